This design comes from an exercise in tuning for small area, a short achievable clock period and few clock cycles on the open sky130 flow, not from production work. At most, simulation tests tie the RTL to the original design; equivalence was not proved. Runs are listed by start time; runs that overlapped did not see each other's results, and the first one shown may already differ from the original design. The series may have gaps, and a smaller design here may also do less where the tests do not look. Function not checked in runs 3 to 6, 10 and 13: the RTL went through the layout flow alone.

**flow/run.sh**
```bash
#!/bin/bash
# synth_recipe.tcl (not shown) runs the flow's synth.tcl, then flattens the netlist and writes it again
# the make line also repeats each setting of config.mk as NAME=value (left out here)
make -C /OpenROAD-flow-scripts/flow DESIGN_CONFIG=/design/flow/config.mk WORK_HOME=/design/flow/orfs CLKGATE_MAP_FILE= SYNTH_SCRIPT=/design/flow/synth_recipe.tcl finish
```
**flow/config.mk**
```make
export PLATFORM = sky130hd
export DESIGN_NAME = packet_truncate_ipv4_fixup_unit
export DESIGN_NICKNAME = packet_truncate_ipv4_fixup_unit
export VERILOG_FILES = /design/flow/design.v
export SDC_FILE = /design/flow/constraint.sdc
export NUM_CORES = 4
export LEC_CHECK = 0
export CAP_MARGIN = 20
export CORE_MARGIN = 2
export CORE_UTILIZATION = 40
export PLACE_DENSITY = 0.6
export SLEW_MARGIN = 20
```
**flow/constraint.sdc**
```tcl
create_clock -name core_clock -period 5.5 [get_ports {clk_i}]
set_input_delay 1.1000 -clock core_clock [delete_from_list [all_inputs] [get_ports {clk_i}]]
set_output_delay 1.1000 -clock core_clock [all_outputs]
set_load 0.01 [all_outputs]
```
**flow/design.v**
```verilog
package ptif_pkg;
  localparam int unsigned HEADER_HOLD_BYTES = 60;
  localparam logic REG_ENABLE    = 1'b0;
  localparam logic REG_TRUNC_LEN = 1'b1;
  localparam logic [4:0]  ETH_BASE_LEN = 5'd14;
  localparam logic [4:0]  TAG_LEN      = 5'd4;
  localparam logic [4:0]  TAGGED_IP_OFF = ETH_BASE_LEN + TAG_LEN;
  localparam logic [15:0] TYPE_IPV4    = 16'h0800;
  localparam logic [15:0] TYPE_CTAG    = 16'h8100;
  localparam logic [15:0] TYPE_STAG    = 16'h88A8;
  localparam logic [15:0] POS_TYPE_HI  = 16'd12;
  localparam logic [15:0] POS_TYPE_LO  = 16'd13;
  localparam logic [15:0] POS_INNER_HI = 16'd16;
  localparam logic [15:0] POS_INNER_LO = 16'd17;
  localparam logic [15:0] POS_MAX      = 16'hFFFF;
  localparam logic [3:0] IPV4_VERSION = 4'h4;
  localparam logic [5:0] IPV4_MIN_HDR = 6'd20;
  localparam logic [5:0] OFF_TLEN_HI  = 6'd2;
  localparam logic [5:0] OFF_TLEN_LO  = 6'd3;
  localparam logic [5:0] OFF_CSUM_HI  = 6'd10;
  localparam logic [5:0] OFF_CSUM_LO  = 6'd11;
  localparam logic [15:0] KEEP_MIN_UNTAGGED = 16'(ETH_BASE_LEN) + 16'(IPV4_MIN_HDR);
  localparam logic [15:0] KEEP_MIN_VLAN     = 16'(ETH_BASE_LEN) + 16'(TAG_LEN);
  localparam logic [15:0] KEEP_MIN_TAGGED   = 16'(TAGGED_IP_OFF) + 16'(IPV4_MIN_HDR);
endpackage
import ptif_pkg::*;
module packet_truncate_ipv4_fixup_unit #(
  parameter int unsigned HEADER_HOLD_BYTES = ptif_pkg::HEADER_HOLD_BYTES
) (
  input  logic        clk_i,
  input  logic        rst_ni,
  input  logic        cfg_we_i,
  input  logic        cfg_idx_i,
  input  logic [15:0] cfg_wdata_i,
  input  logic        s_axis_tvalid,
  output logic        s_axis_tready,
  input  logic [23:0] s_axis_tdata,    
  input  logic        s_axis_tlast,
  output logic        m_axis_tvalid,
  input  logic        m_axis_tready,
  output logic [7:0]  m_axis_tdata,    
  output logic        m_axis_tlast
);
  localparam int unsigned IDX_W = $clog2(HEADER_HOLD_BYTES);
  localparam int unsigned CNT_W = $clog2(HEADER_HOLD_BYTES + 1);
  localparam logic [6:0]  HOLD_MAX = 7'(HEADER_HOLD_BYTES);
  logic        en_q;
  logic [15:0] tlen_q;
  logic [15:0] pos_q, pos_d;
  logic        cut_q, cut_d;
  logic [15:0] kept_q, kept_d;
  logic [15:0] eth_q, eth_d;
  logic        vlan_q, vlan_d;
  logic [4:0]  ipoff_q, ipoff_d;
  logic [5:0]  need_q, need_d;
  logic        hold_q, hold_d;
  logic [CNT_W-1:0] hold_cnt_q, hold_cnt_d;
  logic [20:0] csum_q, csum_d;
  logic [15:0] total_q, total_d;
  logic [21:0] s1_q;
  logic [15:0] chk_q;
  logic             rel_active_q, rel_active_d;
  logic             rel_fixed_q, rel_fixed_d;
  logic             rel_mark_q, rel_mark_d;
  logic [CNT_W-1:0] rel_cnt_q, rel_cnt_d;
  logic [IDX_W-1:0] iss_q, iss_d;
  logic             rd_pend_q, rd_pend_d;
  logic [IDX_W-1:0] rd_idx_q, rd_idx_d;
  logic [7:0]       hdr_mem [HEADER_HOLD_BYTES];
  logic             wr_en;
  logic [IDX_W-1:0] wr_addr;
  logic             rd_en;
  logic [7:0]       rd_data_q;
  logic       out_valid_q, out_valid_d;
  logic [7:0] out_byte_q, out_byte_d;
  logic       out_last_q, out_last_d;
  logic       out_load;
  logic       in_acc, out_free, move;
  logic [7:0] b;
  logic [15:0] flen;
  logic        last;
  logic        first;
  logic        cut_e;
  logic [15:0] kept_e, eth_e, eth_v;
  logic        vlan_e, hold_e;
  logic [4:0]  ipoff_e;
  logic [20:0] csum_e;
  logic [5:0]  ihl;
  logic        ihl_ok;
  logic        pos_end;
  logic [16:0] fold1;
  logic [15:0] fold2;
  function automatic [20:0] csum_add(input [20:0] sum, input [5:0] off,
                                     input [7:0] b);
    reg [20:0] addend;
    addend = off[0] ? {13'd0, b} : {5'd0, b, 8'd0};
    if (off == OFF_TLEN_HI || off == OFF_TLEN_LO ||
        off == OFF_CSUM_HI || off == OFF_CSUM_LO) begin
      csum_add = sum;
    end else begin
      csum_add = sum + addend;
    end
  endfunction
  assign b    = s_axis_tdata[7:0];
  assign flen = s_axis_tdata[23:8];
  assign last = s_axis_tlast;
  assign out_free      = !out_valid_q || m_axis_tready;
  assign s_axis_tready = !rel_active_q && !rd_pend_q && out_free;
  assign in_acc        = s_axis_tvalid && s_axis_tready;
  assign move          = rd_pend_q && out_free;
  assign m_axis_tvalid = out_valid_q;
  assign m_axis_tdata  = out_byte_q;
  assign m_axis_tlast  = out_last_q;
  always_ff @(posedge clk_i or negedge rst_ni) begin
    if (!rst_ni) begin
      en_q   <= 1'b0;
      tlen_q <= 16'd0;
    end else if (cfg_we_i) begin
      case (cfg_idx_i)
        REG_ENABLE:    en_q   <= cfg_wdata_i[0];
        REG_TRUNC_LEN: tlen_q <= cfg_wdata_i;
        default:       en_q   <= en_q;
      endcase
    end
  end
  always_comb begin
    first   = (pos_q == 16'd0);
    cut_e   = first ? (en_q && tlen_q != 16'd0 && flen > tlen_q) : cut_q;
    kept_e  = first ? tlen_q : kept_q;
    eth_e   = first ? 16'd0 : eth_q;
    vlan_e  = first ? 1'b0 : vlan_q;
    ipoff_e = first ? 5'd0 : ipoff_q;
    hold_e  = first ? 1'b0 : hold_q;
    csum_e  = first ? 21'd0 : csum_q;
    ihl     = {b[3:0], 2'b00};
    ihl_ok  = b[7:4] == IPV4_VERSION && ihl >= IPV4_MIN_HDR &&
              {1'b0, ihl} <= HOLD_MAX &&
              {1'b0, kept_e} >= 17'(ipoff_e) + 17'(ihl);
    pos_end = ({1'b0, pos_q} + 17'd1) == {1'b0, kept_e};
    eth_v   = eth_e | {8'd0, b};
    pos_d      = pos_q;
    cut_d      = cut_q;
    kept_d     = kept_q;
    eth_d      = eth_q;
    vlan_d     = vlan_q;
    ipoff_d    = ipoff_q;
    need_d     = need_q;
    hold_d     = hold_q;
    hold_cnt_d = hold_cnt_q;
    csum_d     = csum_q;
    total_d    = total_q;
    rel_active_d = rel_active_q;
    rel_fixed_d  = rel_fixed_q;
    rel_mark_d   = rel_mark_q;
    rel_cnt_d    = rel_cnt_q;
    iss_d        = iss_q;
    rd_pend_d    = rd_pend_q;
    rd_idx_d     = rd_idx_q;
    rd_en        = 1'b0;
    wr_en   = 1'b0;
    wr_addr = '0;
    out_load   = 1'b0;
    out_byte_d = out_byte_q;
    out_last_d = out_last_q;
    if (in_acc) begin
      cut_d   = cut_e;
      kept_d  = kept_e;
      eth_d   = eth_e;
      vlan_d  = vlan_e;
      ipoff_d = ipoff_e;
      hold_d  = hold_e;
      csum_d  = csum_e;
      if (cut_e && pos_q >= kept_e) begin
      end else if (hold_e) begin
        wr_en   = 1'b1;
        wr_addr = hold_cnt_q[IDX_W-1:0];
        csum_d  = csum_add(csum_e, 6'(hold_cnt_q), b);
        if (6'(hold_cnt_q) + 6'd1 == need_q) begin
          rel_active_d = 1'b1;
          rel_fixed_d  = 1'b1;
          rel_mark_d   = last || pos_end;
          rel_cnt_d    = hold_cnt_q + CNT_W'(1);
          iss_d        = '0;
          total_d      = kept_e - 16'(ipoff_e);
          hold_d       = 1'b0;
          ipoff_d      = 5'd0;
        end else if (last) begin
          rel_active_d = 1'b1;
          rel_fixed_d  = 1'b0;
          rel_mark_d   = 1'b1;
          rel_cnt_d    = hold_cnt_q + CNT_W'(1);
          iss_d        = '0;
          hold_d       = 1'b0;
        end else begin
          hold_cnt_d = hold_cnt_q + CNT_W'(1);
        end
      end else if (cut_e && ipoff_e != 5'd0 && pos_q == 16'(ipoff_e)) begin
        if (ihl_ok) begin
          hold_d     = 1'b1;
          need_d     = ihl;
          wr_en      = 1'b1;
          wr_addr    = '0;
          csum_d     = {5'd0, b, 8'd0};
          hold_cnt_d = CNT_W'(1);
          if (last) begin
            rel_active_d = 1'b1;
            rel_fixed_d  = 1'b0;
            rel_mark_d   = 1'b1;
            rel_cnt_d    = CNT_W'(1);
            iss_d        = '0;
            hold_d       = 1'b0;
          end
        end else begin
          ipoff_d    = 5'd0;
          out_load   = 1'b1;
          out_byte_d = b;
          out_last_d = last || pos_end;
        end
      end else begin
        if (cut_e) begin
          if (pos_q == POS_TYPE_HI || pos_q == POS_INNER_HI) begin
            eth_d = {b, 8'd0};
          end else if (pos_q == POS_TYPE_LO) begin
            eth_d = eth_v;
            if (eth_v == TYPE_IPV4 && kept_e >= KEEP_MIN_UNTAGGED) begin
              ipoff_d = ETH_BASE_LEN;
            end else if ((eth_v == TYPE_CTAG || eth_v == TYPE_STAG) &&
                         kept_e >= KEEP_MIN_VLAN) begin
              vlan_d = 1'b1;
            end
          end else if (pos_q == POS_INNER_LO && vlan_e) begin
            eth_d  = eth_v;
            vlan_d = 1'b0;
            if (eth_v == TYPE_IPV4 && kept_e >= KEEP_MIN_TAGGED) begin
              ipoff_d = TAGGED_IP_OFF;
            end
          end
        end
        out_load   = 1'b1;
        out_byte_d = b;
        out_last_d = last || (cut_e && pos_end);
      end
      if (last) begin
        pos_d  = 16'd0;
        hold_d = 1'b0;
      end else if (pos_q != POS_MAX) begin
        pos_d = pos_q + 16'd1;
      end
    end
    if (move) begin
      out_load   = 1'b1;
      out_byte_d = rd_data_q;
      if (rel_fixed_q) begin
        case (6'(rd_idx_q))
          OFF_TLEN_HI: out_byte_d = total_q[15:8];
          OFF_TLEN_LO: out_byte_d = total_q[7:0];
          OFF_CSUM_HI: out_byte_d = chk_q[15:8];
          OFF_CSUM_LO: out_byte_d = chk_q[7:0];
          default:     out_byte_d = rd_data_q;
        endcase
      end
      out_last_d = rel_mark_q && (CNT_W'(rd_idx_q) + CNT_W'(1) == rel_cnt_q);
      rd_pend_d  = 1'b0;
    end
    if (rel_active_q && (!rd_pend_q || move)) begin
      rd_en     = 1'b1;
      rd_pend_d = 1'b1;
      rd_idx_d  = iss_q;
      if (CNT_W'(iss_q) + CNT_W'(1) == rel_cnt_q) begin
        rel_active_d = 1'b0;
      end else begin
        iss_d = iss_q + IDX_W'(1);
      end
    end
    if (out_load) begin
      out_valid_d = 1'b1;
    end else if (m_axis_tready) begin
      out_valid_d = 1'b0;
    end else begin
      out_valid_d = out_valid_q;
    end
    fold1 = {1'b0, s1_q[15:0]} + {11'd0, s1_q[21:16]};
    fold2 = fold1[15:0] + {15'd0, fold1[16]};
  end
  always_ff @(posedge clk_i or negedge rst_ni) begin
    if (!rst_ni) begin
      pos_q        <= 16'd0;
      cut_q        <= 1'b0;
      kept_q       <= 16'd0;
      eth_q        <= 16'd0;
      vlan_q       <= 1'b0;
      ipoff_q      <= 5'd0;
      need_q       <= 6'd0;
      hold_q       <= 1'b0;
      hold_cnt_q   <= '0;
      csum_q       <= 21'd0;
      rel_active_q <= 1'b0;
      rel_fixed_q  <= 1'b0;
      rel_mark_q   <= 1'b0;
      rel_cnt_q    <= '0;
      iss_q        <= '0;
      rd_pend_q    <= 1'b0;
      out_valid_q  <= 1'b0;
    end else begin
      pos_q        <= pos_d;
      cut_q        <= cut_d;
      kept_q       <= kept_d;
      eth_q        <= eth_d;
      vlan_q       <= vlan_d;
      ipoff_q      <= ipoff_d;
      need_q       <= need_d;
      hold_q       <= hold_d;
      hold_cnt_q   <= hold_cnt_d;
      csum_q       <= csum_d;
      rel_active_q <= rel_active_d;
      rel_fixed_q  <= rel_fixed_d;
      rel_mark_q   <= rel_mark_d;
      rel_cnt_q    <= rel_cnt_d;
      iss_q        <= iss_d;
      rd_pend_q    <= rd_pend_d;
      out_valid_q  <= out_valid_d;
    end
  end
  always_ff @(posedge clk_i) begin
    rd_idx_q   <= rd_idx_d;
    total_q    <= total_d;
    s1_q       <= {1'b0, csum_q} + {6'd0, total_q};
    chk_q      <= ~fold2;
    out_byte_q <= out_byte_d;
    out_last_q <= out_last_d;
  end
  always_ff @(posedge clk_i) begin
    if (wr_en) begin
      hdr_mem[wr_addr] <= b;
    end
    if (rd_en) begin
      rd_data_q <= hdr_mem[iss_q];
    end
  end
endmodule
```
==> impl_metrics.json, run 1 <==
{
  "crit_chain": "inv_1 > ha_1 > nor4b_2 > nand4_1 > buf_12 > mux2i_1 > ha_1 > a21oi_1 > o21ai_0 > a221oi_1 > o21ai_0 > a211oi_2 > nand2b_1 > nor4_2 > buf_4",
  "worstReg2RegEnd": "hdr_mem[39][0]$_DFFE_PP_",
  "grt_overflow_total": 0,
  "remaining_drc_errors": 0,
  "drt_first_pass_iters": 6,
  "critPathRequiredTime_ns": 5.84,
  "worstHoldEndpoint": "chk_q[15]$_DFF_P_",
  "ys_seq_area_share_pct": 60.05,
  "worst_slew_pin_slew_ns": 1.023,
  "synthCells": 2403,
  "end_kind": "register",
  "synth_ff_type": "edfxtp_1",
  "cts_buffers": 76,
  "critPathSlowestCell": "a211oi_2",
  "root_buffer": "clkbuf_16",
  "finalNetCount": 2713,
  "final.setup_skew_ns": 0.05243,
  "reg2reg_from": "pos_q[0]$_DFFE_PN0P_",
  "core_sq_um": 80160,
  "cp.arrival_ns": 5.54,
  "via_per_inst": 5.793,
  "place.gp.congestion": 0.8869,
  "die_area_sq_um": 82940,
  "synthToLayoutAreaGrowth_pct": 15.74,
  "clockBufferDepth": 3,
  "critPathTopFamily": "compound AO/OA/AOI/OAI gates",
  "cts_max_level": 3,
  "grt_setup_unrepaired": "no",
  "io_buffers": 57,
  "min_from": "s1_q[15]$_DFF_P_",
  "final-setup-viol-count": 0,
  "synth_edf_count": 519,
  "postCtsSetupRepairBufs": 0,
  "crit_type": "register to register",
  "yosysWarnings": 1,
  "layout_min_cycle_time_ns": 5.199,
  "grt_pass1_vias": 21090,
  "reg2reg_slack_ns": 0.30,
  "wl_per_cell_um": 24.53,
  "fill_cells": 7036,
  "min_path_type": "register to register",
  "drt_iter0_markers": 2394,
  "rows": 104,
  "clock_latency_ns": 0.64,
  "num_antenna_cells": 0,
  "grt_use_total_pct": 21.76,
  "clock_sinks": 678,
  "cp_slowest_stage_delay_ns": 0.62,
  "cp_max_fo": 31,
  "reg2reg_depth": 15,
  "wirelength_mm": 90.53,
  "drtAntennaViolNets": 0,
  "start_util_pct": 40.25,
  "grt_antenna_before_repair": 5,
  "path_buf_inv": 3,
  "slew_headroom_pct": 31.63,
  "cts_tree": "built",
  "vias": 21380,
  "status": "complete, no violations",
  "die_x_um": 288,
  "grt_max_degree": 80,
  "clock.fmax_ghz": 0.1923,
  "synth.distinct_cells": 92,
  "clkTransAtPathRegs_ns": 0.06,
  "die_h_um": 288,
  "hold-path-cell-count": 1,
  "netlist_area_sq_um": 32260,
  "layout-drive-gt1-share_pct": 16.81,
  "syn_nets": 2547,
  "hpwlAfterDp_mm": 61.68,
  "ios": 58,
  "maxCapViolations": 0,
  "synthArstFlopShare_pct": 17.85,
  "syn-mean-instance-area_sq_um": 13.43,
  "fin_setup_tns_ns": 0,
  "grt_pass1_wl_mm": 134.8,
  "fin_crit_sh_pct": 94.53,
  "cp-start-kind": "register",
  "ys_ff_latch": 678,
  "slew_violations": 0,
  "hold_violations": 0
}
-- sequential cells by signal, summed over array words and instances, names as in the netlist, 6 cells and up --
signal      flops
chk_q          16
csum_q         21
eth_q          16
hdr_mem       480
hold_cnt_q      6
iss_q           6
kept_q         16
out_byte_q      8
pos_q          16
rd_data_q       8
rd_idx_q        6
rel_cnt_q       6
s1_q           22
tlen_q         16
total_q        16
-- worst reg2reg max path, stage by stage (launching register included) --
cell	delay, ns
dfrtp_1	0.39
inv_1	0.08
ha_1	0.18
nor4b_2	0.35
nand4_1	0.21
buf_12	0.23
mux2i_1	0.25
ha_1	0.29
a21oi_1	0.15
o21ai_0	0.13
a221oi_1	0.55
o21ai_0	0.31
a211oi_2	0.62
nand2b_1	0.61
nor4_2	0.34
buf_4	0.22
-- what timing repair did --
| item | in CTS | in global routing |
|---|---|---|
| hold buffers | 0 | 0 |
| resized for setup | 0 | 1 |
| hold endpoints to repair | 0 | 0 |
| setup endpoints to repair | 0 | 366 |
-- layout by cell type (no fill, tap or decap), types with 14 or more instances in the layout --
cell type        synthesis  final
ha_1                    92     92
dfxtp_1                 38     38
nand3_1                 43     43
a21oi_1                 82     82
o21ai_0                120    118
clkdlybuf4s50_1          0     48
nand2b_1                22     21
buf_4                    1    148
nand4_1                 20     20
nor2_1                 186    186
xor2_1                  32     32
o22ai_1                 26     26
nor4_1                  35     27
dfrtp_1                121    118
nor2b_1                 21     21
xnor2_1                 74     74
clkbuf_1                84     18
mux4_2                  98     98
o211ai_1                14     14
or3_1                   15     15
inv_1                   74     74
a22o_1                  25     25
a31oi_1                 21     21
a22oi_1                 16     16
edfxtp_1               519    519
and3_1                  21     21
mux2i_1                107    107
o31ai_1                 16     16
and2_1                  32     32
o221ai_1                20     20
nand2_1                143    142
mux2_2                  26     26
clkbuf_16                0     76
a21o_1                  21     21
nor3_1                  39     39
-- metrics by stage --
| step | instance area [sq um] | utilization (%) | hold WS, ns | worst slack [ns] | cells |
|---|---|---|---|---|---|
| final | 37340 | 46.58 | 0.4510 | 0.3009 | 3690 |
| after global routing | 37340 | 46.58 | 0.4920 | 0.01048 | 3690 |
| after CTS | 37330 | 46.57 | 0.4439 | 0.1398 | 3689 |
| after detailed placement | 34840 | 43.47 | 0.4467 | 0.1384 | 3550 |
| after global placement | 34840 | 43.47 | 0.4487 | 0.3889 | 3550 |
| after floorplan | 32320 | - | 0.4231 | 0.008440 | 2403 |
-- synth_stat cells (22+ instances only) --
| master | number | area share, % |
|---|---|---|
| dfxtp_1 | 38 | 2.4 |
| clkbuf_1 | 84 | 0.98 |
| nand2_1 | 143 | 1.7 |
| mux4_2 | 98 | 6.8 |
| inv_1 | 74 | 0.86 |
| xor2_1 | 32 | 0.87 |
| xnor2_1 | 74 | 2.0 |
| nor3_1 | 39 | 0.61 |
| buf_1 | 26 | 0.30 |
| and2_1 | 32 | 0.62 |
| o22ai_1 | 26 | 0.50 |
| nand3_1 | 43 | 0.67 |
| nand2b_1 | 22 | 0.43 |
| nor2_1 | 186 | 2.2 |
| mux2i_1 | 107 | 3.3 |
| dfrtp_1 | 121 | 9.4 |
| ha_1 | 92 | 3.6 |
| edfxtp_1 | 519 | 48 |
| o21ai_0 | 120 | 1.9 |
| mux2_2 | 26 | 0.91 |
| nor4_1 | 35 | 0.68 |
| a22o_1 | 25 | 0.68 |
| a21oi_1 | 82 | 1.3 |
-- area by class of cell --
| cell class | instances | area [sq um] | area share [%] |
|---|---|---|---|
| inverter | 75 | 281.5 | 0.7539 |
| multi-input combinational | 1532 | 12200 | 32.66 |
| tap | 1060 | 1326 | 3.552 |
| clock inverter | 43 | 485.5 | 1.300 |
| clock buffer | 96 | 1997 | 5.348 |
| timing repair buffer | 206 | 1672 | 4.477 |
| sequential | 678 | 19380 | 51.91 |
-- kinds of logic after synthesis --
logic type      count (synthesis)  share of synthesized area, %
compound gates                464                         9.785
fa+ha+maj                      98                         3.909
buf+inv                       193                         2.350
mux                           235                         11.25
xor+xnor                      107                         2.947
flops                         678                         60.05
simple gates                  628                         9.707
-- routing by layer --
layer,share of wire [%],global-route usage (%),up-vias
met2,44,32.27,917
met3,9.1,5.547,147
met4,3.4,8.251,2
met1,44,30.75,10720
met5,0.014,0,-
li1,-,-,9595
-- worst max-delay path by stage --
| stage | from | slack (ns) | depth (start not counted) | end |
|---|---|---|---|---|
| final | pos_q[0]$_DFFE_PN0P_ | 0.30 | 15 | hdr_mem[39][0]$_DFFE_PP_ |
| after global routing | pos_q[0]$_DFFE_PN0P_ | 0.01 | 16 | hdr_mem[39][0]$_DFFE_PP_ |
| after CTS | pos_q[0]$_DFFE_PN0P_ | 0.14 | 15 | hdr_mem[39][0]$_DFFE_PP_ |
| after detailed placement | pos_q[0]$_DFFE_PN0P_ | 0.14 | 15 | hdr_mem[39][0]$_DFFE_PP_ |
| after global placement | pos_q[0]$_DFFE_PN0P_ | 0.39 | 15 | hdr_mem[39][2]$_DFFE_PP_ |
| after floorplan | pos_q[0]$_DFFE_PN0P_ | 0.008 | 19 | hdr_mem[46][0]$_DFFE_PP_ |
Testbench counts, summed over its fixed seeds: cycles 259,410.
Power of run 1 is not shown: the default activity estimate is doubtful for this run.
==> run 2: changes to the inputs <==
==> flow/design.v (replaced) <==
package ptif_pkg;
  localparam int unsigned HEADER_HOLD_BYTES = 60;
  localparam int unsigned FIFO_DEPTH = HEADER_HOLD_BYTES;
  localparam int unsigned LAST_QUEUE_DEPTH = 2;
  localparam logic REG_ENABLE    = 1'b0;
  localparam logic REG_TRUNC_LEN = 1'b1;
  localparam logic [4:0]  ETH_BASE_LEN = 5'd14;
  localparam logic [4:0]  TAG_LEN      = 5'd4;
  localparam logic [4:0]  TAGGED_IP_OFF = ETH_BASE_LEN + TAG_LEN;
  localparam logic [15:0] TYPE_IPV4    = 16'h0800;
  localparam logic [15:0] TYPE_CTAG    = 16'h8100;
  localparam logic [15:0] TYPE_STAG    = 16'h88A8;
  localparam logic [15:0] POS_TYPE_HI  = 16'd12;
  localparam logic [15:0] POS_TYPE_LO  = 16'd13;
  localparam logic [15:0] POS_INNER_HI = 16'd16;
  localparam logic [15:0] POS_INNER_LO = 16'd17;
  localparam logic [15:0] POS_MAX      = 16'hFFFF;
  localparam logic [3:0] IPV4_VERSION = 4'h4;
  localparam logic [5:0] IPV4_MIN_HDR = 6'd20;
  localparam logic [5:0] OFF_TLEN_HI  = 6'd2;
  localparam logic [5:0] OFF_TLEN_LO  = 6'd3;
  localparam logic [5:0] OFF_CSUM_HI  = 6'd10;
  localparam logic [5:0] OFF_CSUM_LO  = 6'd11;
  localparam logic [15:0] KEEP_MIN_UNTAGGED = 16'(ETH_BASE_LEN) + 16'(IPV4_MIN_HDR);
  localparam logic [15:0] KEEP_MIN_VLAN     = 16'(ETH_BASE_LEN) + 16'(TAG_LEN);
  localparam logic [15:0] KEEP_MIN_TAGGED   = 16'(TAGGED_IP_OFF) + 16'(IPV4_MIN_HDR);
endpackage
import ptif_pkg::*;
module packet_truncate_ipv4_fixup_unit (
  input  logic        clk_i,
  input  logic        rst_ni,
  input  logic        cfg_we_i,
  input  logic        cfg_idx_i,
  input  logic [15:0] cfg_wdata_i,
  input  logic        s_axis_tvalid,
  output logic        s_axis_tready,
  input  logic [23:0] s_axis_tdata,    
  input  logic        s_axis_tlast,
  output logic        m_axis_tvalid,
  input  logic        m_axis_tready,
  output logic [7:0]  m_axis_tdata,    
  output logic        m_axis_tlast
);
  localparam int unsigned N  = FIFO_DEPTH;
  localparam int unsigned AW = 6;
  localparam int unsigned LQ = LAST_QUEUE_DEPTH;
  localparam int unsigned LW = $clog2(LQ);
  function automatic [AW-1:0] inc(input [AW-1:0] p);
    inc = (p == AW'(N - 1)) ? '0 : p + AW'(1);
  endfunction
  logic        en_q;
  logic [15:0] tlen_q;
  logic        tlen_nz, tlen_is1, k18, k34, k38;
  logic        first_q;
  logic        cut_q;
  logic [15:0] rem_q;           
  logic [4:0]  pc_q;            
  logic        t08_q, t81_q, t88_q;
  logic        vlan_q, arm14_q, arm18_q;
  logic        hsp_q;           
  logic          hold_q;
  logic [3:0]    ihlm_q;        
  logic [5:0]    hoff_q;        
  logic [15:0]   tot_q;         
  logic [AW-1:0] a0_q;          
  logic          fixp_q;        
  logic [3:0]    fcnt_q;
  logic [7:0]    ax_q, ay_q;    
  logic          ac_q;
  logic [1:0]    fin_q;
  logic [7:0]    mem_q [N];
  logic [AW-1:0] wp_q, rp_q;
  logic [AW:0]   cnt_q;
  logic [AW-1:0] lq_q [LQ];
  logic [LW-1:0] lqw_q, lqr_q;
  logic [LW:0]   lqc_q;
  logic       ov_q;
  logic [7:0] ob_q;
  logic       ol_q;
  logic       trdy_q;
  assign s_axis_tready = trdy_q;
  assign m_axis_tvalid = ov_q;
  assign m_axis_tdata  = ob_q;
  assign m_axis_tlast  = ol_q;
  logic [7:0]  b;
  logic [15:0] flen;
  logic        l;
  assign b    = s_axis_tdata[7:0];
  assign flen = s_axis_tdata[23:8];
  assign l    = s_axis_tlast;
  assign tlen_nz  = tlen_q != 16'd0;
  assign tlen_is1 = tlen_q == 16'd1;
  assign k18      = tlen_q >= KEEP_MIN_VLAN;
  assign k34      = tlen_q >= KEEP_MIN_UNTAGGED;
  assign k38      = tlen_q >= KEEP_MIN_TAGGED;
  always_ff @(posedge clk_i or negedge rst_ni) begin
    if (!rst_ni) begin
      en_q   <= 1'b0;
      tlen_q <= 16'd0;
    end else if (cfg_we_i) begin
      if (cfg_idx_i == REG_ENABLE) en_q <= cfg_wdata_i[0];
      else                         tlen_q <= cfg_wdata_i;
    end
  end
  logic in_acc, drop, endc, wr, lastbit;
  logic rem_z, rem_o;
  logic at12, at13, at16, at17;
  logic hs, ihl_ok, start, complete, rel_unfixed;
  logic bx08, bx00, bx81, bx88, bxa8;
  assign in_acc  = s_axis_tvalid && trdy_q;
  assign rem_z   = rem_q == 16'd0;
  assign rem_o   = rem_q == 16'd1;
  assign drop    = !first_q && cut_q && rem_z;
  assign endc    = first_q ? (en_q && tlen_is1 && (flen[15:1] != 15'd0))
                           : (cut_q && rem_o);
  assign wr      = in_acc && !drop;
  assign lastbit = l || endc;
  assign bx08 = b == 8'h08;
  assign bx00 = b == 8'h00;
  assign bx81 = b == 8'h81;
  assign bx88 = b == 8'h88;
  assign bxa8 = b == 8'hA8;
  assign at12 = !first_q && pc_q == 5'd12;
  assign at13 = !first_q && pc_q == 5'd13;
  assign at16 = !first_q && pc_q == 5'd16;
  assign at17 = !first_q && pc_q == 5'd17;
  assign ihl_ok = b[7:4] == IPV4_VERSION && b[3:0] >= 4'd5 &&
                  (rem_q[15:6] != 10'd0 || rem_q[5:2] >= b[3:0]);
  assign hs       = hsp_q && !first_q;
  assign start    = hs && ihl_ok;
  assign complete = hold_q && hoff_q == {ihlm_q, 2'b11};
  assign rel_unfixed = hold_q && !complete && l;
  logic       first_d, cut_d, arm14_d, arm18_d, hsp_d;
  logic [4:0] pc_d;
  always_comb begin
    first_d = first_q;
    cut_d   = cut_q;
    arm14_d = arm14_q;
    arm18_d = arm18_q;
    pc_d    = pc_q;
    if (in_acc) begin
      first_d = l;
      if (first_q) begin
        cut_d   = en_q && tlen_nz && (flen > tlen_q);
        arm14_d = 1'b0;
        arm18_d = 1'b0;
        pc_d    = 5'd1;
      end else begin
        if (pc_q != 5'd31) pc_d = pc_q + 5'd1;
        if (at13) arm14_d = cut_q && t08_q && bx00 && k34;
        if (at17) arm18_d = cut_q && vlan_q && t08_q && bx00 && k38;
      end
    end
    hsp_d = !first_d && cut_d && ((arm14_d && pc_d == 5'd14) ||
                                  (arm18_d && pc_d == 5'd18));
  end
  always_ff @(posedge clk_i or negedge rst_ni) begin
    if (!rst_ni) begin
      first_q <= 1'b1;
      hsp_q   <= 1'b0;
    end else begin
      first_q <= first_d;
      hsp_q   <= hsp_d;
    end
  end
  always_ff @(posedge clk_i) begin
    cut_q   <= cut_d;
    arm14_q <= arm14_d;
    arm18_q <= arm18_d;
    pc_q    <= pc_d;
    if (in_acc) begin
      if (first_q) rem_q <= tlen_q - 16'd1;
      else if (!rem_z) rem_q <= rem_q - 16'd1;
      if (at12 || at16) begin
        t08_q <= bx08;
        t81_q <= bx81;
        t88_q <= bx88;
      end
      if (at13) vlan_q <= cut_q && ((t81_q && bx00) || (t88_q && bxa8)) && k18;
    end
  end
  logic       step;
  logic [7:0] addend, sy, sx;
  logic       sc;
  logic [8:0] ssum;
  always_comb begin
    step   = (in_acc && (start || hold_q)) || fin_q != 2'd0;
    addend = b;
    if (fin_q != 2'd0) addend = 8'd0;
    else if (hold_q && hoff_q[5:4] == 2'b00 && hoff_q[2:1] == 2'b01) begin
      if (hoff_q[3]) addend = 8'd0;
      else           addend = hoff_q[0] ? tot_q[7:0] : tot_q[15:8];
    end
    sy   = (in_acc && start) ? 8'd0 : ay_q;
    sx   = (in_acc && start) ? 8'd0 : ax_q;
    sc   = (in_acc && start) ? 1'b0 : ac_q;
    ssum = {1'b0, sy} + {1'b0, addend} + {8'd0, sc};
  end
  always_ff @(posedge clk_i or negedge rst_ni) begin
    if (!rst_ni) begin
      hold_q <= 1'b0;
      fin_q  <= 2'd0;
    end else begin
      if (fin_q != 2'd0) fin_q <= fin_q - 2'd1;
      if (in_acc) begin
        if (start && !l) hold_q <= 1'b1;
        if (complete) begin
          hold_q <= 1'b0;
          fin_q  <= 2'd3;
        end
        if (rel_unfixed) hold_q <= 1'b0;
      end
    end
  end
  always_ff @(posedge clk_i) begin
    if (step) begin
      ax_q <= ssum[7:0];
      ay_q <= sx;
      ac_q <= ssum[8];
    end
    if (in_acc) begin
      if (start) begin
        ihlm_q <= b[3:0] - 4'd1;
        hoff_q <= 6'd1;
        tot_q  <= rem_q;
        a0_q   <= wp_q;
      end else if (hold_q) begin
        hoff_q <= hoff_q + 6'd1;
      end
    end
  end
  logic       empty, blocked, out_free, rd;
  logic [7:0] rdata, odata;
  logic       at_a0, olast;
  logic       push, pop;
  logic [15:0] fsum;
  logic [15:0] csum;
  assign empty    = cnt_q == '0;
  assign at_a0    = rp_q == a0_q;
  assign blocked  = hold_q && at_a0;
  assign out_free = !ov_q || m_axis_tready;
  assign rd       = !empty && !blocked && out_free;
  always_comb begin
    rdata = 8'd0;
    for (int i = 0; i < N; i++) begin
      rdata = rdata | (mem_q[i] & {8{rp_q == AW'(i)}});
    end
  end
  assign fsum = {ax_q, ay_q};
  assign csum = (fsum == 16'd0) ? 16'd0 : ~fsum;
  always_comb begin
    odata = rdata;
    if (fixp_q) begin
      case (fcnt_q)
        4'd2:    odata = tot_q[15:8];
        4'd3:    odata = tot_q[7:0];
        4'd10:   odata = csum[15:8];
        4'd11:   odata = csum[7:0];
        default: odata = rdata;
      endcase
    end
  end
  assign olast = lqc_q != '0 && rp_q == lq_q[lqr_q];
  assign push  = wr && lastbit;
  assign pop   = rd && olast;
  logic [AW:0] cnt_d;
  logic [LW:0] lqc_d;
  assign cnt_d = cnt_q + (AW+1)'(wr) - (AW+1)'(rd);
  assign lqc_d = lqc_q + (LW+1)'(push) - (LW+1)'(pop);
  for (genvar i = 0; i < N; i++) begin : g_mem
    always_ff @(posedge clk_i) begin
      if (wr && wp_q == AW'(i)) mem_q[i] <= b;
    end
  end
  always_ff @(posedge clk_i) begin
    if (push) lq_q[lqw_q] <= wp_q;
    if (rd) begin
      ob_q <= odata;
      ol_q <= olast;
    end
  end
  always_ff @(posedge clk_i or negedge rst_ni) begin
    if (!rst_ni) begin
      wp_q   <= '0;
      rp_q   <= '0;
      cnt_q  <= '0;
      lqw_q  <= '0;
      lqr_q  <= '0;
      lqc_q  <= '0;
      ov_q   <= 1'b0;
      fixp_q <= 1'b0;
      fcnt_q <= 4'd0;
      trdy_q <= 1'b0;
    end else begin
      if (wr) wp_q <= inc(wp_q);
      if (rd) rp_q <= inc(rp_q);
      cnt_q <= cnt_d;
      if (push) lqw_q <= lqw_q + LW'(1);
      if (pop)  lqr_q <= lqr_q + LW'(1);
      lqc_q <= lqc_d;
      if (rd) ov_q <= 1'b1;
      else if (m_axis_tready) ov_q <= 1'b0;
      if (rd && fixp_q) begin
        if (fcnt_q != 4'd0 || at_a0) fcnt_q <= fcnt_q + 4'd1;
        if (fcnt_q == 4'd11) begin
          fixp_q <= 1'b0;
          fcnt_q <= 4'd0;
        end
      end
      if (in_acc && complete) begin
        fixp_q <= 1'b1;
        fcnt_q <= 4'd0;
      end
      trdy_q <= cnt_d != (AW+1)'(N) && lqc_d != (LW+1)'(LQ) && !(hsp_d && fixp_q);
    end
  end
endmodule
==> impl_metrics.json, run 2 <==
{
  "postCtsSetupRepairBufs": 0,
  "yosys-top-cells-count": "edfxtp_1, nor2_1, a22oi_1, nand2_1, inv_1",
  "synth_ff_type": "edfxtp_1",
  "synth_edf_count": 570,
  "core_sq_um": 66920,
  "fin_crit_sh_pct": 83.99,
  "clockBufferDepth": 3,
  "fin_setup_tns_ns": 0,
  "wirelength_mm": 96.96,
  "synth_most_common_cell": "edfxtp_1",
  "ys_seq_area_share_pct": 68.95,
  "synthToLayoutAreaGrowth_pct": 16.18,
  "syn_nets": 2028,
  "hold_violations": 0,
  "cts_buffers": 68,
  "synth.top_cell.area_share_pct": 63.52,
  "io_buffers": 57,
  "grt_antenna_before_repair": 1,
  "slew_headroom_pct": 18.07,
  "worst_slew_pin_slew_ns": 1.224,
  "grt_setup_unrepaired": "no",
  "ctsHoldBuffers": 0,
  "die_x_um": 263.6,
  "yosys.area_share.simple_pct": 11.26,
  "synth_area_leader_cell": "edfxtp_1",
  "status": "complete, no violations",
  "fill_cells": 5863,
  "cp-start-kind": "register",
  "die_area_sq_um": 69460,
  "final-setup-viol-count": 0,
  "cp.arrival_ns": 5.09,
  "ys_ff_latch": 630,
  "clock.fmax_ghz": 0.2165,
  "slew_violations": 0,
  "clkTransAtPathRegs_ns": 0.06,
  "clock_latency_ns": 0.64,
  "synth-xor-area-share_pct": 2.015,
  "cp_max_fo": 15,
  "wl_per_cell_um": 32.30,
  "largest_register_ffs": 480,
  "maxCapViolations": 0,
  "synth_comb_area_leader": "simple AND/OR/NAND/NOR gates",
  "clock_sinks": 630,
  "yosysWarnings": 2,
  "ys_top_cells_by_area": "edfxtp_1, dfrtp_1, a22oi_1",
  "min_path_type": "register to register",
  "grt_overflow_total": 0,
  "critPathRequiredTime_ns": 5.97,
  "netlist_area_sq_um": 26950,
  "grt_max_degree": 64,
  "hpwlAfterDp_mm": 66.55,
  "end_kind": "register",
  "layout_min_cycle_time_ns": 4.619,
  "root_buffer": "clkbuf_16",
  "synthCells": 1917,
  "place.gp.congestion": 1.007,
  "rows": 95,
  "synthAdderAreaFrac_pct": 3.055,
  "via_per_inst": 6.296,
  "vias": 18900,
  "drt_iter0_markers": 2780,
  "final.setup_skew_ns": 0.04650,
  "regMostFlops": "mem_q",
  "layout_common_cells": "edfxtp_1, nor2_1, a22oi_1, buf_4, nand2_1",
  "grt_pass1_wl_mm": 135.5,
  "start_util_pct": 40.27,
  "remaining_drc_errors": 0,
  "die_h_um": 263.6,
  "drtAntennaViolNets": 0,
  "cts-resized-gates": 0,
  "grt_use_total_pct": 27.57,
  "num_antenna_cells": 0,
  "layout_commonest_cell": "edfxtp_1",
  "synth_compound_area_share_pct": 10.25,
  "crit_type": "register to register",
  "drt_first_pass_iters": 8,
  "ios": 58,
  "finalNetCount": 2188,
  "cts_max_level": 3,
  "layout-drive-gt1-share_pct": 13.48,
  "syn-mean-instance-area_sq_um": 14.06,
  "synth.mux.area_fraction_pct": 2.438,
  "cts_tree": "built",
  "grt_pass1_vias": 17940,
  "synth.distinct_cells": 80,
  "synthArstFlopShare_pct": 8.254
}
[run 2: cell types whose count changed after synthesis, moves of 28 or more]
cell      delta
a22oi_1     +99
mux4_2      -98
o21ai_0     -90
mux2i_1     -74
dfrtp_1     -70
a32oi_1     +59
edfxtp_1    +51
nand2_1     -51
a21oi_1     -47
xnor2_1     -35
ha_1        -31
dfxtp_1     -30
and3_1      +28
[run 2: logic make-up (layout without fill, tap and decap cells)]
logic type,after synthesis,after routing
XOR/XNOR,62,62
buffers and inverters,141,353
adder cells (fa/ha/maj),64,64
multiplexers,62,62
AO/OA/AOI/OAI,366,366
AND/OR/NAND/NOR,592,592
flip-flops,630,630
[run 2: metrics by stage]
stage               cell area (sq um)  cells  utilization (%)  setup slack (ns)  hold WS (ns)
global placement                29080   2876            43.46            0.7822        0.4764
CTS                             31280   3001            46.74            0.8785        0.5042
finish                          31310   3002            46.78            0.8806        0.5046
floorplan                       26950   1917                -             1.218        0.4573
detailed placement              29110   2879            43.51            0.7221        0.4928
global route                    31310   3002            46.78            0.7120        0.5268
[run 2: layout make-up]
class / count / area [sq um] / area share, %
timing repair buffer: 166 / 1348 / 4.304
clock inverter: 40 / 372.9 / 1.191
clock buffer: 82 / 1794 / 5.731
sequential: 630 / 18580 / 59.34
inverter: 65 / 244.0 / 0.7793
multi-input combinational: 1146 / 7878 / 25.16
tap: 873 / 1092 / 3.489
[run 2: worst paths after layout]
path | startpoint | to | slack (ns) | depth (start not counted)
min in group asynchronous | rst_ni | tlen_q[11]$_DFFE_PN0P_ | 0.62 | 2
max in group asynchronous | rst_ni | hold_q$_DFFE_PN0P_ | 4.37 | 2
setup / recovery | rem_q[11]$_DFFE_PP_ | trdy_q$_DFF_PN0_ | 0.88 | 15
hold reg to reg | lqw_q$_DFFE_PN0P_ | lqw_q$_DFFE_PN0P_ | 0.50 | 1
hold / removal | lqw_q$_DFFE_PN0P_ | lqw_q$_DFFE_PN0P_ | 0.50 | 1
setup reg to reg | rem_q[11]$_DFFE_PP_ | trdy_q$_DFF_PN0_ | 0.88 | 15
[run 2: metal layers]
metal | up-vias | GRT usage, % | share of wire, %
li1 | 7847 | - | -
met1 | 9485 | 37.95 | 39
met2 | 1317 | 39.78 | 43
met3 | 252 | 7.071 | 12
met4 | 0 | 15.32 | 6.2
met5 | - | 0 | 0
[run 2: critical path: stages (launching register included)]
cell,delay (ns)
edfxtp_1,0.45
or4_4,0.58
or4b_4,0.56
o41a_4,0.48
inv_1,0.16
ha_1,0.25
inv_1,0.06
ha_1,0.16
inv_1,0.07
fa_1,0.44
nand2b_1,0.18
a221oi_1,0.37
nor2_1,0.07
o311a_1,0.32
and4b_1,0.28
a221oi_2,0.04
Testbench counts for the RTL of run 2, summed over its fixed seeds: cycles 243,794.
Power of run 2 is not shown: the default activity estimate is doubtful for this run.
==> run 3: changes to the inputs <==
--- a/flow/design.v
+++ b/flow/design.v
@@ -48,6 +48,27 @@
   function automatic [AW-1:0] inc(input [AW-1:0] p);
     inc = (p == AW'(N - 1)) ? '0 : p + AW'(1);
   endfunction
+  function automatic [8:0] add8(input [7:0] x, input [7:0] y, input ci);
+    reg [7:0] g, p, gg, pp, gn, pn;
+    reg [8:0] c;
+    g  = x & y;
+    p  = x ^ y;
+    gg = g;
+    pp = p;
+    for (int d = 1; d < 8; d = d * 2) begin
+      gn = gg;
+      pn = pp;
+      for (int i = d; i < 8; i++) begin
+        gn[i] = gg[i] | (pp[i] & gg[i - d]);
+        pn[i] = pp[i] & pp[i - d];
+      end
+      gg = gn;
+      pp = pn;
+    end
+    c[0] = ci;
+    for (int i = 0; i < 8; i++) c[i + 1] = gg[i] | (pp[i] & ci);
+    add8 = {c[8], p ^ c[7:0]};
+  endfunction
   logic        en_q;
   logic [15:0] tlen_q;
   logic        tlen_nz, tlen_is1, k18, k34, k38;
@@ -70,7 +91,7 @@
   logic [1:0]    fin_q;
   logic [7:0]    mem_q [N];
   logic [AW-1:0] wp_q, rp_q;
-  logic [AW:0]   cnt_q;
+  logic          empty_q, full_q;
   logic [AW-1:0] lq_q [LQ];
   logic [LW-1:0] lqw_q, lqr_q;
   logic [LW:0]   lqc_q;
@@ -103,16 +124,19 @@
     end
   end
   logic in_acc, drop, endc, wr, lastbit;
-  logic rem_z, rem_o;
+  logic rem_z, rem_o, rem_t, cut_in;
+  logic drop_q, end_q;    
   logic at12, at13, at16, at17;
   logic hs, ihl_ok, start, complete, rel_unfixed;
   logic bx08, bx00, bx81, bx88, bxa8;
   assign in_acc  = s_axis_tvalid && trdy_q;
   assign rem_z   = rem_q == 16'd0;
   assign rem_o   = rem_q == 16'd1;
-  assign drop    = !first_q && cut_q && rem_z;
+  assign rem_t   = rem_q == 16'd2;
+  assign cut_in  = en_q && tlen_nz && (flen > tlen_q);
+  assign drop    = drop_q;
   assign endc    = first_q ? (en_q && tlen_is1 && (flen[15:1] != 15'd0))
-                           : (cut_q && rem_o);
+                           : end_q;
   assign wr      = in_acc && !drop;
   assign lastbit = l || endc;
   assign bx08 = b == 8'h08;
@@ -141,7 +165,7 @@
     if (in_acc) begin
       first_d = l;
       if (first_q) begin
-        cut_d   = en_q && tlen_nz && (flen > tlen_q);
+        cut_d   = cut_in;
         arm14_d = 1'b0;
         arm18_d = 1'b0;
         pc_d    = 5'd1;
@@ -158,9 +182,20 @@
     if (!rst_ni) begin
       first_q <= 1'b1;
       hsp_q   <= 1'b0;
+      drop_q  <= 1'b0;
+      end_q   <= 1'b0;
     end else begin
       first_q <= first_d;
       hsp_q   <= hsp_d;
+      if (in_acc) begin
+        if (first_q) begin
+          drop_q <= !l && cut_in && tlen_is1;
+          end_q  <= !l && cut_in && tlen_q == 16'd2;
+        end else begin
+          drop_q <= !l && cut_q && (rem_z || rem_o);
+          end_q  <= !l && cut_q && rem_t;
+        end
+      end
     end
   end
   always_ff @(posedge clk_i) begin
@@ -179,29 +214,31 @@
       if (at13) vlan_q <= cut_q && ((t81_q && bx00) || (t88_q && bxa8)) && k18;
     end
   end
-  logic       step;
-  logic [7:0] addend, sy, sx;
-  logic       sc;
+  logic [7:0] ad_q;             
+  logic       s1_q;             
+  logic       step, clr;
   logic [8:0] ssum;
   always_comb begin
-    step   = (in_acc && (start || hold_q)) || fin_q != 2'd0;
-    addend = b;
-    if (fin_q != 2'd0) addend = 8'd0;
-    else if (hold_q && hoff_q[5:4] == 2'b00 && hoff_q[2:1] == 2'b01) begin
-      if (hoff_q[3]) addend = 8'd0;
-      else           addend = hoff_q[0] ? tot_q[7:0] : tot_q[15:8];
-    end
-    sy   = (in_acc && start) ? 8'd0 : ay_q;
-    sx   = (in_acc && start) ? 8'd0 : ax_q;
-    sc   = (in_acc && start) ? 1'b0 : ac_q;
-    ssum = {1'b0, sy} + {1'b0, addend} + {8'd0, sc};
+    step = s1_q || fin_q != 2'd0;
+    clr  = !step && !hold_q && !fixp_q;
+    ssum = add8(ay_q, ad_q, ac_q);
+  end
+  always_ff @(posedge clk_i) begin
+    if (!(in_acc && (hsp_q || hold_q)))
+      ad_q <= 8'd0;
+    else if (hold_q && hoff_q[5:4] == 2'b00 && hoff_q[2:1] == 2'b01)
+      ad_q <= hoff_q[3] ? 8'd0 : hoff_q[0] ? tot_q[7:0] : tot_q[15:8];
+    else
+      ad_q <= b;
   end
   always_ff @(posedge clk_i or negedge rst_ni) begin
     if (!rst_ni) begin
       hold_q <= 1'b0;
       fin_q  <= 2'd0;
+      s1_q   <= 1'b0;
     end else begin
-      if (fin_q != 2'd0) fin_q <= fin_q - 2'd1;
+      s1_q <= in_acc && (hsp_q || hold_q);
+      if (fin_q != 2'd0 && !s1_q) fin_q <= fin_q - 2'd1;
       if (in_acc) begin
         if (start && !l) hold_q <= 1'b1;
         if (complete) begin
@@ -213,13 +250,17 @@
     end
   end
   always_ff @(posedge clk_i) begin
-    if (step) begin
+    if (clr) begin
+      ax_q <= 8'd0;
+      ay_q <= 8'd0;
+      ac_q <= 1'b0;
+    end else if (step) begin
       ax_q <= ssum[7:0];
-      ay_q <= sx;
+      ay_q <= ax_q;
       ac_q <= ssum[8];
     end
     if (in_acc) begin
-      if (start) begin
+      if (hsp_q) begin
         ihlm_q <= b[3:0] - 4'd1;
         hoff_q <= 6'd1;
         tot_q  <= rem_q;
@@ -235,15 +276,20 @@
   logic       push, pop;
   logic [15:0] fsum;
   logic [15:0] csum;
-  assign empty    = cnt_q == '0;
+  assign empty    = empty_q;
   assign at_a0    = rp_q == a0_q;
   assign blocked  = hold_q && at_a0;
   assign out_free = !ov_q || m_axis_tready;
   assign rd       = !empty && !blocked && out_free;
+  logic [7:0] rp_hi, rp_lo;
   always_comb begin
+    for (int k = 0; k < 8; k++) begin
+      rp_hi[k] = rp_q[5:3] == 3'(k);
+      rp_lo[k] = rp_q[2:0] == 3'(k);
+    end
     rdata = 8'd0;
     for (int i = 0; i < N; i++) begin
-      rdata = rdata | (mem_q[i] & {8{rp_q == AW'(i)}});
+      rdata = rdata | (mem_q[i] & {8{rp_hi[i / 8] && rp_lo[i % 8]}});
     end
   end
   assign fsum = {ax_q, ay_q};
@@ -263,10 +309,17 @@
   assign olast = lqc_q != '0 && rp_q == lq_q[lqr_q];
   assign push  = wr && lastbit;
   assign pop   = rd && olast;
-  logic [AW:0] cnt_d;
   logic [LW:0] lqc_d;
-  assign cnt_d = cnt_q + (AW+1)'(wr) - (AW+1)'(rd);
-  assign lqc_d = lqc_q + (LW+1)'(push) - (LW+1)'(pop);
+  logic        empty_d, full_d, lqfull_d;
+  always_comb begin
+    lqc_d = lqc_q;
+    if (push && !pop) lqc_d = (lqc_q == '0) ? (LW+1)'(1) : (LW+1)'(2);
+    if (pop && !push) lqc_d = (lqc_q == (LW+1)'(2)) ? (LW+1)'(1) : '0;
+  end
+  assign empty_d  = (empty_q && !wr) || (inc(rp_q) == wp_q && rd && !wr);
+  assign full_d   = (full_q && !rd) || (inc(wp_q) == rp_q && wr && !rd);
+  assign lqfull_d = (lqc_q == (LW+1)'(LQ) && !pop) ||
+                    (lqc_q == (LW+1)'(LQ - 1) && push && !pop);
   for (genvar i = 0; i < N; i++) begin : g_mem
     always_ff @(posedge clk_i) begin
       if (wr && wp_q == AW'(i)) mem_q[i] <= b;
@@ -283,7 +336,8 @@
     if (!rst_ni) begin
       wp_q   <= '0;
       rp_q   <= '0;
-      cnt_q  <= '0;
+      empty_q <= 1'b1;
+      full_q  <= 1'b0;
       lqw_q  <= '0;
       lqr_q  <= '0;
       lqc_q  <= '0;
@@ -294,7 +348,8 @@
     end else begin
       if (wr) wp_q <= inc(wp_q);
       if (rd) rp_q <= inc(rp_q);
-      cnt_q <= cnt_d;
+      empty_q <= empty_d;
+      full_q  <= full_d;
       if (push) lqw_q <= lqw_q + LW'(1);
       if (pop)  lqr_q <= lqr_q + LW'(1);
       lqc_q <= lqc_d;
@@ -311,7 +366,7 @@
         fixp_q <= 1'b1;
         fcnt_q <= 4'd0;
       end
-      trdy_q <= cnt_d != (AW+1)'(N) && lqc_d != (LW+1)'(LQ) && !(hsp_d && fixp_q);
+      trdy_q <= !full_d && !lqfull_d && !(hsp_d && fixp_q);
     end
   end
 endmodule
--- a/flow/config.mk
+++ b/flow/config.mk
@@ -9,4 +9,5 @@
 export CORE_MARGIN = 2
 export CORE_UTILIZATION = 40
 export PLACE_DENSITY = 0.6
+export SETUP_SLACK_MARGIN = 3.2
 export SLEW_MARGIN = 20
==> impl_metrics.json, run 3 <==
{
  "clockBufferDepth": 3,
  "ys_top_cells_by_area": "edfxtp_1, dfrtp_1, ha_1",
  "syn_nets": 2100,
  "layout-drive-gt1-share_pct": 26.68,
  "critPathLaunch": "rp_q[3]$_DFFE_PN0P_",
  "die_area_sq_um": 70540,
  "grt_pass1_vias": 19290,
  "layout_min_cycle_time_ns": 2.987,
  "cts_max_level": 3,
  "layout_commonest_cell": "edfxtp_1",
  "grt_overflow_total": 0,
  "slew_headroom_pct": 36.79,
  "synthCells": 1996,
  "synth_edf_count": 553,
  "start_util_pct": 40.54,
  "cts_tree": "built",
  "cp_max_fo": 12,
  "synth.distinct_cells": 82,
  "ios": 58,
  "rows": 95,
  "synth_compound_area_share_pct": 11.61,
  "clock_sinks": 636,
  "drt_first_pass_iters": 6,
  "cts_buffers": 69,
  "io_buffers": 57,
  "via_per_inst": 6.392,
  "reg2reg_slack_ns": 2.51,
  "place_ws_ns": 1.252,
  "clkTransAtPathRegs_ns": 0.06,
  "final.setup_skew_ns": 0.03397,
  "vias": 19670,
  "regMostFlops": "mem_q",
  "clock_latency_ns": 0.63,
  "ys_ff_latch": 636,
  "synth_ff_type": "edfxtp_1",
  "synth_area_leader_cell": "edfxtp_1",
  "grt_antenna_before_repair": 3,
  "finalNetCount": 2253,
  "end_kind": "register",
  "synth.top_cell.area_share_pct": 60.67,
  "grt_max_degree": 65,
  "netlist_area_sq_um": 27370,
  "status": "complete, no violations",
  "wirelength_mm": 101.1,
  "min_path_type": "register to register",
  "post-place-cells": 2851,
  "cp-endpoint": "ob_q[5]$_DFFE_PP_",
  "synthArstFlopShare_pct": 7.862,
  "final_cells": 3077,
  "synthToLayoutAreaGrowth_pct": 24.80,
  "grt_setup_unrepaired": "yes",
  "layout_setup_ws_ns": 2.513,
  "num_antenna_cells": 0,
  "fill_cells": 5749,
  "die_h_um": 265.6,
  "synthAdderAreaFrac_pct": 2.633,
  "multi_input_area_sq_um": 9981,
  "worstReg2RegEnd": "ob_q[5]$_DFFE_PP_",
  "final-setup-viol-count": 0,
  "crit_type": "register to register",
  "fin_crit_sh_pct": 54.31,
  "critPathRequiredTime_ns": 5.82,
  "fin_setup_tns_ns": 0,
  "root_buffer": "clkbuf_16",
  "crit_chain": "buf_4 > nor2b_2 > and3_4 > a222oi_1 > nand3_2 > nor4_4 > a21oi_2",
  "grt_pass1_wl_mm": 143.4,
  "reg2reg_depth": 7,
  "synth_comb_area_leader": "compound AO/OA/AOI/OAI gates",
  "reg2reg_from": "rp_q[3]$_DFFE_PN0P_",
  "hold-path-cell-count": 2,
  "hpwlAfterDp_mm": 66.79,
  "cp_slowest_stage_delay_ns": 0.71,
  "cp-start-kind": "register",
  "synth-xor-area-share_pct": 2.194,
  "hold_violations": 0,
  "core_sq_um": 67510,
  "yosysWarnings": 2,
  "drt_iter0_markers": 2781,
  "clock.fmax_ghz": 0.3348,
  "wl_per_cell_um": 32.85,
  "die_x_um": 265.6,
  "layout_common_cells": "edfxtp_1, buf_4, nand2_1, clkbuf_16, a22oi_1",
  "yosys-top-cells-count": "edfxtp_1, nor2_1, clkbuf_1, nand2_1, a22oi_1",
  "remaining_drc_errors": 0,
  "cp.arrival_ns": 3.30,
  "worst_slew_pin_slew_ns": 0.9481,
  "synth_most_common_cell": "edfxtp_1",
  "grt_use_total_pct": 28.52,
  "critPathSlowestCell": "a222oi_1",
  "maxCapViolations": 0,
  "place.gp.congestion": 1.029,
  "slew_violations": 0,
  "drtAntennaViolNets": 0,
  "yosys.area_share.simple_pct": 11.12,
  "synth.mux.area_fraction_pct": 2.121,
  "ys_seq_area_share_pct": 67.66,
  "seqCellArea_sq_um": 18550,
  "largest_register_ffs": 480,
  "syn-mean-instance-area_sq_um": 13.71
}
run 3: how the worst min path moves through the flow:
stage | startpoint | endpoint | slack, ns
6_report | ax_q[2]$_SDFFE_PP0P_ | ax_q[2]$_SDFFE_PP0P_ | 0.50
2_1_floorplan | arm14_q$_DFF_P_ | arm14_q$_DFF_P_ | 0.41
3_5_place_dp | arm14_q$_DFF_P_ | arm14_q$_DFF_P_ | 0.43
4_1_cts | arm14_q$_DFF_P_ | arm14_q$_DFF_P_ | 0.46
5_1_grt | ax_q[2]$_SDFFE_PP0P_ | ax_q[2]$_SDFFE_PP0P_ | 0.52
3_3_place_gp | arm14_q$_DFF_P_ | arm14_q$_DFF_P_ | 0.43
run 3: repair_timing:
item,in CTS,in global routing
hold buffers,0,0
endpoints found under the setup margin,583,188
pin swaps,79,57
setup buffers,78,17
cloned,4,1
gates resized for setup,374,79
run 3: critical path, delay by kind of cell, from the launching register on:
family | cells | cell delay [ns]
AOI/OAI and AO/OA | 2 | 0.89
buffers and inverters | 1 | 0.21
DFF | 1 | 0.44
and+or+nand+nor | 4 | 1.13
run 3: final cells by class:
cell class	instances	area share [%]
well taps	873	3.198
repair buffers	202	5.827
inverters	58	0.7545
flip-flops and latches	636	54.31
clock inverters	33	0.8498
multi-input cells	1182	29.22
clock buffers	93	5.842
run 3: kinds of logic after synthesis:
family / after synthesis
flip-flops: 636
AND/OR/NAND/NOR: 577
AO/OA/AOI/OAI: 426
buffers and inverters: 179
XOR/XNOR: 67
adder cells (fa/ha/maj): 57
multiplexers: 54
run 3: per-layer routing:
metal  track usage [%]  up-vias  wire [um]
met1             37.29     9861      38540
met2             42.90     1329      44680
met3             8.147      320      11040
li1                  -     8157          -
met4             15.62        0       6808
met5                 0        -          0
run 3: through the flow:
| step | hold WS [ns] | util [%] | instance area [sq um] |
|---|---|---|---|
| floorplan | 0.4084 | - | 28060 |
| global placement | 0.4290 | 43.55 | 29400 |
| detailed placement | 0.4325 | 43.55 | 29400 |
| CTS | 0.4576 | 49.75 | 33590 |
| global route | 0.5231 | 50.60 | 34160 |
| finish | 0.5030 | 50.60 | 34160 |
Power of run 3 is not shown: the default activity estimate is doubtful for this run.
==> run 4: changes to the inputs <==
--- a/flow/config.mk
+++ b/flow/config.mk
@@ -11,3 +11,4 @@
 export PLACE_DENSITY = 0.6
 export SETUP_SLACK_MARGIN = 3.2
 export SLEW_MARGIN = 20
+export TNS_END_PERCENT = 0
==> impl_metrics.json, run 4 <==
{
  "status": "complete, no violations",
  "layout_common_cells": "edfxtp_1, nand2_1, buf_4, clkbuf_16",
  "largest_register_ffs": 480,
  "clock_sinks": 636,
  "clkTransAtPathRegs_ns": 0.06,
  "synthArstFlopShare_pct": 7.862,
  "core_sq_um": 67510,
  "clock_latency_ns": 0.64,
  "maxCapViolations": 0,
  "hpwlAfterDp_mm": 63.86,
  "final_cells": 3027,
  "via_per_inst": 6.309,
  "vias": 19100,
  "finalNetCount": 2202,
  "fin_crit_sh_pct": 52.80,
  "yosys-top-cells-count": "edfxtp_1, nor2_1, clkbuf_1, nand2_1, a22oi_1",
  "drt_first_pass_iters": 5,
  "wl_met2_mm": 42.37,
  "io_buffers": 57,
  "grt_max_degree": 67,
  "final.setup_skew_ns": 0.02931,
  "synth.top_cell.area_share_pct": 60.67,
  "die_h_um": 265.6,
  "synth.distinct_cells": 82,
  "drt_iter0_markers": 2728,
  "wl_per_cell_um": 31.82,
  "slew_headroom_pct": 32.35,
  "synth_area_leader_cell": "edfxtp_1",
  "dr_wl_met3_mm": 9.669,
  "yosysWarnings": 2,
  "cp_max_fo": 7,
  "ctsHoldBuffers": 0,
  "cp_slowest_stage_delay_ns": 0.61,
  "synth_ff_type": "edfxtp_1",
  "drtAntennaViolNets": 0,
  "ys_ff_latch": 636,
  "min_path_type": "register to register",
  "netlist_area_sq_um": 27370,
  "ios": 58,
  "hold_violations": 0,
  "grt_setup_unrepaired": "yes",
  "grt_pass1_wl_mm": 136.5,
  "post-place-cells": 2847,
  "met1_length_mm": 38.60,
  "grt_overflow_total": 0,
  "wirelength_mm": 96.31,
  "syn-mean-instance-area_sq_um": 13.71,
  "slew_violations": 0,
  "ys_seq_area_share_pct": 67.66,
  "final-setup-viol-count": 0,
  "place.gp.congestion": 1.033,
  "cts_buffers": 70,
  "crit_type": "register to register",
  "root_buffer": "clkbuf_16",
  "dr.max_layer_used": "met4",
  "die_area_sq_um": 70540,
  "start_util_pct": 40.54,
  "cts_tree": "built",
  "cp-start-kind": "register",
  "ys_top_cells_by_area": "edfxtp_1, dfrtp_1, ha_1",
  "worst_slew_pin_slew_ns": 1.015,
  "regMostFlops": "mem_q",
  "rows": 95,
  "synth_most_common_cell": "edfxtp_1",
  "syn_nets": 2100,
  "grt_pass1_vias": 18630,
  "clockBufferDepth": 3,
  "end_kind": "register",
  "die_x_um": 265.6,
  "clock.fmax_ghz": 0.3444,
  "cts_max_level": 3,
  "synthCells": 1996,
  "grt_use_total_pct": 27.10,
  "fin_setup_tns_ns": 0,
  "layout_commonest_cell": "edfxtp_1",
  "cp.arrival_ns": 3.24,
  "critPathRequiredTime_ns": 5.84,
  "synth_edf_count": 553,
  "layout_min_cycle_time_ns": 2.904,
  "crit_chain": "buf_4 > ha_4 > and3b_1 > and2_4 > a32oi_1 > nand4_1 > nor4_4 > a21oi_2",
  "remaining_drc_errors": 0,
  "layout-drive-gt1-share_pct": 20.44,
  "grt_antenna_before_repair": 4,
  "critPathSlowestCell": "nor4_4",
  "synthToLayoutAreaGrowth_pct": 19.72
}
==> run 4: path summary, 6_finish.rpt <==
check                                    startpoint                     end  slack, ns  cells after the start
worst max-delay path            rp_q[0]$_DFFE_PN0P_       ob_q[5]$_DFFE_PP_       2.60                      8
min in group asynchronous                    rst_ni  tlen_q[13]$_DFFE_PN0P_       0.62                      2
worst min register to register      arm14_q$_DFF_P_         arm14_q$_DFF_P_       0.45                      2
max in group asynchronous                    rst_ni     rp_q[5]$_DFFE_PN0P_       4.31                      2
worst max register to register  rp_q[0]$_DFFE_PN0P_       ob_q[5]$_DFFE_PP_       2.60                      8
worst min-delay path                arm14_q$_DFF_P_         arm14_q$_DFF_P_       0.45                      2
==> run 4: kinds of logic (layout without fill, tap and decap cells) <==
family | count (synthesis) | in the layout | share of synthesized area (%)
multiplexers | 54 | 54 | 2.121
flip-flops | 636 | 636 | 67.66
XOR/XNOR | 67 | 67 | 2.194
other | 0 | 1 | 0
AND/OR/NAND/NOR | 577 | 578 | 11.12
buffers and inverters | 179 | 335 | 2.660
adder cells (fa/ha/maj) | 57 | 57 | 2.633
AO/OA/AOI/OAI | 426 | 426 | 11.61
==> run 4: cell type report <==
cell class              instances  area, sq um
flip-flops and latches        636        18530
well taps                     873         1092
fillers                      5802        34740
multi-input cells            1182         9269
inverters                      58        241.5
repair buffers                150         1381
clock buffers                  89         1874
clock inverters                38        375.4
diodes                          1        2.502
==> run 4: through the flow <==
| stage | hold WS [ns] | area, sq um | worst slack, ns | util, % |
|---|---|---|---|---|
| after detailed placement | 0.4309 | 29140 | 0.9808 | 43.17 |
| after floorplan | 0.4084 | 27750 | 2.920 | - |
| after global routing | 0.5006 | 32770 | 2.663 | 48.54 |
| after CTS | 0.4443 | 32620 | 2.761 | 48.32 |
| final | 0.4542 | 32770 | 2.596 | 48.54 |
| after global placement | 0.4342 | 29140 | 1.121 | 43.16 |
==> run 4: metal layers <==
layer,vias up,global-route usage (%)
met5,-,0
met4,0,14.09
met3,241,5.675
met2,1153,40.48
met1,9660,37.34
li1,8044,-
==> run 4: critical path, delay by kind of cell, from the launching register on <==
kind | cells | cell delay, ns
AO/OA/AOI/OAI | 2 | 0.47
AND/OR/NAND/NOR | 4 | 1.34
adder cells (fa/ha/maj) | 1 | 0.18
buffers and inverters | 1 | 0.16
flip-flops | 1 | 0.45
==> run 4: repair_timing <==
action | in CTS | in global routing
setup endpoints to repair | 555 | 538
pin swaps | 45 | 12
cloned | 2 | 0
setup buffers | 38 | 12
gates resized for setup | 226 | 11
Power of run 4 is not shown: the default activity estimate is doubtful for this run.
==> run 5: changes to the inputs <==
--- a/flow/design.v
+++ b/flow/design.v
@@ -48,6 +48,9 @@
   function automatic [AW-1:0] inc(input [AW-1:0] p);
     inc = (p == AW'(N - 1)) ? '0 : p + AW'(1);
   endfunction
+  function automatic [AW-1:0] dec(input [AW-1:0] p);
+    dec = (p == '0) ? AW'(N - 1) : p - AW'(1);
+  endfunction
   function automatic [8:0] add8(input [7:0] x, input [7:0] y, input ci);
     reg [7:0] g, p, gg, pp, gn, pn;
     reg [8:0] c;
@@ -90,7 +93,12 @@
   logic          ac_q;
   logic [1:0]    fin_q;
   logic [7:0]    mem_q [N];
-  logic [AW-1:0] wp_q, rp_q;
+  logic [AW-1:0] wp_q;
+  logic [2:0]    rph_q;         
+  logic [7:0]    rpl_q;         
+  function automatic rp_is(input [AW-1:0] p);
+    rp_is = rph_q == p[5:3] && rpl_q[p[2:0]];
+  endfunction
   logic          empty_q, full_q;
   logic [AW-1:0] lq_q [LQ];
   logic [LW-1:0] lqw_q, lqr_q;
@@ -277,20 +285,25 @@
   logic [15:0] fsum;
   logic [15:0] csum;
   assign empty    = empty_q;
-  assign at_a0    = rp_q == a0_q;
+  assign at_a0    = rp_is(a0_q);
   assign blocked  = hold_q && at_a0;
   assign out_free = !ov_q || m_axis_tready;
   assign rd       = !empty && !blocked && out_free;
   logic [7:0] rp_hi, rp_lo;
+  logic [7:0] grp [8];
   always_comb begin
     for (int k = 0; k < 8; k++) begin
-      rp_hi[k] = rp_q[5:3] == 3'(k);
-      rp_lo[k] = rp_q[2:0] == 3'(k);
+      rp_hi[k] = rph_q == 3'(k);
+      rp_lo[k] = rpl_q[k];
     end
-    rdata = 8'd0;
-    for (int i = 0; i < N; i++) begin
-      rdata = rdata | (mem_q[i] & {8{rp_hi[i / 8] && rp_lo[i % 8]}});
+    for (int g = 0; g < 8; g++) begin
+      grp[g] = 8'd0;
+      for (int j = 0; j < 8; j++) begin
+        if (g * 8 + j < N) grp[g] = grp[g] | (mem_q[g * 8 + j] & {8{rp_lo[j]}});
+      end
     end
+    rdata = 8'd0;
+    for (int g = 0; g < 8; g++) rdata = rdata | (grp[g] & {8{rp_hi[g]}});
   end
   assign fsum = {ax_q, ay_q};
   assign csum = (fsum == 16'd0) ? 16'd0 : ~fsum;
@@ -306,7 +319,7 @@
       endcase
     end
   end
-  assign olast = lqc_q != '0 && rp_q == lq_q[lqr_q];
+  assign olast = lqc_q != '0 && rp_is(lq_q[lqr_q]);
   assign push  = wr && lastbit;
   assign pop   = rd && olast;
   logic [LW:0] lqc_d;
@@ -316,8 +329,8 @@
     if (push && !pop) lqc_d = (lqc_q == '0) ? (LW+1)'(1) : (LW+1)'(2);
     if (pop && !push) lqc_d = (lqc_q == (LW+1)'(2)) ? (LW+1)'(1) : '0;
   end
-  assign empty_d  = (empty_q && !wr) || (inc(rp_q) == wp_q && rd && !wr);
-  assign full_d   = (full_q && !rd) || (inc(wp_q) == rp_q && wr && !rd);
+  assign empty_d  = (empty_q && !wr) || (rp_is(dec(wp_q)) && rd && !wr);
+  assign full_d   = (full_q && !rd) || (rp_is(inc(wp_q)) && wr && !rd);
   assign lqfull_d = (lqc_q == (LW+1)'(LQ) && !pop) ||
                     (lqc_q == (LW+1)'(LQ - 1) && push && !pop);
   for (genvar i = 0; i < N; i++) begin : g_mem
@@ -335,7 +348,8 @@
   always_ff @(posedge clk_i or negedge rst_ni) begin
     if (!rst_ni) begin
       wp_q   <= '0;
-      rp_q   <= '0;
+      rph_q  <= '0;
+      rpl_q  <= 8'd1;
       empty_q <= 1'b1;
       full_q  <= 1'b0;
       lqw_q  <= '0;
@@ -347,7 +361,15 @@
       trdy_q <= 1'b0;
     end else begin
       if (wr) wp_q <= inc(wp_q);
-      if (rd) rp_q <= inc(rp_q);
+      if (rd) begin
+        if (rph_q == 3'((N - 1) / 8) && rpl_q[(N - 1) % 8]) begin
+          rph_q <= '0;
+          rpl_q <= 8'd1;
+        end else begin
+          if (rpl_q[7]) rph_q <= rph_q + 3'd1;
+          rpl_q <= {rpl_q[6:0], rpl_q[7]};
+        end
+      end
       empty_q <= empty_d;
       full_q  <= full_d;
       if (push) lqw_q <= lqw_q + LW'(1);
--- a/flow/config.mk
+++ b/flow/config.mk
@@ -9,6 +9,6 @@
 export CORE_MARGIN = 2
 export CORE_UTILIZATION = 40
 export PLACE_DENSITY = 0.6
-export SETUP_SLACK_MARGIN = 3.2
+export SETUP_SLACK_MARGIN = 3.3
 export SLEW_MARGIN = 20
 export TNS_END_PERCENT = 0
==> impl_metrics.json, run 5 <==
{
  "status": "complete, no violations",
  "seqCellArea_sq_um": 18690,
  "syn-mean-instance-area_sq_um": 14.39,
  "synth_edf_count": 553,
  "clkTransAtPathRegs_ns": 0.06,
  "grt_pass1_vias": 16920,
  "synthToLayoutAreaGrowth_pct": 18.52,
  "worst_slew_pin_slew_ns": 0.8928,
  "clock.fmax_ghz": 0.3718,
  "clockBufferDepth": 3,
  "grt_overflow_total": 0,
  "synth.distinct_cells": 76,
  "final-setup-viol-count": 0,
  "io_buffers": 57,
  "maxCapViolations": 0,
  "cp-start-kind": "register",
  "final_area_sq_um": 31450,
  "path_buf_inv": 1,
  "regMostFlops": "mem_q",
  "place.gp.congestion": 0.8829,
  "end_kind": "register",
  "wirelength_mm": 75.76,
  "die_area_sq_um": 68410,
  "drt_iter0_markers": 1783,
  "fin_crit_sh_pct": 48.90,
  "drt_first_pass_iters": 6,
  "grt_antenna_before_repair": 1,
  "final.setup_skew_ns": 0.04327,
  "start_util_pct": 40.36,
  "via_per_inst": 5.959,
  "cp_max_fo": 40,
  "layout_commonest_cell": "edfxtp_1",
  "min_path_type": "register to register",
  "cts_tree": "built",
  "hold_violations": 0,
  "die_h_um": 261.5,
  "drtAntennaViolNets": 0,
  "largest_register_ffs": 480,
  "multi_input_area_sq_um": 8004,
  "ctsHoldBuffers": 0,
  "yosys-top-cells-count": "edfxtp_1, a22oi_1, nor2_1, nand2_1, clkbuf_1",
  "grt_use_total_pct": 22.26,
  "layout_common_cells": "edfxtp_1, a22oi_1, nand2_1, clkbuf_16, nor2_4",
  "ys_top_cells_by_area": "edfxtp_1, a22oi_1, dfrtp_1",
  "clock_latency_ns": 0.63,
  "crit_chain": "buf_12 > a22oi_1 > nand4_1 > a222oi_1 > o2111a_1 > a31oi_1",
  "syn_nets": 1950,
  "clock_sinks": 641,
  "layout-drive-gt1-share_pct": 16.83,
  "layout_min_cycle_time_ns": 2.689,
  "synth_ff_type": "edfxtp_1",
  "cp_slowest_stage_delay_ns": 0.77,
  "fill_cells": 5572,
  "grt_pass1_wl_mm": 111.0,
  "synth_most_common_cell": "edfxtp_1",
  "hpwlAfterDp_mm": 47.10,
  "yosysWarnings": 3,
  "grt_setup_unrepaired": "yes",
  "critPathTopFamily": "compound AO/OA/AOI/OAI gates",
  "fin_hold_ws_ns": 0.4570,
  "ys_seq_area_share_pct": 70.28,
  "critPathSlowestCell": "a222oi_1",
  "core_sq_um": 65750,
  "synth_area_leader_cell": "edfxtp_1",
  "synth.top_cell.area_share_pct": 62.59,
  "cts_buffers": 68,
  "ys_ff_latch": 641,
  "remaining_drc_errors": 0,
  "synthArstFlopShare_pct": 8.580,
  "fin_setup_tns_ns": 0,
  "finalNetCount": 2041,
  "grt_max_degree": 61,
  "cp.arrival_ns": 3.00,
  "synthCells": 1844,
  "critPathRequiredTime_ns": 5.81,
  "ios": 58,
  "dpl_cell_area_sq_um": 28350,
  "slew_violations": 0,
  "num_antenna_cells": 0,
  "vias": 17010,
  "netlist_area_sq_um": 26530,
  "wl_per_cell_um": 26.54,
  "slew_headroom_pct": 39.93,
  "die_x_um": 261.5,
  "crit_type": "register to register",
  "cts_max_level": 3,
  "root_buffer": "clkbuf_16",
  "rows": 94
}
## run 5: cell count changes in the layout (fill, tap and decap cells not counted), moves of 13 or more
cell and change:
a21oi_1 -15, a32oi_1 -58, a41oi_1 +13, and3_1 -43, and2_4 -17, a22oi_1 +169, nor2_2 -28, nand3_1 -30
a22o_1 -15, buf_4 -36, nor2_4 +28
## run 5: stage by stage
stage          worst slack, ns  instances  utilization [%]
2_1_floorplan            2.881       1844                -
3_3_place_gp             1.546       2694            43.10
3_5_place_dp             1.449       2695            43.12
4_1_cts                  2.853       2853            47.57
5_1_grt                  2.834       2854            47.83
6_report                 2.811       2854            47.83
## run 5: logic make-up (layout without fill, tap and decap cells)
logic type	after synthesis	count (layout)	synth area share [%]
buffers and inverters	156	302	2.287
and+or+nand+nor	410	410	7.526
adders and majority gates	59	59	2.811
xor gates and xnor gates	59	59	1.948
muxes	52	52	2.377
AOI/OAI and AO/OA	467	467	12.77
DFF	641	641	70.28
## run 5: what timing repair did
item | 4_1_cts | 5_1_grt
endpoints found under the setup margin | 584 | 581
setup buffers | 29 | 0
pin swaps | 19 | 14
resized for setup | 106 | 34
gates cloned | 4 | 1
## run 5: layer usage
metal | up-vias | share of wire [%] | track usage, %
li1 | 7500 | - | -
met1 | 8532 | 41 | 30.30
met2 | 838 | 47 | 34.56
met3 | 137 | 9.1 | 5.120
met4 | 0 | 3.4 | 9.091
met5 | - | 0 | 0
## run 5: final cells by class
class | instances | area share (%)
well taps | 864 | 3.438
repair buffers | 124 | 4.281
flip-flops and latches | 641 | 59.43
multi-input cells | 1047 | 25.45
clock buffers | 88 | 5.750
inverters | 53 | 0.6446
clock inverters | 37 | 1.003
## run 5: final timing paths
path                                           start  slack, ns  cells after the start                    end
min in group asynchronous                     rst_ni       0.64                      2  fcnt_q[1]$_DFFE_PN0P_
worst min-delay path                 arm14_q$_DFF_P_       0.46                      1        arm14_q$_DFF_P_
worst max register to register  rpl_q[4]$_DFFE_PN0P_       2.81                      6      ob_q[7]$_DFFE_PP_
worst max-delay path            rpl_q[4]$_DFFE_PN0P_       2.81                      6      ob_q[7]$_DFFE_PP_
max in group asynchronous                     rst_ni       4.22                      2   rph_q[2]$_DFFE_PN0P_
worst min register to register       arm14_q$_DFF_P_       0.46                      1        arm14_q$_DFF_P_
Power of run 5 is not shown: the default activity estimate is doubtful for this run.
==> run 6: changes to the inputs <==
--- a/flow/config.mk
+++ b/flow/config.mk
@@ -7,8 +7,8 @@
 export LEC_CHECK = 0
 export CAP_MARGIN = 20
 export CORE_MARGIN = 2
-export CORE_UTILIZATION = 40
-export PLACE_DENSITY = 0.6
+export CORE_UTILIZATION = 55
+export PLACE_DENSITY = 0.7
 export SETUP_SLACK_MARGIN = 3.3
 export SLEW_MARGIN = 20
 export TNS_END_PERCENT = 0
==> impl_metrics.json, run 6 <==
{
  "use_met1_pct": 41.13,
  "slew_violations": 0,
  "largest_register_ffs": 480,
  "hold_violations": 0,
  "yosys-top-cells-count": "edfxtp_1, a22oi_1, nor2_1, nand2_1, clkbuf_1",
  "fill_cells": 3357,
  "grt_pass1_vias": 16960,
  "path_buf_inv": 1,
  "drt_first_pass_iters": 8,
  "synth_area_leader_cell": "edfxtp_1",
  "clock_latency_ns": 0.65,
  "ys_top_cells_by_area": "edfxtp_1, a22oi_1, dfrtp_1",
  "vias": 17410,
  "grt_antenna_before_repair": 1,
  "clock_sinks": 641,
  "seqCellArea_sq_um": 18680,
  "regMostFlops": "mem_q",
  "drtAntennaViolNets": 0,
  "met3_usage_pct": 7.726,
  "num_antenna_cells": 0,
  "grt_util_met2_pct": 46.67,
  "status": "complete, no violations",
  "place.gp.congestion": 0.9537,
  "synth.distinct_cells": 76,
  "critPathTopFamily": "compound AO/OA/AOI/OAI gates",
  "finalNetCount": 2030,
  "ios": 58,
  "syn-mean-instance-area_sq_um": 14.39,
  "critPathSlowestCell": "a222oi_1",
  "final.setup_skew_ns": 0.03678,
  "grt_overflow_total": 0,
  "yosysWarnings": 3,
  "fin_setup_tns_ns": 0,
  "worst_slew_pin_slew_ns": 1.074,
  "final-setup-viol-count": 0,
  "remaining_drc_errors": 0,
  "grt_busiest_layer": "met2",
  "synth.top_cell.area_share_pct": 62.59,
  "crit_chain": "buf_12 > a22oi_2 > nand4_1 > a222oi_1 > o2111a_1 > a31oi_1",
  "cp_max_fo": 34,
  "synthArstFlopShare_pct": 8.580,
  "rows": 80,
  "multi_input_area_sq_um": 7956,
  "layout-drive-gt1-share_pct": 16.04,
  "start_util_pct": 55.69,
  "synthToLayoutAreaGrowth_pct": 16.20,
  "cp_slowest_stage_delay_ns": 0.93,
  "fin_crit_sh_pct": 50.38,
  "io_buffers": 57,
  "grt_pass1_wl_mm": 110.1,
  "maxCapViolations": 0,
  "layout_min_cycle_time_ns": 2.771,
  "cts_buffers": 61,
  "postLayoutCoreUtil_pct": 64.71,
  "root_buffer": "clkbuf_16",
  "critPathRequiredTime_ns": 5.80,
  "synthCells": 1844,
  "grt_setup_unrepaired": "yes",
  "drt_iter0_markers": 2481,
  "layout_common_cells": "edfxtp_1, a22oi_1, nand2_1, clkbuf_16, nor2_4",
  "crit_type": "register to register",
  "grt_use_total_pct": 30.15,
  "die_x_um": 223.6,
  "hpwlAfterDp_mm": 46.69,
  "synth_most_common_cell": "edfxtp_1",
  "cts_tree": "built",
  "ctsHoldBuffers": 0,
  "cp.depth": 6,
  "layout_commonest_cell": "edfxtp_1",
  "reg2reg_slack_ns": 2.73,
  "synth_ff_type": "edfxtp_1",
  "die_h_um": 223.6,
  "clockBufferDepth": 3,
  "synth_edf_count": 553,
  "clock.fmax_ghz": 0.3609,
  "slew_headroom_pct": 28.00,
  "cp.arrival_ns": 3.08,
  "core_sq_um": 47650,
  "min_path_type": "register to register",
  "wirelength_mm": 74.88,
  "cts_max_level": 2,
  "via_per_inst": 6.718,
  "ys_ff_latch": 641,
  "cp-start-kind": "register",
  "reg2reg_depth": 6,
  "clkTransAtPathRegs_ns": 0.06,
  "wl_per_cell_um": 28.90,
  "netlist_area_sq_um": 26530,
  "die_area_sq_um": 50010,
  "syn_nets": 1950,
  "end_kind": "register",
  "hold-path-cell-count": 1,
  "ys_seq_area_share_pct": 70.28,
  "grt_max_degree": 66
}
[run 6: cell types whose count changed in the layout (fill, tap and decap cells not counted), sizes merged, moves of 3 or more]
cell           before  now
buf                72   69
bufinv              2    7
clkbuf             89   82
dlygate4sd2         4   13
clkdlybuf4s50      43   35
inv                58   53
[run 6: layout make-up]
type / count / share of cell area, %
clock buffer: 82 / 5.475
clock inverter: 33 / 1.104
inverter: 53 / 0.6574
multi-input combinational: 1047 / 25.81
sequential: 641 / 60.59
tap: 615 / 2.496
timing repair buffer: 120 / 3.872
[run 6: logic make-up (layout without fill, tap and decap cells)]
logic type	count (synthesis)	count (layout)	synth area share (%)
buf+inv	156	288	2.287
compound gates	467	467	12.77
flops	641	641	70.28
xor+xnor	59	59	1.948
mux	52	52	2.377
simple gates	410	410	7.526
fa+ha+maj	59	59	2.811
[run 6: final timing paths]
kind                                       from                     end
setup / recovery           rpl_q[7]$_DFFE_PN0P_       ob_q[0]$_DFFE_PP_
hold / removal                  arm14_q$_DFF_P_         arm14_q$_DFF_P_
setup reg to reg           rpl_q[7]$_DFFE_PN0P_       ob_q[0]$_DFFE_PP_
hold reg to reg                 arm14_q$_DFF_P_         arm14_q$_DFF_P_
max in group asynchronous                rst_ni    rpl_q[2]$_DFFE_PN0P_
min in group asynchronous                rst_ni  tlen_q[11]$_DFFE_PN0P_
[run 6: repair_timing]
item                                    CTS  global route
gates cloned                              3             0
gates resized for setup                 108            11
hold endpoints to repair                  0             0
endpoints found under the setup margin  585           577
pin swaps                                20             6
setup buffers                            26             0
[run 6: stage by stage]
stage / instance area, sq um / setup WS, ns / instances / hold slack [ns]
after global routing: 30830 / 2.817 / 2591 / 0.4853
final: 30830 / 2.729 / 2591 / 0.4538
after detailed placement: 28040 / 1.831 / 2447 / 0.4409
after global placement: 28040 / 1.455 / 2447 / 0.4432
after floorplan: 26950 / 2.881 / 1844 / 0.4255
after CTS: 30790 / 2.934 / 2591 / 0.4552
[run 6: routing by layer]
layer  up-vias  part of all wire, %
li1       7441                    -
met1      8660                   39
met2      1094                   46
met3       210                   11
met4         2                  4.3
met5         -                0.019
Power of run 6 is not shown: the default activity estimate is doubtful for this run.
==> run 7: changes to the inputs <==
--- a/flow/design.v
+++ b/flow/design.v
@@ -134,6 +134,7 @@
   logic in_acc, drop, endc, wr, lastbit;
   logic rem_z, rem_o, rem_t, cut_in;
   logic drop_q, end_q;    
+  logic drop_d, wok_q;    
   logic at12, at13, at16, at17;
   logic hs, ihl_ok, start, complete, rel_unfixed;
   logic bx08, bx00, bx81, bx88, bxa8;
@@ -145,7 +146,7 @@
   assign drop    = drop_q;
   assign endc    = first_q ? (en_q && tlen_is1 && (flen[15:1] != 15'd0))
                            : end_q;
-  assign wr      = in_acc && !drop;
+  assign wr      = s_axis_tvalid && wok_q;
   assign lastbit = l || endc;
   assign bx08 = b == 8'h08;
   assign bx00 = b == 8'h00;
@@ -186,6 +187,13 @@
     hsp_d = !first_d && cut_d && ((arm14_d && pc_d == 5'd14) ||
                                   (arm18_d && pc_d == 5'd18));
   end
+  always_comb begin
+    drop_d = drop_q;
+    if (in_acc) begin
+      if (first_q) drop_d = !l && cut_in && tlen_is1;
+      else         drop_d = !l && cut_q && (rem_z || rem_o);
+    end
+  end
   always_ff @(posedge clk_i or negedge rst_ni) begin
     if (!rst_ni) begin
       first_q <= 1'b1;
@@ -195,14 +203,10 @@
     end else begin
       first_q <= first_d;
       hsp_q   <= hsp_d;
+      drop_q <= drop_d;
       if (in_acc) begin
-        if (first_q) begin
-          drop_q <= !l && cut_in && tlen_is1;
-          end_q  <= !l && cut_in && tlen_q == 16'd2;
-        end else begin
-          drop_q <= !l && cut_q && (rem_z || rem_o);
-          end_q  <= !l && cut_q && rem_t;
-        end
+        if (first_q) end_q <= !l && cut_in && tlen_q == 16'd2;
+        else         end_q <= !l && cut_q && rem_t;
       end
     end
   end
@@ -323,7 +327,8 @@
   assign push  = wr && lastbit;
   assign pop   = rd && olast;
   logic [LW:0] lqc_d;
-  logic        empty_d, full_d, lqfull_d;
+  logic        empty_d, full_d, lqfull_d, trdy_d;
+  assign trdy_d = !full_d && !lqfull_d && !(hsp_d && fixp_q);
   always_comb begin
     lqc_d = lqc_q;
     if (push && !pop) lqc_d = (lqc_q == '0) ? (LW+1)'(1) : (LW+1)'(2);
@@ -359,6 +364,7 @@
       fixp_q <= 1'b0;
       fcnt_q <= 4'd0;
       trdy_q <= 1'b0;
+      wok_q  <= 1'b0;
     end else begin
       if (wr) wp_q <= inc(wp_q);
       if (rd) begin
@@ -388,7 +394,8 @@
         fixp_q <= 1'b1;
         fcnt_q <= 4'd0;
       end
-      trdy_q <= !full_d && !lqfull_d && !(hsp_d && fixp_q);
+      trdy_q <= trdy_d;
+      wok_q  <= trdy_d && !drop_d;
     end
   end
 endmodule
--- a/flow/config.mk
+++ b/flow/config.mk
@@ -7,8 +7,8 @@
 export LEC_CHECK = 0
 export CAP_MARGIN = 20
 export CORE_MARGIN = 2
-export CORE_UTILIZATION = 55
-export PLACE_DENSITY = 0.7
-export SETUP_SLACK_MARGIN = 3.3
+export CORE_UTILIZATION = 40
+export CTS_BUF_LIST = sky130_fd_sc_hd__clkbuf_8
+export PLACE_DENSITY = 0.6
+export SETUP_SLACK_MARGIN = 3.1
 export SLEW_MARGIN = 20
-export TNS_END_PERCENT = 0
==> impl_metrics.json, run 7 <==
{
  "hpwlAfterDp_mm": 45.78,
  "worstReg2RegEnd": "ob_q[2]$_DFFE_PP_",
  "cp.arrival_ns": 3.00,
  "die_area_sq_um": 68760,
  "path_buf_inv": 2,
  "slew_headroom_pct": 40.14,
  "ys_top_cells_by_area": "edfxtp_1, a22oi_1, dfrtp_1",
  "clock_latency_ns": 0.75,
  "reg2reg_depth": 7,
  "fin_setup_tns_ns": 0,
  "via_per_inst": 5.952,
  "synth_edf_count": 553,
  "clock.fmax_ghz": 0.3925,
  "largest_register_ffs": 480,
  "root_buffer": "clkbuf_8",
  "remaining_drc_errors": 0,
  "finalNetCount": 2190,
  "synthToLayoutAreaGrowth_pct": 22.64,
  "ios": 58,
  "final-setup-viol-count": 0,
  "drt_first_pass_iters": 7,
  "ys_seq_area_share_pct": 70.01,
  "ctsHoldBuffers": 0,
  "rows": 94,
  "grt_max_degree": 66,
  "crit_type": "register to register",
  "min_path_type": "register to register",
  "syn_nets": 1994,
  "critPathSlowestCell": "a222oi_1",
  "synthArstFlopShare_pct": 8.723,
  "end_kind": "register",
  "place.gp.congestion": 0.8917,
  "wirelength_mm": 79.80,
  "wl_per_cell_um": 26.24,
  "cp-start-kind": "register",
  "vias": 18100,
  "netlist_area_sq_um": 26670,
  "layout_min_cycle_time_ns": 2.547,
  "cts_tree": "built",
  "slew_violations": 0,
  "synth.top_cell.area_share_pct": 62.26,
  "cp_common_cell": "buf_12",
  "final.setup_skew_ns": 0.05890,
  "critPathTopFamily": "compound AO/OA/AOI/OAI gates",
  "yosysWarnings": 3,
  "clkTransAtPathRegs_ns": 0.06,
  "layout_commonest_cell": "edfxtp_1",
  "critPathLaunch": "rpl_q[5]$_DFFE_PN0P_",
  "maxCapViolations": 0,
  "reg2reg_from": "rpl_q[5]$_DFFE_PN0P_",
  "synth_most_common_cell": "edfxtp_1",
  "die_x_um": 262.2,
  "synthCells": 1888,
  "cts_buffers": 105,
  "critPathRequiredTime_ns": 5.96,
  "layout_common_cells": "edfxtp_1, a22oi_1, nand2_1, clkbuf_8, buf_4",
  "fin_crit_sh_pct": 46.32,
  "cp_max_fo": 6,
  "hold_violations": 0,
  "cp_slowest_stage_delay_ns": 0.61,
  "grt_pass1_vias": 17780,
  "yosys-top-cells-count": "edfxtp_1, a22oi_1, nor2_1, nand2_1, clkbuf_1",
  "grt_antenna_before_repair": 1,
  "status": "complete, no violations",
  "die_h_um": 262.2,
  "layout-drive-gt1-share_pct": 26.11,
  "synth_ff_type": "edfxtp_1",
  "drtAntennaViolNets": 0,
  "drt_iter0_markers": 1950,
  "worst_slew_pin_slew_ns": 0.8979,
  "clock_sinks": 642,
  "grt_setup_unrepaired": "yes",
  "grt_pass1_wl_mm": 115.8,
  "clockBufferDepth": 3,
  "syn-mean-instance-area_sq_um": 14.13,
  "reg2reg_slack_ns": 2.95,
  "cp-endpoint": "ob_q[2]$_DFFE_PP_",
  "cp.depth": 7,
  "cts_max_level": 3,
  "crit_chain": "buf_12 > buf_12 > a22oi_1 > nand4_1 > a222oi_1 > mux2_4 > a21oi_1",
  "ys_ff_latch": 642,
  "synth_area_leader_cell": "edfxtp_1",
  "core_sq_um": 65860,
  "synth.distinct_cells": 69,
  "grt_use_total_pct": 22.28,
  "grt_overflow_total": 0,
  "start_util_pct": 40.49,
  "io_buffers": 57,
  "regMostFlops": "mem_q"
}
==> run 7: per-layer routing <==
metal / vias to the layer above / track usage [%] / routed length [um]
li1: 7870 / - / -
met1: 9200 / 30.22 / 32590
met2: 844 / 35.14 / 37300
met3: 185 / 3.914 / 6154
met4: 0 / 10.01 / 3751
met5: - / 0 / 0
==> run 7: kinds of logic after synthesis <==
group / count (synthesis) / share of synthesized area, %
DFF: 642 / 70.01
and+or+nand+nor: 449 / 8.238
buffers and inverters: 168 / 2.407
xor gates and xnor gates: 59 / 1.937
AOI/OAI and AO/OA: 463 / 12.47
adders and majority gates: 59 / 2.796
muxes: 48 / 2.144
==> run 7: through the flow <==
step / utilization [%] / hold WS (ns) / cell area [sq um] / cells / setup slack (ns)
final: 49.66 / 0.4616 / 32710 / 3041 / 2.953
after global routing: 49.66 / 0.4860 / 32710 / 3040 / 2.944
after CTS: 48.15 / 0.4639 / 31710 / 2987 / 2.948
after detailed placement: 43.32 / 0.4504 / 28530 / 2734 / 1.726
after global placement: 43.32 / 0.4428 / 28530 / 2734 / 1.781
after floorplan: - / 0.4235 / 27080 / 1888 / 2.741
==> run 7: timing repair <==
| item | 4_1_cts | 5_1_grt |
|---|---|---|
| endpoints found under the setup margin | 511 | 157 |
| gates cloned | 5 | 3 |
| setup buffers | 50 | 49 |
| resized for setup | 222 | 145 |
| pin swaps | 46 | 70 |
==> run 7: worst min path at each step <==
stage | start | to | slack [ns] | cells past startpoint
floorplan | arm14_q$_DFF_P_ | arm14_q$_DFF_P_ | 0.42 | 1
global placement | arm14_q$_DFF_P_ | arm14_q$_DFF_P_ | 0.44 | 1
detailed placement | arm14_q$_DFF_P_ | arm14_q$_DFF_P_ | 0.45 | 1
CTS | arm14_q$_DFF_P_ | arm14_q$_DFF_P_ | 0.46 | 1
global route | arm14_q$_DFF_P_ | arm14_q$_DFF_P_ | 0.49 | 1
finish | arm14_q$_DFF_P_ | arm14_q$_DFF_P_ | 0.46 | 1
==> run 7: layout make-up <==
type / instances / area (sq um)
inverter: 58 / 270.3
timing repair buffer: 198 / 2001
fill: 5540 / 33150
timing repair inverter: 1 / 8.758
multi-input combinational: 1078 / 8622
clock buffer: 108 / 1486
sequential: 642 / 18730
tap: 864 / 1081
antenna: 2 / 5.005
clock inverter: 90 / 509.2
Testbench counts for the RTL of run 7, summed over its fixed seeds: cycles 243,794.
Power of run 7 is not shown: the default activity estimate is doubtful for this run.
==> run 8: changes to the inputs <==
--- a/flow/config.mk
+++ b/flow/config.mk
@@ -8,7 +8,6 @@
 export CAP_MARGIN = 20
 export CORE_MARGIN = 2
 export CORE_UTILIZATION = 40
-export CTS_BUF_LIST = sky130_fd_sc_hd__clkbuf_8
 export PLACE_DENSITY = 0.6
 export SETUP_SLACK_MARGIN = 3.1
 export SLEW_MARGIN = 20
==> impl_metrics.json, run 8 <==
{
  "clockBufferDepth": 3,
  "synth.distinct_cells": 69,
  "synth_edf_count": 553,
  "core_sq_um": 65860,
  "synth-xor-area-share_pct": 1.938,
  "synth_most_common_cell": "edfxtp_1",
  "die_area_sq_um": 68760,
  "end_kind": "register",
  "grt_setup_unrepaired": "yes",
  "synth_ff_type": "edfxtp_1",
  "layout_commonest_cell": "edfxtp_1",
  "dpl_cell_area_sq_um": 28530,
  "drt_first_pass_iters": 6,
  "yosysWarnings": 3,
  "cts_max_level": 3,
  "wl_per_cell_um": 26.83,
  "regMostFlops": "mem_q",
  "yosys.area_share.simple_pct": 8.238,
  "grt_pass1_wl_mm": 117.0,
  "synth.top_cell.area_share_pct": 62.26,
  "hold_violations": 0,
  "cp_max_fo": 7,
  "synth_area_leader_cell": "edfxtp_1",
  "final.setup_skew_ns": 0.04215,
  "die_h_um": 262.2,
  "layout-drive-gt1-share_pct": 24.17,
  "start_util_pct": 40.49,
  "ys_top_cells_by_area": "edfxtp_1, a22oi_1, dfrtp_1",
  "layout_min_cycle_time_ns": 2.529,
  "crit_type": "register to register",
  "clock.fmax_ghz": 0.3954,
  "grt_pass1_vias": 17650,
  "cp.arrival_ns": 2.87,
  "synthArstFlopShare_pct": 8.723,
  "drt_iter0_markers": 1950,
  "synth_comb_area_leader": "compound AO/OA/AOI/OAI gates",
  "status": "complete, no violations",
  "clkTransAtPathRegs_ns": 0.06,
  "place.gp.congestion": 0.8917,
  "synthCells": 1888,
  "io_buffers": 57,
  "wirelength_mm": 79.15,
  "clock_sinks": 642,
  "final_area_sq_um": 32740,
  "cts_buffers": 69,
  "cp-start-kind": "register",
  "root_buffer": "clkbuf_16",
  "ys_seq_area_share_pct": 70.01,
  "min_path_type": "register to register",
  "slew_violations": 0,
  "die_x_um": 262.2,
  "ys_ff_latch": 642,
  "clock_latency_ns": 0.64,
  "syn_nets": 1994,
  "postLayoutCoreUtil_pct": 49.71,
  "fin_setup_tns_ns": 0,
  "finalNetCount": 2139,
  "drtAntennaViolNets": 0,
  "layout_setup_ws_ns": 2.971,
  "worst_slew_pin_slew_ns": 0.8948,
  "netlist_area_sq_um": 26670,
  "slew_headroom_pct": 40.35,
  "synth_compound_area_share_pct": 12.47,
  "ios": 58,
  "grt_use_total_pct": 22.54,
  "grt_overflow_total": 0,
  "critPathRequiredTime_ns": 5.84,
  "synthAdderAreaFrac_pct": 2.796,
  "vias": 17890,
  "grt_antenna_before_repair": 1,
  "grt_max_degree": 66,
  "via_per_inst": 6.065,
  "synth.mux.area_fraction_pct": 2.144,
  "hpwlAfterDp_mm": 45.78,
  "final-setup-viol-count": 0,
  "place_ws_ns": 1.726,
  "cts_tree": "built",
  "fin_crit_sh_pct": 45.98,
  "synthToLayoutAreaGrowth_pct": 22.76,
  "ctsHoldBuffers": 0,
  "maxCapViolations": 0,
  "layout_common_cells": "edfxtp_1, a22oi_1, nand2_1, buf_4, clkbuf_16",
  "rows": 94,
  "largest_register_ffs": 480,
  "syn-mean-instance-area_sq_um": 14.13,
  "remaining_drc_errors": 0,
  "yosys-top-cells-count": "edfxtp_1, a22oi_1, nor2_1, nand2_1, clkbuf_1"
}
==> run 8: cell counts after synthesis <==
No cell type changed its count.
==> run 8: stage by stage <==
step	hold slack, ns	cells
after floorplan	0.4235	1888
after global placement	0.4428	2734
after detailed placement	0.4504	2734
after CTS	0.4631	2930
after global routing	0.4888	2949
final	0.4718	2950
==> run 8: layer usage <==
metal | up-vias | part of all wire (%) | global-route usage (%) | wire length, um
met2 | 897 | 47 | 35.46 | 37310
met4 | 2 | 4.0 | 9.475 | 3140
met1 | 9108 | 41 | 31.13 | 32190
li1 | 7725 | - | - | -
met5 | - | 0.013 | 0 | 10
met3 | 161 | 8.2 | 3.623 | 6500
==> run 8: what timing repair did <==
item	CTS	global route
cloned	7	2
setup buffers	66	17
setup endpoints to repair	553	198
pin swaps	65	51
resized for setup	268	97
hold endpoints to repair	0	0
==> run 8: worst max-delay path, stage by stage (launching register included) <==
cell,delay (ns)
dfrtp_4,0.59
buf_12,0.19
a22oi_2,0.24
nand4_1,0.17
a222oi_1,0.67
mux2_4,0.32
a21oi_2,0.06
==> run 8: area by class of cell <==
type,count,area [sq um]
antenna,1,2.502
clock buffer,86,1800
clock inverter,37,300.3
fill,5479,33120
inverter,58,250.2
multi-input combinational,1078,8673
sequential,642,18730
tap,864,1081
timing repair buffer,183,1898
timing repair inverter,1,8.758
==> run 8: final timing paths <==
| check | startpoint | endpoint | slack (ns) | depth (start not counted) |
|---|---|---|---|---|
| setup / recovery | rpl_q[5]$_DFFE_PN0P_ | ob_q[3]$_DFFE_PP_ | 2.97 | 6 |
| hold reg to reg | arm14_q$_DFF_P_ | arm14_q$_DFF_P_ | 0.47 | 1 |
| hold / removal | arm14_q$_DFF_P_ | arm14_q$_DFF_P_ | 0.47 | 1 |
| setup reg to reg | rpl_q[5]$_DFFE_PN0P_ | ob_q[3]$_DFFE_PP_ | 2.97 | 6 |
| min in group asynchronous | rst_ni | tlen_q[15]$_DFFE_PN0P_ | 0.64 | 2 |
| max in group asynchronous | rst_ni | rpl_q[1]$_DFFE_PN0P_ | 4.21 | 2 |
==> run 8: cells by family after synthesis <==
kind of cell,after synthesis
compound gates,463
xor+xnor,59
fa+ha+maj,59
buf+inv,168
flops,642
mux,48
simple gates,449
Power of run 8 is not shown: the default activity estimate is doubtful for this run.
==> run 9: changes to the inputs <==
--- a/flow/design.v
+++ b/flow/design.v
@@ -184,13 +184,15 @@
         if (at17) arm18_d = cut_q && vlan_q && t08_q && bx00 && k38;
       end
     end
-    hsp_d = !first_d && cut_d && ((arm14_d && pc_d == 5'd14) ||
-                                  (arm18_d && pc_d == 5'd18));
+    hsp_d = hsp_q;
+    if (in_acc)
+      hsp_d = !first_q && !l && cut_q && ((arm14_d && pc_q == 5'd13) ||
+                                          (arm18_d && pc_q == 5'd17));
   end
   always_comb begin
     drop_d = drop_q;
     if (in_acc) begin
-      if (first_q) drop_d = !l && cut_in && tlen_is1;
+      if (first_q) drop_d = !l && en_q && tlen_is1 && flen[15:1] != 15'd0;
       else         drop_d = !l && cut_q && (rem_z || rem_o);
     end
   end
@@ -205,7 +207,8 @@
       hsp_q   <= hsp_d;
       drop_q <= drop_d;
       if (in_acc) begin
-        if (first_q) end_q <= !l && cut_in && tlen_q == 16'd2;
+        if (first_q) end_q <= !l && en_q && tlen_q == 16'd2 &&
+                              (flen[15:2] != 14'd0 || flen[1:0] == 2'd3);
         else         end_q <= !l && cut_q && rem_t;
       end
     end
@@ -295,9 +298,24 @@
   assign rd       = !empty && !blocked && out_free;
   logic [7:0] rp_hi, rp_lo;
   logic [7:0] grp [8];
+  logic       fsub;
+  logic [7:0] fbyte;
+  assign fsum = {ax_q, ay_q};
+  assign csum = (fsum == 16'd0) ? 16'd0 : ~fsum;
   always_comb begin
+    fsub  = 1'b0;
+    fbyte = 8'd0;
+    if (fixp_q) begin
+      case (fcnt_q)
+        4'd2:  begin fsub = 1'b1; fbyte = tot_q[15:8]; end
+        4'd3:  begin fsub = 1'b1; fbyte = tot_q[7:0];  end
+        4'd10: begin fsub = 1'b1; fbyte = csum[15:8];  end
+        4'd11: begin fsub = 1'b1; fbyte = csum[7:0];   end
+        default: ;
+      endcase
+    end
     for (int k = 0; k < 8; k++) begin
-      rp_hi[k] = rph_q == 3'(k);
+      rp_hi[k] = rph_q == 3'(k) && !fsub;
       rp_lo[k] = rpl_q[k];
     end
     for (int g = 0; g < 8; g++) begin
@@ -306,29 +324,24 @@
         if (g * 8 + j < N) grp[g] = grp[g] | (mem_q[g * 8 + j] & {8{rp_lo[j]}});
       end
     end
-    rdata = 8'd0;
+    rdata = fbyte;
     for (int g = 0; g < 8; g++) rdata = rdata | (grp[g] & {8{rp_hi[g]}});
-  end
-  assign fsum = {ax_q, ay_q};
-  assign csum = (fsum == 16'd0) ? 16'd0 : ~fsum;
-  always_comb begin
     odata = rdata;
-    if (fixp_q) begin
-      case (fcnt_q)
-        4'd2:    odata = tot_q[15:8];
-        4'd3:    odata = tot_q[7:0];
-        4'd10:   odata = csum[15:8];
-        4'd11:   odata = csum[7:0];
-        default: odata = rdata;
-      endcase
-    end
   end
   assign olast = lqc_q != '0 && rp_is(lq_q[lqr_q]);
   assign push  = wr && lastbit;
   assign pop   = rd && olast;
   logic [LW:0] lqc_d;
   logic        empty_d, full_d, lqfull_d, trdy_d;
-  assign trdy_d = !full_d && !lqfull_d && !(hsp_d && fixp_q);
+  logic might_push, hsp_c;
+  assign might_push = wr && (l || end_q || (first_q && en_q && tlen_is1));
+  always_comb begin
+    hsp_c = hsp_q;
+    if (in_acc)
+      hsp_c = !first_q && !l && cut_q && t08_q &&
+              ((pc_q == 5'd13 && k34) || (pc_q == 5'd17 && vlan_q && k38));
+  end
+  assign trdy_d = !full_d && !lqfull_d && !(hsp_c && fixp_q);
   always_comb begin
     lqc_d = lqc_q;
     if (push && !pop) lqc_d = (lqc_q == '0) ? (LW+1)'(1) : (LW+1)'(2);
@@ -337,14 +350,14 @@
   assign empty_d  = (empty_q && !wr) || (rp_is(dec(wp_q)) && rd && !wr);
   assign full_d   = (full_q && !rd) || (rp_is(inc(wp_q)) && wr && !rd);
   assign lqfull_d = (lqc_q == (LW+1)'(LQ) && !pop) ||
-                    (lqc_q == (LW+1)'(LQ - 1) && push && !pop);
+                    (lqc_q == (LW+1)'(LQ - 1) && might_push && !pop);
   for (genvar i = 0; i < N; i++) begin : g_mem
     always_ff @(posedge clk_i) begin
       if (wr && wp_q == AW'(i)) mem_q[i] <= b;
     end
   end
   always_ff @(posedge clk_i) begin
-    if (push) lq_q[lqw_q] <= wp_q;
+    if (wr) lq_q[lqw_q] <= wp_q;
     if (rd) begin
       ob_q <= odata;
       ol_q <= olast;
==> impl_metrics.json, run 9 <==
{
  "status": "complete, no violations",
  "die_h_um": 261.9,
  "clockBufferDepth": 3,
  "synthArstFlopShare_pct": 8.723,
  "netlist_area_sq_um": 26610,
  "ys_seq_area_share_pct": 70.39,
  "end_kind": "register",
  "fill_cells": 5618,
  "layout-drive-gt1-share_pct": 19.10,
  "maxCapViolations": 0,
  "hold-path-cell-count": 1,
  "yosysWarnings": 3,
  "seqCellArea_sq_um": 18780,
  "largest_register_ffs": 480,
  "clock.fmax_ghz": 0.4124,
  "critPathSlowestCell": "dfrtp_4",
  "synthCells": 1859,
  "final.setup_skew_ns": 0.03128,
  "fin_crit_sh_pct": 44.08,
  "synth_edf_count": 559,
  "rows": 94,
  "drt_first_pass_iters": 7,
  "ios": 58,
  "slew_headroom_pct": 35.84,
  "cts_buffers": 68,
  "io_buffers": 57,
  "layout_common_cells": "edfxtp_1, a22oi_1, nand2_1, clkbuf_16, nand4_1",
  "cp.depth": 6,
  "yosys-top-cells-count": "edfxtp_1, a22oi_1, nor2_1, nand2_1, clkbuf_1",
  "clock_sinks": 642,
  "synth_ff_type": "edfxtp_1",
  "cp-start-kind": "register",
  "slew_violations": 0,
  "remaining_drc_errors": 0,
  "synth_most_common_cell": "edfxtp_1",
  "root_buffer": "clkbuf_16",
  "grt_max_degree": 70,
  "cp_slowest_stage_delay_ns": 0.51,
  "grt_pass1_vias": 16900,
  "drtAntennaViolNets": 0,
  "cts_tree": "built",
  "final-setup-viol-count": 0,
  "clock_latency_ns": 0.62,
  "worst_slew_pin_slew_ns": 0.9624,
  "regMostFlops": "mem_q",
  "ctsHoldBuffers": 0,
  "synth_area_leader_cell": "edfxtp_1",
  "layout_min_cycle_time_ns": 2.425,
  "synth.distinct_cells": 76,
  "start_util_pct": 40.40,
  "grt_setup_unrepaired": "yes",
  "synth.top_cell.area_share_pct": 63.08,
  "die_x_um": 261.9,
  "min_path_type": "register to register",
  "grt_antenna_before_repair": 2,
  "grt_overflow_total": 0,
  "syn_nets": 1966,
  "grt_pass1_wl_mm": 112.1,
  "via_per_inst": 6.021,
  "hpwlAfterDp_mm": 47.17,
  "synthToLayoutAreaGrowth_pct": 19.19,
  "grt_use_total_pct": 22.35,
  "reg2reg_depth": 6,
  "drt_iter0_markers": 2057,
  "vias": 17280,
  "fin_setup_tns_ns": 0,
  "crit_type": "register to register",
  "place.gp.congestion": 0.8625,
  "cts_max_level": 3,
  "core_sq_um": 65860,
  "cp.arrival_ns": 2.76,
  "multi_input_area_sq_um": 8118,
  "hold_violations": 0,
  "cp_max_fo": 27,
  "finalNetCount": 2058,
  "clkTransAtPathRegs_ns": 0.06,
  "layout_commonest_cell": "edfxtp_1",
  "critPathRequiredTime_ns": 5.84,
  "crit_chain": "buf_6 > a22oi_1 > nand4_1 > a22o_1 > a222oi_1 > o21ai_0",
  "critPathTopFamily": "compound AO/OA/AOI/OAI gates",
  "syn-mean-instance-area_sq_um": 14.31,
  "path_buf_inv": 1,
  "die_area_sq_um": 68600,
  "ys_top_cells_by_area": "edfxtp_1, a22oi_1, dfrtp_1",
  "wirelength_mm": 77.57,
  "wl_per_cell_um": 27.03,
  "ys_ff_latch": 642
}
-- run 9: changes by cell type in the layout (fill, tap and decap cells not counted), sizes merged, moves of 7 or more --
cell and change:
a221oi -12, a22o +10, a31oi -9, and3 +9
buf -57, clkinv -9, dlygate4sd2 +9, nand2 -17
nand3 -10, o21ai +21, o22a +7, o22ai -7
-- run 9: repair_timing --
action                     in CTS  in global routing
pin swaps                      26                 29
setup buffers                  30                 16
resized for setup             255                 47
setup endpoints to repair     554                160
cloned                          1                  3
-- run 9: layer usage --
layer  track usage [%]  routed length [um]  share of wire, %  vias up
li1                  -                   -                 -     7505
met1             30.74               31680                41     8709
met2             34.96               35980                46      885
met3             4.745                6850               8.8      178
met4             8.506                3053               3.9        2
met5                 0                  11             0.014        -
-- run 9: cells by family (layout without fill, tap and decap cells) --
group,after synthesis,count (layout),synth area share [%]
buf+inv,158,304,2.299
compound gates,472,472,12.55
fa+ha+maj,60,60,2.849
flops,642,642,70.39
xor+xnor,62,62,2.041
simple gates,415,415,7.598
mux,50,50,2.271
other cells,0,1,0
-- run 9: worst reg2reg max path, stage by stage (launching register included) --
cell	delay, ns
dfrtp_4	0.51
buf_6	0.20
a22oi_1	0.30
nand4_1	0.19
a22o_1	0.37
a222oi_1	0.43
o21ai_0	0.15
-- run 9: final timing paths --
check / startpoint / end / slack (ns)
worst max register to register: rpl_q[2]$_DFFE_PN0P_ / ob_q[7]$_DFFE_PP_ / 3.08
worst min-delay path: arm14_q$_DFF_P_ / arm14_q$_DFF_P_ / 0.49
max in group asynchronous: rst_ni / rpl_q[7]$_DFFE_PN0P_ / 4.20
worst max-delay path: rpl_q[2]$_DFFE_PN0P_ / ob_q[7]$_DFFE_PP_ / 3.08
min in group asynchronous: rst_ni / tlen_q[9]$_DFFE_PN0P_ / 0.65
worst min register to register: arm14_q$_DFF_P_ / arm14_q$_DFF_P_ / 0.49
-- run 9: cell type report --
class / instances / share of cell area [%]
sequential: 642 / 59.22
clock inverter: 38 / 1.357
clock buffer: 86 / 5.771
tap: 864 / 3.408
multi-input combinational: 1059 / 25.59
antenna: 1 / 0.007890
inverter: 51 / 0.6588
timing repair buffer: 129 / 3.984
-- run 9: through the flow --
stage | std cells | cell area [sq um] | setup slack, ns | utilization, % | hold WS [ns]
after floorplan | 1859 | 26730 | 2.945 | - | 0.4439
after global placement | 2694 | 28080 | 1.743 | 42.64 | 0.4528
after detailed placement | 2694 | 28080 | 1.605 | 42.64 | 0.4661
after CTS | 2849 | 31320 | 3.101 | 47.56 | 0.4859
after global routing | 2870 | 31720 | 3.013 | 48.16 | 0.5034
final | 2870 | 31720 | 3.075 | 48.16 | 0.4850
Testbench counts for the RTL of run 9, summed over its fixed seeds: cycles 243,794.
Power of run 9 is not shown: the default activity estimate is doubtful for this run.
==> run 10: changes to the inputs <==
--- a/flow/design.v
+++ b/flow/design.v
@@ -229,31 +229,26 @@
       if (at13) vlan_q <= cut_q && ((t81_q && bx00) || (t88_q && bxa8)) && k18;
     end
   end
-  logic [7:0] ad_q;             
-  logic       s1_q;             
   logic       step, clr;
+  logic [7:0] addend;
   logic [8:0] ssum;
   always_comb begin
-    step = s1_q || fin_q != 2'd0;
-    clr  = !step && !hold_q && !fixp_q;
-    ssum = add8(ay_q, ad_q, ac_q);
-  end
-  always_ff @(posedge clk_i) begin
-    if (!(in_acc && (hsp_q || hold_q)))
-      ad_q <= 8'd0;
-    else if (hold_q && hoff_q[5:4] == 2'b00 && hoff_q[2:1] == 2'b01)
-      ad_q <= hoff_q[3] ? 8'd0 : hoff_q[0] ? tot_q[7:0] : tot_q[15:8];
-    else
-      ad_q <= b;
+    step   = (in_acc && (hsp_q || hold_q)) || fin_q != 2'd0;
+    clr    = !step && !hold_q && !fixp_q;
+    addend = b;
+    if (fin_q != 2'd0) addend = 8'd0;
+    else if (hold_q && hoff_q[5:4] == 2'b00 && hoff_q[2:1] == 2'b01) begin
+      if (hoff_q[3]) addend = 8'd0;
+      else           addend = hoff_q[0] ? tot_q[7:0] : tot_q[15:8];
+    end
+    ssum = add8(ay_q, addend, ac_q);
   end
   always_ff @(posedge clk_i or negedge rst_ni) begin
     if (!rst_ni) begin
       hold_q <= 1'b0;
       fin_q  <= 2'd0;
-      s1_q   <= 1'b0;
     end else begin
-      s1_q <= in_acc && (hsp_q || hold_q);
-      if (fin_q != 2'd0 && !s1_q) fin_q <= fin_q - 2'd1;
+      if (fin_q != 2'd0) fin_q <= fin_q - 2'd1;
       if (in_acc) begin
         if (start && !l) hold_q <= 1'b1;
         if (complete) begin
==> impl_metrics.json, run 10 <==
{
  "status": "complete, no violations",
  "maxCapViolations": 0,
  "min_from": "arm18_q$_DFF_P_",
  "yosysWarnings": 3,
  "synth_most_common_cell": "edfxtp_1",
  "synth.distinct_cells": 71,
  "wirelength_mm": 79.66,
  "ys_seq_area_share_pct": 70.07,
  "cp_slowest_stage_delay_ns": 0.40,
  "reg2reg_depth": 13,
  "die_h_um": 261.2,
  "clockBufferDepth": 3,
  "slew_headroom_pct": 44.48,
  "syn-mean-instance-area_sq_um": 14.32,
  "synth.top_cell.area_share_pct": 63.42,
  "fin_crit_sh_pct": 47.39,
  "grt_pass1_wl_mm": 116.0,
  "cts_max_level": 3,
  "hpwlAfterDp_mm": 48.14,
  "place.gp.congestion": 0.8956,
  "io_buffers": 57,
  "synthArstFlopShare_pct": 8.689,
  "crit_chain": "nor2_1 > nand4_1 > nor3_2 > a21oi_4 > nor2_4 > ha_4 > a21o_1 > a21o_1 > a21oi_4 > o21ai_4 > a31oi_2 > xor2_1 > o21ai_1",
  "grt_pass1_vias": 17470,
  "cts_buffers": 68,
  "ctsHoldBuffers": 0,
  "die_area_sq_um": 68250,
  "vias": 17920,
  "worst_slew_pin_slew_ns": 0.8328,
  "syn_nets": 1954,
  "reg2reg_from": "hoff_q[2]$_SDFFCE_PP0P_",
  "synthCells": 1848,
  "critPathLaunch": "hoff_q[2]$_SDFFCE_PP0P_",
  "grt_use_total_pct": 23.07,
  "cp_max_fo": 4,
  "layout_setup_ws_ns": 2.893,
  "final-setup-viol-count": 0,
  "final.setup_skew_ns": 0.04740,
  "finalNetCount": 2141,
  "clock_latency_ns": 0.62,
  "cts_tree": "built",
  "wl_per_cell_um": 26.97,
  "layout-drive-gt1-share_pct": 27.14,
  "synth_edf_count": 559,
  "layout_commonest_cell": "edfxtp_1",
  "critPathSlowestCell": "edfxtp_1",
  "worstHoldEndpoint": "arm18_q$_DFF_P_",
  "synth_ff_type": "edfxtp_1",
  "grt_max_degree": 64,
  "clkTransAtPathRegs_ns": 0.06,
  "min_path_type": "register to register",
  "rows": 94,
  "largest_register_ffs": 480,
  "reg2reg_slack_ns": 2.89,
  "ys_top_cells_by_area": "edfxtp_1, dfrtp_1, a22oi_1",
  "die_x_um": 261.2,
  "start_util_pct": 40.33,
  "synthToLayoutAreaGrowth_pct": 25.87,
  "grt_overflow_total": 0,
  "path_buf_inv": 0,
  "grt_setup_unrepaired": "yes",
  "worstReg2RegEnd": "ax_q[7]$_SDFFE_PP0P_",
  "ios": 58,
  "critPathTopFamily": "compound AO/OA/AOI/OAI gates",
  "clock.fmax_ghz": 0.3836,
  "crit_type": "register to register",
  "via_per_inst": 6.067,
  "fin_setup_tns_ns": 0,
  "drt_first_pass_iters": 5,
  "ys_ff_latch": 633,
  "hold_violations": 0,
  "regMostFlops": "mem_q",
  "yosys-top-cells-count": "edfxtp_1, a22oi_1, nor2_1, nand2_1, clkbuf_1",
  "layout_common_cells": "edfxtp_1, a22oi_1, buf_4, nand2_1, clkbuf_16",
  "grt_antenna_before_repair": 0,
  "drtAntennaViolNets": 0,
  "core_sq_um": 65630,
  "end_kind": "register",
  "cp-start-kind": "register",
  "drt_iter0_markers": 2098,
  "netlist_area_sq_um": 26470,
  "layout_min_cycle_time_ns": 2.607,
  "critPathRequiredTime_ns": 6.00,
  "hold-path-cell-count": 2,
  "cp.arrival_ns": 3.11,
  "place_ws_ns": 1.499,
  "synth_area_leader_cell": "edfxtp_1",
  "root_buffer": "clkbuf_16",
  "remaining_drc_errors": 0,
  "clock_sinks": 633,
  "slew_violations": 0
}
-- run 10: cell types whose count changed after synthesis, sizes merged, moves of 6 or more --
cell,delta
a21oi,+6
a221oi,+51
a22o,+36
a22oi,-113
a31oi,+60
buf,+15
clkbuf,-21
dfxtp,-8
nand3,+18
nand4,-46
nor4,+16
o21ai,-19
-- run 10: worst max path at each step --
| stage | cells past startpoint | endpoint | slack, ns |
|---|---|---|---|
| 2_1_floorplan | 10 | ax_q[7]$_SDFFE_PP0P_ | 2.86 |
| 3_3_place_gp | 5 | mem_q[43][5]$_DFFE_PP_ | 1.56 |
| 3_5_place_dp | 5 | mem_q[46][4]$_DFFE_PP_ | 1.50 |
| 4_1_cts | 13 | ax_q[6]$_SDFFE_PP0P_ | 2.90 |
| 5_1_grt | 13 | ax_q[7]$_SDFFE_PP0P_ | 2.78 |
| 6_report | 13 | ax_q[7]$_SDFFE_PP0P_ | 2.89 |
-- run 10: cells by family after synthesis --
| logic type | share of synthesized area, % |
|---|---|
| AND/OR/NAND/NOR | 7.455 |
| XOR/XNOR | 1.985 |
| adder cells (fa/ha/maj) | 2.817 |
| buffers and inverters | 2.316 |
| AO/OA/AOI/OAI | 12.99 |
| flip-flops | 70.07 |
| multiplexers | 2.368 |
-- run 10: through the flow --
| step | cell area (sq um) | instances | util, % | hold WS, ns |
|---|---|---|---|---|
| 3_5_place_dp | 28220 | 2701 | 43.00 | 0.4663 |
| 2_1_floorplan | 26800 | 1848 | - | 0.4190 |
| 6_report | 33320 | 2954 | 50.76 | 0.4793 |
| 3_3_place_gp | 28220 | 2701 | 43.00 | 0.4539 |
| 4_1_cts | 32370 | 2923 | 49.32 | 0.4757 |
| 5_1_grt | 33310 | 2953 | 50.76 | 0.4890 |
-- run 10: layout make-up --
| type | instances | area, sq um |
|---|---|---|
| Fill cell | 5431 | 32310 |
| Sequential cell | 633 | 18600 |
| Multi-Input combinational cell | 1061 | 9052 |
| Timing Repair Buffer | 218 | 2107 |
| Clock buffer | 92 | 1864 |
| Tap cell | 864 | 1081 |
| Clock inverter | 32 | 385.4 |
| Inverter | 53 | 219.0 |
| Antenna cell | 1 | 2.502 |
-- run 10: metal layers --
layer	global-route usage [%]	wire length (um)
met1	32.99	33230
met5	0	0
met2	34.71	36180
met3	4.181	7158
met4	9.785	3095
-- run 10: what timing repair did --
item,CTS,global route
gates cloned,4,0
resized for setup,257,115
pin swaps,77,63
endpoints found under the setup margin,616,299
setup buffers,94,30
-- run 10: worst min-delay path, delay by kind of cell, from the launching register on --
family                 cells  cell delay [ns]
flip-flops                 1             0.31
buffers and inverters      1             0.07
AO/OA/AOI/OAI              1             0.06
Power of run 10 is not shown: the default activity estimate is doubtful for this run.
==> run 11: changes to the inputs <==
--- a/flow/design.v
+++ b/flow/design.v
@@ -229,26 +229,31 @@
       if (at13) vlan_q <= cut_q && ((t81_q && bx00) || (t88_q && bxa8)) && k18;
     end
   end
+  logic [7:0] ad_q;             
+  logic       s1_q;             
   logic       step, clr;
-  logic [7:0] addend;
   logic [8:0] ssum;
   always_comb begin
-    step   = (in_acc && (hsp_q || hold_q)) || fin_q != 2'd0;
-    clr    = !step && !hold_q && !fixp_q;
-    addend = b;
-    if (fin_q != 2'd0) addend = 8'd0;
-    else if (hold_q && hoff_q[5:4] == 2'b00 && hoff_q[2:1] == 2'b01) begin
-      if (hoff_q[3]) addend = 8'd0;
-      else           addend = hoff_q[0] ? tot_q[7:0] : tot_q[15:8];
-    end
-    ssum = add8(ay_q, addend, ac_q);
+    step = s1_q || fin_q != 2'd0;
+    clr  = !step && !hold_q && !fixp_q;
+    ssum = add8(ay_q, ad_q, ac_q);
+  end
+  always_ff @(posedge clk_i) begin
+    if (!(in_acc && (hsp_q || hold_q)))
+      ad_q <= 8'd0;
+    else if (hold_q && hoff_q[5:4] == 2'b00 && hoff_q[2:1] == 2'b01)
+      ad_q <= hoff_q[3] ? 8'd0 : hoff_q[0] ? tot_q[7:0] : tot_q[15:8];
+    else
+      ad_q <= b;
   end
   always_ff @(posedge clk_i or negedge rst_ni) begin
     if (!rst_ni) begin
       hold_q <= 1'b0;
       fin_q  <= 2'd0;
+      s1_q   <= 1'b0;
     end else begin
-      if (fin_q != 2'd0) fin_q <= fin_q - 2'd1;
+      s1_q <= in_acc && (hsp_q || hold_q);
+      if (fin_q != 2'd0 && !s1_q) fin_q <= fin_q - 2'd1;
       if (in_acc) begin
         if (start && !l) hold_q <= 1'b1;
         if (complete) begin
--- a/flow/config.mk
+++ b/flow/config.mk
@@ -8,6 +8,8 @@
 export CAP_MARGIN = 20
 export CORE_MARGIN = 2
 export CORE_UTILIZATION = 40
+export CTS_CLUSTER_DIAMETER = 100
+export CTS_CLUSTER_SIZE = 22
 export PLACE_DENSITY = 0.6
 export SETUP_SLACK_MARGIN = 3.1
 export SLEW_MARGIN = 20
==> impl_metrics.json, run 11 <==
{
  "status": "complete, no violations",
  "grt_setup_unrepaired": "yes",
  "hpwlAfterDp_mm": 47.17,
  "via_per_inst": 6.042,
  "synth.top_cell.area_share_pct": 63.08,
  "synth.mux.area_fraction_pct": 2.271,
  "drt_iter0_markers": 2339,
  "layout_min_cycle_time_ns": 2.521,
  "grt_pass1_vias": 16580,
  "clock.fmax_ghz": 0.3967,
  "cp.arrival_ns": 2.85,
  "synth.distinct_cells": 76,
  "critPathRequiredTime_ns": 5.83,
  "synth_most_common_cell": "edfxtp_1",
  "min_from": "arm14_q$_DFF_P_",
  "clock_sinks": 642,
  "syn-mean-instance-area_sq_um": 14.31,
  "ios": 58,
  "cp-start-kind": "register",
  "ctsHoldBuffers": 0,
  "fin_hold_ws_ns": 0.4952,
  "synth_compound_area_share_pct": 12.55,
  "yosys-top-cells-count": "edfxtp_1, a22oi_1, nor2_1, nand2_1, clkbuf_1",
  "seqCellArea_sq_um": 18790,
  "cts_buffers": 35,
  "die_area_sq_um": 68600,
  "worst_slew_pin_slew_ns": 0.9651,
  "vias": 16910,
  "cts_max_level": 2,
  "reg2reg_from": "rpl_q[0]$_DFFE_PN1P_",
  "die_h_um": 261.9,
  "remaining_drc_errors": 0,
  "synth_comb_area_leader": "compound AO/OA/AOI/OAI gates",
  "ys_seq_area_share_pct": 70.39,
  "hold-path-cell-count": 1,
  "synth-xor-area-share_pct": 2.041,
  "place.gp.congestion": 0.8625,
  "wirelength_mm": 76.44,
  "synth_ff_type": "edfxtp_1",
  "layout_setup_ws_ns": 2.979,
  "clock_latency_ns": 0.59,
  "maxCapViolations": 0,
  "yosysWarnings": 3,
  "synth_area_leader_cell": "edfxtp_1",
  "ys_top_cells_by_area": "edfxtp_1, a22oi_1, dfrtp_1",
  "start_util_pct": 40.40,
  "final_area_sq_um": 30410,
  "grt_max_degree": 70,
  "synth_edf_count": 559,
  "place_ws_ns": 1.605,
  "layout_commonest_cell": "edfxtp_1",
  "reg2reg_slack_ns": 2.98,
  "netlist_area_sq_um": 26610,
  "largest_register_ffs": 480,
  "io_buffers": 57,
  "slew_violations": 0,
  "drtAntennaViolNets": 0,
  "fill_cells": 5745,
  "synthCells": 1859,
  "fin_setup_tns_ns": 0,
  "root_buffer": "clkbuf_16",
  "core_sq_um": 65860,
  "ys_ff_latch": 642,
  "layout_common_cells": "edfxtp_1, a22oi_1, nand2_1, nand4_1",
  "multi_input_area_sq_um": 8114,
  "final.setup_skew_ns": 0.02551,
  "grt_use_total_pct": 21.97,
  "worstHoldEndpoint": "arm14_q$_DFF_P_",
  "end_kind": "register",
  "hold_violations": 0,
  "fin_crit_sh_pct": 45.84,
  "synthAdderAreaFrac_pct": 2.849,
  "crit_type": "register to register",
  "dpl_cell_area_sq_um": 28080,
  "clockBufferDepth": 3,
  "final-setup-viol-count": 0,
  "grt_pass1_wl_mm": 110.7,
  "grt_overflow_total": 0,
  "synthArstFlopShare_pct": 8.723,
  "regMostFlops": "mem_q",
  "syn_nets": 1966,
  "min_path_type": "register to register",
  "slew_headroom_pct": 35.66,
  "grt_antenna_before_repair": 1,
  "yosys.area_share.simple_pct": 7.598,
  "drt_first_pass_iters": 6,
  "clkTransAtPathRegs_ns": 0.10,
  "wl_per_cell_um": 27.31,
  "cp_max_fo": 26,
  "reg2reg_depth": 6,
  "layout-drive-gt1-share_pct": 16.80,
  "cts_tree": "built",
  "die_x_um": 261.9,
  "rows": 94,
  "worstReg2RegEnd": "ob_q[1]$_DFFE_PP_",
  "finalNetCount": 2027,
  "synthToLayoutAreaGrowth_pct": 14.27
}
## run 11: changes by cell type in the layout (fill, tap and decap cells not counted), sizes merged, moves of 7 or more
cell	delta
dfxtp	+8
a221oi	-51
nor4	-16
o21ai	+19
buf	-82
a22oi	+113
a31oi	-60
a22o	-36
inv	-7
nand4	+46
clkinv	-14
clkbuf	-43
nand3	-18
## run 11: critical path: stages, from the launching register on
cell	delay [ns]
dfstp_4	0.53
bufbuf_16	0.34
a22oi_1	0.24
nand4_1	0.24
a22o_1	0.31
a221oi_1	0.44
a21oi_1	0.16
## run 11: worst max path at each step
| stage | cells after the start | endpoint | slack [ns] | start |
|---|---|---|---|---|
| after floorplan | 8 | cut_q$_DFFE_PP_ | 2.94 | s_axis_tdata[17] |
| after global placement | 6 | mem_q[14][1]$_DFFE_PP_ | 1.74 | s_axis_tvalid |
| after detailed placement | 6 | mem_q[14][6]$_DFFE_PP_ | 1.60 | s_axis_tvalid |
| after CTS | 6 | ob_q[1]$_DFFE_PP_ | 3.03 | rpl_q[0]$_DFFE_PN1P_ |
| after global routing | 7 | ob_q[6]$_DFFE_PP_ | 2.99 | rpl_q[3]$_DFFE_PN0P_ |
| final | 6 | ob_q[1]$_DFFE_PP_ | 2.98 | rpl_q[0]$_DFFE_PN1P_ |
## run 11: kinds of logic after synthesis
logic type | Yosys count
DFF | 642
AOI/OAI and AO/OA | 472
muxes | 50
xor gates and xnor gates | 62
adders and majority gates | 60
and+or+nand+nor | 415
buffers and inverters | 158
## run 11: what timing repair did
action                     in CTS  in global routing
setup buffers                  30                 20
gates resized for setup       255                 51
setup endpoints to repair     560                182
pin swaps                      26                 23
gates cloned                    1                  1
## run 11: through the flow
step           instances  utilization (%)
4_1_cts             2776            45.63
3_3_place_gp        2694            42.64
5_1_grt             2799            46.17
2_1_floorplan       1859                -
3_5_place_dp        2694            42.64
6_report            2799            46.17
## run 11: routing by layer
layer	GRT usage, %	vias to the layer above	part of all wire (%)
li1	-	7383	-
met3	4.417	154	8.5
met5	0	-	0
met1	30.28	8531	41
met4	7.627	0	3.8
met2	34.84	844	47
## run 11: cell type report
| class | count | share of cell area [%] |
|---|---|---|
| diodes | 1 | 0.008230 |
| clock buffers | 45 | 3.004 |
| clock inverters | 6 | 0.2551 |
| inverters | 51 | 0.6872 |
| multi-input cells | 1059 | 26.69 |
| flip-flops and latches | 642 | 61.79 |
| well taps | 864 | 3.555 |
| repair buffers | 131 | 4.020 |
Testbench counts for the RTL of run 11, summed over its fixed seeds: cycles 243,794.
Power of run 11 is not shown: the default activity estimate is doubtful for this run.
==> run 12: changes to the inputs <==
--- a/flow/config.mk
+++ b/flow/config.mk
@@ -8,8 +8,8 @@
 export CAP_MARGIN = 20
 export CORE_MARGIN = 2
 export CORE_UTILIZATION = 40
-export CTS_CLUSTER_DIAMETER = 100
-export CTS_CLUSTER_SIZE = 22
+export CTS_CLUSTER_DIAMETER = 120
+export CTS_CLUSTER_SIZE = 30
 export PLACE_DENSITY = 0.6
 export SETUP_SLACK_MARGIN = 3.1
 export SLEW_MARGIN = 20
==> impl_metrics.json, run 12 <==
{
  "status": "complete, no violations",
  "grt_pass1_wl_mm": 111.1,
  "final.setup_skew_ns": 0.03588,
  "slew_violations": 0,
  "maxCapViolations": 0,
  "slew_headroom_pct": 36.63,
  "hold_violations": 0,
  "die_h_um": 261.9,
  "cts_max_level": 1,
  "synth_ff_type": "edfxtp_1",
  "critPathSlowestCell": "dfrtp_4",
  "ios": 58,
  "synth_most_common_cell": "edfxtp_1",
  "yosys-top-cells-count": "edfxtp_1, a22oi_1, nor2_1, nand2_1, clkbuf_1",
  "fin_crit_sh_pct": 44.67,
  "yosysWarnings": 3,
  "synth_edf_count": 559,
  "crit_type": "register to register",
  "fin_setup_tns_ns": 0,
  "clock_sinks": 642,
  "netlist_area_sq_um": 26610,
  "io_buffers": 57,
  "synthArstFlopShare_pct": 8.723,
  "wirelength_mm": 77.74,
  "regMostFlops": "mem_q",
  "die_x_um": 261.9,
  "syn_nets": 1966,
  "layout_commonest_cell": "edfxtp_1",
  "die_area_sq_um": 68600,
  "critPathRequiredTime_ns": 5.87,
  "wl_met2_mm": 36.39,
  "synth.top_cell.area_share_pct": 63.08,
  "clkTransAtPathRegs_ns": 0.12,
  "worst_slew_pin_slew_ns": 0.9506,
  "grt_pass1_vias": 16590,
  "remaining_drc_errors": 0,
  "critPathTopFamily": "compound AO/OA/AOI/OAI gates",
  "fill_cells": 5757,
  "grt_max_degree": 70,
  "clockBufferDepth": 3,
  "core_sq_um": 65860,
  "layout_min_cycle_time_ns": 2.457,
  "dr_wl_met3_mm": 6.829,
  "cts_tree": "built",
  "ctsHoldBuffers": 0,
  "met1_length_mm": 31.57,
  "cp_max_fo": 10,
  "clock.fmax_ghz": 0.4070,
  "fin_hold_ws_ns": 0.5022,
  "largest_register_ffs": 480,
  "ys_seq_area_share_pct": 70.39,
  "drt_iter0_markers": 2265,
  "grt_use_total_pct": 21.96,
  "min_path_type": "register to register",
  "place.gp.congestion": 0.8625,
  "dr.max_layer_used": "met5",
  "hpwlAfterDp_mm": 47.17,
  "ys_top_cells_by_area": "edfxtp_1, a22oi_1, dfrtp_1",
  "path_buf_inv": 2,
  "grt_setup_unrepaired": "yes",
  "wl_per_cell_um": 27.68,
  "syn-mean-instance-area_sq_um": 14.31,
  "cp.arrival_ns": 2.83,
  "layout_common_cells": "edfxtp_1, a22oi_1, nand2_1, buf_4, nand4_1",
  "postLayoutCoreUtil_pct": 46.27,
  "end_kind": "register",
  "final-setup-viol-count": 0,
  "vias": 17080,
  "clock_latency_ns": 0.61,
  "root_buffer": "clkbuf_16",
  "via_per_inst": 6.080,
  "rows": 94,
  "ys_ff_latch": 642,
  "start_util_pct": 40.40,
  "synth.distinct_cells": 76,
  "drtAntennaViolNets": 0,
  "cp_slowest_stage_delay_ns": 0.56,
  "cp-start-kind": "register",
  "synthToLayoutAreaGrowth_pct": 14.52,
  "layout-drive-gt1-share_pct": 17.75,
  "drt_first_pass_iters": 7,
  "crit_chain": "buf_4 > buf_6 > a22oi_1 > nand4_1 > a32oi_1 > o211ai_1 > o21ai_1 > nand2_1",
  "grt_overflow_total": 0,
  "cts_buffers": 25,
  "finalNetCount": 2032,
  "grt_antenna_before_repair": 2,
  "synth_area_leader_cell": "edfxtp_1",
  "synthCells": 1859
}
run 12: area by class of cell:
type	instances	area (sq um)	area share (%)
Clock buffer	43	714.4	2.344
Timing Repair Buffer	146	1461	4.796
Sequential cell	642	18780	61.64
Antenna cell	1	2.502	0.008212
Clock inverter	3	30.03	0.09854
Multi-Input combinational cell	1059	8192	26.88
Tap cell	864	1081	3.547
Inverter	51	209.0	0.6857
run 12: final timing paths:
path / from / endpoint / slack, ns / cells after the start
setup / recovery: rpl_q[3]$_DFFE_PN0P_ / ob_q[6]$_DFFE_PP_ / 3.04 / 8
hold / removal: arm14_q$_DFF_P_ / arm14_q$_DFF_P_ / 0.50 / 1
setup reg to reg: rpl_q[3]$_DFFE_PN0P_ / ob_q[6]$_DFFE_PP_ / 3.04 / 8
min in group asynchronous: rst_ni / fin_q[1]$_DFF_PN0_ / 0.63 / 2
hold reg to reg: arm14_q$_DFF_P_ / arm14_q$_DFF_P_ / 0.50 / 1
max in group asynchronous: rst_ni / wp_q[2]$_DFFE_PN0P_ / 4.19 / 2
run 12: through the flow:
stage	setup WS, ns	area [sq um]	instances
2_1_floorplan	2.945	26730	1859
3_5_place_dp	1.605	28080	2694
6_report	3.043	30470	2809
5_1_grt	3.027	30470	2809
4_1_cts	3.011	29920	2777
3_3_place_gp	1.743	28080	2694
run 12: cells by family (layout without fill, tap and decap cells):
group / count (synthesis) / in the layout / share of synthesized area [%]
DFF: 642 / 642 / 70.39
AOI/OAI and AO/OA: 472 / 472 / 12.55
and+or+nand+nor: 415 / 415 / 7.598
buffers and inverters: 158 / 243 / 2.299
xor gates and xnor gates: 62 / 62 / 2.041
adders and majority gates: 60 / 60 / 2.849
muxes: 50 / 50 / 2.271
other: 0 / 1 / 0
run 12: worst register-to-register path: stages (launching register included):
cell and delay (ns):
dfrtp_4 0.56, buf_4 0.21, buf_6 0.18, a22oi_1 0.25, nand4_1 0.21, a32oi_1 0.32, o211ai_1 0.26, o21ai_1 0.19
nand2_1 0.06
run 12: per-layer routing:
layer,vias up,global-route usage [%]
met5,-,0
met4,2,7.219
met3,140,3.665
met2,877,34.78
met1,8652,30.95
li1,7407,-
run 12: timing repair:
action / 4_1_cts / 5_1_grt
cloned: 3 / 3
resized for setup: 260 / 72
endpoints found under the setup margin: 554 / 303
pin swaps: 26 / 36
setup buffers: 34 / 27
Power of run 12 is not shown: the default activity estimate is doubtful for this run.
==> run 13: changes to the inputs <==
--- a/flow/design.v
+++ b/flow/design.v
@@ -45,12 +45,6 @@
   localparam int unsigned AW = 6;
   localparam int unsigned LQ = LAST_QUEUE_DEPTH;
   localparam int unsigned LW = $clog2(LQ);
-  function automatic [AW-1:0] inc(input [AW-1:0] p);
-    inc = (p == AW'(N - 1)) ? '0 : p + AW'(1);
-  endfunction
-  function automatic [AW-1:0] dec(input [AW-1:0] p);
-    dec = (p == '0) ? AW'(N - 1) : p - AW'(1);
-  endfunction
   function automatic [8:0] add8(input [7:0] x, input [7:0] y, input ci);
     reg [7:0] g, p, gg, pp, gn, pn;
     reg [8:0] c;
@@ -86,21 +80,32 @@
   logic [3:0]    ihlm_q;        
   logic [5:0]    hoff_q;        
   logic [15:0]   tot_q;         
-  logic [AW-1:0] a0_q;          
+  logic [2:0]    a0h_q;         
+  logic [7:0]    a0l_q;
   logic          fixp_q;        
   logic [3:0]    fcnt_q;
   logic [7:0]    ax_q, ay_q;    
   logic          ac_q;
   logic [1:0]    fin_q;
   logic [7:0]    mem_q [N];
-  logic [AW-1:0] wp_q;
+  logic [2:0]    wph_q;
+  logic [7:0]    wpl_q;
   logic [2:0]    rph_q;         
   logic [7:0]    rpl_q;         
-  function automatic rp_is(input [AW-1:0] p);
-    rp_is = rph_q == p[5:3] && rpl_q[p[2:0]];
+  function automatic rp_is(input [2:0] h, input [7:0] l);
+    rp_is = rph_q == h && (rpl_q & l) != 8'd0;
+  endfunction
+  function automatic [10:0] pinc(input [2:0] h, input [7:0] l);
+    if (h == 3'((N - 1) / 8) && l[(N - 1) % 8]) pinc = {3'd0, 8'd1};
+    else pinc = {h + 3'(l[7]), l[6:0], l[7]};
+  endfunction
+  function automatic [10:0] pdec(input [2:0] h, input [7:0] l);
+    if (h == 3'd0 && l[0]) pdec = {3'((N - 1) / 8), 8'(1 << ((N - 1) % 8))};
+    else pdec = {h - 3'(l[0]), l[0], l[7:1]};
   endfunction
   logic          empty_q, full_q;
-  logic [AW-1:0] lq_q [LQ];
+  logic [2:0]    lqh_q [LQ];
+  logic [7:0]    lql_q [LQ];
   logic [LW-1:0] lqw_q, lqr_q;
   logic [LW:0]   lqc_q;
   logic       ov_q;
@@ -279,7 +284,8 @@
         ihlm_q <= b[3:0] - 4'd1;
         hoff_q <= 6'd1;
         tot_q  <= rem_q;
-        a0_q   <= wp_q;
+        a0h_q  <= wph_q;
+        a0l_q  <= wpl_q;
       end else if (hold_q) begin
         hoff_q <= hoff_q + 6'd1;
       end
@@ -292,7 +298,7 @@
   logic [15:0] fsum;
   logic [15:0] csum;
   assign empty    = empty_q;
-  assign at_a0    = rp_is(a0_q);
+  assign at_a0    = rp_is(a0h_q, a0l_q);
   assign blocked  = hold_q && at_a0;
   assign out_free = !ov_q || m_axis_tready;
   assign rd       = !empty && !blocked && out_free;
@@ -328,7 +334,10 @@
     for (int g = 0; g < 8; g++) rdata = rdata | (grp[g] & {8{rp_hi[g]}});
     odata = rdata;
   end
-  assign olast = lqc_q != '0 && rp_is(lq_q[lqr_q]);
+  logic [LQ-1:0] lqm;
+  always_comb
+    for (int k = 0; k < LQ; k++) lqm[k] = rp_is(lqh_q[k], lql_q[k]);
+  assign olast = lqc_q != '0 && lqm[lqr_q];
   assign push  = wr && lastbit;
   assign pop   = rd && olast;
   logic [LW:0] lqc_d;
@@ -347,17 +356,23 @@
     if (push && !pop) lqc_d = (lqc_q == '0) ? (LW+1)'(1) : (LW+1)'(2);
     if (pop && !push) lqc_d = (lqc_q == (LW+1)'(2)) ? (LW+1)'(1) : '0;
   end
-  assign empty_d  = (empty_q && !wr) || (rp_is(dec(wp_q)) && rd && !wr);
-  assign full_d   = (full_q && !rd) || (rp_is(inc(wp_q)) && wr && !rd);
+  logic [10:0] wp_dec, wp_inc;
+  assign wp_dec   = pdec(wph_q, wpl_q);
+  assign wp_inc   = pinc(wph_q, wpl_q);
+  assign empty_d  = (empty_q && !wr) || (rp_is(wp_dec[10:8], wp_dec[7:0]) && rd && !wr);
+  assign full_d   = (full_q && !rd) || (rp_is(wp_inc[10:8], wp_inc[7:0]) && wr && !rd);
   assign lqfull_d = (lqc_q == (LW+1)'(LQ) && !pop) ||
                     (lqc_q == (LW+1)'(LQ - 1) && might_push && !pop);
   for (genvar i = 0; i < N; i++) begin : g_mem
     always_ff @(posedge clk_i) begin
-      if (wr && wp_q == AW'(i)) mem_q[i] <= b;
+      if (wr && wph_q == 3'(i / 8) && wpl_q[i % 8]) mem_q[i] <= b;
     end
   end
   always_ff @(posedge clk_i) begin
-    if (wr) lq_q[lqw_q] <= wp_q;
+    if (wr) begin
+      lqh_q[lqw_q] <= wph_q;
+      lql_q[lqw_q] <= wpl_q;
+    end
     if (rd) begin
       ob_q <= odata;
       ol_q <= olast;
@@ -365,7 +380,8 @@
   end
   always_ff @(posedge clk_i or negedge rst_ni) begin
     if (!rst_ni) begin
-      wp_q   <= '0;
+      wph_q  <= '0;
+      wpl_q  <= 8'd1;
       rph_q  <= '0;
       rpl_q  <= 8'd1;
       empty_q <= 1'b1;
@@ -379,16 +395,8 @@
       trdy_q <= 1'b0;
       wok_q  <= 1'b0;
     end else begin
-      if (wr) wp_q <= inc(wp_q);
-      if (rd) begin
-        if (rph_q == 3'((N - 1) / 8) && rpl_q[(N - 1) % 8]) begin
-          rph_q <= '0;
-          rpl_q <= 8'd1;
-        end else begin
-          if (rpl_q[7]) rph_q <= rph_q + 3'd1;
-          rpl_q <= {rpl_q[6:0], rpl_q[7]};
-        end
-      end
+      if (wr) {wph_q, wpl_q} <= wp_inc;
+      if (rd) {rph_q, rpl_q} <= pinc(rph_q, rpl_q);
       empty_q <= empty_d;
       full_q  <= full_d;
       if (push) lqw_q <= lqw_q + LW'(1);
--- a/flow/config.mk
+++ b/flow/config.mk
@@ -8,8 +8,8 @@
 export CAP_MARGIN = 20
 export CORE_MARGIN = 2
 export CORE_UTILIZATION = 40
-export CTS_CLUSTER_DIAMETER = 120
-export CTS_CLUSTER_SIZE = 30
+export CTS_CLUSTER_DIAMETER = 110
+export CTS_CLUSTER_SIZE = 26
 export PLACE_DENSITY = 0.6
 export SETUP_SLACK_MARGIN = 3.1
 export SLEW_MARGIN = 20
==> impl_metrics.json, run 13 <==
{
  "yosys-top-cells-count": "edfxtp_1, a22oi_1, clkbuf_1, nand2_1, nor2_1",
  "die_x_um": 264.5,
  "layout-drive-gt1-share_pct": 17.22,
  "clkTransAtPathRegs_ns": 0.10,
  "drt_iter0_markers": 2054,
  "grt_busiest_layer": "met2",
  "slew_headroom_pct": 37.41,
  "place.gp.congestion": 0.9109,
  "ys_seq_area_share_pct": 71.01,
  "synth_ff_type": "edfxtp_1",
  "cts_max_level": 1,
  "cp-start-kind": "register",
  "clock_latency_ns": 0.64,
  "final-setup-viol-count": 0,
  "grt_pass1_vias": 16930,
  "grt_antenna_before_repair": 2,
  "cp.arrival_ns": 2.97,
  "worstReg2RegEnd": "lqc_q[1]$_DFFE_PN0P_",
  "end_kind": "register",
  "grt_setup_unrepaired": "yes",
  "syn-mean-instance-area_sq_um": 14.51,
  "drt_first_pass_iters": 5,
  "grt_max_degree": 62,
  "layout_common_cells": "edfxtp_1, a22oi_1, nand2_1, buf_4, nor2_1",
  "vias": 17380,
  "ys_ff_latch": 660,
  "final.setup_skew_ns": 0.02075,
  "fin_setup_tns_ns": 0,
  "reg2reg_slack_ns": 3.07,
  "post-place-cells": 2727,
  "met3_usage_pct": 3.474,
  "synthArstFlopShare_pct": 9.242,
  "regMostFlops": "mem_q",
  "yosysWarnings": 3,
  "netlist_area_sq_um": 27130,
  "synth_edf_count": 574,
  "cp_max_fo": 3,
  "place_ws_ns": 1.785,
  "synth_area_leader_cell": "edfxtp_1",
  "hold_violations": 0,
  "status": "complete, no violations",
  "via_per_inst": 6.101,
  "dpl_cell_area_sq_um": 28680,
  "layout_min_cycle_time_ns": 2.435,
  "root_buffer": "clkbuf_16",
  "rows": 95,
  "hpwlAfterDp_mm": 47.93,
  "synthToLayoutAreaGrowth_pct": 13.36,
  "clockBufferDepth": 3,
  "cts_buffers": 29,
  "fin_crit_sh_pct": 44.26,
  "ys_top_cells_by_area": "edfxtp_1, a22oi_1, dfrtp_1",
  "use_met1_pct": 31.65,
  "clock_sinks": 660,
  "final_area_sq_um": 30760,
  "wl_per_cell_um": 27.73,
  "reg2reg_depth": 9,
  "remaining_drc_errors": 0,
  "finalNetCount": 2053,
  "wirelength_mm": 78.96,
  "largest_register_ffs": 480,
  "synth.top_cell.area_share_pct": 63.52,
  "grt_util_met2_pct": 34.52,
  "final_cells": 2848,
  "synth_most_common_cell": "edfxtp_1",
  "reg2reg_from": "tlen_q[5]$_DFFE_PN0P_",
  "grt_use_total_pct": 22.09,
  "synth.distinct_cells": 73,
  "core_sq_um": 67160,
  "layout_commonest_cell": "edfxtp_1",
  "maxCapViolations": 0,
  "grt_pass1_wl_mm": 115.0,
  "cts_tree": "built",
  "drtAntennaViolNets": 0,
  "start_util_pct": 40.40,
  "grt_overflow_total": 0,
  "min_path_type": "input pin to asynchronous set/reset pin",
  "synthCells": 1870,
  "die_area_sq_um": 69930,
  "critPathRequiredTime_ns": 6.04,
  "worst_slew_pin_slew_ns": 0.9388,
  "ios": 58,
  "io_buffers": 57,
  "clock.fmax_ghz": 0.4108,
  "syn_nets": 1972,
  "slew_violations": 0,
  "layout_setup_ws_ns": 3.065,
  "crit_type": "register to register",
  "die_h_um": 264.5
}
run 13: changes by cell type in the layout (fill, tap and decap cells not counted), moves of 15 or more:
cell	delta
edfxtp_1	+15
nor2_4	-54
a22oi_1	-28
a22o_1	+20
and2_2	+49
buf_4	+17
a221oi_1	+16
run 13: routing by layer:
metal	part of all wire (%)	up-vias	wire (um)
li1	-	7526	-
met2	46	917	36080
met4	3.2	2	2529
met3	9.0	142	7120
met1	42	8788	33230
met5	0.013	-	10
run 13: logic make-up (layout without fill, tap and decap cells):
logic type / count (synthesis) / count (layout) / share of synthesized area, %
buffers and inverters: 161 / 265 / 2.292
AND/OR/NAND/NOR: 434 / 434 / 8.526
XOR/XNOR: 62 / 62 / 2.001
multiplexers: 28 / 28 / 1.116
other: 0 / 1 / 0
AO/OA/AOI/OAI: 470 / 470 / 12.49
flip-flops: 660 / 660 / 71.01
adder cells (fa/ha/maj): 55 / 55 / 2.564
run 13: layout make-up:
class | instances | area [sq um]
antenna | 1 | 2.502
clock buffer | 50 | 804.5
clock inverter | 4 | 88.84
fill | 5836 | 36400
inverter | 51 | 192.7
multi-input combinational | 1049 | 7834
sequential | 660 | 19330
tap | 873 | 1092
timing repair buffer | 160 | 1414
run 13: what timing repair did:
item / 4_1_cts / 5_1_grt
gates resized for setup: 179 / 52
setup buffers: 38 / 28
setup endpoints to repair: 564 / 467
pin swaps: 23 / 13
hold buffers: 0 / 0
run 13: worst max-delay path by stage:
stage | startpoint | to | slack (ns) | cells after the start
after floorplan | tlen_q[5]$_DFFE_PN0P_ | lqc_q[1]$_DFFE_PN0P_ | 3.10 | 10
after global placement | s_axis_tvalid | mem_q[13][3]$_DFFE_PP_ | 1.87 | 5
after detailed placement | s_axis_tvalid | mem_q[36][1]$_DFFE_PP_ | 1.78 | 5
after CTS | s_axis_tvalid | mem_q[2][5]$_DFFE_PP_ | 3.04 | 6
after global routing | s_axis_tdata[12] | lqc_q[0]$_DFFE_PN0P_ | 2.98 | 9
final | tlen_q[5]$_DFFE_PN0P_ | lqc_q[1]$_DFFE_PN0P_ | 3.07 | 9
run 13: per-stage QoR:
stage | hold WS, ns | utilization [%]
after floorplan | 0.4558 | -
after global placement | 0.4758 | 42.69
after detailed placement | 0.4870 | 42.70
after CTS | 0.3869 | 45.10
after global routing | 0.3957 | 45.80
final | 0.3925 | 45.80
run 13: worst max-delay path: stages (launching register included):
cell	delay, ns
dfrtp_2	0.43
or3_4	0.40
or4_4	0.51
nor3_4	0.18
o21ai_4	0.10
a21o_1	0.23
ha_4	0.29
inv_2	0.04
a21oi_2	0.10
a21oi_1	0.04
Power of run 13 is not shown: the default activity estimate is doubtful for this run.
==> run 14: changes to the inputs <==
==> flow/design.v: back to that of run 9 <==
==> impl_metrics.json, run 14 <==
{
  "status": "complete, no violations",
  "via_per_inst": 6.055,
  "cp_max_fo": 61,
  "crit_type": "register to register",
  "met1_length_mm": 31.71,
  "remaining_drc_errors": 0,
  "cp_slowest_stage_delay_ns": 0.44,
  "regMostFlops": "mem_q",
  "die_area_sq_um": 68600,
  "synth.distinct_cells": 76,
  "layout-drive-gt1-share_pct": 16.71,
  "vias": 16980,
  "final.setup_skew_ns": 0.04841,
  "netlist_area_sq_um": 26610,
  "ys_seq_area_share_pct": 70.39,
  "clock_sinks": 642,
  "root_buffer": "clkbuf_16",
  "min_path_type": "register to register",
  "ios": 58,
  "cts_tree": "built",
  "dr.max_layer_used": "met5",
  "critPathSlowestCell": "dfrtp_2",
  "cp.arrival_ns": 2.80,
  "grt_pass1_wl_mm": 110.0,
  "fin_setup_tns_ns": 0,
  "synth_edf_count": 559,
  "clkTransAtPathRegs_ns": 0.11,
  "start_util_pct": 40.40,
  "dr_wl_met3_mm": 6.136,
  "synth_area_leader_cell": "edfxtp_1",
  "slew_violations": 0,
  "yosysWarnings": 3,
  "layout_common_cells": "edfxtp_1, a22oi_1, nand2_1, nand4_1",
  "grt_pass1_vias": 16520,
  "final-setup-viol-count": 0,
  "finalNetCount": 2023,
  "layout_commonest_cell": "edfxtp_1",
  "hold_violations": 0,
  "reg2reg_from": "rpl_q[5]$_DFFE_PN0P_",
  "critPathRequiredTime_ns": 5.86,
  "final_area_sq_um": 30330,
  "grt_overflow_total": 0,
  "synthCells": 1859,
  "synth.top_cell.area_share_pct": 63.08,
  "worstReg2RegEnd": "ob_q[2]$_DFFE_PP_",
  "hold-path-cell-count": 1,
  "grt_use_total_pct": 21.76,
  "rows": 94,
  "post-place-cells": 2694,
  "die_x_um": 261.9,
  "hpwlAfterDp_mm": 47.17,
  "dpl_cell_area_sq_um": 28080,
  "end_kind": "register",
  "fin_crit_sh_pct": 44.24,
  "drtAntennaViolNets": 0,
  "reg2reg_depth": 6,
  "ys_top_cells_by_area": "edfxtp_1, a22oi_1, dfrtp_1",
  "cts_buffers": 29,
  "wl_per_cell_um": 27.26,
  "place.gp.congestion": 0.8625,
  "die_h_um": 261.9,
  "drt_iter0_markers": 2170,
  "worst_slew_pin_slew_ns": 0.9418,
  "clock.fmax_ghz": 0.4110,
  "clockBufferDepth": 3,
  "crit_chain": "buf_8 > a22oi_1 > nand4_1 > a22o_1 > a222oi_1 > o21ai_0",
  "synthArstFlopShare_pct": 8.723,
  "grt_antenna_before_repair": 2,
  "syn-mean-instance-area_sq_um": 14.31,
  "cts_max_level": 1,
  "reg2reg_slack_ns": 3.07,
  "syn_nets": 1966,
  "slew_headroom_pct": 37.21,
  "yosys-top-cells-count": "edfxtp_1, a22oi_1, nor2_1, nand2_1, clkbuf_1",
  "min_from": "arm14_q$_DFF_P_",
  "layout_min_cycle_time_ns": 2.433,
  "drt_first_pass_iters": 5,
  "synthToLayoutAreaGrowth_pct": 13.98,
  "synth_most_common_cell": "edfxtp_1",
  "wl_met2_mm": 35.55,
  "worstHoldEndpoint": "arm14_q$_DFF_P_",
  "ys_ff_latch": 642,
  "synth_ff_type": "edfxtp_1",
  "core_sq_um": 65860,
  "largest_register_ffs": 480,
  "final_cells": 2804,
  "wirelength_mm": 76.43,
  "maxCapViolations": 0,
  "grt_setup_unrepaired": "yes",
  "cp-start-kind": "register",
  "clock_latency_ns": 0.63,
  "grt_max_degree": 70,
  "io_buffers": 57,
  "ctsHoldBuffers": 0
}
==> run 14: cell types whose count changed after synthesis, moves of 12 or more <==
cell and delta:
a22oi_1 +42, nand2_1 +16, nor2_1 +48, a22o_1 -19
a221oi_1 -27, a31oi_1 -16, edfxtp_1 -15, and2_1 -59
mux2i_1 +14, o21ai_0 +12
==> run 14: cells by family after synthesis <==
family	after synthesis	share of synthesized area (%)
AOI/OAI and AO/OA	472	12.55
xor gates and xnor gates	62	2.041
adders and majority gates	60	2.849
buffers and inverters	158	2.299
DFF	642	70.39
muxes	50	2.271
and+or+nand+nor	415	7.598
==> run 14: worst max path at each step <==
stage                                    start                     end  cells after the start
after global routing      rpl_q[3]$_DFFE_PN0P_       ob_q[6]$_DFFE_PP_                      7
after floorplan               s_axis_tdata[17]         cut_q$_DFFE_PP_                      8
after CTS                 rpl_q[0]$_DFFE_PN1P_       ob_q[6]$_DFFE_PP_                      7
after detailed placement         s_axis_tvalid  mem_q[14][6]$_DFFE_PP_                      6
final                     rpl_q[5]$_DFFE_PN0P_       ob_q[2]$_DFFE_PP_                      6
after global placement           s_axis_tvalid  mem_q[14][1]$_DFFE_PP_                      6
==> run 14: layout make-up <==
type	count	area [sq um]
Inverter	51	209.0
Clock buffer	50	814.5
Multi-Input combinational cell	1059	8143
Antenna cell	1	2.502
Timing Repair Buffer	133	1252
Fill cell	5767	35530
Clock inverter	4	45.04
Sequential cell	642	18780
Tap cell	864	1081
==> run 14: stage by stage <==
| step | util (%) | hold slack [ns] | worst slack [ns] |
|---|---|---|---|
| after floorplan | - | 0.4439 | 2.945 |
| after CTS | 45.31 | 0.4978 | 3.048 |
| after global placement | 42.64 | 0.4528 | 1.743 |
| after detailed placement | 42.64 | 0.4661 | 1.605 |
| final | 46.05 | 0.4993 | 3.067 |
| after global routing | 46.05 | 0.5164 | 3.003 |
==> run 14: critical path: cells and delay by family (launching register included) <==
family | cells | cell delay (ns)
flip-flops | 1 | 0.44
buffers and inverters | 1 | 0.25
AND/OR/NAND/NOR | 1 | 0.19
AO/OA/AOI/OAI | 4 | 1.25
==> run 14: timing repair <==
item,in CTS,in global routing
gates cloned,1,2
gates resized for setup,241,65
setup endpoints to repair,554,175
pin swaps,21,31
setup buffers,30,21
==> run 14: layer usage <==
metal / vias up / GRT usage [%]
met1: 8593 / 30.48
li1: 7390 / -
met2: 829 / 34.59
met4: 2 / 7.329
met5: - / 0
met3: 163 / 3.627
Testbench counts for the RTL of run 14, summed over its fixed seeds: cycles 243,794.
Power of run 14 is not shown: the default activity estimate is doubtful for this run.
==> run 15: changes to the inputs <==
--- a/flow/config.mk
+++ b/flow/config.mk
@@ -10,6 +10,7 @@
 export CORE_UTILIZATION = 40
 export CTS_CLUSTER_DIAMETER = 110
 export CTS_CLUSTER_SIZE = 26
+export GPL_ROUTABILITY_DRIVEN = 0
 export PLACE_DENSITY = 0.6
 export SETUP_SLACK_MARGIN = 3.1
 export SLEW_MARGIN = 20
==> impl_metrics.json, run 15 <==
{
  "synthCells": 1859,
  "synthArstFlopShare_pct": 8.723,
  "drt_iter0_markers": 2170,
  "synth.top_cell.area_share_pct": 63.08,
  "clock_sinks": 642,
  "layout_common_cells": "edfxtp_1, a22oi_1, nand2_1, nand4_1",
  "hold_violations": 0,
  "rows": 94,
  "grt_pass1_vias": 16520,
  "clock.fmax_ghz": 0.4110,
  "cp.arrival_ns": 2.80,
  "maxCapViolations": 0,
  "drt_first_pass_iters": 5,
  "cts_buffers": 29,
  "wl_met2_mm": 35.55,
  "die_area_sq_um": 68600,
  "fin_crit_sh_pct": 44.24,
  "layout_min_cycle_time_ns": 2.433,
  "crit_type": "register to register",
  "die_h_um": 261.9,
  "dr_wl_met3_mm": 6.136,
  "status": "complete, no violations",
  "clkTransAtPathRegs_ns": 0.11,
  "yosys-top-cells-count": "edfxtp_1, a22oi_1, nor2_1, nand2_1, clkbuf_1",
  "start_util_pct": 40.40,
  "synth_area_leader_cell": "edfxtp_1",
  "vias": 16980,
  "die_x_um": 261.9,
  "final.setup_skew_ns": 0.04841,
  "met1_length_mm": 31.71,
  "grt_max_degree": 70,
  "final-setup-viol-count": 0,
  "grt_setup_unrepaired": "yes",
  "worst_slew_pin_slew_ns": 0.9418,
  "synthToLayoutAreaGrowth_pct": 13.98,
  "synth_edf_count": 559,
  "synth_most_common_cell": "edfxtp_1",
  "grt_overflow_total": 0,
  "finalNetCount": 2023,
  "io_buffers": 57,
  "slew_violations": 0,
  "cts_max_level": 1,
  "ys_seq_area_share_pct": 70.39,
  "via_per_inst": 6.055,
  "critPathRequiredTime_ns": 5.86,
  "regMostFlops": "mem_q",
  "slew_headroom_pct": 37.21,
  "ys_ff_latch": 642,
  "end_kind": "register",
  "post-place-cells": 2694,
  "synth_ff_type": "edfxtp_1",
  "hpwlAfterDp_mm": 47.17,
  "cts_tree": "built",
  "grt_use_total_pct": 21.76,
  "ios": 58,
  "netlist_area_sq_um": 26610,
  "largest_register_ffs": 480,
  "clock_latency_ns": 0.63,
  "synth.distinct_cells": 76,
  "yosysWarnings": 3,
  "fin_setup_tns_ns": 0,
  "cp-start-kind": "register",
  "ys_top_cells_by_area": "edfxtp_1, a22oi_1, dfrtp_1",
  "root_buffer": "clkbuf_16",
  "dr.max_layer_used": "met5",
  "clockBufferDepth": 3,
  "syn_nets": 1966,
  "cp_max_fo": 61,
  "remaining_drc_errors": 0,
  "drtAntennaViolNets": 0,
  "wirelength_mm": 76.43,
  "wl_per_cell_um": 27.26,
  "grt_antenna_before_repair": 2,
  "grt_pass1_wl_mm": 110.0,
  "syn-mean-instance-area_sq_um": 14.31,
  "layout_commonest_cell": "edfxtp_1",
  "min_path_type": "register to register",
  "layout-drive-gt1-share_pct": 16.71,
  "final_cells": 2804,
  "core_sq_um": 65860
}
## run 15: cell counts after synthesis
Identical to the previous run, type by type.
## run 15: repair_timing
action / CTS / global route
setup buffers: 30 / 21
endpoints found under the setup margin: 554 / 175
pin swaps: 21 / 31
cloned: 1 / 2
hold buffers: 0 / 0
gates resized for setup: 241 / 65
## run 15: worst paths after layout
kind / start / endpoint / slack [ns] / cells after the start
worst max-delay path: rpl_q[5]$_DFFE_PN0P_ / ob_q[2]$_DFFE_PP_ / 3.07 / 6
worst min-delay path: arm14_q$_DFF_P_ / arm14_q$_DFF_P_ / 0.50 / 1
worst max register to register: rpl_q[5]$_DFFE_PN0P_ / ob_q[2]$_DFFE_PP_ / 3.07 / 6
worst min register to register: arm14_q$_DFF_P_ / arm14_q$_DFF_P_ / 0.50 / 1
max in group asynchronous: rst_ni / rpl_q[7]$_DFFE_PN0P_ / 4.18 / 2
min in group asynchronous: rst_ni / fin_q[1]$_DFF_PN0_ / 0.61 / 2
## run 15: logic make-up after synthesis
kind of cell    Yosys count  share of synthesized area (%)
flops                   642                          70.39
compound gates          472                          12.55
simple gates            415                          7.598
buf+inv                 158                          2.299
xor+xnor                 62                          2.041
fa+ha+maj                60                          2.849
mux                      50                          2.271
## run 15: worst max-delay path, stage by stage, from the launching register on
cell,delay [ns]
dfrtp_2,0.44
buf_8,0.25
a22oi_1,0.28
nand4_1,0.19
a22o_1,0.36
a222oi_1,0.44
o21ai_0,0.17
## run 15: layout make-up
class / count / area (sq um)
tap: 864 / 1081
clock inverter: 4 / 45.04
multi-input combinational: 1059 / 8143
timing repair buffer: 133 / 1252
clock buffer: 50 / 814.5
sequential: 642 / 18780
antenna: 1 / 2.502
inverter: 51 / 209.0
fill: 5767 / 35530
## run 15: stage by stage
step | setup slack, ns | hold slack [ns] | utilization, % | instance area (sq um)
final | 3.067 | 0.4993 | 46.05 | 30330
after global routing | 3.003 | 0.5164 | 46.05 | 30330
after CTS | 3.048 | 0.4978 | 45.31 | 29840
after detailed placement | 1.605 | 0.4661 | 42.64 | 28080
after global placement | 1.743 | 0.4528 | 42.64 | 28080
after floorplan | 2.945 | 0.4439 | - | 26730
## run 15: routing by layer
metal / up-vias / global-route usage (%)
met1: 8593 / 30.48
li1: 7390 / -
met4: 2 / 7.329
met5: - / 0
met3: 163 / 3.627
met2: 829 / 34.59
Power of run 15 is not shown: the default activity estimate is doubtful for this run.
==> run 16: changes to the inputs <==
--- a/flow/config.mk
+++ b/flow/config.mk
@@ -7,10 +7,9 @@
 export LEC_CHECK = 0
 export CAP_MARGIN = 20
 export CORE_MARGIN = 2
-export CORE_UTILIZATION = 40
+export CORE_UTILIZATION = 60
 export CTS_CLUSTER_DIAMETER = 110
 export CTS_CLUSTER_SIZE = 26
-export GPL_ROUTABILITY_DRIVEN = 0
-export PLACE_DENSITY = 0.6
+export PLACE_DENSITY = 0.8
 export SETUP_SLACK_MARGIN = 3.1
 export SLEW_MARGIN = 20
==> impl_metrics.json, run 16 <==
{
  "status": "complete, no violations",
  "root_buffer": "clkbuf_16",
  "synth_ff_type": "edfxtp_1",
  "start_util_pct": 60.44,
  "clock_sinks": 642,
  "synth_area_leader_cell": "edfxtp_1",
  "slew_headroom_pct": 33.14,
  "layout-drive-gt1-share_pct": 16.17,
  "grt_use_total_pct": 30.24,
  "crit_type": "register to register",
  "layout_min_cycle_time_ns": 2.542,
  "netlist_area_sq_um": 26610,
  "grt_pass1_wl_mm": 105.1,
  "cts_buffers": 28,
  "core_sq_um": 44030,
  "slew_violations": 0,
  "syn_nets": 1966,
  "ys_seq_area_share_pct": 70.39,
  "vias": 17610,
  "drtAntennaViolNets": 0,
  "final-setup-viol-count": 0,
  "end_kind": "register",
  "cts_max_level": 1,
  "drt_first_pass_iters": 9,
  "grt_max_degree": 70,
  "ys_top_cells_by_area": "edfxtp_1, a22oi_1, dfrtp_1",
  "clock_latency_ns": 0.63,
  "clockBufferDepth": 3,
  "wl_per_cell_um": 28.83,
  "grt_overflow_total": 0,
  "num_antenna_cells": 0,
  "largest_register_ffs": 480,
  "io_buffers": 57,
  "layout_commonest_cell": "edfxtp_1",
  "synth_edf_count": 559,
  "synth_most_common_cell": "edfxtp_1",
  "synthArstFlopShare_pct": 8.723,
  "synthToLayoutAreaGrowth_pct": 12.09,
  "regMostFlops": "mem_q",
  "grt_antenna_before_repair": 2,
  "cp-start-kind": "register",
  "ys_ff_latch": 642,
  "die_area_sq_um": 46050,
  "die_h_um": 214.6,
  "cp.arrival_ns": 2.88,
  "rows": 77,
  "synth.distinct_cells": 76,
  "ios": 58,
  "clock.fmax_ghz": 0.3934,
  "die_x_um": 214.6,
  "hpwlAfterDp_mm": 42.83,
  "layout_common_cells": "edfxtp_1, a22oi_1, nand2_1, nor2_4, nand4_1",
  "drt_iter0_markers": 2565,
  "fill_cells": 2859,
  "cp_max_fo": 11,
  "wirelength_mm": 72.50,
  "clkTransAtPathRegs_ns": 0.10,
  "finalNetCount": 2008,
  "synth.top_cell.area_share_pct": 63.08,
  "final.setup_skew_ns": 0.02190,
  "ctsHoldBuffers": 0,
  "cts_tree": "built",
  "min_path_type": "register to register",
  "synthCells": 1859,
  "grt_setup_unrepaired": "yes",
  "yosys-top-cells-count": "edfxtp_1, a22oi_1, nor2_1, nand2_1, clkbuf_1",
  "fin_setup_tns_ns": 0,
  "worst_slew_pin_slew_ns": 0.9992,
  "critPathRequiredTime_ns": 5.84,
  "via_per_inst": 7.002,
  "fin_crit_sh_pct": 46.21,
  "hold_violations": 0,
  "maxCapViolations": 0,
  "syn-mean-instance-area_sq_um": 14.31,
  "grt_pass1_vias": 16960,
  "place.gp.congestion": 0.9463,
  "yosysWarnings": 3,
  "remaining_drc_errors": 0
}
run 16: cells by family (layout without fill, tap and decap cells):
family	Yosys count	after routing	share of synthesized area (%)
DFF	642	642	70.39
AOI/OAI and AO/OA	472	472	12.55
and+or+nand+nor	415	415	7.598
buffers and inverters	158	222	2.299
xor gates and xnor gates	62	62	2.041
adders and majority gates	60	60	2.849
muxes	50	50	2.271
run 16: path summary, 6_finish.rpt:
check | start | to | slack, ns | cells after the start
worst min-delay path | arm18_q$_DFF_P_ | arm18_q$_DFF_P_ | 0.49 | 1
worst max-delay path | rph_q[1]$_DFFE_PN0P_ | ob_q[3]$_DFFE_PP_ | 2.96 | 7
max in group asynchronous | rst_ni | rpl_q[3]$_DFFE_PN0P_ | 4.25 | 2
min in group asynchronous | rst_ni | tlen_q[6]$_DFFE_PN0P_ | 0.61 | 2
worst min register to register | arm18_q$_DFF_P_ | arm18_q$_DFF_P_ | 0.49 | 1
worst max register to register | rph_q[1]$_DFFE_PN0P_ | ob_q[3]$_DFFE_PP_ | 2.96 | 7
run 16: timing repair:
action	CTS	global route
gates resized for setup	221	79
pin swaps	27	26
cloned	1	2
setup buffers	25	15
setup endpoints to repair	569	420
run 16: metrics by stage:
step	worst slack, ns	utilization, %	std cells	area (sq um)	hold WS (ns)
final	2.958	67.75	2515	29830	0.4902
after global routing	2.968	67.75	2515	29830	0.4969
after CTS	3.101	66.69	2498	29360	0.4854
after detailed placement	1.707	62.99	2420	27730	0.4614
after global placement	1.761	62.99	2420	27730	0.4500
after floorplan	2.945	-	1859	26730	0.4439
run 16: cell type report:
cell class              count  area (sq um)  area share, %
flip-flops and latches    642         18780          62.95
clock inverters             1         8.758        0.02936
repair buffers            119          1121          3.759
well taps                 592         740.7          2.483
inverters                  51         201.4         0.6754
multi-input cells        1059          8172          27.40
clock buffers              51         808.3          2.710
run 16: critical path, stage by stage (launching register included):
cell and delay, ns:
dfrtp_1 0.51, inv_1 0.24, ha_2 0.36, and3_1 0.27, a22oi_1 0.35, o21ai_0 0.24, a21oi_1 0.17, o21ai_0 0.12
run 16: routing by layer:
layer	global-route usage, %	share of wire (%)
met1	42.14	36
met5	0	0
met3	5.730	12
met4	13.45	6.3
met2	47.02	45
Power of run 16 is not shown: the default activity estimate is doubtful for this run.
==> run 17: changes to the inputs <==
--- a/flow/config.mk
+++ b/flow/config.mk
@@ -7,9 +7,9 @@
 export LEC_CHECK = 0
 export CAP_MARGIN = 20
 export CORE_MARGIN = 2
-export CORE_UTILIZATION = 60
+export CORE_UTILIZATION = 50
 export CTS_CLUSTER_DIAMETER = 110
 export CTS_CLUSTER_SIZE = 26
-export PLACE_DENSITY = 0.8
-export SETUP_SLACK_MARGIN = 3.1
+export PLACE_DENSITY = 0.7
+export SETUP_SLACK_MARGIN = 2.95
 export SLEW_MARGIN = 20
==> impl_metrics.json, run 17 <==
{
  "grt_overflow_total": 0,
  "cp-start-kind": "input pin",
  "yosysWarnings": 3,
  "wl_per_cell_um": 27.66,
  "synth-xor-area-share_pct": 2.041,
  "layout_commonest_cell": "edfxtp_1",
  "largest_register_ffs": 480,
  "cp.arrival_ns": 2.86,
  "ys_ff_latch": 642,
  "regMostFlops": "mem_q",
  "layout_common_cells": "edfxtp_1, a22oi_1, nand2_1, nor2_4",
  "die_area_sq_um": 55080,
  "grt_use_total_pct": 25.15,
  "worstHoldEndpoint": "arm18_q$_DFF_P_",
  "start_util_pct": 50.64,
  "cts_tree": "built",
  "core_sq_um": 52550,
  "synthCells": 1859,
  "remaining_drc_errors": 0,
  "synth_comb_area_leader": "compound AO/OA/AOI/OAI gates",
  "cts_max_level": 1,
  "ctsHoldBuffers": 0,
  "rows": 84,
  "layout_min_cycle_time_ns": 2.567,
  "final_area_sq_um": 29780,
  "cp_max_fo": 13,
  "drtAntennaViolNets": 0,
  "clock.fmax_ghz": 0.3896,
  "grt_pass1_wl_mm": 104.9,
  "critPathSlowestCell": "clkdlybuf4s50_1",
  "min_from": "arm18_q$_DFF_P_",
  "place.gp.congestion": 0.9079,
  "crit_type": "input pin to register",
  "cts_buffers": 28,
  "grt_antenna_before_repair": 1,
  "slew_violations": 0,
  "clock_sinks": 642,
  "syn-mean-instance-area_sq_um": 14.31,
  "layout-drive-gt1-share_pct": 12.98,
  "synth_most_common_cell": "edfxtp_1",
  "synth_compound_area_share_pct": 12.55,
  "path_buf_inv": 2,
  "ys_top_cells_by_area": "edfxtp_1, a22oi_1, dfrtp_1",
  "hold_violations": 0,
  "ios": 58,
  "slew_headroom_pct": 32.72,
  "via_per_inst": 6.537,
  "status": "complete, no violations",
  "critPathTopFamily": "simple AND/OR/NAND/NOR gates",
  "clock_latency_ns": 0.63,
  "finalNetCount": 2004,
  "grt_max_degree": 70,
  "reg2reg_from": "rph_q[2]$_DFFE_PN0P_",
  "drt_iter0_markers": 2597,
  "synth.mux.area_fraction_pct": 2.271,
  "synthArstFlopShare_pct": 8.723,
  "synth_ff_type": "edfxtp_1",
  "die_x_um": 234.7,
  "crit_chain": "clkdlybuf4s50_1 > nand2_2 > or3_4 > buf_4 > nor2_4",
  "synth.top_cell.area_share_pct": 63.08,
  "place_ws_ns": 1.631,
  "maxCapViolations": 0,
  "drt_first_pass_iters": 8,
  "min_path_type": "register to register",
  "fin_setup_tns_ns": 0,
  "synthAdderAreaFrac_pct": 2.849,
  "synth_edf_count": 559,
  "clockBufferDepth": 3,
  "cp_slowest_stage_delay_ns": 0.57,
  "synth.distinct_cells": 76,
  "ys_seq_area_share_pct": 70.39,
  "reg2reg_depth": 7,
  "syn_nets": 1966,
  "vias": 17050,
  "die_h_um": 234.7,
  "io_buffers": 57,
  "hold-path-cell-count": 1,
  "wirelength_mm": 72.14,
  "netlist_area_sq_um": 26610,
  "worst_slew_pin_slew_ns": 1.005,
  "fin_crit_sh_pct": 46.67,
  "synthToLayoutAreaGrowth_pct": 11.91,
  "yosys.area_share.simple_pct": 7.598,
  "end_kind": "register",
  "dpl_cell_area_sq_um": 27750,
  "layout_setup_ws_ns": 2.933,
  "worstReg2RegEnd": "ob_q[5]$_DFFE_PP_",
  "critPathRequiredTime_ns": 5.79,
  "yosys-top-cells-count": "edfxtp_1, a22oi_1, nor2_1, nand2_1, clkbuf_1",
  "final-setup-viol-count": 0,
  "grt_setup_unrepaired": "yes",
  "final.setup_skew_ns": 0.03432,
  "grt_pass1_vias": 16590,
  "reg2reg_slack_ns": 2.94,
  "root_buffer": "clkbuf_16",
  "hpwlAfterDp_mm": 43.90,
  "synth_area_leader_cell": "edfxtp_1",
  "clkTransAtPathRegs_ns": 0.10
}
==> run 17: cells by family after synthesis <==
logic type               count (synthesis)
AND/OR/NAND/NOR                        415
adder cells (fa/ha/maj)                 60
flip-flops                             642
buffers and inverters                  158
XOR/XNOR                                62
multiplexers                            50
AO/OA/AOI/OAI                          472
==> run 17: worst max-delay path by stage <==
stage | start | to | slack, ns | cells past startpoint
finish | s_axis_tvalid | mem_q[11][5]$_DFFE_PP_ | 2.93 | 5
global route | s_axis_tvalid | mem_q[5][1]$_DFFE_PP_ | 2.88 | 5
CTS | s_axis_tvalid | mem_q[13][5]$_DFFE_PP_ | 2.94 | 4
detailed placement | s_axis_tvalid | mem_q[42][7]$_DFFE_PP_ | 1.63 | 5
global placement | s_axis_tvalid | mem_q[27][5]$_DFFE_PP_ | 1.76 | 5
floorplan | s_axis_tvalid | mem_q[0][0]$_DFFE_PP_ | 2.90 | 5
==> run 17: per-stage QoR <==
stage,std cells,hold slack [ns],utilization (%)
floorplan,1859,0.4439,-
global placement,2516,0.4521,52.81
detailed placement,2516,0.4722,52.81
CTS,2589,0.4977,55.95
global route,2608,0.5136,56.67
finish,2608,0.4879,56.67
==> run 17: layout make-up <==
class / count / area, sq um
Antenna cell: 1 / 2.502
Inverter: 51 / 209.0
Tap cell: 688 / 860.8
Timing Repair Buffer: 115 / 1182
Sequential cell: 642 / 18760
Fill cell: 4089 / 22770
Multi-Input combinational cell: 1059 / 7953
Clock buffer: 50 / 783.3
Clock inverter: 2 / 25.02
==> run 17: worst reg2reg max path: stages, from the launching register on <==
cell	delay, ns
dfrtp_2	0.49
buf_6	0.26
clkinv_4	0.24
ha_1	0.41
a32oi_1	0.24
o21ai_0	0.26
o21ai_1	0.30
nand3_1	0.12
==> run 17: repair_timing <==
action	in CTS	in global routing
pin swaps	9	16
setup buffers	20	15
endpoints found under the setup margin	533	235
resized for setup	189	51
gates cloned	1	3
==> run 17: layer usage <==
layer	global-route usage [%]	up-vias	wire length, um
met3	5.639	189	7853
met1	34.37	8411	28000
met4	8.957	0	3135
li1	-	7357	-
met5	0	-	0
met2	39.87	1092	33150
Power of run 17 is not shown: the default activity estimate is doubtful for this run.
==> run 18: changes to the inputs <==
--- a/flow/config.mk
+++ b/flow/config.mk
@@ -11,5 +11,5 @@
 export CTS_CLUSTER_DIAMETER = 110
 export CTS_CLUSTER_SIZE = 26
 export PLACE_DENSITY = 0.7
-export SETUP_SLACK_MARGIN = 2.95
+export SETUP_SLACK_MARGIN = 3.1
 export SLEW_MARGIN = 20
==> impl_metrics.json, run 18 <==
{
  "place.gp.congestion": 0.9089,
  "ys_ff_latch": 642,
  "ys_top_cells_by_area": "edfxtp_1, a22oi_1, dfrtp_1",
  "num_antenna_cells": 0,
  "remaining_drc_errors": 0,
  "synthArstFlopShare_pct": 8.723,
  "grt_max_degree": 71,
  "wirelength_mm": 71.20,
  "root_buffer": "clkbuf_16",
  "start_util_pct": 50.64,
  "final.setup_skew_ns": 0.02872,
  "synth_ff_type": "edfxtp_1",
  "largest_register_ffs": 480,
  "syn_nets": 1966,
  "drt_iter0_markers": 2405,
  "ios": 58,
  "clkTransAtPathRegs_ns": 0.10,
  "clockBufferDepth": 3,
  "synth_most_common_cell": "edfxtp_1",
  "clock.fmax_ghz": 0.4170,
  "syn-mean-instance-area_sq_um": 14.31,
  "final-setup-viol-count": 0,
  "layout_min_cycle_time_ns": 2.398,
  "fin_setup_tns_ns": 0,
  "vias": 16910,
  "wl_per_cell_um": 27.23,
  "ys_seq_area_share_pct": 70.39,
  "slew_headroom_pct": 38.98,
  "clock_sinks": 642,
  "yosysWarnings": 3,
  "yosys-top-cells-count": "edfxtp_1, a22oi_1, nor2_1, nand2_1, clkbuf_1",
  "grt_pass1_vias": 16470,
  "maxCapViolations": 0,
  "critPathRequiredTime_ns": 5.90,
  "hpwlAfterDp_mm": 43.42,
  "die_area_sq_um": 55080,
  "synth.top_cell.area_share_pct": 63.08,
  "core_sq_um": 52550,
  "drt_first_pass_iters": 6,
  "hold_violations": 0,
  "grt_setup_unrepaired": "yes",
  "synthToLayoutAreaGrowth_pct": 12.68,
  "worst_slew_pin_slew_ns": 0.9153,
  "cp-start-kind": "register",
  "layout_commonest_cell": "edfxtp_1",
  "min_path_type": "register to register",
  "layout_common_cells": "edfxtp_1, a22oi_1, nand2_1, nor2_4, nand4_1",
  "cp.arrival_ns": 2.79,
  "ctsHoldBuffers": 0,
  "synth.distinct_cells": 76,
  "slew_violations": 0,
  "synth_edf_count": 559,
  "layout-drive-gt1-share_pct": 15.83,
  "synth_area_leader_cell": "edfxtp_1",
  "status": "complete, no violations",
  "via_per_inst": 6.465,
  "multi_input_area_sq_um": 8143,
  "grt_pass1_wl_mm": 104.7,
  "fill_cells": 4100,
  "die_h_um": 234.7,
  "synthCells": 1859,
  "cp_max_fo": 61,
  "cts_tree": "built",
  "regMostFlops": "mem_q",
  "grt_overflow_total": 0,
  "netlist_area_sq_um": 26610,
  "grt_antenna_before_repair": 1,
  "seqCellArea_sq_um": 18770,
  "finalNetCount": 2012,
  "end_kind": "register",
  "grt_use_total_pct": 24.97,
  "crit_type": "register to register",
  "clock_latency_ns": 0.63,
  "die_x_um": 234.7,
  "rows": 84,
  "fin_crit_sh_pct": 43.61,
  "cts_max_level": 1,
  "cts_buffers": 28,
  "drtAntennaViolNets": 0,
  "io_buffers": 57
}
run 18: stage by stage:
stage / std cells / util (%) / setup slack, ns / area, sq um / hold slack [ns]
5_1_grt: 2615 / 57.06 / 3.047 / 29990 / 0.5098
3_5_place_dp: 2517 / 53.00 / 1.640 / 27850 / 0.4705
3_3_place_gp: 2517 / 53.00 / 1.727 / 27850 / 0.4522
2_1_floorplan: 1859 / - / 2.945 / 26730 / 0.4439
4_1_cts: 2586 / 56.15 / 3.078 / 29510 / 0.4966
6_report: 2615 / 57.06 / 3.102 / 29990 / 0.4917
run 18: metal layers:
layer | global-route usage, % | part of all wire (%)
met5 | 0 | 0.018
met4 | 8.381 | 4.2
met3 | 3.912 | 7.9
met2 | 40.01 | 48
met1 | 35.09 | 40
run 18: final timing paths:
path | start | slack, ns | to | depth (start not counted)
worst max-delay path | rpl_q[5]$_DFFE_PN0P_ | 3.10 | ob_q[6]$_DFFE_PP_ | 7
worst min-delay path | arm14_q$_DFF_P_ | 0.49 | arm14_q$_DFF_P_ | 1
worst max register to register | rpl_q[5]$_DFFE_PN0P_ | 3.10 | ob_q[6]$_DFFE_PP_ | 7
worst min register to register | arm14_q$_DFF_P_ | 0.49 | arm14_q$_DFF_P_ | 1
max in group asynchronous | rst_ni | 4.26 | wp_q[4]$_DFFE_PN0P_ | 2
min in group asynchronous | rst_ni | 0.61 | fin_q[1]$_DFF_PN0_ | 2
run 18: kinds of logic after synthesis:
logic type      share of synthesized area (%)
fa+ha+maj                               2.849
simple gates                            7.598
compound gates                          12.55
buf+inv                                 2.299
flops                                   70.39
mux                                     2.271
xor+xnor                                2.041
run 18: repair_timing:
action	in CTS	in global routing
pin swaps	22	18
endpoints found under the setup margin	559	38
endpoints found under the hold margin	0	0
resized for setup	252	51
gates cloned	1	3
setup buffers	16	26
run 18: area by class of cell:
class	count	share of cell area (%)
Tap cell	688	2.871
Clock buffer	49	2.600
Multi-Input combinational cell	1059	27.16
Timing Repair Buffer	123	3.968
Inverter	51	0.6676
Sequential cell	642	62.60
Clock inverter	3	0.1377
run 18: worst max-delay path: stages, from the launching register on:
cell and delay [ns]:
dfrtp_2 0.43, buf_8 0.19, a22oi_2 0.24, nand4_1 0.20, a222oi_1 0.49, o211ai_1 0.27
o21ai_1 0.18, nand2_1 0.06
Power of run 18 is not shown: the default activity estimate is doubtful for this run.
==> run 19: changes to the inputs <==
--- a/flow/config.mk
+++ b/flow/config.mk
@@ -11,5 +11,5 @@
 export CTS_CLUSTER_DIAMETER = 110
 export CTS_CLUSTER_SIZE = 26
 export PLACE_DENSITY = 0.7
-export SETUP_SLACK_MARGIN = 3.1
+export SETUP_SLACK_MARGIN = 3.2
 export SLEW_MARGIN = 20
==> impl_metrics.json, run 19 <==
{
  "status": "complete, no violations",
  "cp-start-kind": "register",
  "syn_nets": 1966,
  "clock.fmax_ghz": 0.4049,
  "drt_iter0_markers": 2308,
  "yosys-top-cells-count": "edfxtp_1, a22oi_1, nor2_1, nand2_1, clkbuf_1",
  "grt_util_met2_pct": 40.45,
  "worstReg2RegEnd": "ob_q[2]$_DFFE_PP_",
  "final.setup_skew_ns": 0.02070,
  "reg2reg_from": "rpl_q[1]$_DFFE_PN0P_",
  "slew_headroom_pct": 45.24,
  "synthArstFlopShare_pct": 8.723,
  "hold_violations": 0,
  "synth.top_cell.area_share_pct": 63.08,
  "cp_max_fo": 6,
  "slew_violations": 0,
  "layout_commonest_cell": "edfxtp_1",
  "grt_max_degree": 64,
  "fin_crit_sh_pct": 44.91,
  "ys_ff_latch": 642,
  "ys_seq_area_share_pct": 70.39,
  "drtAntennaViolNets": 0,
  "synthCells": 1859,
  "critPathLaunch": "rpl_q[1]$_DFFE_PN0P_",
  "grt_use_total_pct": 25.31,
  "synthToLayoutAreaGrowth_pct": 15.04,
  "layout_min_cycle_time_ns": 2.470,
  "die_h_um": 234.7,
  "syn-mean-instance-area_sq_um": 14.31,
  "clockBufferDepth": 3,
  "io_buffers": 57,
  "cp-endpoint": "ob_q[2]$_DFFE_PP_",
  "min_path_type": "register to register",
  "synth.distinct_cells": 76,
  "fill_cells": 3985,
  "synth_area_leader_cell": "edfxtp_1",
  "cts_buffers": 28,
  "place.gp.congestion": 0.9356,
  "grt_busiest_layer": "met2",
  "hpwlAfterDp_mm": 43.92,
  "worst_slew_pin_slew_ns": 0.8214,
  "netlist_area_sq_um": 26610,
  "yosysWarnings": 3,
  "layout_common_cells": "edfxtp_1, a22oi_1, nand2_1, nor2_4, buf_4",
  "synth_most_common_cell": "edfxtp_1",
  "synth_edf_count": 559,
  "wirelength_mm": 71.41,
  "end_kind": "register",
  "regMostFlops": "mem_q",
  "fin_setup_tns_ns": 0,
  "cp.arrival_ns": 2.82,
  "grt_setup_unrepaired": "yes",
  "use_met1_pct": 35.85,
  "reg2reg_slack_ns": 3.03,
  "grt_antenna_before_repair": 2,
  "grt_overflow_total": 0,
  "grt_pass1_wl_mm": 106.1,
  "die_area_sq_um": 55080,
  "clock_latency_ns": 0.61,
  "crit_type": "register to register",
  "ctsHoldBuffers": 0,
  "clock_sinks": 642,
  "die_x_um": 234.7,
  "cts_tree": "built",
  "clkTransAtPathRegs_ns": 0.10,
  "ios": 58,
  "reg2reg_depth": 8,
  "final-setup-viol-count": 0,
  "rows": 84,
  "met3_usage_pct": 3.301,
  "root_buffer": "clkbuf_16",
  "finalNetCount": 2039,
  "layout-drive-gt1-share_pct": 19.25,
  "grt_pass1_vias": 16560,
  "via_per_inst": 6.485,
  "vias": 17070,
  "start_util_pct": 50.64,
  "critPathRequiredTime_ns": 5.85,
  "synth_ff_type": "edfxtp_1",
  "remaining_drc_errors": 0,
  "drt_first_pass_iters": 7,
  "largest_register_ffs": 480,
  "ys_top_cells_by_area": "edfxtp_1, a22oi_1, dfrtp_1",
  "cts_max_level": 1,
  "maxCapViolations": 0,
  "wl_per_cell_um": 27.13,
  "core_sq_um": 52550
}
[run 19: metal layers]
metal / vias up / wire [um]
met5: - / 0
met4: 0 / 2864
met3: 173 / 6334
met2: 988 / 33530
met1: 8500 / 28680
li1: 7407 / -
[run 19: how the worst min path moves through the flow]
stage / endpoint / cells past startpoint / slack [ns] / start
after global routing: empty_q$_DFF_PN1_ / 2 / 0.52 / empty_q$_DFF_PN1_
after global placement: arm14_q$_DFF_P_ / 1 / 0.45 / arm14_q$_DFF_P_
final: ac_q$_SDFFE_PP0P_ / 2 / 0.50 / ac_q$_SDFFE_PP0P_
after floorplan: arm18_q$_DFF_P_ / 1 / 0.44 / arm18_q$_DFF_P_
after detailed placement: empty_q$_DFF_PN1_ / 2 / 0.47 / empty_q$_DFF_PN1_
after CTS: empty_q$_DFF_PN1_ / 2 / 0.50 / empty_q$_DFF_PN1_
[run 19: metrics by stage]
step	utilization, %	cell area (sq um)	worst slack, ns	hold WS (ns)	cells
3_3_place_gp	53.53	28130	1.724	0.4494	2523
2_1_floorplan	-	27000	2.945	0.4439	1859
5_1_grt	58.25	30610	3.015	0.5179	2632
4_1_cts	57.24	30080	3.042	0.4999	2612
3_5_place_dp	53.53	28130	1.609	0.4743	2523
6_report	58.25	30610	3.030	0.4959	2632
[run 19: final cells by class]
cell class | instances | area (sq um) | share of cell area, %
Clock inverter | 1 | 8.758 | 0.02861
Antenna cell | 1 | 2.502 | 0.008175
Multi-Input combinational cell | 1059 | 8374 | 27.36
Sequential cell | 642 | 18770 | 61.33
Clock buffer | 40 | 767.0 | 2.506
Timing Repair Buffer | 150 | 1613 | 5.269
Tap cell | 688 | 860.8 | 2.812
Inverter | 51 | 211.5 | 0.6908
[run 19: cell families (layout without fill, tap and decap cells)]
logic type               after synthesis  in the layout  synth area share, %
other                                  0              1                    0
AND/OR/NAND/NOR                      415            415                7.598
multiplexers                          50             50                2.271
XOR/XNOR                              62             62                2.041
adder cells (fa/ha/maj)               60             60                2.849
flip-flops                           642            642                70.39
buffers and inverters                158            242                2.299
AO/OA/AOI/OAI                        472            472                12.55
[run 19: worst max-delay path, stage by stage (launching register included)]
cell and delay (ns):
dfrtp_4 0.55, buf_12 0.17, buf_12 0.14, buf_4 0.14
a22oi_2 0.16, nand4_1 0.14, a22o_1 0.26, a222oi_1 0.53
o21ai_1 0.11
[run 19: timing repair]
action                                  4_1_cts  5_1_grt
pin swaps                                    32       61
endpoints found under the setup margin      586      465
setup buffers                                40       18
hold endpoints to repair                      0        0
gates resized for setup                     221       93
gates cloned                                  8        1
Power of run 19 is not shown: the default activity estimate is doubtful for this run.
==> run 20: changes to the inputs <==
--- a/flow/config.mk
+++ b/flow/config.mk
@@ -8,8 +8,8 @@
 export CAP_MARGIN = 20
 export CORE_MARGIN = 2
 export CORE_UTILIZATION = 50
-export CTS_CLUSTER_DIAMETER = 110
-export CTS_CLUSTER_SIZE = 26
+export CTS_CLUSTER_DIAMETER = 120
+export CTS_CLUSTER_SIZE = 30
 export PLACE_DENSITY = 0.7
-export SETUP_SLACK_MARGIN = 3.2
+export SETUP_SLACK_MARGIN = 3.1
 export SLEW_MARGIN = 20
==> impl_metrics.json, run 20 <==
{
  "fin_setup_tns_ns": 0,
  "dr.max_layer_used": "met5",
  "maxCapViolations": 0,
  "ctsHoldBuffers": 0,
  "status": "complete, no violations",
  "finalNetCount": 2017,
  "synthCells": 1859,
  "hpwlAfterDp_mm": 43.42,
  "syn_nets": 1966,
  "wirelength_mm": 71.31,
  "core_sq_um": 52550,
  "die_x_um": 234.7,
  "layout_common_cells": "edfxtp_1, a22oi_1, nand2_1, nor2_4",
  "dpl_cell_area_sq_um": 27850,
  "wl_met2_mm": 33.90,
  "worstReg2RegEnd": "ob_q[4]$_DFFE_PP_",
  "drtAntennaViolNets": 0,
  "die_area_sq_um": 55080,
  "postLayoutCoreUtil_pct": 57.00,
  "clockBufferDepth": 3,
  "post-place-cells": 2517,
  "final_cells": 2617,
  "ys_top_cells_by_area": "edfxtp_1, a22oi_1, dfrtp_1",
  "hold-path-cell-count": 1,
  "min_from": "arm14_q$_DFF_P_",
  "multi_input_area_sq_um": 8120,
  "synthToLayoutAreaGrowth_pct": 12.57,
  "final.setup_skew_ns": 0.04251,
  "worst_slew_pin_slew_ns": 0.8998,
  "ys_ff_latch": 642,
  "syn-mean-instance-area_sq_um": 14.31,
  "rows": 84,
  "cp_max_fo": 70,
  "hold_violations": 0,
  "clock_latency_ns": 0.60,
  "reg2reg_depth": 6,
  "via_per_inst": 6.497,
  "root_buffer": "clkbuf_16",
  "crit_type": "register to register",
  "yosysWarnings": 3,
  "grt_pass1_vias": 16570,
  "io_buffers": 57,
  "num_antenna_cells": 0,
  "regMostFlops": "mem_q",
  "layout_commonest_cell": "edfxtp_1",
  "clock.fmax_ghz": 0.4160,
  "drt_iter0_markers": 2624,
  "fill_cells": 4116,
  "wl_per_cell_um": 27.25,
  "start_util_pct": 50.64,
  "yosys-top-cells-count": "edfxtp_1, a22oi_1, nor2_1, nand2_1, clkbuf_1",
  "netlist_area_sq_um": 26610,
  "fin_crit_sh_pct": 43.70,
  "layout-drive-gt1-share_pct": 16.02,
  "slew_headroom_pct": 40.01,
  "final_area_sq_um": 29960,
  "cts_buffers": 25,
  "clkTransAtPathRegs_ns": 0.11,
  "reg2reg_slack_ns": 3.10,
  "min_path_type": "register to register",
  "grt_setup_unrepaired": "yes",
  "slew_violations": 0,
  "end_kind": "register",
  "remaining_drc_errors": 0,
  "grt_use_total_pct": 25.07,
  "synth_ff_type": "edfxtp_1",
  "cp-start-kind": "register",
  "grt_pass1_wl_mm": 105.3,
  "layout_min_cycle_time_ns": 2.404,
  "synth_edf_count": 559,
  "met1_length_mm": 28.44,
  "grt_antenna_before_repair": 2,
  "grt_overflow_total": 0,
  "cts_tree": "built",
  "synthArstFlopShare_pct": 8.723,
  "reg2reg_from": "rpl_q[3]$_DFFE_PN0P_",
  "cts_max_level": 1,
  "worstHoldEndpoint": "arm14_q$_DFF_P_",
  "place.gp.congestion": 0.9089,
  "dr_wl_met3_mm": 6.500,
  "drt_first_pass_iters": 7,
  "synth.distinct_cells": 76,
  "largest_register_ffs": 480,
  "final-setup-viol-count": 0,
  "grt_max_degree": 71,
  "critPathRequiredTime_ns": 5.84,
  "synth_area_leader_cell": "edfxtp_1",
  "clock_sinks": 642,
  "ios": 58,
  "die_h_um": 234.7,
  "ys_seq_area_share_pct": 70.39,
  "cp.arrival_ns": 2.75,
  "vias": 17000,
  "seqCellArea_sq_um": 18770,
  "synth.top_cell.area_share_pct": 63.08,
  "synth_most_common_cell": "edfxtp_1"
}
[run 20: metal layers]
layer / GRT usage [%] / up-vias
li1: - / 7382
met1: 35.46 / 8493
met2: 40.55 / 982
met3: 3.724 / 143
met4: 7.422 / 2
met5: 0 / -
[run 20: area by class of cell]
| type | instances | share of cell area, % |
|---|---|---|
| Inverter | 51 | 0.6683 |
| Multi-Input combinational cell | 1059 | 27.11 |
| Tap cell | 688 | 2.874 |
| Clock inverter | 2 | 0.09607 |
| Clock buffer | 44 | 2.327 |
| Timing Repair Buffer | 131 | 4.260 |
| Sequential cell | 642 | 62.67 |
[run 20: stage by stage]
step / hold WS (ns) / setup WS [ns]
floorplan: 0.4439 / 2.945
global placement: 0.4522 / 1.727
detailed placement: 0.4705 / 1.640
CTS: 0.4981 / 3.092
global route: 0.5112 / 2.995
finish: 0.4942 / 3.096
[run 20: worst max-delay path by stage]
stage,startpoint,end,cells past startpoint
floorplan,s_axis_tdata[17],cut_q$_DFFE_PP_,8
global placement,s_axis_tvalid,mem_q[42][5]$_DFFE_PP_,5
detailed placement,s_axis_tvalid,mem_q[46][0]$_DFFE_PP_,5
CTS,wp_q[2]$_DFFE_PN0P_,mem_q[34][6]$_DFFE_PP_,3
global route,s_axis_tdata[9],cut_q$_DFFE_PP_,9
finish,rpl_q[3]$_DFFE_PN0P_,ob_q[4]$_DFFE_PP_,6
[run 20: cell families (layout without fill, tap and decap cells)]
family                   count (synthesis)  count (layout)  share of synthesized area (%)
adder cells (fa/ha/maj)                 60              60                          2.849
XOR/XNOR                                62              62                          2.041
AND/OR/NAND/NOR                        415             415                          7.598
AO/OA/AOI/OAI                          472             472                          12.55
multiplexers                            50              50                          2.271
buffers and inverters                  158             228                          2.299
flip-flops                             642             642                          70.39
[run 20: critical path, cell delays in order, from the launching register on]
cell and delay (ns):
dfrtp_2 0.45, buf_12 0.22, a22oi_1 0.30, nand4_1 0.18
a22o_1 0.35, a222oi_1 0.46, o21ai_0 0.15
[run 20: timing repair]
| action | 4_1_cts | 5_1_grt |
|---|---|---|
| cloned | 3 | 1 |
| pin swaps | 25 | 20 |
| resized for setup | 253 | 45 |
| setup endpoints to repair | 563 | 88 |
| setup buffers | 27 | 23 |
Power of run 20 is not shown: the default activity estimate is doubtful for this run.
==> run 21: changes to the inputs <==
--- a/flow/config.mk
+++ b/flow/config.mk
@@ -7,9 +7,9 @@
 export LEC_CHECK = 0
 export CAP_MARGIN = 20
 export CORE_MARGIN = 2
-export CORE_UTILIZATION = 50
-export CTS_CLUSTER_DIAMETER = 120
-export CTS_CLUSTER_SIZE = 30
-export PLACE_DENSITY = 0.7
+export CORE_UTILIZATION = 45
+export CTS_CLUSTER_DIAMETER = 110
+export CTS_CLUSTER_SIZE = 26
+export PLACE_DENSITY = 0.65
 export SETUP_SLACK_MARGIN = 3.1
 export SLEW_MARGIN = 20
==> impl_metrics.json, run 21 <==
{
  "yosys-top-cells-count": "edfxtp_1, a22oi_1, nor2_1, nand2_1, clkbuf_1",
  "fin_crit_sh_pct": 44.60,
  "grt_max_degree": 65,
  "synth_area_leader_cell": "edfxtp_1",
  "yosysWarnings": 3,
  "synth.distinct_cells": 76,
  "remaining_drc_errors": 0,
  "use_met1_pct": 33.06,
  "grt_pass1_wl_mm": 107.7,
  "syn-mean-instance-area_sq_um": 14.31,
  "ys_seq_area_share_pct": 70.39,
  "rows": 89,
  "synth-xor-area-share_pct": 2.041,
  "grt_antenna_before_repair": 3,
  "grt_busiest_layer": "met2",
  "clock.fmax_ghz": 0.4077,
  "ys_top_cells_by_area": "edfxtp_1, a22oi_1, dfrtp_1",
  "via_per_inst": 6.281,
  "place.gp.congestion": 0.9171,
  "seqCellArea_sq_um": 18790,
  "cts_tree": "built",
  "clock_latency_ns": 0.62,
  "core_sq_um": 58690,
  "synthAdderAreaFrac_pct": 2.849,
  "reg2reg_slack_ns": 3.05,
  "clkTransAtPathRegs_ns": 0.11,
  "status": "complete, no violations",
  "final-setup-viol-count": 0,
  "synth.top_cell.area_share_pct": 63.08,
  "final.setup_skew_ns": 0.03190,
  "grt_use_total_pct": 23.75,
  "netlist_area_sq_um": 26610,
  "io_buffers": 57,
  "reg2reg_from": "rpl_q[1]$_DFFE_PN0P_",
  "cp-start-kind": "register",
  "vias": 17080,
  "ios": 58,
  "cts_max_level": 1,
  "critPathLaunch": "rpl_q[1]$_DFFE_PN0P_",
  "cts_buffers": 28,
  "synthToLayoutAreaGrowth_pct": 13.85,
  "largest_register_ffs": 480,
  "multi_input_area_sq_um": 8162,
  "layout_min_cycle_time_ns": 2.453,
  "synth_compound_area_share_pct": 12.55,
  "clock_sinks": 642,
  "synth.mux.area_fraction_pct": 2.271,
  "drt_iter0_markers": 2460,
  "ys_ff_latch": 642,
  "cp.arrival_ns": 2.96,
  "min_path_type": "input pin to asynchronous set/reset pin",
  "grt_overflow_total": 0,
  "synth_comb_area_leader": "compound AO/OA/AOI/OAI gates",
  "worstReg2RegEnd": "lqc_q[1]$_DFFE_PN0P_",
  "wl_per_cell_um": 27.21,
  "fin_setup_tns_ns": 0,
  "die_area_sq_um": 61100,
  "hold_violations": 0,
  "slew_headroom_pct": 38.26,
  "synth_edf_count": 559,
  "wirelength_mm": 74.01,
  "worst_slew_pin_slew_ns": 0.9262,
  "grt_pass1_vias": 16950,
  "met3_usage_pct": 3.788,
  "critPathRequiredTime_ns": 6.01,
  "syn_nets": 1966,
  "synth_ff_type": "edfxtp_1",
  "clockBufferDepth": 3,
  "synthCells": 1859,
  "reg2reg_depth": 10,
  "end_kind": "register",
  "synthArstFlopShare_pct": 8.723,
  "grt_setup_unrepaired": "yes",
  "maxCapViolations": 0,
  "grt_util_met2_pct": 37.68,
  "layout_common_cells": "edfxtp_1, a22oi_1, nand2_1, buf_4, nand4_1",
  "die_x_um": 247.2,
  "regMostFlops": "mem_q",
  "final_area_sq_um": 30300,
  "layout-drive-gt1-share_pct": 17.42,
  "start_util_pct": 45.34,
  "root_buffer": "clkbuf_16",
  "yosys.area_share.simple_pct": 7.598,
  "hpwlAfterDp_mm": 45.29,
  "fill_cells": 4799,
  "drtAntennaViolNets": 0,
  "drt_first_pass_iters": 6,
  "slew_violations": 0,
  "die_h_um": 247.2,
  "cp_max_fo": 7,
  "crit_type": "register to register",
  "dpl_cell_area_sq_um": 27980,
  "finalNetCount": 2031,
  "layout_commonest_cell": "edfxtp_1",
  "synth_most_common_cell": "edfxtp_1"
}
-- run 21: cell counts after synthesis --
Identical to the previous run, type by type.
-- run 21: worst max-delay path: stages (launching register included) --
cell and delay, ns:
dfrtp_4 0.60, buf_6 0.16, buf_4 0.13, mux4_2 0.50, mux2i_4 0.19, nor4_4 0.08
and2_4 0.17, ha_4 0.28, inv_4 0.04, a21oi_2 0.13, a21oi_2 0.05
-- run 21: worst max path at each step --
stage	cells after the start	to	slack, ns
floorplan	8	cut_q$_DFFE_PP_	2.94
global placement	6	mem_q[12][0]$_DFFE_PP_	1.69
detailed placement	6	mem_q[12][6]$_DFFE_PP_	1.63
CTS	7	ob_q[1]$_DFFE_PP_	3.02
global route	10	lqc_q[1]$_DFFE_PN0P_	2.98
finish	10	lqc_q[1]$_DFFE_PN0P_	3.05
-- run 21: area by class of cell --
class / instances / area share, %
Timing Repair Buffer: 142 / 4.510
Multi-Input combinational cell: 1059 / 26.94
Tap cell: 773 / 3.192
Antenna cell: 1 / 0.008260
Inverter: 51 / 0.6814
Sequential cell: 642 / 62.01
Clock inverter: 3 / 0.09086
Clock buffer: 49 / 2.573
-- run 21: metrics by stage --
step	setup slack, ns	instances	hold slack (ns)	utilization (%)
after detailed placement	1.625	2603	0.4660	47.67
after CTS	3.018	2684	0.4586	50.49
after floorplan	2.945	1859	0.4439	-
after global placement	1.693	2602	0.4507	47.65
final	3.047	2720	0.4680	51.63
after global routing	2.982	2720	0.4795	51.63
-- run 21: routing by layer --
layer | vias to the layer above | part of all wire (%)
met5 | - | 0.018
met4 | 2 | 4.1
met3 | 175 | 9.0
met2 | 901 | 46
met1 | 8599 | 40
li1 | 7406 | -
-- run 21: kinds of logic (layout without fill, tap and decap cells) --
family,count (synthesis),after routing
AO/OA/AOI/OAI,472,472
XOR/XNOR,62,62
adder cells (fa/ha/maj),60,60
buffers and inverters,158,245
flip-flops,642,642
multiplexers,50,50
other,0,1
AND/OR/NAND/NOR,415,415
-- run 21: what timing repair did --
item,in CTS,in global routing
resized for setup,232,96
setup buffers,28,32
hold endpoints to repair,0,0
pin swaps,16,37
hold buffers,0,0
setup endpoints to repair,541,215
gates cloned,1,3
Power of run 21 is not shown: the default activity estimate is doubtful for this run.
==> run 22: changes to the inputs <==
--- a/flow/config.mk
+++ b/flow/config.mk
@@ -7,9 +7,10 @@
 export LEC_CHECK = 0
 export CAP_MARGIN = 20
 export CORE_MARGIN = 2
-export CORE_UTILIZATION = 45
+export CORE_UTILIZATION = 50
 export CTS_CLUSTER_DIAMETER = 110
 export CTS_CLUSTER_SIZE = 26
-export PLACE_DENSITY = 0.65
+export PLACE_DENSITY = 0.7
 export SETUP_SLACK_MARGIN = 3.1
 export SLEW_MARGIN = 20
+export TNS_END_PERCENT = 50
==> impl_metrics.json, run 22 <==
{
  "wirelength_mm": 75.68,
  "ys_seq_area_share_pct": 70.39,
  "grt_setup_unrepaired": "yes",
  "clockBufferDepth": 3,
  "via_per_inst": 6.677,
  "syn_nets": 1966,
  "netlist_area_sq_um": 26610,
  "clock.fmax_ghz": 0.3970,
  "place.gp.congestion": 0.8843,
  "cp.arrival_ns": 1.42,
  "place_ws_ns": 1.613,
  "ios": 58,
  "yosysWarnings": 3,
  "wl_per_cell_um": 28.72,
  "post-place-cells": 2517,
  "layout_commonest_cell": "edfxtp_1",
  "final.setup_skew_ns": 0.03819,
  "layout_setup_ws_ns": 2.981,
  "synthArstFlopShare_pct": 8.723,
  "final-setup-viol-count": 0,
  "status": "complete, no violations",
  "synth_area_leader_cell": "edfxtp_1",
  "synth_ff_type": "edfxtp_1",
  "drtAntennaViolNets": 0,
  "start_util_pct": 50.64,
  "fin_crit_sh_pct": 45.80,
  "rows": 84,
  "root_buffer": "clkbuf_16",
  "vias": 17600,
  "clkTransAtPathRegs_ns": 0.10,
  "crit_type": "register to primary output",
  "die_area_sq_um": 55080,
  "slew_violations": 0,
  "min_path_type": "register to register",
  "grt_max_degree": 71,
  "cp_max_fo": 1,
  "die_x_um": 234.7,
  "grt_pass1_wl_mm": 105.2,
  "hold_violations": 0,
  "ys_top_cells_by_area": "edfxtp_1, a22oi_1, dfrtp_1",
  "layout_min_cycle_time_ns": 2.519,
  "largest_register_ffs": 480,
  "drt_iter0_markers": 2787,
  "synthToLayoutAreaGrowth_pct": 14.37,
  "synth.distinct_cells": 76,
  "layout-drive-gt1-share_pct": 16.35,
  "synthCells": 1859,
  "grt_overflow_total": 0,
  "io_buffers": 57,
  "finalNetCount": 2041,
  "ys_ff_latch": 642,
  "slew_headroom_pct": 29.98,
  "worst_slew_pin_slew_ns": 1.046,
  "grt_antenna_before_repair": 2,
  "fin_setup_tns_ns": 0,
  "cts_buffers": 29,
  "cts_max_level": 1,
  "synth.top_cell.area_share_pct": 63.08,
  "core_sq_um": 52550,
  "die_h_um": 234.7,
  "regMostFlops": "mem_q",
  "clock_latency_ns": 0.63,
  "critPathTopFamily": "flip-flops",
  "path_buf_inv": 1,
  "hpwlAfterDp_mm": 43.64,
  "synth_most_common_cell": "edfxtp_1",
  "final_cells": 2635,
  "remaining_drc_errors": 0,
  "drt_first_pass_iters": 9,
  "grt_pass1_vias": 16390,
  "maxCapViolations": 0,
  "syn-mean-instance-area_sq_um": 14.31,
  "layout_common_cells": "edfxtp_1, a22oi_1, nand2_1, buf_4, nor2_4",
  "critPathSlowestCell": "edfxtp_1",
  "clock_sinks": 642,
  "end_kind": "primary output",
  "grt_use_total_pct": 25.08,
  "fill_cells": 3954,
  "synth_edf_count": 559,
  "crit_chain": "dlygate4sd2_1",
  "fin_hold_ws_ns": 0.4888,
  "critPathRequiredTime_ns": 4.40,
  "reg2reg_slack_ns": 3.03,
  "cp_slowest_stage_delay_ns": 0.47,
  "cts_tree": "built",
  "cp-start-kind": "register",
  "yosys-top-cells-count": "edfxtp_1, a22oi_1, nor2_1, nand2_1, clkbuf_1"
}
[run 22: cell counts after synthesis]
Identical to the previous run, type by type.
[run 22: metrics by stage]
stage	area (sq um)	utilization (%)
2_1_floorplan	26720	-
3_3_place_gp	27850	52.99
3_5_place_dp	27850	52.99
4_1_cts	29510	56.15
5_1_grt	30430	57.91
6_report	30430	57.91
[run 22: final timing paths]
check	startpoint	to	depth (start not counted)
max	ob_q[5]$_DFFE_PP_	m_axis_tdata[5]	1
min	arm14_q$_DFF_P_	arm14_q$_DFF_P_	1
min reg2reg	arm14_q$_DFF_P_	arm14_q$_DFF_P_	1
max reg2reg	wp_q[1]$_DFFE_PN0P_	wok_q$_DFF_PN0_	8
max in group asynchronous	rst_ni	rpl_q[1]$_DFFE_PN0P_	2
min in group asynchronous	rst_ni	tlen_q[8]$_DFFE_PN0P_	2
[run 22: kinds of logic after synthesis]
kind of cell    after synthesis  share of synthesized area (%)
compound gates              472                          12.55
xor+xnor                     62                          2.041
fa+ha+maj                    60                          2.849
buf+inv                     158                          2.299
flops                       642                          70.39
mux                          50                          2.271
simple gates                415                          7.598
[run 22: cell type report]
cell class	count	area (sq um)	share of cell area (%)
flip-flops and latches	642	18770	61.68
multi-input cells	1059	8088	26.57
repair buffers	151	1669	5.484
well taps	688	860.8	2.828
clock buffers	36	752.0	2.471
inverters	51	201.4	0.6619
clock inverters	6	87.58	0.2878
diodes	2	5.005	0.01644
[run 22: timing repair]
action / in CTS / in global routing
pin swaps: 13 / 25
hold buffers: 0 / 0
endpoints found under the setup margin: 532 / 523
cloned: 0 / 12
gates resized for setup: 178 / 87
setup buffers: 29 / 33
[run 22: metal layers]
metal	share of wire [%]	wire length [um]	GRT usage (%)
met3	11	8401	3.419
met2	47	35360	40.47
met1	38	29020	35.67
met5	0	0	0
met4	3.8	2906	7.633
[run 22: worst register-to-register path: cells and delay by family, from the launching register on]
kind            cells  cell delay (ns)
simple gates        3             0.50
fa+ha+maj           1             0.24
mux                 1             0.54
compound gates      3             0.58
flops               1             0.50
Power of run 22 is not shown: the default activity estimate is doubtful for this run.
==> run 23: changes to the inputs <==
--- a/flow/config.mk
+++ b/flow/config.mk
@@ -10,7 +10,6 @@
 export CORE_UTILIZATION = 50
 export CTS_CLUSTER_DIAMETER = 110
 export CTS_CLUSTER_SIZE = 26
-export PLACE_DENSITY = 0.7
+export PLACE_DENSITY = 0.65
 export SETUP_SLACK_MARGIN = 3.1
 export SLEW_MARGIN = 20
-export TNS_END_PERCENT = 50
==> impl_metrics.json, run 23 <==
{
  "status": "complete, no violations",
  "reg2reg_slack_ns": 2.86,
  "min_path_type": "register to register",
  "regMostFlops": "mem_q",
  "slew_violations": 0,
  "maxCapViolations": 0,
  "cp-start-kind": "register",
  "hpwlAfterDp_mm": 45.92,
  "ios": 58,
  "largest_register_ffs": 480,
  "place.gp.congestion": 0.9210,
  "synthArstFlopShare_pct": 8.723,
  "drtAntennaViolNets": 0,
  "synth.distinct_cells": 76,
  "remaining_drc_errors": 0,
  "core_sq_um": 52550,
  "cp_max_fo": 9,
  "clock.fmax_ghz": 0.3781,
  "layout_common_cells": "edfxtp_1, a22oi_1, nand2_1, buf_4, nand4_1",
  "multi_input_area_sq_um": 8110,
  "final.setup_skew_ns": 0.02690,
  "grt_setup_unrepaired": "yes",
  "hold-path-cell-count": 1,
  "synthCells": 1859,
  "clock_latency_ns": 0.62,
  "cp.arrival_ns": 3.02,
  "ys_ff_latch": 642,
  "netlist_area_sq_um": 26610,
  "grt_max_degree": 65,
  "synth.top_cell.area_share_pct": 63.08,
  "cts_tree": "built",
  "crit_type": "register to register",
  "fill_cells": 4100,
  "root_buffer": "clkbuf_16",
  "seqCellArea_sq_um": 18790,
  "cts_max_level": 1,
  "syn_nets": 1966,
  "hold_violations": 0,
  "layout-drive-gt1-share_pct": 16.74,
  "grt_pass1_wl_mm": 110.3,
  "ctsHoldBuffers": 0,
  "grt_use_total_pct": 26.73,
  "ys_seq_area_share_pct": 70.39,
  "rows": 84,
  "clkTransAtPathRegs_ns": 0.11,
  "reg2reg_from": "rpl_q[7]$_DFFE_PN0P_",
  "die_area_sq_um": 55080,
  "die_h_um": 234.7,
  "reg2reg_depth": 7,
  "grt_antenna_before_repair": 3,
  "clockBufferDepth": 3,
  "drt_first_pass_iters": 6,
  "via_per_inst": 6.463,
  "wirelength_mm": 75.70,
  "critPathRequiredTime_ns": 5.88,
  "worst_slew_pin_slew_ns": 1.060,
  "synth_most_common_cell": "edfxtp_1",
  "grt_overflow_total": 0,
  "end_kind": "register",
  "clock_sinks": 642,
  "yosys-top-cells-count": "edfxtp_1, a22oi_1, nor2_1, nand2_1, clkbuf_1",
  "final-setup-viol-count": 0,
  "ys_top_cells_by_area": "edfxtp_1, a22oi_1, dfrtp_1",
  "die_x_um": 234.7,
  "vias": 17000,
  "io_buffers": 57,
  "layout_min_cycle_time_ns": 2.645,
  "worstHoldEndpoint": "arm18_q$_DFF_P_",
  "start_util_pct": 50.64,
  "synth_edf_count": 559,
  "syn-mean-instance-area_sq_um": 14.31,
  "min_from": "arm18_q$_DFF_P_",
  "synthToLayoutAreaGrowth_pct": 13.38,
  "drt_iter0_markers": 2273,
  "fin_crit_sh_pct": 48.09,
  "critPathLaunch": "rpl_q[7]$_DFFE_PN0P_",
  "slew_headroom_pct": 29.04,
  "wl_per_cell_um": 28.78,
  "synth_ff_type": "edfxtp_1",
  "yosysWarnings": 3,
  "grt_pass1_vias": 16930,
  "worstReg2RegEnd": "ob_q[6]$_DFFE_PP_",
  "synth_area_leader_cell": "edfxtp_1",
  "cts_buffers": 28,
  "finalNetCount": 2037,
  "fin_setup_tns_ns": 0,
  "layout_commonest_cell": "edfxtp_1"
}
run 23: area by class of cell:
cell class | instances | share of cell area (%)
Sequential cell | 642 | 62.27
Multi-Input combinational cell | 1059 | 26.88
Timing Repair Buffer | 148 | 4.744
Tap cell | 688 | 2.853
Clock buffer | 40 | 2.542
Inverter | 51 | 0.6760
Clock inverter | 1 | 0.02903
Antenna cell | 1 | 0.008294
run 23: worst max-delay path: stages, from the launching register on:
cell      delay (ns)
dfrtp_4         0.56
buf_12          0.18
a22oi_2         0.21
nand4_1         0.23
a222oi_1        0.68
o211ai_1        0.28
o21ai_1         0.19
nand2_1         0.06
run 23: what timing repair did:
item / in CTS / in global routing
endpoints found under the setup margin: 532 / 73
cloned: 4 / 2
setup buffers: 39 / 24
gates resized for setup: 243 / 58
pin swaps: 24 / 39
run 23: kinds of logic (layout without fill, tap and decap cells):
family,Yosys count,count (layout),share of synthesized area [%]
AO/OA/AOI/OAI,472,472,12.55
AND/OR/NAND/NOR,415,415,7.598
adder cells (fa/ha/maj),60,60,2.849
buffers and inverters,158,240,2.299
multiplexers,50,50,2.271
XOR/XNOR,62,62,2.041
other,0,1,0
flip-flops,642,642,70.39
run 23: per-stage QoR:
stage / setup WS, ns / util, % / cells / instance area (sq um) / hold slack, ns
after floorplan: 2.945 / - / 1859 / 26730 / 0.4439
after global placement: 1.510 / 53.04 / 2519 / 27870 / 0.4534
after detailed placement: 1.450 / 53.04 / 2519 / 27870 / 0.4711
after CTS: 2.980 / 56.56 / 2603 / 29720 / 0.4984
after global routing: 2.972 / 57.41 / 2630 / 30170 / 0.5048
final: 2.855 / 57.41 / 2630 / 30170 / 0.4978
run 23: worst max-delay path by stage:
| stage | end | cells past startpoint |
|---|---|---|
| 2_1_floorplan | cut_q$_DFFE_PP_ | 8 |
| 3_3_place_gp | mem_q[10][7]$_DFFE_PP_ | 5 |
| 3_5_place_dp | mem_q[10][4]$_DFFE_PP_ | 5 |
| 4_1_cts | ob_q[6]$_DFFE_PP_ | 7 |
| 5_1_grt | lqc_q[1]$_DFFE_PN0P_ | 10 |
| 6_report | ob_q[6]$_DFFE_PP_ | 7 |
run 23: metal layers:
layer	vias up	GRT usage [%]	part of all wire, %
li1	7413	-	-
met1	8513	37.61	40
met2	913	42.87	47
met3	157	3.936	8.9
met4	2	9.187	4.0
met5	-	0	0.017
Power of run 23 is not shown: the default activity estimate is doubtful for this run.
==> run 24: changes to the inputs <==
--- a/flow/config.mk
+++ b/flow/config.mk
@@ -10,6 +10,6 @@
 export CORE_UTILIZATION = 50
 export CTS_CLUSTER_DIAMETER = 110
 export CTS_CLUSTER_SIZE = 26
-export PLACE_DENSITY = 0.65
+export PLACE_DENSITY = 0.75
 export SETUP_SLACK_MARGIN = 3.1
 export SLEW_MARGIN = 20
==> impl_metrics.json, run 24 <==
{
  "status": "complete, no violations",
  "synth_edf_count": 559,
  "dr.max_layer_used": "met4",
  "fin_setup_tns_ns": 0,
  "die_area_sq_um": 55080,
  "layout-drive-gt1-share_pct": 16.43,
  "fin_hold_ws_ns": 0.4904,
  "drt_iter0_markers": 3079,
  "cts_tree": "built",
  "crit_chain": "clkbuf_16 > a22oi_1 > nand4_1 > a22o_1 > a222oi_1 > o21ai_0",
  "clock_latency_ns": 0.63,
  "synth_ff_type": "edfxtp_1",
  "cp.arrival_ns": 2.85,
  "grt_max_degree": 70,
  "layout_commonest_cell": "edfxtp_1",
  "cp_max_fo": 9,
  "postLayoutCoreUtil_pct": 57.28,
  "post-place-cells": 2516,
  "yosysWarnings": 3,
  "ys_seq_area_share_pct": 70.39,
  "worst_slew_pin_slew_ns": 0.9352,
  "final.setup_skew_ns": 0.01971,
  "place.gp.congestion": 0.9566,
  "final_cells": 2617,
  "ys_ff_latch": 642,
  "wl_per_cell_um": 28.05,
  "ys_top_cells_by_area": "edfxtp_1, a22oi_1, dfrtp_1",
  "layout_min_cycle_time_ns": 2.485,
  "min_path_type": "register to register",
  "synth_area_leader_cell": "edfxtp_1",
  "slew_violations": 0,
  "seqCellArea_sq_um": 18780,
  "clkTransAtPathRegs_ns": 0.11,
  "ios": 58,
  "largest_register_ffs": 480,
  "wirelength_mm": 73.42,
  "grt_setup_unrepaired": "yes",
  "start_util_pct": 50.64,
  "remaining_drc_errors": 0,
  "synth.distinct_cells": 76,
  "root_buffer": "clkbuf_16",
  "grt_overflow_total": 0,
  "grt_pass1_wl_mm": 104.9,
  "grt_pass1_vias": 16830,
  "cp-start-kind": "register",
  "fill_cells": 3944,
  "cp_slowest_stage_delay_ns": 0.60,
  "regMostFlops": "mem_q",
  "syn-mean-instance-area_sq_um": 14.31,
  "synthToLayoutAreaGrowth_pct": 13.12,
  "synthCells": 1859,
  "hold_violations": 0,
  "ctsHoldBuffers": 0,
  "met1_length_mm": 27.67,
  "wl_met2_mm": 33.90,
  "cts_max_level": 1,
  "hpwlAfterDp_mm": 43.52,
  "crit_type": "register to register",
  "drt_first_pass_iters": 6,
  "yosys-top-cells-count": "edfxtp_1, a22oi_1, nor2_1, nand2_1, clkbuf_1",
  "grt_use_total_pct": 24.96,
  "end_kind": "register",
  "clock.fmax_ghz": 0.4024,
  "critPathSlowestCell": "dfrtp_4",
  "cts_buffers": 28,
  "core_sq_um": 52550,
  "final-setup-viol-count": 0,
  "syn_nets": 1966,
  "synth_most_common_cell": "edfxtp_1",
  "rows": 84,
  "slew_headroom_pct": 37.65,
  "die_h_um": 234.7,
  "synth.top_cell.area_share_pct": 63.08,
  "layout_common_cells": "edfxtp_1, a22oi_1, nand2_1, nor2_4, nand4_1",
  "drtAntennaViolNets": 0,
  "vias": 17420,
  "maxCapViolations": 0,
  "dr_wl_met3_mm": 8.310,
  "finalNetCount": 2027,
  "io_buffers": 57,
  "via_per_inst": 6.658,
  "multi_input_area_sq_um": 8097,
  "clock_sinks": 642,
  "synthArstFlopShare_pct": 8.723,
  "netlist_area_sq_um": 26610,
  "fin_crit_sh_pct": 45.19,
  "critPathRequiredTime_ns": 5.86,
  "grt_antenna_before_repair": 0,
  "die_x_um": 234.7,
  "num_antenna_cells": 0,
  "clockBufferDepth": 3
}
## run 24: changes by cell type in the layout (fill, tap and decap cells not counted), sizes merged
cell           change
clkinv             +1
bufbuf             -3
clkdlybuf4s50      +1
dlygate4sd2        -1
clkbuf             +3
diode              -1
buf               -13
## run 24: timing repair
action / CTS / global route
setup buffers: 36 / 18
hold endpoints to repair: 0 / 0
pin swaps: 19 / 30
setup endpoints to repair: 559 / 29
gates resized for setup: 232 / 65
gates cloned: 0 / 8
## run 24: path summary, 6_finish.rpt
kind / startpoint / depth (start not counted) / slack, ns / end
worst min-delay path: arm14_q$_DFF_P_ / 1 / 0.49 / arm14_q$_DFF_P_
worst max-delay path: rpl_q[3]$_DFFE_PN0P_ / 6 / 3.01 / ob_q[4]$_DFFE_PP_
worst min register to register: arm14_q$_DFF_P_ / 1 / 0.49 / arm14_q$_DFF_P_
worst max register to register: rpl_q[3]$_DFFE_PN0P_ / 6 / 3.01 / ob_q[4]$_DFFE_PP_
min in group asynchronous: rst_ni / 2 / 0.59 / tlen_q[10]$_DFFE_PN0P_
max in group asynchronous: rst_ni / 2 / 4.26 / rpl_q[7]$_DFFE_PN0P_
## run 24: stage by stage
stage | cell area [sq um] | setup WS [ns]
finish | 30100 | 3.015
global route | 30100 | 2.991
CTS | 29530 | 3.044
global placement | 27850 | 1.703
detailed placement | 27850 | 1.657
floorplan | 26730 | 2.945
## run 24: area by class of cell
type                    count  share of cell area, %
clock buffers              37                  2.440
clock inverters             2                0.08313
inverters                  51                 0.6775
multi-input cells        1059                  26.90
flip-flops and latches    642                  62.39
well taps                 688                  2.860
repair buffers            138                  4.655
## run 24: metal layers
metal	track usage, %	vias to the layer above
met2	39.55	1202
met3	4.065	219
li1	-	7381
met4	9.916	0
met5	0	-
met1	34.76	8621
## run 24: logic make-up after synthesis
| logic type | Yosys count | synth area share, % |
|---|---|---|
| AOI/OAI and AO/OA | 472 | 12.55 |
| muxes | 50 | 2.271 |
| xor gates and xnor gates | 62 | 2.041 |
| buffers and inverters | 158 | 2.299 |
| DFF | 642 | 70.39 |
| and+or+nand+nor | 415 | 7.598 |
| adders and majority gates | 60 | 2.849 |
## run 24: critical path, delay by kind of cell, from the launching register on
kind | cells | cell delay (ns)
AO/OA/AOI/OAI | 4 | 1.19
flip-flops | 1 | 0.60
buffers and inverters | 1 | 0.23
AND/OR/NAND/NOR | 1 | 0.18
Power of run 24 is not shown: the default activity estimate is doubtful for this run.

## what the ideal ports hide
Ports are ideal in the flow. The routed layouts listed here were re-timed in OpenROAD. Step 1 (the two cells are an assumption about what drives the block):
set clk [get_ports {clk_i}]
set_driving_cell -lib_cell sky130_fd_sc_hd__clkbuf_16 $clk
set_driving_cell -lib_cell sky130_fd_sc_hd__buf_2 [delete_from_list [all_inputs] $clk]
Step 2 also shifts input and output timing later by t, the mid clock arrival at the registers, as if the neighbouring blocks saw the same clock. Slacks: ideal / step 1 / step 2; pairs: ideal / step 1.
run | t, ns | setup slack, ns | hold slack, ns | latest minus earliest clock arrival (ns)
run 1 | 0.678 | 0.301 / 0.301 / 0.301 | 0.451 / 0.419 / 0.451 | 0.052 / 0.052
run 2 | 0.682 | 0.881 / 0.881 / 0.624 | 0.505 / 0.505 / 0.505 | 0.049 / 0.049
run 3 | 0.675 | 2.513 / 2.513 / 2.513 | 0.503 / 0.503 / 0.503 | 0.036 / 0.037
run 4 | 0.688 | 2.596 / 2.596 / 2.054 | 0.454 / 0.454 / 0.454 | 0.033 / 0.033
run 5 | 0.676 | 2.811 / 2.811 / 2.260 | 0.457 / 0.457 / 0.457 | 0.046 / 0.046
run 6 | 0.686 | 2.729 / 2.729 / 2.268 | 0.454 / 0.454 / 0.454 | 0.041 / 0.041
run 7 | 0.774 | 2.953 / 2.953 / 2.354 | 0.462 / 0.462 / 0.462 | 0.070 / 0.070
run 8 | 0.680 | 2.971 / 2.971 / 2.355 | 0.472 / 0.472 / 0.472 | 0.044 / 0.044
run 9 | 0.673 | 3.075 / 3.067 / 2.484 | 0.485 / 0.485 / 0.485 | 0.038 / 0.038
run 10 | 0.660 | 2.893 / 2.893 / 2.275 | 0.479 / 0.479 / 0.479 | 0.055 / 0.055
run 11 | 0.651 | 2.979 / 2.979 / 2.571 | 0.495 / 0.495 / 0.495 | 0.039 / 0.038
run 12 | 0.659 | 3.043 / 3.035 / 2.514 | 0.502 / 0.502 / 0.502 | 0.039 / 0.039
run 13 | 0.694 | 3.065 / 3.045 / 2.457 | 0.393 / 0.350 / 0.512 | 0.023 / 0.023
run 14 | 0.676 | 3.067 / 3.034 / 2.497 | 0.499 / 0.499 / 0.499 | 0.055 / 0.055
run 15 | 0.676 | 3.067 / 3.034 / 2.497 | 0.499 / 0.499 / 0.499 | 0.055 / 0.055
run 16 | 0.676 | 2.958 / 2.958 / 2.507 | 0.490 / 0.490 / 0.490 | 0.021 / 0.022
run 17 | 0.678 | 2.933 / 2.938 / 2.279 | 0.488 / 0.488 / 0.488 | 0.035 / 0.035
run 18 | 0.679 | 3.102 / 3.097 / 2.526 | 0.492 / 0.492 / 0.492 | 0.030 / 0.031
run 19 | 0.665 | 3.030 / 3.030 / 2.509 | 0.496 / 0.496 / 0.496 | 0.024 / 0.023
run 20 | 0.647 | 3.096 / 3.091 / 2.499 | 0.494 / 0.494 / 0.494 | 0.047 / 0.047
run 21 | 0.671 | 3.047 / 3.047 / 2.506 | 0.468 / 0.428 / 0.490 | 0.038 / 0.038
run 22 | 0.677 | 2.981 / 2.918 / 2.383 | 0.489 / 0.489 / 0.489 | 0.038 / 0.038
run 23 | 0.675 | 2.855 / 2.855 / 2.470 | 0.498 / 0.498 / 0.498 | 0.031 / 0.030
run 24 | 0.678 | 3.015 / 3.015 / 2.565 | 0.490 / 0.490 / 0.490 | 0.021 / 0.021
After both steps setup and hold are still met in every run listed. For run 17, which loses most, drivers alone change the setup slack by +0.005 ns; drivers and shift together by -0.654 ns.
